Context: an optimization exercise on an open-source flow, tuned for small area, a short achievable clock period and few clock cycles. The choices shown serve that exercise and are no tape-out recipe.
At most, simulation tests tie the RTL to the original design; equivalence was not proved.
The runs stand in the order in which they began. Some may have run side by side, so a run need not build on the results above it, and the first need not be the original design.
Not every run is shown, and edits may drop behaviour that the tests do not exercise.
Function not checked in runs 2, 7, 8 and 11 to 14: the RTL went through the layout flow alone.
No activity file was given, so power comes from the tool's default toggle rates.

**config.mk**
```make
export PLATFORM = sky130hd
export DESIGN_NAME = chunk_bounds_centroid_reduce
export DESIGN_NICKNAME = chunk_bounds_centroid_reduce
export VERILOG_FILES = /design/flow/design.v
export SDC_FILE = /design/flow/constraint.sdc
export NUM_CORES = 4
export LEC_CHECK = 0
export CAP_MARGIN = 20
export CORE_MARGIN = 2
export CORE_UTILIZATION = 40
export SLEW_MARGIN = 20
```
**design.v**
```verilog
package cbcr_pkg;
   localparam int CHUNK_LEN_DEF = 256;
   localparam int POS_W   = 32;
   localparam int SCALE_W = 31;
   localparam int BOX_W   = 34;
   localparam int SIZE_W  = 33;
   localparam int CNT_OUT_W = 9;
   localparam int START_W = 32;
   localparam int AXES    = 3;
   typedef enum logic [1:0] {
      DIV_IDLE,
      DIV_RUN,
      DIV_HOLD
   } div_state_type;
   typedef struct packed {
      logic acc_en;      
      logic close;       
      logic div_step;    
      logic out_load;    
   } cmd_type;
   typedef struct packed {
      logic close_hit;   
   } status_type;
endpackage
module cbcr_div #(
   parameter int SUM_W = 40,
   parameter int CNT_W = 9
) (
   input  logic                    clock,
   input  logic                    load,
   input  logic                    step,
   input  logic signed [SUM_W-1:0] dividend,
   input  logic        [CNT_W-1:0] divisor,
   output logic        [cbcr_pkg::POS_W-1:0] quotient
);
   logic             neg_ff;
   logic [SUM_W-1:0] q_ff, q_in;
   logic [CNT_W-1:0] rem_ff, rem_in;
   logic [CNT_W-1:0] d_ff;
   logic [CNT_W:0]   rem_sh;
   logic [CNT_W:0]   diff;
   logic [cbcr_pkg::POS_W-1:0] q_low;
   always_comb begin
      rem_sh = {rem_ff, q_ff[SUM_W-1]};
      diff   = rem_sh - {1'b0, d_ff};
      if (load) begin
         q_in   = dividend[SUM_W-1] ? SUM_W'(-dividend) : SUM_W'(dividend);
         rem_in = '0;
      end else if (step) begin
         if (!diff[CNT_W]) begin
            rem_in = diff[CNT_W-1:0];
            q_in   = {q_ff[SUM_W-2:0], 1'b1};
         end else begin
            rem_in = rem_sh[CNT_W-1:0];
            q_in   = {q_ff[SUM_W-2:0], 1'b0};
         end
      end else begin
         rem_in = rem_ff;
         q_in   = q_ff;
      end
   end
   always_ff @(posedge clock) begin
      q_ff   <= q_in;
      rem_ff <= rem_in;
      if (load) begin
         neg_ff <= dividend[SUM_W-1];
         d_ff   <= divisor;
      end
   end
   assign q_low    = q_ff[cbcr_pkg::POS_W-1:0];
   assign quotient = neg_ff ? (~q_low + cbcr_pkg::POS_W'(1)) : q_low;
endmodule
module cbcr_ctrl #(
   parameter int SUM_W = 40
) (
   input  logic       clock,
   input  logic       reset,
   input  logic       req_tvalid,
   output logic       req_tready,
   output logic       rsp_tvalid,
   input  logic       rsp_tready,
   input  cbcr_pkg::status_type status,
   output cbcr_pkg::cmd_type    cmd
);
   localparam int STEP_W = $clog2(SUM_W);
   cbcr_pkg::div_state_type     state_ff, state_in;
   logic [STEP_W-1:0] step_ff, step_in;
   logic              out_valid_ff, out_valid_in;
   logic              step_last;
   logic              out_free;
   assign step_last = (step_ff == STEP_W'(SUM_W - 1));
   assign out_free  = !out_valid_ff || rsp_tready;
   always_comb begin
      state_in = state_ff;
      unique case (state_ff)
         cbcr_pkg::DIV_IDLE: if (cmd.close) state_in = cbcr_pkg::DIV_RUN;
         cbcr_pkg::DIV_RUN:  if (step_last) state_in = cbcr_pkg::DIV_HOLD;
         cbcr_pkg::DIV_HOLD: if (out_free)  state_in = cbcr_pkg::DIV_IDLE;
         default:  state_in = cbcr_pkg::DIV_IDLE;
      endcase
   end
   always_comb begin
      req_tready   = (state_ff == cbcr_pkg::DIV_IDLE) || !status.close_hit;
      cmd.acc_en   = req_tvalid && req_tready;
      cmd.close    = cmd.acc_en && status.close_hit;
      cmd.div_step = (state_ff == cbcr_pkg::DIV_RUN);
      cmd.out_load = (state_ff == cbcr_pkg::DIV_HOLD) && out_free;
      step_in      = cmd.div_step ? step_ff + STEP_W'(1) : '0;
      if (cmd.out_load) begin
         out_valid_in = 1'b1;
      end else if (rsp_tready) begin
         out_valid_in = 1'b0;
      end else begin
         out_valid_in = out_valid_ff;
      end
   end
   assign rsp_tvalid = out_valid_ff;
   always_ff @(posedge clock) begin
      if (reset) begin
         state_ff     <= cbcr_pkg::DIV_IDLE;
         step_ff      <= '0;
         out_valid_ff <= 1'b0;
      end else begin
         state_ff     <= state_in;
         step_ff      <= step_in;
         out_valid_ff <= out_valid_in;
      end
   end
endmodule
module cbcr_datapath #(
   parameter int CHUNK_LEN = cbcr_pkg::CHUNK_LEN_DEF,
   parameter int SUM_W     = 40,
   parameter int CNT_W     = 9
) (
   input  logic                       clock,
   input  logic                       reset,
   input  cbcr_pkg::cmd_type                    cmd,
   output cbcr_pkg::status_type                 status,
   input  logic signed [cbcr_pkg::POS_W-1:0]    pos_x,
   input  logic signed [cbcr_pkg::POS_W-1:0]    pos_y,
   input  logic signed [cbcr_pkg::POS_W-1:0]    pos_z,
   input  logic        [cbcr_pkg::SCALE_W-1:0]  scale_x,
   input  logic        [cbcr_pkg::SCALE_W-1:0]  scale_y,
   input  logic        [cbcr_pkg::SCALE_W-1:0]  scale_z,
   input  logic                       final_splat,
   output logic        [cbcr_pkg::START_W-1:0]  chunk_start,
   output logic        [cbcr_pkg::CNT_OUT_W-1:0] chunk_count,
   output logic signed [cbcr_pkg::POS_W-1:0]    center_x,
   output logic signed [cbcr_pkg::POS_W-1:0]    center_y,
   output logic signed [cbcr_pkg::POS_W-1:0]    center_z,
   output logic        [cbcr_pkg::SCALE_W-1:0]  largest_radius,
   output logic signed [cbcr_pkg::BOX_W-1:0]    box_min_x,
   output logic signed [cbcr_pkg::BOX_W-1:0]    box_min_y,
   output logic signed [cbcr_pkg::BOX_W-1:0]    box_min_z,
   output logic        [cbcr_pkg::SIZE_W-1:0]   box_size_x,
   output logic        [cbcr_pkg::SIZE_W-1:0]   box_size_y,
   output logic        [cbcr_pkg::SIZE_W-1:0]   box_size_z
);
   logic signed [cbcr_pkg::POS_W-1:0]   pos [cbcr_pkg::AXES];
   logic        [cbcr_pkg::SCALE_W-1:0] radius;
   logic        [CNT_W-1:0]   count_new;
   logic signed [SUM_W-1:0]   sum_ff [cbcr_pkg::AXES];
   logic signed [SUM_W-1:0]   sum_in [cbcr_pkg::AXES];
   logic signed [cbcr_pkg::BOX_W-1:0]   lo_ff  [cbcr_pkg::AXES];
   logic signed [cbcr_pkg::BOX_W-1:0]   lo_in  [cbcr_pkg::AXES];
   logic signed [cbcr_pkg::BOX_W-1:0]   hi_ff  [cbcr_pkg::AXES];
   logic signed [cbcr_pkg::BOX_W-1:0]   hi_in  [cbcr_pkg::AXES];
   logic        [cbcr_pkg::SCALE_W-1:0] peak_ff, peak_in;
   logic        [CNT_W-1:0]   fill_ff;
   logic        [cbcr_pkg::START_W-1:0] start_ff;
   logic        [cbcr_pkg::START_W-1:0] snap_start_ff;
   logic        [CNT_W-1:0]   snap_count_ff;
   logic        [cbcr_pkg::SCALE_W-1:0] snap_peak_ff;
   logic signed [cbcr_pkg::BOX_W-1:0]   snap_lo_ff [cbcr_pkg::AXES];
   logic signed [cbcr_pkg::BOX_W-1:0]   snap_hi_ff [cbcr_pkg::AXES];
   logic        [cbcr_pkg::POS_W-1:0]   quot [cbcr_pkg::AXES];
   logic        [cbcr_pkg::START_W-1:0]   o_start_ff;
   logic        [cbcr_pkg::CNT_OUT_W-1:0] o_count_ff;
   logic signed [cbcr_pkg::POS_W-1:0]     o_center_ff [cbcr_pkg::AXES];
   logic        [cbcr_pkg::SCALE_W-1:0]   o_peak_ff;
   logic signed [cbcr_pkg::BOX_W-1:0]     o_min_ff    [cbcr_pkg::AXES];
   logic        [cbcr_pkg::SIZE_W-1:0]    o_size_ff   [cbcr_pkg::AXES];
   logic signed [cbcr_pkg::BOX_W-1:0]     extent      [cbcr_pkg::AXES];
   assign pos[0] = pos_x;
   assign pos[1] = pos_y;
   assign pos[2] = pos_z;
   always_comb begin
      radius = scale_x;
      if (scale_y > radius) radius = scale_y;
      if (scale_z > radius) radius = scale_z;
      count_new = fill_ff + CNT_W'(1);
      status.close_hit = (fill_ff == CNT_W'(CHUNK_LEN - 1)) || final_splat;
      peak_in = (radius > peak_ff) ? radius : peak_ff;
      for (int k = 0; k < cbcr_pkg::AXES; k++) begin
         sum_in[k] = sum_ff[k] + SUM_W'(pos[k]);
         lo_in[k]  = cbcr_pkg::BOX_W'(pos[k]) - $signed({3'b000, radius});
         hi_in[k]  = cbcr_pkg::BOX_W'(pos[k]) + $signed({3'b000, radius});
         if (fill_ff != '0) begin
            if (lo_ff[k] < lo_in[k]) lo_in[k] = lo_ff[k];
            if (hi_ff[k] > hi_in[k]) hi_in[k] = hi_ff[k];
         end
      end
   end
   always_ff @(posedge clock) begin
      if (reset) begin
         fill_ff  <= '0;
         start_ff <= '0;
         peak_ff  <= '0;
         for (int k = 0; k < cbcr_pkg::AXES; k++) sum_ff[k] <= '0;
      end else if (cmd.close) begin
         fill_ff  <= '0;
         start_ff <= start_ff + cbcr_pkg::START_W'(count_new);
         peak_ff  <= '0;
         for (int k = 0; k < cbcr_pkg::AXES; k++) sum_ff[k] <= '0;
      end else if (cmd.acc_en) begin
         fill_ff  <= count_new;
         peak_ff  <= peak_in;
         for (int k = 0; k < cbcr_pkg::AXES; k++) sum_ff[k] <= sum_in[k];
      end
   end
   always_ff @(posedge clock) begin
      if (cmd.acc_en) begin
         for (int k = 0; k < cbcr_pkg::AXES; k++) begin
            lo_ff[k] <= lo_in[k];
            hi_ff[k] <= hi_in[k];
         end
      end
      if (cmd.close) begin
         snap_start_ff <= start_ff;
         snap_count_ff <= count_new;
         snap_peak_ff  <= peak_in;
         for (int k = 0; k < cbcr_pkg::AXES; k++) begin
            snap_lo_ff[k] <= lo_in[k];
            snap_hi_ff[k] <= hi_in[k];
         end
      end
   end
   for (genvar g = 0; g < cbcr_pkg::AXES; g++) begin : g_div
      cbcr_div #(
         .SUM_W (SUM_W),
         .CNT_W (CNT_W)
      ) u_div (
         .clock    (clock),
         .load     (cmd.close),
         .step     (cmd.div_step),
         .dividend (sum_in[g]),
         .divisor  (count_new),
         .quotient (quot[g])
      );
   end
   always_comb begin
      for (int k = 0; k < cbcr_pkg::AXES; k++) extent[k] = snap_hi_ff[k] - snap_lo_ff[k];
   end
   always_ff @(posedge clock) begin
      if (cmd.out_load) begin
         o_start_ff <= snap_start_ff;
         o_count_ff <= cbcr_pkg::CNT_OUT_W'(snap_count_ff);
         o_peak_ff  <= snap_peak_ff;
         for (int k = 0; k < cbcr_pkg::AXES; k++) begin
            o_center_ff[k] <= $signed(quot[k]);
            o_min_ff[k]    <= snap_lo_ff[k];
            o_size_ff[k]   <= extent[k][cbcr_pkg::SIZE_W-1:0];
         end
      end
   end
   assign chunk_start    = o_start_ff;
   assign chunk_count    = o_count_ff;
   assign largest_radius = o_peak_ff;
   assign center_x       = o_center_ff[0];
   assign center_y       = o_center_ff[1];
   assign center_z       = o_center_ff[2];
   assign box_min_x      = o_min_ff[0];
   assign box_min_y      = o_min_ff[1];
   assign box_min_z      = o_min_ff[2];
   assign box_size_x     = o_size_ff[0];
   assign box_size_y     = o_size_ff[1];
   assign box_size_z     = o_size_ff[2];
endmodule
module chunk_bounds_centroid_reduce #(
   parameter int CHUNK_LEN = cbcr_pkg::CHUNK_LEN_DEF
) (
   input  logic         clock,
   input  logic         reset,
   input  logic         req_tvalid,
   output logic         req_tready,
   input  logic [191:0] req_tdata,
   input  logic         req_tlast,
   output logic         rsp_tvalid,
   input  logic         rsp_tready,
   output logic [375:0] rsp_tdata
);
   localparam int SUM_W = cbcr_pkg::POS_W + $clog2(CHUNK_LEN);
   localparam int CNT_W = $clog2(CHUNK_LEN + 1);
   cbcr_pkg::cmd_type    cmd;
   cbcr_pkg::status_type status;
   logic        [cbcr_pkg::START_W-1:0]   chunk_start;
   logic        [cbcr_pkg::CNT_OUT_W-1:0] chunk_count;
   logic signed [cbcr_pkg::POS_W-1:0]     center_x, center_y, center_z;
   logic        [cbcr_pkg::SCALE_W-1:0]   largest_radius;
   logic signed [cbcr_pkg::BOX_W-1:0]     box_min_x, box_min_y, box_min_z;
   logic        [cbcr_pkg::SIZE_W-1:0]    box_size_x, box_size_y, box_size_z;
   cbcr_ctrl #(
      .SUM_W (SUM_W)
   ) u_ctrl (
      .clock      (clock),
      .reset      (reset),
      .req_tvalid (req_tvalid),
      .req_tready (req_tready),
      .rsp_tvalid (rsp_tvalid),
      .rsp_tready (rsp_tready),
      .status     (status),
      .cmd        (cmd)
   );
   cbcr_datapath #(
      .CHUNK_LEN  (CHUNK_LEN),
      .SUM_W      (SUM_W),
      .CNT_W      (CNT_W)
   ) u_datapath (
      .clock          (clock),
      .reset          (reset),
      .cmd            (cmd),
      .status         (status),
      .pos_x          (req_tdata[31:0]),
      .pos_y          (req_tdata[63:32]),
      .pos_z          (req_tdata[95:64]),
      .scale_x        (req_tdata[126:96]),
      .scale_y        (req_tdata[157:127]),
      .scale_z        (req_tdata[188:158]),
      .final_splat    (req_tlast),
      .chunk_start    (chunk_start),
      .chunk_count    (chunk_count),
      .center_x       (center_x),
      .center_y       (center_y),
      .center_z       (center_z),
      .largest_radius (largest_radius),
      .box_min_x      (box_min_x),
      .box_min_y      (box_min_y),
      .box_min_z      (box_min_z),
      .box_size_x     (box_size_x),
      .box_size_y     (box_size_y),
      .box_size_z     (box_size_z)
   );
   assign rsp_tdata = {7'b0000000,
                       box_size_z, box_size_y, box_size_x,
                       box_min_z, box_min_y, box_min_x,
                       largest_radius,
                       center_z, center_y, center_x,
                       chunk_count, chunk_start};
endmodule
```
**run.sh**
```bash
#!/bin/bash
# synth_recipe.tcl (not shown) runs the flow's synth.tcl, then flattens the netlist and writes it again
# the make line also repeats each setting of config.mk as NAME=value (left out here)
make -C /OpenROAD-flow-scripts/flow DESIGN_CONFIG=/design/flow/config.mk WORK_HOME=/design/flow/orfs CLKGATE_MAP_FILE= SYNTH_SCRIPT=/design/flow/synth_recipe.tcl finish
```
**constraint.sdc**
```tcl
create_clock -name core_clock -period 13.0 [get_ports {clock}]
set_input_delay 2.6000 -clock core_clock [delete_from_list [all_inputs] [get_ports {clock}]]
set_output_delay 2.6000 -clock core_clock [all_outputs]
set_load 0.01 [all_outputs]
```
==> metrics.md, run 1 <==
| Metric | Value |
|---|---|
| Worst hold margin | `0.406 ns` |
| Yosys reg bits | `1197` |
| Fillers | `17000` |
| YS warnings | `30` |
| Syn Area/Cell | `about 10 µm²` |
| Nets | `roughly 10000` |
| Post-Layout Cell Count | `11600` |
| Hold Buf Count CTS | `0` |
| Sequential element share of the synthesized area | `0.444` |
| # IOs | `575` |
| Area Overhead vs Synth | `27.5%` |
| Slowest stage delay, CP | `~0.51 ns` |
| Die X | `around 440 µm` |
| Min cycle time layout | `roughly 13 ns` |
| Cell Area, Synth | `around 0.076 mm²` |
| First DRT Iteration DRCs | `3970` |
| Worst Clk Skew | `0.0483 ns` |
| Slew HR | `0.233` |
| Yosys top cell area share | `0.384` |
| Largest net degree at the start of global routing | `169` |
| Worst path required time | `13.60 ns` |
| Detailed Place HPWL | `a little under 200 mm` |
| Htree depth | `4` |
| Cell Area, Placed | `0.0913 mm²` |
| DR pass1 iterations | `6` |
| Asr flop ratio synth | `0` |
| TNS Setup | `0 ns` |
| Worst-Skew Late Latency | `~0.82 ns` |
| Number of global-route vias before repair | `60400` |
| Status | `timing/DRC/antenna clean` |
| Final ANT Viol Nets | `0` |
| Root Driver | `clkbuf_16` |
| Chip Height | `~440 µm` |
| Crit. End Element | `flop` |
| Effective utilization at floorplan | `0.403` |
| CP max stage cell | `or4_1` |
| Routed wire length | `248 mm` |
| Routed vias/inst | `5.32` |
| Most used cell, CP | `buf_4` |
| Yosys top cell by area | `edfxtp_1` |
| Arr. time, crit path | `13.12 ns` |
| Clk slew on worst S/H paths | `0.06 ns` |
| Max-slew violations | `0` |
| Setup slack after layout | `about 0.48 ns` |
| Routed vias | `62000` |
| Remaining routing DRC violations | `0` |
| Die ar. | `roughly 0.19 mm²` |
| Pre-CTS worst setup slack | `-0.726 ns` |
| Least-Margin Pin Slew | `approximately 1.2 ns` |
| Setup-failing EPs final | `0` |
| CTS sink cnt | `roughly 1200` |
| Area contributors post-synth | `edfxtp_1 (38%), ha_1 (12%), dfxtp_1 (6.0%)` |
| Power per cell area | `176 mW/mm²` |
| # placed instances | `11400` |
| Initial antenna violation count | `26` |
| Drt wl/cell | `about 21 µm` |
| Port bufs | `564` |
| Num rows | `159` |
| Fmax achieved | `79.9 MHz` |
| Leak Pwr | `40.5 nW` |
| CTS tree | `done` |
| Max-cap violations | `0` |
| Placer Congestion | `0.985` |
| Core Region | `around 0.19 mm²` |
| Post-synth top flop | `edfxtp_1` |
| Grt ovf | `0` |
| Synth cell types | `114` |
| Type of origin of the critical path | `primary input` |
| CTS max path bufs | `3` |
| Fraction of layout cells with a size suffix above 1 | `0.145` |
| Period utilisation layout | `0.963` |
| First-pass GRT wire length | `365 mm` |
| VDD IR max | `0.118 mV` |
| Crit path kind | `primary input to flop` |
| Final hold viol count | `0` |
| GRT Util Overall | `0.250` |
| Post-synth EDFFs | `969` |
| TritonCTS buffer count | `between 100 and 150` |
| Hold Crit Class | `flop to flop` |
| Crit Path Max Fanout | `12` |
| Cell area after layout | `0.0966 mm²` |
| Instance count of the mapped netlist | `7607` |
-- layer usage --
metal,global-route usage,routed length [µm],part of all wire
met4,0.133,14200,0.057
met3,0.0372,11500,0.046
met2,0.427,120000,0.48
met1,0.304,102000,0.41
met5,0,69,0.00028
-- metrics by stage --
step / total power [W] / util
finish: 0.0170 / 0.514
global route: 0.0181 / 0.514
CTS: 0.0170 / 0.512
detailed placement: 0.0127 / 0.486
global placement: 0.0126 / 0.486
floorplan: 0.00973 / -
-- synth_stat cells (12+ instances only) --
| master | instances |
|---|---|
| nor3_1 | 119 |
| o211ai_1 | 30 |
| and2_1 | 24 |
| mux2i_1 | 221 |
| mux2_2 | 14 |
| o41ai_1 | 27 |
| a21o_1 | 207 |
| and3_1 | 44 |
| a31oi_1 | 49 |
| a21oi_1 | 651 |
| nand2_1 | 667 |
| a211oi_1 | 74 |
| nand2b_1 | 82 |
| or4_1 | 21 |
| o21ai_0 | 508 |
| a21boi_0 | 16 |
| o21ai_1 | 39 |
| nand3_1 | 97 |
| dfxtp_1 | 228 |
| o31ai_1 | 64 |
| buf_1 | 16 |
| edfxtp_1 | 969 |
| xor2_1 | 158 |
| nor2_1 | 524 |
| nand3b_1 | 12 |
| a2111oi_0 | 13 |
| o21a_1 | 71 |
| or2_2 | 26 |
| a211o_1 | 20 |
| nor2b_1 | 80 |
| nand4_1 | 87 |
| or3_1 | 55 |
| nor4_1 | 44 |
| inv_1 | 595 |
| clkbuf_1 | 228 |
| fa_1 | 16 |
| ha_1 | 742 |
| and4_1 | 22 |
| o21bai_1 | 83 |
| xnor2_1 | 447 |
-- final timing paths --
| check | cells after the start | slack, ns | from | to |
|---|---|---|---|---|
| max | 50 | 0.48 | req_tdata[112] | u_datapath.lo_ff[0][31] |
| min | 0 | 0.41 | u_datapath.snap_peak_ff[15] | u_datapath.o_peak_ff[15] |
| max reg2reg | 14 | 7.96 | u_datapath.sum_ff[2][0] | u_datapath.g_div[2].u_div.q_ff[39] |
| min reg2reg | 0 | 0.41 | u_datapath.snap_peak_ff[15] | u_datapath.o_peak_ff[15] |
-- worst max-delay path: cells and delay by family --
kind	cells	cell delay (ns)
AOI/OAI and AO/OA	16	2.92
xor gates and xnor gates	1	0.17
adders and majority gates	4	1.16
buffers and inverters	15	2.86
muxes	3	0.66
and+or+nand+nor	11	2.72
-- power by group --
| part | total (W) | switching [W] | leakage, nW | internal [W] |
|---|---|---|---|---|
| sequential | 0.00545 | 0.000348 | 10.9 | 0.00511 |
| combinational | 0.00737 | 0.00402 | 27.2 | 0.00335 |
| clock | 0.00421 | 0.00176 | 2.38 | 0.00245 |
-- layout make-up --
class                           count  area [µm²]  area share
Multi-Input combinational cell   5558       39200       0.406
Sequential cell                  1197       33700       0.348
Timing Repair Buffer             1517       13300       0.138
Clock buffer                      169        3730      0.0386
Tap cell                         2495        3120      0.0323
Inverter                          598        2260      0.0234
Clock inverter                     93        1230      0.0127
Antenna cell                       19        47.5    0.000492
-- cell families (layout without fill, tap and decap cells) --
kind of cell,after synthesis,count (layout),synth area share
compound gates,1997,1997,0.163
simple gates,1956,1956,0.122
flops,1197,1197,0.444
buf+inv,858,2377,0.0431
fa+ha+maj,758,758,0.127
xor+xnor,605,605,0.0699
mux,235,235,0.0313
other cells,1,26,0.0000495
-- state kept, by name, indices dropped and copies added, names as in the netlist, 3 cells and up --
signal and flops:
u_datapath.hi_ff 102, u_datapath.g_div.u_div.neg_ff 3, u_datapath.o_peak_ff 31, u_datapath.g_div.u_div.q_ff 120
u_datapath.snap_lo_ff 102, u_datapath.o_center_ff 96, u_datapath.snap_peak_ff 31, u_datapath.start_ff 32
u_datapath.lo_ff 102, u_datapath.snap_start_ff 32, u_datapath.peak_ff 31, u_datapath.o_size_ff 99
u_datapath.o_min_ff 102, u_datapath.fill_ff 9, u_ctrl.step_ff 6, u_datapath.o_start_ff 32
u_datapath.snap_count_ff 9, u_datapath.g_div.u_div.rem_ff 27, u_datapath.snap_hi_ff 99, u_datapath.sum_ff 120
u_datapath.o_count_ff 9
-- what timing repair did --
action | 4_1_cts | 5_1_grt
setup buffers | 0 | 4
resized for setup | 0 | 49
endpoints found under the setup margin | 0 | 332
-- layout by cell type (no fill, tap or decap), types with 207 or more instances in the layout --
cell type / instances
buf_4: 911
o21ai_0: 502
ha_1: 742
clkdlybuf4s50_1: 564
xnor2_1: 444
nand2_1: 665
edfxtp_1: 969
dfxtp_1: 228
a21oi_1: 650
inv_1: 592
a21o_1: 207
nor2_1: 523
Testbench counts, summed over its fixed seeds: cycles 76,991.
==> run 2: changes to the inputs <==
==> design.v (replaced) <==
package cbcr_pkg;
   localparam int CHUNK_LEN_DEF = 256;
   localparam int POS_W     = 32;
   localparam int SCALE_W   = 31;
   localparam int BOX_W     = 34;
   localparam int SIZE_W    = 33;
   localparam int CNT_OUT_W = 9;
   localparam int START_W   = 32;
   localparam int AXES      = 3;
   localparam int DIV_BITS  = 4;
endpackage
module cbcr_div #(
   parameter int REM_W = 8,
   parameter int Q_W   = 32,
   parameter int BITS  = 4
) (
   input  logic [REM_W+Q_W-1:0] word_in,
   input  logic [REM_W:0]       divisor,
   output logic [REM_W+Q_W-1:0] word_out
);
   logic [REM_W-1:0] rem;
   logic [Q_W-1:0]   q;
   logic [REM_W:0]   t;
   logic [REM_W+1:0] diff;
   always_comb begin
      rem = word_in[REM_W+Q_W-1:Q_W];
      q   = word_in[Q_W-1:0];
      for (int i = 0; i < BITS; i++) begin
         t    = {rem, q[Q_W-1]};
         diff = {1'b0, t} - {1'b0, divisor};
         if (!diff[REM_W+1]) begin
            rem = diff[REM_W-1:0];
            q   = {q[Q_W-2:0], 1'b1};
         end else begin
            rem = t[REM_W-1:0];
            q   = {q[Q_W-2:0], 1'b0};
         end
      end
      word_out = {rem, q};
   end
endmodule
module cbcr_ctrl #(
   parameter int DIV_CYC = 8
) (
   input  logic clock,
   input  logic reset,
   input  logic req_tvalid,
   output logic req_tready,
   output logic rsp_tvalid,
   input  logic rsp_tready,
   input  logic s1_last,      
   input  logic fill_full,    
   output logic fold,         
   output logic div_step,     
   output logic xfer          
);
   localparam int STEP_W = (DIV_CYC > 1) ? $clog2(DIV_CYC) : 1;
   logic              s1_v_ff;
   logic              div_ff;
   logic              out_ff;
   logic [STEP_W-1:0] step_ff;
   logic              close;
   logic              step_last;
   assign fold       = s1_v_ff;
   assign close      = s1_v_ff && (s1_last || fill_full);
   assign div_step   = div_ff;
   assign step_last  = (step_ff == STEP_W'(DIV_CYC - 1));
   assign xfer       = out_ff && rsp_tready;
   assign rsp_tvalid = out_ff;
   assign req_tready = !div_ff && !out_ff && !close;
   always_ff @(posedge clock) begin
      if (reset) begin
         s1_v_ff <= 1'b0;
         div_ff  <= 1'b0;
         out_ff  <= 1'b0;
         step_ff <= '0;
      end else begin
         s1_v_ff <= req_tvalid && req_tready;
         if (close) div_ff <= 1'b1;
         else if (div_ff && step_last) div_ff <= 1'b0;
         if (div_ff && step_last) out_ff <= 1'b1;
         else if (rsp_tready) out_ff <= 1'b0;
         step_ff <= div_ff ? step_ff + STEP_W'(1) : '0;
      end
   end
endmodule
module cbcr_datapath #(
   parameter int CHUNK_LEN = cbcr_pkg::CHUNK_LEN_DEF,
   parameter int DIV_BITS  = cbcr_pkg::DIV_BITS
) (
   input  logic         clock,
   input  logic         reset,
   input  logic [191:0] req_tdata,
   input  logic         req_tlast,
   input  logic         fold,
   input  logic         div_step,
   input  logic         xfer,
   output logic         s1_last,
   output logic         fill_full,
   output logic [375:0] rsp_tdata
);
   localparam int POS_W   = cbcr_pkg::POS_W;
   localparam int SCALE_W = cbcr_pkg::SCALE_W;
   localparam int BOX_W   = cbcr_pkg::BOX_W;
   localparam int SIZE_W  = cbcr_pkg::SIZE_W;
   localparam int START_W = cbcr_pkg::START_W;
   localparam int AXES    = cbcr_pkg::AXES;
   localparam int CNT_W   = $clog2(CHUNK_LEN + 1);
   localparam int REM_W   = CNT_W - 1;
   localparam int SUM_W   = POS_W + REM_W;
   logic [POS_W-1:0]   p_ff [AXES];
   logic [SCALE_W-1:0] r_ff;
   logic               last_ff;
   logic [SCALE_W-1:0] sx, sy, sz, radius;
   logic [SUM_W-1:0]   sum_ff [AXES];
   logic [BOX_W-1:0]   lo_ff  [AXES];
   logic [BOX_W-1:0]   hi_ff  [AXES];
   logic [SCALE_W-1:0] peak_ff;
   logic [CNT_W-1:0]   fill_ff;
   logic [START_W-1:0] start_ff;
   logic               first;
   logic [SUM_W-1:0]   sum_in [AXES];
   logic [SUM_W-1:0]   div_out [AXES];
   logic [BOX_W-1:0]   lo_new [AXES];
   logic [BOX_W-1:0]   hi_new [AXES];
   logic [POS_W-1:0]   center [AXES];
   logic [SIZE_W-1:0]  size   [AXES];
   assign sx = req_tdata[126:96];
   assign sy = req_tdata[157:127];
   assign sz = req_tdata[188:158];
   always_comb begin
      logic xy, xz, yz;
      xy = sx >= sy;
      xz = sx >= sz;
      yz = sy >= sz;
      if (xy && xz)      radius = sx;
      else if (!xy && yz) radius = sy;
      else               radius = sz;
   end
   always_ff @(posedge clock) begin
      for (int k = 0; k < AXES; k++) p_ff[k] <= req_tdata[32*k +: 32];
      r_ff    <= radius;
      last_ff <= req_tlast;
   end
   assign s1_last   = last_ff;
   assign fill_full = (fill_ff == CNT_W'(CHUNK_LEN - 1));
   assign first     = (fill_ff == '0);
   for (genvar g = 0; g < AXES; g++) begin : g_axis
      cbcr_div #(
         .REM_W (REM_W),
         .Q_W   (POS_W),
         .BITS  (DIV_BITS)
      ) u_div (
         .word_in  (sum_ff[g]),
         .divisor  (fill_ff),
         .word_out (div_out[g])
      );
      always_comb begin
         logic [BOX_W-1:0] pe, re, lo_c, hi_c;
         sum_in[g] = (first ? SUM_W'(0) : sum_ff[g])
                   + SUM_W'({~p_ff[g][POS_W-1], p_ff[g][POS_W-2:0]});
         pe   = BOX_W'($signed(p_ff[g]));
         re   = BOX_W'(r_ff);
         lo_c = pe - re;
         hi_c = pe + re;
         lo_new[g] = (first || $signed(lo_c) < $signed(lo_ff[g])) ? lo_c : lo_ff[g];
         hi_new[g] = (first || $signed(hi_c) > $signed(hi_ff[g])) ? hi_c : hi_ff[g];
      end
      always_ff @(posedge clock) begin
         if (fold) begin
            sum_ff[g] <= sum_in[g];
            lo_ff[g]  <= lo_new[g];
            hi_ff[g]  <= hi_new[g];
         end else if (div_step) begin
            sum_ff[g] <= div_out[g];
         end
      end
      always_comb begin
         logic [POS_W-1:0] q;
         logic             up;
         q  = sum_ff[g][POS_W-1:0];
         up = !q[POS_W-1] && (sum_ff[g][SUM_W-1:POS_W] != '0);
         center[g] = {~q[POS_W-1], q[POS_W-2:0]} + POS_W'(up);
         size[g]   = SIZE_W'(hi_ff[g] - lo_ff[g]);
      end
   end
   always_ff @(posedge clock) begin
      if (fold) peak_ff <= (first || r_ff > peak_ff) ? r_ff : peak_ff;
   end
   always_ff @(posedge clock) begin
      if (reset) begin
         fill_ff  <= '0;
         start_ff <= '0;
      end else if (xfer) begin
         fill_ff  <= '0;
         start_ff <= start_ff + START_W'(fill_ff);
      end else if (fold) begin
         fill_ff  <= fill_ff + CNT_W'(1);
      end
   end
   assign rsp_tdata = {7'b0000000,
                       size[2], size[1], size[0],
                       lo_ff[2], lo_ff[1], lo_ff[0],
                       peak_ff,
                       center[2], center[1], center[0],
                       fill_ff, start_ff};
endmodule
module chunk_bounds_centroid_reduce #(
   parameter int CHUNK_LEN = cbcr_pkg::CHUNK_LEN_DEF
) (
   input  logic         clock,
   input  logic         reset,
   input  logic         req_tvalid,
   output logic         req_tready,
   input  logic [191:0] req_tdata,
   input  logic         req_tlast,
   output logic         rsp_tvalid,
   input  logic         rsp_tready,
   output logic [375:0] rsp_tdata
);
   localparam int DIV_CYC = cbcr_pkg::POS_W / cbcr_pkg::DIV_BITS;
   logic s1_last, fill_full, fold, div_step, xfer;
   cbcr_ctrl #(
      .DIV_CYC (DIV_CYC)
   ) u_ctrl (
      .clock      (clock),
      .reset      (reset),
      .req_tvalid (req_tvalid),
      .req_tready (req_tready),
      .rsp_tvalid (rsp_tvalid),
      .rsp_tready (rsp_tready),
      .s1_last    (s1_last),
      .fill_full  (fill_full),
      .fold       (fold),
      .div_step   (div_step),
      .xfer       (xfer)
   );
   cbcr_datapath #(
      .CHUNK_LEN (CHUNK_LEN),
      .DIV_BITS  (cbcr_pkg::DIV_BITS)
   ) u_datapath (
      .clock     (clock),
      .reset     (reset),
      .req_tdata (req_tdata),
      .req_tlast (req_tlast),
      .fold      (fold),
      .div_step  (div_step),
      .xfer      (xfer),
      .s1_last   (s1_last),
      .fill_full (fill_full),
      .rsp_tdata (rsp_tdata)
   );
endmodule
==> run 2 against run 1 <==
Compared with the run above: still clean; global-route usage increased by 2.5 points; cell area fell by 37%; utilization is 3.1 points lower; die area shrank 33%; area after synthesis decreased by 33%; clock skew down 0.022 ns; worst hold slack improved by 0.023 ns; non-clock buffer count is 891 lower; sequential power shrank 48%; clock power fell by 54%.
==> metrics.md, run 2 <==
| Metric | Value |
|---|---|
| Crit path kind | `flop to flop (was primary input to flop)` |
| Fmax achieved | `99.7 MHz (was 79.9 MHz)` |
| Asr flop ratio synth | `0 (unchanged)` |
| Cell Area, Placed | `0.0583 mm² (was 0.0913 mm²)` |
| Synth cell types | `89 (was 114)` |
| Reg2reg setup slack | `2.97 ns (was 7.96 ns)` |
| Leak Pwr | `26.5 nW (was 40.5 nW)` |
| Most used cell, CP | `o21ai_0 (was buf_4)` |
| Max reg flops | `120` |
| Logic pwr share | `0.738 (was 0.433)` |
| Routed vias | `45000 (was 62000)` |
| TNS Setup | `0 ns (unchanged)` |
| Fillers | `12100 (was 17000)` |
| Clock power frac | `0.107 (was 0.247)` |
| Min cycle time layout | `10.03 ns (was 12.52 ns)` |
| Least-Margin Pin Slew | `0.963 ns (was 1.15 ns)` |
| First DRT Iteration DRCs | `3830 (was 3970)` |
| Met3 usage | `0.0426 (was 0.0372)` |
| Slew HR | `0.358 (was 0.233)` |
| Final hold viol count | `0 (unchanged)` |
| Remaining routing DRC violations | `0 (unchanged)` |
| Status | `timing/DRC/antenna clean (unchanged)` |
| Drt wl/cell | `22.9 µm (was 21.3 µm)` |
| Hold Crit Class | `flop to flop (unchanged)` |
| Worst path required time | `13.40 ns (was 13.60 ns)` |
| Port bufs | `564 (unchanged)` |
| Crit. End Element | `flop (unchanged)` |
| First-pass GRT wire length | `271 mm (was 365 mm)` |
| Die X | `360 µm (was 439 µm)` |
| Most common cell after layout, fill and taps aside | `ha_1 (was edfxtp_1)` |
| CTS sink cnt | `524 (was 1197)` |
| Max-cap violations | `0 (unchanged)` |
| Yosys top cell by area | `edfxtp_1 (unchanged)` |
| Initial antenna violation count | `20 (was 26)` |
| GR Util met2 | `0.420 (was 0.427)` |
| Htree depth | `3 (was 4)` |
| GRT busiest layer | `met2 (unchanged)` |
| Post-synth EDFFs | `349 (was 969)` |
| Max-slew violations | `0 (unchanged)` |
| Worst Clk Skew | `0.0260 ns (was 0.0483 ns)` |
| Nets | `7345 (was 9969)` |
| Clk slew on worst S/H paths | `0.06 ns (about the same)` |
| Worst-Skew Late Latency | `0.69 ns (was 0.82 ns)` |
| Die ar. | `0.129 mm² (was 0.193 mm²)` |
| Arr. time, crit path | `10.43 ns (was 13.12 ns)` |
| CP max stage cell | `dfxtp_1 (was or4_1)` |
| Placer Congestion | `0.961 (was 0.985)` |
| Area of the multi-input gates | `0.0340 mm² (was 0.0392 mm²)` |
| Yosys top cell area share | `0.207 (was 0.384)` |
| Internal power | `0.00970 W (was 0.0109 W)` |
| Largest regs | `u_datapath.sum_ff (120), u_datapath.hi_ff (99), u_datapath.lo_ff (99) (was u_datapath.g_div.u_div.q_ff (120), u_datapath.sum_ff (120))` |
| Power per cell area | `301 mW/mm² (was 176 mW/mm²)` |
| CTS max path bufs | `3 (unchanged)` |
| Fraction of layout cells with a size suffix above 1 | `0.0508 (was 0.145)` |
| Instance count of the mapped netlist | `5743 (was 7607)` |
| Period utilisation layout | `0.772 (was 0.963)` |
| Setup-failing EPs final | `0 (unchanged)` |
| Final Util | `0.483 (was 0.514)` |
| Switching Share | `0.467 (was 0.360)` |
| Largest net degree at the start of global routing | `72 (was 169)` |
| TritonCTS buffer count | `68 (was 142)` |
| # IOs | `575 (unchanged)` |
| Post-synth top flop | `edfxtp_1 (unchanged)` |
| Crit Path Max Fanout | `13 (was 12)` |
| Count leader, synth | `ha_1 (was edfxtp_1)` |
| Detailed Place HPWL | `151 mm (was 196 mm)` |
| Overall Power | `0.0182 W (was 0.0170 W)` |
| FF/Latch Area | `0.0140 mm² (was 0.0337 mm²)` |
| NetSw | `0.00851 W (was 0.00612 W)` |
| Type of origin of the critical path | `flop (was primary input)` |
| CTS tree | `done (unchanged)` |
| Area Overhead vs Synth | `19.8% (was 27.5%)` |
| M1 GR Usage | `0.384 (was 0.304)` |
| Area contributors post-synth | `edfxtp_1 (21%), ha_1 (20%), dfxtp_1 (6.9%) (was edfxtp_1 (38%), ha_1 (12%), dfxtp_1 (6.0%))` |
| YS warnings | `22 (was 30)` |
| Num rows | `130 (was 159)` |
| Top post-synthesis cells by count | `ha_1 (825), inv_1 (550), a21oi_1 (508), nor2_1 (461), xnor2_1 (394) (was edfxtp_1 (969), ha_1 (742), nand2_1 (667), a21oi_1 (651), inv_1 (595))` |
| R2R depth | `41 (was 14)` |
| Most flop-heavy register | `u_datapath.sum_ff` |
| Core Region | `0.126 mm² (was 0.188 mm²)` |
| RSZ-0062 raised after global routing | `false` |
| Effective utilization at floorplan | `0.403 (about the same)` |
| Routed vias/inst | `5.61 (was 5.32)` |
| DR pass1 iterations | `6 (unchanged)` |
| Root Driver | `clkbuf_16 (unchanged)` |
| FF-to-FF Start | `u_datapath.fill_ff[1] (was u_datapath.sum_ff[2][0])` |
| Yosys reg bits | `524 (was 1197)` |
| Grt ovf | `0 (unchanged)` |
| Worst hold margin | `0.429 ns (was 0.406 ns)` |
| Sequential Power Share | `0.155 (was 0.320)` |
| Routed wire length | `183 mm (was 248 mm)` |
| Critical Path End | `u_datapath.sum_ff[1][34] (was u_datapath.lo_ff[0][31])` |
| Chip Height | `360 µm (was 439 µm)` |
| Hold Buf Count CTS | `0 (unchanged)` |
| GRT Util Overall | `0.275 (was 0.250)` |
| VDD IR max | `0.621 mV (was 0.118 mV)` |
| Cell Area, Synth | `0.0506 mm² (was 0.0758 mm²)` |
| Syn Area/Cell | `8.81 µm² (was 9.96 µm²)` |
| Post-CTS Resized | `0 (unchanged)` |
| Number of global-route vias before repair | `42800 (was 60400)` |
| Setup repair bufs after CTS | `0 (unchanged)` |
| Crit path from | `u_datapath.fill_ff[1] (was req_tdata[112])` |
| Cell area after layout | `0.0606 mm² (was 0.0966 mm²)` |
| Final ANT Viol Nets | `0 (unchanged)` |
| Slowest stage delay, CP | `0.81 ns (was 0.51 ns)` |
| Sequential element share of the synthesized area | `0.276 (was 0.444)` |
| Most frequent cells in the layout | `ha_1 (825), clkdlybuf4s50_1 (564), inv_1 (549) (was edfxtp_1 (969), buf_4 (911), ha_1 (742))` |
| Critical R2R Capture | `u_datapath.sum_ff[1][34] (was u_datapath.g_div[2].u_div.q_ff[39])` |
-- run 2: how the worst min path moves through the flow --
| stage | from | end | slack (ns) | cells past startpoint |
|---|---|---|---|---|
| 6_report | u_ctrl.step_ff[0] | u_ctrl.step_ff[0] | 0.43 | 1 |
| 5_1_grt | u_ctrl.step_ff[0] | u_ctrl.step_ff[0] | 0.47 | 1 |
| 4_1_cts | u_ctrl.step_ff[0] | u_ctrl.step_ff[0] | 0.43 | 1 |
| 3_5_place_dp | u_ctrl.step_ff[0] | u_ctrl.step_ff[0] | 0.42 | 1 |
| 3_3_place_gp | u_ctrl.step_ff[0] | u_ctrl.step_ff[0] | 0.42 | 1 |
| 2_1_floorplan | u_ctrl.step_ff[0] | u_ctrl.step_ff[0] | 0.40 | 1 |
-- run 2: metal layers --
metal | up-vias | routed length, µm
met5 | - | 0
met2 | 1540 | 78300
met4 | 0 | 7980
li1 | 21800 | -
met3 | 284 | 13300
met1 | 21400 | 83600
-- run 2: critical path: cells and delay by family (launching register included) --
kind	cells	cell delay, ns
buf+inv	4	0.65
mux	3	1.24
fa+ha+maj	4	1.13
compound gates	23	4.72
simple gates	7	1.18
flops	1	0.81
-- run 2: cell type report --
class | count | area share
multi-input combinational | 4528 | 0.562
sequential | 524 | 0.231
timing repair buffer | 626 | 0.102
inverter | 550 | 0.0341
tap | 1650 | 0.0341
clock buffer | 92 | 0.0318
clock inverter | 34 | 0.00574
antenna | 10 | 0.000413
-- run 2: stage by stage --
stage,setup slack [ns],cells
final,2.97,8014
after CTS,2.65,8003
after detailed placement,2.71,7877
after global placement,2.80,7875
after global routing,1.99,8013
after floorplan,3.59,5749
-- run 2: power by group through the flow --
| stage | clock network [W] | logic [W] | registers, W |
|---|---|---|---|
| 6_report | 0.00195 | 0.0134 | 0.00282 |
| 5_1_grt | 0.00205 | 0.0150 | 0.00284 |
| 4_1_cts | 0.00199 | 0.0133 | 0.00280 |
| 3_5_place_dp | 0 | 0.0132 | 0.00283 |
| 3_3_place_gp | 0 | 0.0128 | 0.00282 |
| 2_1_floorplan | 0 | 0.00990 | 0.00273 |
-- run 2: cell families (layout without fill, tap and decap cells) --
kind of cell             after synthesis  after routing  synth area share
flip-flops                           524            524             0.276
XOR/XNOR                             524            524            0.0907
multiplexers                         113            113            0.0246
AO/OA/AOI/OAI                       1520           1520             0.193
other                                  1             17         0.0000741
adder cells (fa/ha/maj)              850            850             0.214
buffers and inverters                697           1302            0.0529
AND/OR/NAND/NOR                     1514           1514             0.149
==> run 3: changes to the inputs <==
--- a/design.v
+++ b/design.v
@@ -8,5 +8,7 @@
    localparam int START_W   = 32;
    localparam int AXES      = 3;
-   localparam int DIV_BITS  = 4;
+   localparam int DIV_BITS  = 3;
+   localparam int DIV_CYC   = (POS_W + DIV_BITS - 1) / DIV_BITS;
+   localparam int DIV_STEPS = DIV_CYC * DIV_BITS;
 endpackage
 module cbcr_div #(
@@ -41,5 +43,5 @@
 endmodule
 module cbcr_ctrl #(
-   parameter int DIV_CYC = 8
+   parameter int DIV_CYC = 11
 ) (
    input  logic clock,
@@ -53,4 +55,5 @@
    output logic fold,         
    output logic div_step,     
+   output logic div_first,    
    output logic xfer          
 );
@@ -65,8 +68,9 @@
    assign close      = s1_v_ff && (s1_last || fill_full);
    assign div_step   = div_ff;
+   assign div_first  = div_ff && (step_ff == '0);
    assign step_last  = (step_ff == STEP_W'(DIV_CYC - 1));
    assign xfer       = out_ff && rsp_tready;
    assign rsp_tvalid = out_ff;
-   assign req_tready = !div_ff && !out_ff && !close;
+   assign req_tready = out_ff ? rsp_tready : (!div_ff && !close);
    always_ff @(posedge clock) begin
       if (reset) begin
@@ -95,4 +99,5 @@
    input  logic         fold,
    input  logic         div_step,
+   input  logic         div_first,
    input  logic         xfer,
    output logic         s1_last,
@@ -108,5 +113,8 @@
    localparam int CNT_W   = $clog2(CHUNK_LEN + 1);
    localparam int REM_W   = CNT_W - 1;
-   localparam int SUM_W   = POS_W + REM_W;
+   localparam int ACC_W   = POS_W + REM_W;
+   localparam int STEPS   = cbcr_pkg::DIV_STEPS;
+   localparam int SUM_W   = STEPS + REM_W;
+   localparam int BND_W   = BOX_W - 1;
    logic [POS_W-1:0]   p_ff [AXES];
    logic [SCALE_W-1:0] r_ff;
@@ -114,6 +122,6 @@
    logic [SCALE_W-1:0] sx, sy, sz, radius;
    logic [SUM_W-1:0]   sum_ff [AXES];
-   logic [BOX_W-1:0]   lo_ff  [AXES];
-   logic [BOX_W-1:0]   hi_ff  [AXES];
+   logic [BND_W-1:0]   lo_ff  [AXES];
+   logic [BND_W-1:0]   hi_ff  [AXES];
    logic [SCALE_W-1:0] peak_ff;
    logic [CNT_W-1:0]   fill_ff;
@@ -122,6 +130,8 @@
    logic [SUM_W-1:0]   sum_in [AXES];
    logic [SUM_W-1:0]   div_out [AXES];
-   logic [BOX_W-1:0]   lo_new [AXES];
-   logic [BOX_W-1:0]   hi_new [AXES];
+   logic [BND_W-1:0]   lo_c   [AXES];
+   logic [BND_W-1:0]   hi_c   [AXES];
+   logic               lo_take [AXES];
+   logic               hi_take [AXES];
    logic [POS_W-1:0]   center [AXES];
    logic [SIZE_W-1:0]  size   [AXES];
@@ -149,5 +159,5 @@
       cbcr_div #(
          .REM_W (REM_W),
-         .Q_W   (POS_W),
+         .Q_W   (STEPS),
          .BITS  (DIV_BITS)
       ) u_div (
@@ -157,21 +167,27 @@
       );
       always_comb begin
-         logic [BOX_W-1:0] pe, re, lo_c, hi_c;
-         sum_in[g] = (first ? SUM_W'(0) : sum_ff[g])
-                   + SUM_W'({~p_ff[g][POS_W-1], p_ff[g][POS_W-2:0]});
-         pe   = BOX_W'($signed(p_ff[g]));
-         re   = BOX_W'(r_ff);
-         lo_c = pe - re;
-         hi_c = pe + re;
-         lo_new[g] = (first || $signed(lo_c) < $signed(lo_ff[g])) ? lo_c : lo_ff[g];
-         hi_new[g] = (first || $signed(hi_c) > $signed(hi_ff[g])) ? hi_c : hi_ff[g];
+         logic [BND_W-1:0] pe, re;
+         logic [ACC_W-1:0] acc;
+         acc = (first ? ACC_W'(0) : sum_ff[g][ACC_W-1:0])
+             + ACC_W'({~p_ff[g][POS_W-1], p_ff[g][POS_W-2:0]});
+         sum_in[g] = SUM_W'(acc);
+         pe   = BND_W'($signed(p_ff[g]));
+         re   = BND_W'(r_ff);
+         lo_c[g] = pe - re;
+         hi_c[g] = pe + re;
+         lo_take[g] = first || $signed(lo_c[g]) < $signed(lo_ff[g]);
+         hi_take[g] = first || $signed(hi_c[g]) > $signed(hi_ff[g]);
       end
       always_ff @(posedge clock) begin
          if (fold) begin
             sum_ff[g] <= sum_in[g];
-            lo_ff[g]  <= lo_new[g];
-            hi_ff[g]  <= hi_new[g];
          end else if (div_step) begin
             sum_ff[g] <= div_out[g];
+         end
+         if (fold && lo_take[g]) lo_ff[g] <= lo_c[g];
+         if (div_first) begin
+            hi_ff[g] <= hi_ff[g] - lo_ff[g];
+         end else if (fold && hi_take[g]) begin
+            hi_ff[g] <= hi_c[g];
          end
       end
@@ -180,7 +196,7 @@
          logic             up;
          q  = sum_ff[g][POS_W-1:0];
-         up = !q[POS_W-1] && (sum_ff[g][SUM_W-1:POS_W] != '0);
+         up = !q[POS_W-1] && (sum_ff[g][SUM_W-1:STEPS] != '0);
          center[g] = {~q[POS_W-1], q[POS_W-2:0]} + POS_W'(up);
-         size[g]   = SIZE_W'(hi_ff[g] - lo_ff[g]);
+         size[g]   = SIZE_W'(hi_ff[g]);
       end
    end
@@ -201,5 +217,6 @@
    assign rsp_tdata = {7'b0000000,
                        size[2], size[1], size[0],
-                       lo_ff[2], lo_ff[1], lo_ff[0],
+                       lo_ff[2][BND_W-1], lo_ff[2], lo_ff[1][BND_W-1], lo_ff[1],
+                       lo_ff[0][BND_W-1], lo_ff[0],
                        peak_ff,
                        center[2], center[1], center[0],
@@ -219,6 +236,6 @@
    output logic [375:0] rsp_tdata
 );
-   localparam int DIV_CYC = cbcr_pkg::POS_W / cbcr_pkg::DIV_BITS;
-   logic s1_last, fill_full, fold, div_step, xfer;
+   localparam int DIV_CYC = cbcr_pkg::DIV_CYC;
+   logic s1_last, fill_full, fold, div_step, div_first, xfer;
    cbcr_ctrl #(
       .DIV_CYC (DIV_CYC)
@@ -234,4 +251,5 @@
       .fold       (fold),
       .div_step   (div_step),
+      .div_first  (div_first),
       .xfer       (xfer)
    );
@@ -246,4 +264,5 @@
       .fold      (fold),
       .div_step  (div_step),
+      .div_first (div_first),
       .xfer      (xfer),
       .s1_last   (s1_last),
--- a/config.mk
+++ b/config.mk
@@ -6,6 +6,8 @@
 export NUM_CORES = 4
 export LEC_CHECK = 0
+export ABC_CLOCK_PERIOD_IN_PS = 7000
 export CAP_MARGIN = 20
 export CORE_MARGIN = 2
 export CORE_UTILIZATION = 40
+export SETUP_SLACK_MARGIN = 5
 export SLEW_MARGIN = 20
==> run 3 against run 2 <==
Compared with the run above: still clean; sequential share of layout area fell by 0.22 points; area after synthesis rose by 1.8%; die area rose by 1.7%; synthesized cell count rose by 3.1%; cell area rose by 1.5%; power fell by 29%; flip-flop and latch count rose by 4; clock-buffer cell count fell by 5; critical endpoint unchanged; largest cell class unchanged; highest routed layer is now met5.
==> metrics.md, run 3 <==
| Metric | Value |
|---|---|
| Status | `timing/DRC/antenna clean (unchanged)` |
| Detailed Place HPWL | `163 mm (was 151 mm)` |
| Remaining routing DRC violations | `0 (unchanged)` |
| Root Driver | `clkbuf_16 (unchanged)` |
| Grt ovf | `0 (unchanged)` |
| Leak Pwr | `26.8 nW (was 26.5 nW)` |
| CTS tree | `done (unchanged)` |
| Syn Area/Cell | `8.69 µm² (was 8.81 µm²)` |
| Yosys top cell area share | `0.204 (was 0.207)` |
| Fillers | `12200 (was 12100)` |
| NetSw | `0.00588 W (was 0.00851 W)` |
| Largest net degree at the start of global routing | `69 (was 72)` |
| YS warnings | `26 (was 22)` |
| Min cycle time layout | `7.26 ns (was 10.03 ns)` |
| Delay-heaviest family, CP | `compound AO/OA/AOI/OAI gates (unchanged)` |
| Htree depth | `3 (unchanged)` |
| DR pass1 iterations | `6 (unchanged)` |
| Chip Height | `363 µm (was 360 µm)` |
| First DRT Iteration DRCs | `4246 (was 3830)` |
| Logic pwr share | `0.633 (was 0.738)` |
| Effective utilization at floorplan | `0.403 (about the same)` |
| Routed vias | `47000 (was 45000)` |
| CTS sink cnt | `528 (was 524)` |
| # IOs | `575 (unchanged)` |
| Routed vias/inst | `5.74 (was 5.61)` |
| Slew HR | `0.300 (was 0.358)` |
| Num rows | `131 (was 130)` |
| Most frequent cells in the layout | `ha_1 (799), clkdlybuf4s50_1 (564), inv_1 (555) (was ha_1 (825), clkdlybuf4s50_1 (564), inv_1 (549))` |
| Largest regs | `u_datapath.sum_ff (123), u_datapath.hi_ff (99), u_datapath.lo_ff (99) (was u_datapath.sum_ff (120), u_datapath.hi_ff (99), u_datapath.lo_ff (99))` |
| Core Region | `0.128 mm² (was 0.126 mm²)` |
| CP max stage cell | `a31oi_2 (was dfxtp_1)` |
| Least-Margin Pin Slew | `1.05 ns (was 0.963 ns)` |
| CTS max path bufs | `3 (unchanged)` |
| Yosys top cell by area | `edfxtp_1 (unchanged)` |
| Count leader, synth | `ha_1 (unchanged)` |
| Placer Congestion | `1.00 (was 0.961)` |
| Max-cap violations | `0 (unchanged)` |
| Max-slew violations | `0 (unchanged)` |
| Fmax achieved | `138 MHz (was 99.7 MHz)` |
| VDD IR max | `0.235 mV (was 0.621 mV)` |
| Die X | `363 µm (was 360 µm)` |
| Port bufs | `564 (unchanged)` |
| Sequential element share of the synthesized area | `0.273 (was 0.276)` |
| Largest family of logic cells by synthesized area | `adder cells (unchanged)` |
| Fraction of layout cells with a size suffix above 1 | `0.0562 (was 0.0508)` |
| Clk slew on worst S/H paths | `0.06 ns (about the same)` |
| Worst hold margin | `0.463 ns (was 0.429 ns)` |
| Crit Path Max Fanout | `15 (was 13)` |
| Crit. End Element | `flop (unchanged)` |
| First-pass GRT wire length | `288 mm (was 271 mm)` |
| Switching Share | `0.456 (was 0.467)` |
| Die ar. | `0.132 mm² (was 0.129 mm²)` |
| Simple-gate share of the synthesized area | `0.148 (was 0.149)` |
| Power per cell area | `209 mW/mm² (was 301 mW/mm²)` |
| # placed instances | `8041 (was 7877)` |
| Nets | `7472 (was 7345)` |
| Internal power | `0.00700 W (was 0.00970 W)` |
| Compound-Gate Fraction of Synth Area | `0.201 (was 0.193)` |
| Clock power frac | `0.161 (was 0.107)` |
| Type of origin of the critical path | `flop (unchanged)` |
| Top post-synthesis cells by count | `ha_1 (799), inv_1 (555), a21oi_1 (543), nor2_1 (444), xnor2_1 (388) (was ha_1 (825), inv_1 (550), a21oi_1 (508), nor2_1 (461), xnor2_1 (394))` |
| Asr flop ratio synth | `0 (unchanged)` |
| Yosys reg bits | `528 (was 524)` |
| Setup-failing EPs final | `0 (unchanged)` |
| Crit path kind | `flop to flop (unchanged)` |
| Max reg flops | `123 (was 120)` |
| RSZ-0062 raised after global routing | `false (unchanged)` |
| Instance count of the mapped netlist | `5923 (was 5743)` |
| TritonCTS buffer count | `72 (was 68)` |
| Area Overhead vs Synth | `19.6% (was 19.8%)` |
| Drt wl/cell | `24.2 µm (was 22.9 µm)` |
| Most common cell after layout, fill and taps aside | `ha_1 (unchanged)` |
| Sequential Power Share | `0.206 (was 0.155)` |
| Worst path required time | `13.41 ns (was 13.40 ns)` |
| Arr. time, crit path | `7.68 ns (was 10.43 ns)` |
| Reg2reg setup slack | `5.74 ns (was 2.97 ns)` |
| Final ANT Viol Nets | `0 (unchanged)` |
| Adder-cell share of the synthesized area | `0.203 (was 0.214)` |
| Number of global-route vias before repair | `43900 (was 42800)` |
| Post-Layout Cell Count | `8187 (was 8014)` |
| Final Util | `0.482 (was 0.483)` |
| Initial antenna violation count | `27 (was 20)` |
| Hold Crit Class | `flop to flop (unchanged)` |
| Most flop-heavy register | `u_datapath.sum_ff (unchanged)` |
| Routed wire length | `198 mm (was 183 mm)` |
| Cell Area, Synth | `0.0515 mm² (was 0.0506 mm²)` |
| Post-synth EDFFs | `349 (unchanged)` |
| Slowest stage delay, CP | `0.63 ns (was 0.81 ns)` |
| Mux contribution to synthesized area | `0.0315 (was 0.0246)` |
| Synth cell types | `98 (was 89)` |
| GRT Util Overall | `0.292 (was 0.275)` |
| Worst Clk Skew | `0.0334 ns (was 0.0260 ns)` |
| Final hold viol count | `0 (unchanged)` |
| Area contributors post-synth | `edfxtp_1 (20%), ha_1 (19%), dfxtp_1 (7.0%) (was edfxtp_1 (21%), ha_1 (20%), dfxtp_1 (6.9%))` |
| Post-synthesis xor/xnor area fraction | `0.0878 (was 0.0907)` |
| Period utilisation layout | `0.559 (was 0.772)` |
| Worst-Skew Late Latency | `0.69 ns (about the same)` |
| CP Buf/Inv Count | `2 (was 4)` |
| Post-synth top flop | `edfxtp_1 (unchanged)` |
| TNS Setup | `0 ns (unchanged)` |
-- run 3: area by class of cell --
cell class | instances | area (µm²) | area share
Multi-Input combinational cell | 4654 | 34700 | 0.563
Sequential cell | 528 | 14100 | 0.229
Timing Repair Buffer | 623 | 6110 | 0.0993
Inverter | 575 | 2160 | 0.0351
Tap cell | 1662 | 2080 | 0.0338
Clock buffer | 87 | 2020 | 0.0328
Clock inverter | 45 | 402 | 0.00653
Antenna cell | 13 | 32.5 | 0.000529
-- run 3: power by group through the flow --
| stage | registers (W) | logic (W) | clock network, W |
|---|---|---|---|
| 5_1_grt | 0.00267 | 0.00901 | 0.00218 |
| 4_1_cts | 0.00264 | 0.00803 | 0.00212 |
| 3_5_place_dp | 0.00267 | 0.00798 | 0 |
| 3_3_place_gp | 0.00267 | 0.00782 | 0 |
| 2_1_floorplan | 0.00257 | 0.00578 | 0 |
| 6_report | 0.00265 | 0.00816 | 0.00208 |
-- run 3: final timing paths --
kind                    startpoint  cells after the start                       end
max          u_datapath.fill_ff[2]                     28  u_datapath.sum_ff[1][34]
min reg2reg      u_ctrl.step_ff[0]                      1         u_ctrl.step_ff[0]
max reg2reg  u_datapath.fill_ff[2]                     28  u_datapath.sum_ff[1][34]
min              u_ctrl.step_ff[0]                      1         u_ctrl.step_ff[0]
-- run 3: repair_timing --
item | in CTS | in global routing
setup buffers | 0 | 0
hold buffers | 0 | 0
gates resized for setup | 0 | 2
setup endpoints to repair | 0 | 10
-- run 3: metrics by stage --
stage / setup slack [ns] / total power [W] / instance area (µm²)
6_report: 5.74 / 0.0129 / 61500
5_1_grt: 5.01 / 0.0139 / 61500
4_1_cts: 5.40 / 0.0128 / 61500
3_5_place_dp: 5.40 / 0.0107 / 59000
3_3_place_gp: 5.46 / 0.0105 / 59000
2_1_floorplan: 6.07 / 0.00836 / 51500
-- run 3: cell families (layout without fill, tap and decap cells) --
| family | count (synthesis) | in the layout |
|---|---|---|
| mux | 147 | 147 |
| buf+inv | 747 | 1330 |
| xor+xnor | 516 | 516 |
| fa+ha+maj | 821 | 821 |
| flops | 528 | 528 |
| other cells | 1 | 20 |
| simple gates | 1550 | 1550 |
| compound gates | 1613 | 1613 |
-- run 3: layer usage --
layer  part of all wire  up-vias  wire, µm  GRT usage
li1                   -    22500         -          -
met4              0.041       14      8200      0.113
met1               0.47    22500     93200      0.426
met5            0.00043        -        85          0
met3              0.075      317     14900     0.0472
met2               0.41     1738     81700      0.426
Testbench counts for the RTL of run 3, summed over its fixed seeds: cycles 75,377.
==> run 4: changes to the inputs <==
--- a/config.mk
+++ b/config.mk
@@ -6,8 +6,6 @@
 export NUM_CORES = 4
 export LEC_CHECK = 0
-export ABC_CLOCK_PERIOD_IN_PS = 7000
 export CAP_MARGIN = 20
 export CORE_MARGIN = 2
 export CORE_UTILIZATION = 40
-export SETUP_SLACK_MARGIN = 5
 export SLEW_MARGIN = 20
==> run 4 against run 3 <==
Compared with the run above: flip-flop and latch count did not move; power decreased by 0.14%; utilization is essentially flat; die area unchanged; non-clock buffer count stayed put; critical path depth stayed put; register-to-register slack got worse by 0.34 ns; critical path type unchanged; global-route usage unchanged; highest routed layer unchanged; synthesized cell count stayed put; via count fell by 0.27%; routed wire length about the same; combinational power is essentially flat; critical endpoint unchanged; still clean on timing, DRC and antenna.
==> metrics.md, run 4 <==
| Metric | Value |
|---|---|
| Crit path kind | `flop to flop (unchanged)` |
| Final hold viol count | `0 (unchanged)` |
| Worst path required time | `13.41 ns (about the same)` |
| Hold Path Depth | `1 (unchanged)` |
| Routed wire length | `198 mm (about the same)` |
| Root Driver | `clkbuf_16 (unchanged)` |
| Hold Buf Count CTS | `0 (unchanged)` |
| Chip Height | `363 µm (unchanged)` |
| Area of the multi-input gates | `0.0347 mm² (about the same)` |
| Status | `timing/DRC/antenna clean (unchanged)` |
| Sequential element share of the synthesized area | `0.273 (unchanged)` |
| CP max stage cell | `a21oi_1 (was a31oi_2)` |
| Period utilisation layout | `0.585 (was 0.559)` |
| Setup repair bufs after CTS | `0 (unchanged)` |
| First-pass GRT wire length | `288 mm (unchanged)` |
| Hold Crit Class | `flop to flop (unchanged)` |
| Worst Clk Skew | `0.0343 ns (was 0.0334 ns)` |
| Met3 usage | `0.0472 (unchanged)` |
| FF/Latch Area | `0.0141 mm² (unchanged)` |
| Htree depth | `3 (unchanged)` |
| Number of global-route vias before repair | `43900 (unchanged)` |
| Max-slew violations | `0 (unchanged)` |
| VDD IR max | `0.302 mV (was 0.235 mV)` |
| Crit Path Max Fanout | `15 (unchanged)` |
| Final ANT Viol Nets | `0 (unchanged)` |
| Post-synth top flop | `edfxtp_1 (unchanged)` |
| Remaining routing DRC violations | `0 (unchanged)` |
| Fraction of layout cells with a size suffix above 1 | `0.0561 (was 0.0562)` |
| Die ar. | `0.132 mm² (unchanged)` |
| Top post-synthesis cells by count | `ha_1 (799), inv_1 (555), a21oi_1 (543), nor2_1 (444), xnor2_1 (388) (unchanged)` |
| Num rows | `131 (unchanged)` |
| Die X | `363 µm (unchanged)` |
| Syn Area/Cell | `8.69 µm² (unchanged)` |
| R2R depth | `28 (unchanged)` |
| Most used cell, CP | `a21oi_1` |
| # IOs | `575 (unchanged)` |
| Type of origin of the critical path | `flop (unchanged)` |
| Largest regs | `u_datapath.sum_ff (123), u_datapath.hi_ff (99), u_datapath.lo_ff (99) (unchanged)` |
| Cell Area, Synth | `0.0515 mm² (unchanged)` |
| Detailed Place HPWL | `163 mm (unchanged)` |
| Drt wl/cell | `24.2 µm (about the same)` |
| Effective utilization at floorplan | `0.403 (unchanged)` |
| Yosys top cell by area | `edfxtp_1 (unchanged)` |
| Max reg flops | `123 (unchanged)` |
| Post-CTS Resized | `0 (unchanged)` |
| Most common cell after layout, fill and taps aside | `ha_1 (unchanged)` |
| Routed vias | `46900 (was 47000)` |
| Least-Margin Pin Slew | `1.04 ns (was 1.05 ns)` |
| Most frequent cells in the layout | `ha_1 (799), clkdlybuf4s50_1 (564), inv_1 (555) (unchanged)` |
| DR pass1 iterations | `9 (was 6)` |
| First DRT Iteration DRCs | `4257 (was 4246)` |
| Port bufs | `564 (unchanged)` |
| Power per cell area | `209 mW/mm² (about the same)` |
| Final Util | `0.482 (about the same)` |
| Clk slew on worst S/H paths | `0.06 ns (about the same)` |
| Synth cell types | `98 (unchanged)` |
| Min cycle time layout | `7.61 ns (was 7.26 ns)` |
| Max-cap violations | `0 (unchanged)` |
| Slew HR | `0.305 (was 0.300)` |
| Grt ovf | `0 (unchanged)` |
| TritonCTS buffer count | `72 (unchanged)` |
| Fmax achieved | `131 MHz (was 138 MHz)` |
| CTS sink cnt | `528 (unchanged)` |
| Fillers | `12200 (about the same)` |
| Area Overhead vs Synth | `19.5% (was 19.6%)` |
| Worst-Skew Late Latency | `0.69 ns (about the same)` |
| Setup-failing EPs final | `0 (unchanged)` |
| Asr flop ratio synth | `0 (unchanged)` |
| CTS max path bufs | `3 (unchanged)` |
| Largest net degree at the start of global routing | `69 (unchanged)` |
| Nets | `7472 (unchanged)` |
| Worst hold margin | `0.463 ns (about the same)` |
| CTS tree | `done (unchanged)` |
| M1 GR Usage | `0.426 (unchanged)` |
| TNS Setup | `0 ns (unchanged)` |
| Arr. time, crit path | `8.02 ns (was 7.68 ns)` |
| GRT Util Overall | `0.292 (unchanged)` |
| Instance count of the mapped netlist | `5923 (unchanged)` |
| GRT busiest layer | `met2 (unchanged)` |
| GR Util met2 | `0.426 (unchanged)` |
| RSZ-0062 raised after global routing | `false (unchanged)` |
| Placer Congestion | `1.00 (unchanged)` |
| Slowest stage delay, CP | `0.81 ns (was 0.63 ns)` |
| Routed vias/inst | `5.73 (was 5.74)` |
| Post-synth EDFFs | `349 (unchanged)` |
| YS warnings | `26 (unchanged)` |
| Core Region | `0.128 mm² (unchanged)` |
| Initial antenna violation count | `27 (unchanged)` |
| Crit. End Element | `flop (unchanged)` |
| Most flop-heavy register | `u_datapath.sum_ff (unchanged)` |
| Yosys top cell area share | `0.204 (unchanged)` |
| Yosys reg bits | `528 (unchanged)` |
| Leak Pwr | `26.8 nW (about the same)` |
| Count leader, synth | `ha_1 (unchanged)` |
| Area contributors post-synth | `edfxtp_1 (20%), ha_1 (19%), dfxtp_1 (7.0%) (unchanged)` |
-- run 4: cell counts after synthesis --
No cell type changed its count.
-- run 4: cell type report --
class	instances	area share
diodes	12	0.000488
repair buffers	623	0.0993
inverters	575	0.0351
well taps	1662	0.0338
clock buffers	87	0.0328
multi-input cells	4654	0.563
clock inverters	45	0.00653
flip-flops and latches	528	0.229
-- run 4: path summary, 6_finish.rpt --
check / from / endpoint / slack (ns)
max reg2reg: u_datapath.fill_ff[2] / u_datapath.sum_ff[1][34] / 5.39
max: u_datapath.fill_ff[2] / u_datapath.sum_ff[1][34] / 5.39
min: u_ctrl.step_ff[0] / u_ctrl.step_ff[0] / 0.46
min reg2reg: u_ctrl.step_ff[0] / u_ctrl.step_ff[0] / 0.46
-- run 4: metrics by stage --
step	setup slack, ns	area, µm²	std cells	total power (W)
2_1_floorplan	6.07	51500	5929	0.00836
3_3_place_gp	5.46	59000	8041	0.0105
3_5_place_dp	5.40	59000	8041	0.0107
4_1_cts	5.40	61500	8173	0.0128
5_1_grt	4.62	61500	8186	0.0138
6_report	5.39	61500	8186	0.0129
-- run 4: cell families (layout without fill, tap and decap cells) --
family	Yosys count	count (layout)	share of synthesized area
AO/OA/AOI/OAI	1613	1613	0.201
XOR/XNOR	516	516	0.0878
adder cells (fa/ha/maj)	821	821	0.203
buffers and inverters	747	1330	0.0555
flip-flops	528	528	0.273
multiplexers	147	147	0.0315
other	1	19	0.0000729
AND/OR/NAND/NOR	1550	1550	0.148
-- run 4: critical path, delay by kind of cell (launching register included) --
family                   cells  cell delay (ns)
AO/OA/AOI/OAI               19             4.90
adder cells (fa/ha/maj)      3             0.93
buffers and inverters        2             0.28
flip-flops                   1             0.47
multiplexers                 1             0.42
AND/OR/NAND/NOR              3             0.35
-- run 4: power by group --
group	total (W)	switching, W	leakage, nW	internal [W]
sequential	0.00265	0.000351	4.75	0.00230
clock	0.00208	0.000882	1.18	0.00120
combinational	0.00814	0.00464	20.8	0.00350
total	0.0129	0.00587	26.8	0.00700
-- run 4: layer usage --
layer / vias up / wire length (µm) / share of wire
li1: 22500 / - / -
met1: 22400 / 93600 / 0.47
met2: 1680 / 82000 / 0.41
met3: 294 / 14600 / 0.074
met4: 14 / 7820 / 0.039
met5: - / 85 / 0.00043
==> run 5: changes to the inputs <==
==> flow/run.sh (new file) <==
#!/bin/bash
# The standard layout, with the port buffers made of the smallest buffer cell.
set -euo pipefail
export BUFFER_PORTS_ARGS="-buffer_cell sky130_fd_sc_hd__buf_1"
bash standard.sh > standard.log 2>&1
==> standard.sh (new file) <==
#!/bin/bash
# synth_recipe.tcl (not shown) runs the flow's synth.tcl, then flattens the netlist and writes it again
# the make line also repeats each setting of config.mk as NAME=value (left out here)
make -C /OpenROAD-flow-scripts/flow DESIGN_CONFIG=/design/flow/config.mk WORK_HOME=/design/flow/orfs CLKGATE_MAP_FILE= SYNTH_SCRIPT=/design/flow/synth_recipe.tcl "${@:-finish}"
--- a/config.mk
+++ b/config.mk
@@ -9,3 +9,4 @@
 export CORE_MARGIN = 2
 export CORE_UTILIZATION = 40
+export SETUP_SLACK_MARGIN = 5
 export SLEW_MARGIN = 20
removed: run.sh
==> run 5 against run 4 <==
Compared with the run above: still clean; register-to-register slack better by 0.27 ns; clock skew up 0.013 ns; cell count barely moved; combinational power is 2% lower; critical path type unchanged; critical endpoint is now u_datapath.sum_ff[2][39].
==> metrics.md, run 5 <==
| Metric | Value |
|---|---|
| Status | `timing/DRC/antenna clean (unchanged)` |
| Remaining routing DRC violations | `0 (unchanged)` |
| Area of the multi-input gates | `0.0347 mm² (about the same)` |
| Slew HR | `0.280 (was 0.305)` |
| Grt ovf | `0 (unchanged)` |
| Most flop-heavy register | `u_datapath.sum_ff (unchanged)` |
| Least-Margin Pin Slew | `1.08 ns (was 1.04 ns)` |
| Routed wire length | `192 mm (was 198 mm)` |
| Sequential element share of the synthesized area | `0.273 (unchanged)` |
| Port bufs | `564 (unchanged)` |
| Leak Pwr | `25.2 nW (was 26.8 nW)` |
| Yosys top cell by area | `edfxtp_1 (unchanged)` |
| Yosys reg bits | `528 (unchanged)` |
| Cell Area, Synth | `0.0515 mm² (unchanged)` |
| Yosys top cell area share | `0.204 (unchanged)` |
| Hold Crit Class | `flop to flop (unchanged)` |
| Arr. time, crit path | `7.71 ns (was 8.02 ns)` |
| Die X | `363 µm (unchanged)` |
| Most frequent cells in the layout | `ha_1 (799), buf_1 (564), inv_1 (555) (was ha_1 (799), clkdlybuf4s50_1 (564), inv_1 (555))` |
| Drt wl/cell | `23.5 µm (was 24.2 µm)` |
| Htree depth | `3 (unchanged)` |
| Nets | `7465 (was 7472)` |
| Overall Power | `0.0126 W (was 0.0129 W)` |
| Effective utilization at floorplan | `0.403 (unchanged)` |
| Initial antenna violation count | `28 (was 27)` |
| Chip Height | `363 µm (unchanged)` |
| GRT Util Overall | `0.283 (was 0.292)` |
| Final Util | `0.453 (was 0.482)` |
| Cell Area, Placed | `0.0555 mm² (was 0.0590 mm²)` |
| CTS tree | `done (unchanged)` |
| RSZ-0062 raised after global routing | `true (was false)` |
| Routed vias/inst | `5.76 (was 5.73)` |
| Setup repair bufs after CTS | `0 (unchanged)` |
| Clk slew on worst S/H paths | `0.06 ns (about the same)` |
| Fillers | `12600 (was 12200)` |
| Worst-Skew Late Latency | `0.71 ns (was 0.69 ns)` |
| Worst path required time | `13.37 ns (was 13.41 ns)` |
| Max reg flops | `123 (unchanged)` |
| Period utilisation layout | `0.564 (was 0.585)` |
| Max-cap violations | `0 (unchanged)` |
| Final hold viol count | `0 (unchanged)` |
| Root Driver | `clkbuf_16 (unchanged)` |
| Num rows | `131 (unchanged)` |
| CTS sink cnt | `528 (unchanged)` |
| VDD IR max | `0.268 mV (was 0.302 mV)` |
| Min cycle time layout | `7.33 ns (was 7.61 ns)` |
| Slowest stage delay, CP | `0.83 ns (was 0.81 ns)` |
| Synth cell types | `98 (unchanged)` |
| CP max stage cell | `a31oi_1 (was a21oi_1)` |
| Power per cell area | `218 mW/mm² (was 209 mW/mm²)` |
| Worst Clk Skew | `0.0474 ns (was 0.0343 ns)` |
| Core Region | `0.128 mm² (unchanged)` |
| Most common cell after layout, fill and taps aside | `ha_1 (unchanged)` |
| Area Overhead vs Synth | `12.5% (was 19.5%)` |
| Syn Area/Cell | `8.69 µm² (unchanged)` |
| Cell area after layout | `0.0579 mm² (was 0.0615 mm²)` |
| Placer Congestion | `1.05 (was 1.00)` |
| Largest net degree at the start of global routing | `80 (was 69)` |
| Top post-synthesis cells by count | `ha_1 (799), inv_1 (555), a21oi_1 (543), nor2_1 (444), xnor2_1 (388) (unchanged)` |
| Largest regs | `u_datapath.sum_ff (123), u_datapath.hi_ff (99), u_datapath.lo_ff (99) (unchanged)` |
| Setup-failing EPs final | `0 (unchanged)` |
| Post-synth EDFFs | `349 (unchanged)` |
| Crit. End Element | `flop (unchanged)` |
| Crit Path Max Fanout | `19 (was 15)` |
| DR pass1 iterations | `10 (was 9)` |
| Detailed Place HPWL | `158 mm (was 163 mm)` |
| Die ar. | `0.132 mm² (unchanged)` |
| TritonCTS buffer count | `72 (unchanged)` |
| CTS max path bufs | `3 (unchanged)` |
| Max-slew violations | `0 (unchanged)` |
| Area contributors post-synth | `edfxtp_1 (20%), ha_1 (19%), dfxtp_1 (7.0%) (unchanged)` |
| FF/Latch Area | `0.0141 mm² (unchanged)` |
| TNS Setup | `0 ns (unchanged)` |
| First DRT Iteration DRCs | `4298 (was 4257)` |
| Final ANT Viol Nets | `0 (unchanged)` |
| Fraction of layout cells with a size suffix above 1 | `0.0544 (was 0.0561)` |
| Fmax achieved | `136 MHz (was 131 MHz)` |
| Type of origin of the critical path | `flop (unchanged)` |
| YS warnings | `26 (unchanged)` |
| First-pass GRT wire length | `280 mm (was 288 mm)` |
| Count leader, synth | `ha_1 (unchanged)` |
| Asr flop ratio synth | `0 (unchanged)` |
| Number of global-route vias before repair | `44100 (was 43900)` |
| Routed vias | `47100 (was 46900)` |
| Most used cell, CP | `a21oi_1 (unchanged)` |
| Crit path kind | `flop to flop (unchanged)` |
| # IOs | `575 (unchanged)` |
| Post-synth top flop | `edfxtp_1 (unchanged)` |
| Instance count of the mapped netlist | `5923 (unchanged)` |
[run 5: cell count changes in the layout (fill, tap and decap cells not counted), sizes merged]
cell / before / now
buf: 59 / 616
bufinv: 4 / 2
clkbuf: 87 / 94
clkdlybuf4s50: 564 / 0
clkinv: 22 / 25
clkinvlp: 7 / 2
diode: 12 / 15
inv: 587 / 584
[run 5: layout make-up]
| cell class | count | share of cell area |
|---|---|---|
| well taps | 1662 | 0.0359 |
| clock inverters | 38 | 0.00534 |
| multi-input cells | 4654 | 0.599 |
| inverters | 575 | 0.0373 |
| clock buffers | 94 | 0.0354 |
| repair buffers | 616 | 0.0433 |
| flip-flops and latches | 528 | 0.243 |
| diodes | 15 | 0.000649 |
[run 5: cell families (layout without fill, tap and decap cells)]
group,count (synthesis),count (layout),synth area share
buf+inv,747,1323,0.0555
fa+ha+maj,821,821,0.203
compound gates,1613,1613,0.201
mux,147,147,0.0315
simple gates,1550,1550,0.148
flops,528,528,0.273
xor+xnor,516,516,0.0878
other cells,1,22,0.0000729
[run 5: routing by layer]
layer / vias up / GRT usage / routed length, µm
met3: 358 / 0.0525 / 16100
met2: 1868 / 0.410 / 78100
met5: - / 0 / 86
met1: 22400 / 0.399 / 87800
li1: 22400 / - / -
met4: 14 / 0.142 / 10000
[run 5: power by group]
group          switching, W  internal [W]  total [W]
clock network      0.000858       0.00116    0.00202
registers          0.000323       0.00230    0.00262
logic               0.00472       0.00329    0.00801
[run 5: worst max-delay path, delay by kind of cell, from the launching register on]
family                   cells  cell delay (ns)
AND/OR/NAND/NOR              3             0.31
AO/OA/AOI/OAI               17             3.84
flip-flops                   1             0.36
multiplexers                 2             0.82
buffers and inverters        3             0.71
adder cells (fa/ha/maj)      3             0.93
[run 5: worst paths after layout]
| kind | to | slack [ns] | depth (start not counted) | from |
|---|---|---|---|---|
| setup reg to reg | u_datapath.sum_ff[2][39] | 5.67 | 28 | u_datapath.fill_ff[1] |
| setup / recovery | u_datapath.sum_ff[2][39] | 5.67 | 28 | u_datapath.fill_ff[1] |
| hold / removal | u_ctrl.step_ff[0] | 0.47 | 1 | u_ctrl.step_ff[0] |
| hold reg to reg | u_ctrl.step_ff[0] | 0.47 | 1 | u_ctrl.step_ff[0] |
[run 5: per-stage QoR]
stage               hold slack, ns  worst slack [ns]  instances
floorplan                    0.430              6.07       5929
global placement             0.441              5.66       8035
detailed placement           0.458              5.57       8035
CTS                          0.472              5.53       8167
global route                 0.507              4.96       8182
finish                       0.471              5.67       8182
[run 5: repair_timing]
| action | in CTS | in global routing |
|---|---|---|
| gates resized for setup | 0 | 2 |
| setup endpoints to repair | 0 | 7 |
| hold buffers | 0 | 0 |
==> run 6: changes to the inputs <==
==> flow/run.sh (replaced) <==
#!/bin/bash
# The standard layout, with the port buffers made of the smallest buffer
# cell and timing repair aiming for more setup slack.
set -euo pipefail
bash standard.sh "BUFFER_PORTS_ARGS=-buffer_cell sky130_fd_sc_hd__buf_1" SETUP_SLACK_MARGIN=7.5 finish > standard.log 2>&1
--- a/config.mk
+++ b/config.mk
@@ -9,4 +9,3 @@
 export CORE_MARGIN = 2
 export CORE_UTILIZATION = 40
-export SETUP_SLACK_MARGIN = 5
 export SLEW_MARGIN = 20
==> run 6 against run 5 <==
Compared with the run above: maximum frequency rose by 25%; global-route usage rose by 1.4 points; clock power barely moved; critical endpoint is now u_datapath.sum_ff[1][38]; largest cell class unchanged; largest power group unchanged.
==> metrics.md, run 6 <==
| Metric | Value |
|---|---|
| Cell Area, Placed | `0.0557 mm² (was 0.0555 mm²)` |
| CP max stage cell | `dfxtp_4 (was a31oi_1)` |
| Reg2reg setup slack | `7.11 ns (was 5.67 ns)` |
| FF-to-FF Start | `u_datapath.fill_ff[3] (was u_datapath.fill_ff[1])` |
| Fraction of layout cells with a size suffix above 1 | `0.148 (was 0.0544)` |
| Post-synth EDFFs | `349 (unchanged)` |
| Grt ovf | `0 (unchanged)` |
| Overall Power | `0.0160 W (was 0.0126 W)` |
| First-pass GRT wire length | `293 mm (was 280 mm)` |
| Routed vias | `48700 (was 47100)` |
| Yosys top cell area share | `0.204 (unchanged)` |
| Crit path kind | `flop to flop (unchanged)` |
| Max reg flops | `123 (unchanged)` |
| Synth cell types | `98 (unchanged)` |
| Worst Clk Skew | `0.0332 ns (was 0.0474 ns)` |
| Post-synth top flop | `edfxtp_1 (unchanged)` |
| Hold Crit Class | `flop to flop (unchanged)` |
| Area Overhead vs Synth | `22.1% (was 12.5%)` |
| Largest regs | `u_datapath.sum_ff (123), u_datapath.hi_ff (99), u_datapath.lo_ff (99) (unchanged)` |
| Sequential element share of the synthesized area | `0.273 (unchanged)` |
| Logic pwr share | `0.708 (was 0.633)` |
| Nets | `7709 (was 7465)` |
| Min cycle time layout | `5.89 ns (was 7.33 ns)` |
| Type of origin of the critical path | `flop (unchanged)` |
| Hold Buf Count CTS | `0 (unchanged)` |
| Most frequent cells in the layout | `ha_1 (742), inv_1 (536), buf_1 (516) (was ha_1 (799), buf_1 (564), inv_1 (555))` |
| Routed vias/inst | `5.78 (was 5.76)` |
| Slew HR | `0.307 (was 0.280)` |
| Effective utilization at floorplan | `0.403 (unchanged)` |
| Initial antenna violation count | `21 (was 28)` |
| Critical Path Stages | `28 (unchanged)` |
| TritonCTS buffer count | `70 (was 72)` |
| Fillers | `12000 (was 12600)` |
| Fmax achieved | `170 MHz (was 136 MHz)` |
| Number of global-route vias before repair | `45300 (was 44100)` |
| Power per cell area | `254 mW/mm² (was 218 mW/mm²)` |
| Critical R2R Capture | `u_datapath.sum_ff[1][38] (was u_datapath.sum_ff[2][39])` |
| Syn Area/Cell | `8.69 µm² (unchanged)` |
| YS warnings | `26 (unchanged)` |
| Delay-heaviest family, CP | `compound AO/OA/AOI/OAI gates (unchanged)` |
| Drt wl/cell | `24.3 µm (was 23.5 µm)` |
| Period utilisation layout | `0.453 (was 0.564)` |
| Most common cell after layout, fill and taps aside | `ha_1 (unchanged)` |
| VDD IR max | `0.413 mV (was 0.268 mV)` |
| Crit Path Max Fanout | `7 (was 19)` |
| Area contributors post-synth | `edfxtp_1 (20%), ha_1 (19%), dfxtp_1 (7.0%) (unchanged)` |
| Hold endpoint | `u_ctrl.step_ff[0] (unchanged)` |
| Instance count of the mapped netlist | `5923 (unchanged)` |
| Count leader, synth | `ha_1 (unchanged)` |
| Max-cap violations | `0 (unchanged)` |
| NetSw | `0.00724 W (was 0.00590 W)` |
| Arr. time, crit path | `6.29 ns (was 7.71 ns)` |
| Worst-Skew Late Latency | `0.70 ns (was 0.71 ns)` |
| Detailed Place HPWL | `162 mm (was 158 mm)` |
| Port bufs | `564 (unchanged)` |
| GRT Util Overall | `0.297 (was 0.283)` |
| Status | `timing/DRC/antenna clean (unchanged)` |
| Cell area after layout | `0.0629 mm² (was 0.0579 mm²)` |
| Largest net degree at the start of global routing | `127 (was 80)` |
| Hold Crit Start | `u_ctrl.step_ff[0] (unchanged)` |
| Internal power | `0.00874 W (was 0.00675 W)` |
| CTS max path bufs | `3 (unchanged)` |
| Worst hold margin | `0.473 ns (was 0.471 ns)` |
| Switching Share | `0.453 (was 0.466)` |
| TNS Setup | `0 ns (unchanged)` |
| CTS sink cnt | `528 (unchanged)` |
| Hold Path Depth | `1 (unchanged)` |
| Crit. End Element | `flop (unchanged)` |
| Chip Height | `363 µm (unchanged)` |
| Core Region | `0.128 mm² (unchanged)` |
| Clock power frac | `0.128 (was 0.160)` |
| Root Driver | `clkbuf_16 (unchanged)` |
| Setup-failing EPs final | `0 (unchanged)` |
| Routed wire length | `205 mm (was 192 mm)` |
| RSZ-0062 raised after global routing | `true (unchanged)` |
| Htree depth | `3 (unchanged)` |
| Leak Pwr | `27.3 nW (was 25.2 nW)` |
| # IOs | `575 (unchanged)` |
| R2R depth | `28 (unchanged)` |
| Placer Congestion | `1.01 (was 1.05)` |
| Final Util | `0.492 (was 0.453)` |
| Worst path required time | `13.40 ns (was 13.37 ns)` |
| Max-slew violations | `0 (unchanged)` |
| Final ANT Viol Nets | `0 (unchanged)` |
| Asr flop ratio synth | `0 (unchanged)` |
| Slowest stage delay, CP | `0.40 ns (was 0.83 ns)` |
| Least-Margin Pin Slew | `1.04 ns (was 1.08 ns)` |
| Yosys reg bits | `528 (unchanged)` |
| DR pass1 iterations | `6 (was 10)` |
| Most used cell, CP | `o21ai_2 (was a21oi_1)` |
| Remaining routing DRC violations | `0 (unchanged)` |
| Cell Area, Synth | `0.0515 mm² (unchanged)` |
| Yosys top cell by area | `edfxtp_1 (unchanged)` |
| First DRT Iteration DRCs | `4472 (was 4298)` |
| Final hold viol count | `0 (unchanged)` |
| Top post-synthesis cells by count | `ha_1 (799), inv_1 (555), a21oi_1 (543), nor2_1 (444), xnor2_1 (388) (unchanged)` |
| Die ar. | `0.132 mm² (unchanged)` |
| Most flop-heavy register | `u_datapath.sum_ff (unchanged)` |
| CTS tree | `done (unchanged)` |
| Clk slew on worst S/H paths | `0.06 ns (about the same)` |
| Sequential Power Share | `0.164 (was 0.207)` |
| CP Buf/Inv Count | `3 (unchanged)` |
| Num rows | `131 (unchanged)` |
| Die X | `363 µm (unchanged)` |
-- run 6: changes by cell type in the layout (fill, tap and decap cells not counted), sizes merged --
cell,change
bufinv,+1
mux2i,+1
buf,+231
a21oi,+1
inv,-18
nand2,+1
clkbuf,+22
clkinvlp,+15
clkinv,-11
-- run 6: metal layers --
metal | GRT usage | wire length [µm]
met2 | 0.437 | 86200
met4 | 0.141 | 10200
met3 | 0.0546 | 17400
met1 | 0.417 | 90800
met5 | 0 | 35
-- run 6: how the worst max path moves through the flow --
stage                                   from                  endpoint  slack [ns]
floorplan              u_datapath.fill_ff[1]  u_datapath.sum_ff[1][37]        6.95
global placement       u_datapath.fill_ff[2]  u_datapath.sum_ff[0][37]        6.02
detailed placement     u_datapath.fill_ff[2]  u_datapath.sum_ff[0][37]        5.96
CTS                 u_datapath.sum_ff[1][33]  u_datapath.sum_ff[1][36]        7.06
global route           u_datapath.fill_ff[1]  u_datapath.sum_ff[1][38]        6.96
finish                 u_datapath.fill_ff[3]  u_datapath.sum_ff[1][38]        7.11
-- run 6: layout make-up --
cell class	instances	area, µm²	share of cell area
tap	1662	2080	0.0331
antenna	15	37.5	0.000597
clock buffer	104	2130	0.0339
timing repair buffer	859	4970	0.0791
multi-input combinational	4657	37100	0.590
sequential	528	14100	0.224
inverter	575	2220	0.0353
clock inverter	25	238	0.00378
-- run 6: power groups by stage --
stage	clock network, W	registers, W	logic [W]
after floorplan	0	0.00257	0.00612
after global placement	0	0.00267	0.00783
after detailed placement	0	0.00267	0.00796
after CTS	0.00207	0.00260	0.00968
after global routing	0.00213	0.00264	0.0122
final	0.00204	0.00262	0.0113
-- run 6: what timing repair did --
item,CTS,global route
hold endpoints to repair,0,0
setup buffers,143,97
gates cloned,3,8
pin swaps,97,132
resized for setup,304,298
endpoints found under the setup margin,313,300
-- run 6: cells by family after synthesis --
| family | count (synthesis) | synth area share |
|---|---|---|
| buf+inv | 747 | 0.0555 |
| simple gates | 1550 | 0.148 |
| other cells | 1 | 0.0000729 |
| xor+xnor | 516 | 0.0878 |
| mux | 147 | 0.0315 |
| fa+ha+maj | 821 | 0.203 |
| compound gates | 1613 | 0.201 |
| flops | 528 | 0.273 |
-- run 6: through the flow --
step | cells | setup slack, ns
floorplan | 5929 | 6.95
global placement | 8030 | 6.02
detailed placement | 8030 | 5.96
CTS | 8305 | 7.06
global route | 8419 | 6.96
finish | 8425 | 7.11
==> run 7: changes to the inputs <==
--- a/design.v
+++ b/design.v
@@ -8,7 +8,8 @@
    localparam int START_W   = 32;
    localparam int AXES      = 3;
-   localparam int DIV_BITS  = 3;
+   localparam int DIV_BITS  = 2;
    localparam int DIV_CYC   = (POS_W + DIV_BITS - 1) / DIV_BITS;
    localparam int DIV_STEPS = DIV_CYC * DIV_BITS;
+   localparam bit READY_THRU = 1'b0;
 endpackage
 module cbcr_div #(
@@ -43,5 +44,6 @@
 endmodule
 module cbcr_ctrl #(
-   parameter int DIV_CYC = 11
+   parameter int DIV_CYC = 16,
+   parameter bit READY_THRU = 1'b0
 ) (
    input  logic clock,
@@ -72,5 +74,5 @@
    assign xfer       = out_ff && rsp_tready;
    assign rsp_tvalid = out_ff;
-   assign req_tready = out_ff ? rsp_tready : (!div_ff && !close);
+   assign req_tready = out_ff ? (READY_THRU && rsp_tready) : (!div_ff && !close);
    always_ff @(posedge clock) begin
       if (reset) begin
@@ -239,5 +241,6 @@
    logic s1_last, fill_full, fold, div_step, div_first, xfer;
    cbcr_ctrl #(
-      .DIV_CYC (DIV_CYC)
+      .DIV_CYC    (DIV_CYC),
+      .READY_THRU (cbcr_pkg::READY_THRU)
    ) u_ctrl (
       .clock      (clock),
==> flow/run.sh (replaced) <==
#!/bin/bash
# The standard layout, with the port buffers made of the smallest buffer
# cell and timing repair aiming for more setup slack.
set -euo pipefail
bash standard.sh "BUFFER_PORTS_ARGS=-buffer_cell sky130_fd_sc_hd__buf_1" SETUP_SLACK_MARGIN=8 finish > standard.log 2>&1
==> run 7 against run 6 <==
Compared with the run above: clock skew grew 0.0097 ns; register-to-register slack gained 0.66 ns; clock-buffer cell count shrank 8; utilization grew 2.0 points; maximum frequency shrank 0.31%; power shrank 28%; worst hold slack gained 0.0017 ns; cell area grew 2.2%; routed wire length grew 0.42%; critical path type is now flop to output port.
==> metrics.md, run 7 <==
| Metric | Value |
|---|---|
| Status | `timing/DRC/antenna clean (unchanged)` |
| Detailed Place HPWL | `157 mm (was 162 mm)` |
| Cell Area, Synth | `0.0505 mm² (was 0.0515 mm²)` |
| Adder-cell share of the synthesized area | `0.199 (was 0.203)` |
| Final ANT Viol Nets | `0 (unchanged)` |
| Syn Area/Cell | `8.72 µm² (was 8.69 µm²)` |
| CTS tree | `done (unchanged)` |
| Clk slew on worst S/H paths | `0.06 ns (about the same)` |
| TritonCTS buffer count | `71 (was 70)` |
| Least-Margin Pin Slew | `1.11 ns (was 1.04 ns)` |
| Root Driver | `clkbuf_16 (unchanged)` |
| Sequential element share of the synthesized area | `0.277 (was 0.273)` |
| Min cycle time layout | `5.91 ns (was 5.89 ns)` |
| Remaining routing DRC violations | `0 (unchanged)` |
| # IOs | `575 (unchanged)` |
| Instance count of the mapped netlist | `5785 (was 5923)` |
| Worst hold margin | `0.474 ns (was 0.473 ns)` |
| Post-synthesis xor/xnor area fraction | `0.0854 (was 0.0878)` |
| Asr flop ratio synth | `0 (unchanged)` |
| Chip Height | `359 µm (was 363 µm)` |
| YS warnings | `26 (unchanged)` |
| Htree depth | `3 (unchanged)` |
| GRT Util Overall | `0.299 (was 0.297)` |
| Setup-failing EPs final | `0 (unchanged)` |
| Post-synth top flop | `edfxtp_1 (unchanged)` |
| Arr. time, crit path | `3.31 ns (was 6.29 ns)` |
| Nets | `7658 (was 7709)` |
| Routed wire length | `206 mm (was 205 mm)` |
| Core Region | `0.125 mm² (was 0.128 mm²)` |
| RSZ-0062 raised after global routing | `true (unchanged)` |
| Top post-synthesis cells by count | `ha_1 (771), inv_1 (524), a21oi_1 (515), nor2_1 (427), xnor2_1 (364) (was ha_1 (799), inv_1 (555), a21oi_1 (543), nor2_1 (444), xnor2_1 (388))` |
| Hold Buf Count CTS | `0 (unchanged)` |
| CTS sink cnt | `525 (was 528)` |
| Largest regs | `u_datapath.sum_ff (120), u_datapath.hi_ff (99), u_datapath.lo_ff (99) (was u_datapath.sum_ff (123), u_datapath.hi_ff (99), u_datapath.lo_ff (99))` |
| Drt wl/cell | `24.5 µm (was 24.3 µm)` |
| Crit Path Max Fanout | `6 (was 7)` |
| Yosys top cell area share | `0.208 (was 0.204)` |
| Largest family of logic cells by synthesized area | `compound AO/OA/AOI/OAI gates (was adder cells)` |
| Compound-Gate Fraction of Synth Area | `0.204 (was 0.201)` |
| Area contributors post-synth | `edfxtp_1 (21%), ha_1 (19%), dfxtp_1 (7.0%) (was edfxtp_1 (20%), ha_1 (19%), dfxtp_1 (7.0%))` |
| Most common cell after layout, fill and taps aside | `ha_1 (unchanged)` |
| VDD IR max | `0.139 mV (was 0.413 mV)` |
| Period utilisation layout | `0.454 (was 0.453)` |
| Count leader, synth | `ha_1 (unchanged)` |
| Die ar. | `0.129 mm² (was 0.132 mm²)` |
| Num rows | `130 (was 131)` |
| Worst path required time | `10.40 ns (was 13.40 ns)` |
| Max reg flops | `120 (was 123)` |
| Worst-Skew Late Latency | `0.67 ns (was 0.70 ns)` |
| Yosys reg bits | `525 (was 528)` |
| Max-cap violations | `0 (unchanged)` |
| Port bufs | `564 (unchanged)` |
| Grt ovf | `0 (unchanged)` |
| Most flop-heavy register | `u_datapath.sum_ff (unchanged)` |
| Post-synth EDFFs | `349 (unchanged)` |
| Mux contribution to synthesized area | `0.0300 (was 0.0315)` |
| Hold Crit Class | `flop to flop (unchanged)` |
| Yosys top cell by area | `edfxtp_1 (unchanged)` |
| CTS max path bufs | `3 (unchanged)` |
| Final hold viol count | `0 (unchanged)` |
| Simple-gate share of the synthesized area | `0.150 (was 0.148)` |
| Fmax achieved | `169 MHz (was 170 MHz)` |
| Most frequent cells in the layout | `ha_1 (704), inv_1 (491), buf_1 (474) (was ha_1 (742), inv_1 (536), buf_1 (516))` |
| Fillers | `11700 (was 12000)` |
| First-pass GRT wire length | `291 mm (was 293 mm)` |
| Overall Power | `0.0115 W (was 0.0160 W)` |
| Type of origin of the critical path | `flop (unchanged)` |
| Initial antenna violation count | `19 (was 21)` |
| DR pass1 iterations | `6 (unchanged)` |
| Routed vias | `48500 (was 48700)` |
| Area Overhead vs Synth | `27.3% (was 22.1%)` |
| Die X | `359 µm (was 363 µm)` |
| Effective utilization at floorplan | `0.402 (was 0.403)` |
| Slew HR | `0.256 (was 0.307)` |
| Leak Pwr | `27.6 nW (was 27.3 nW)` |
| Placer Congestion | `0.975 (was 1.01)` |
| TNS Setup | `0 ns (unchanged)` |
| Routed vias/inst | `5.78 (about the same)` |
| Number of global-route vias before repair | `44700 (was 45300)` |
| Synth cell types | `103 (was 98)` |
| Power per cell area | `179 mW/mm² (was 254 mW/mm²)` |
| Crit path kind | `flop to output port (was flop to flop)` |
| First DRT Iteration DRCs | `4631 (was 4472)` |
| Max-slew violations | `0 (unchanged)` |
| Worst Clk Skew | `0.0428 ns (was 0.0332 ns)` |
| Crit. End Element | `output port (was flop)` |
| Fraction of layout cells with a size suffix above 1 | `0.194 (was 0.148)` |
| Largest net degree at the start of global routing | `74 (was 127)` |
run 7: metrics by stage:
stage	utilization	instances	cell area (µm²)	setup WS, ns
finish	0.512	8391	64200	7.09
global route	0.512	8389	64200	6.93
CTS	0.485	8210	60900	7.10
detailed placement	0.434	7878	54400	6.81
global placement	0.434	7878	54400	6.83
floorplan	-	5791	50600	8.00
run 7: metal layers:
layer | global-route usage | part of all wire | vias up
li1 | - | - | 22700
met1 | 0.416 | 0.43 | 23400
met2 | 0.450 | 0.42 | 2038
met3 | 0.0536 | 0.091 | 383
met4 | 0.135 | 0.053 | 4
met5 | 0 | 0.00012 | -
run 7: cell type report:
class                           instances  area (µm²)  area share
Antenna cell                           12        30.0    0.000468
Tap cell                             1650        2060      0.0321
Inverter                              531        2100      0.0327
Clock inverter                         35         314     0.00489
Multi-Input combinational cell       4568       37400       0.582
Clock buffer                           96        2000      0.0311
Timing Repair Buffer                  974        6310      0.0983
Sequential cell                       525       14000       0.219
run 7: logic make-up (layout without fill, tap and decap cells):
kind of cell	count (synthesis)	after routing
AOI/OAI and AO/OA	1589	1591
xor gates and xnor gates	492	492
adders and majority gates	790	790
buffers and inverters	703	1636
DFF	525	525
muxes	137	137
other	1	19
and+or+nand+nor	1548	1551
run 7: path summary, 6_finish.rpt:
path	from	cells after the start	slack, ns	endpoint
max reg2reg	u_datapath.r_ff[2]	27	7.77	u_datapath.lo_ff[1][2]
max	u_datapath.sum_ff[2][7]	8	7.09	rsp_tdata[136]
min reg2reg	u_datapath.start_ff[7]	2	0.47	u_datapath.start_ff[7]
min	u_datapath.start_ff[7]	2	0.47	u_datapath.start_ff[7]
run 7: worst max-delay path, stage by stage (launching register included):
cell	delay (ns)
edfxtp_1	0.60
nand3_1	0.31
or3_4	0.42
nor2_4	0.19
nand4_1	0.16
or3_4	0.44
nor3_4	0.18
xnor2_2	0.17
buf_2	0.18
run 7: power breakdown:
part           total, W  internal (W)  switching [W]
combinational   0.00697       0.00303        0.00394
clock           0.00199       0.00115       0.000846
sequential      0.00250       0.00221       0.000295
total            0.0115       0.00638        0.00508
run 7: timing repair:
action | 4_1_cts | 5_1_grt
gates cloned | 13 | 10
resized for setup | 563 | 397
setup buffers | 188 | 159
pin swaps | 164 | 230
endpoints found under the setup margin | 404 | 332
==> run 8: changes to the inputs <==
--- a/design.v
+++ b/design.v
@@ -8,8 +8,10 @@
    localparam int START_W   = 32;
    localparam int AXES      = 3;
-   localparam int DIV_BITS  = 2;
+   localparam int DIV_BITS  = 3;
    localparam int DIV_CYC   = (POS_W + DIV_BITS - 1) / DIV_BITS;
    localparam int DIV_STEPS = DIV_CYC * DIV_BITS;
-   localparam bit READY_THRU = 1'b0;
+   localparam bit READY_THRU = 1'b1;
+   localparam int SIZE_BITS = 3;
+   localparam int SIZE_CYC  = (SIZE_W + SIZE_BITS - 1) / SIZE_BITS;
 endpackage
 module cbcr_div #(
@@ -45,5 +47,6 @@
 module cbcr_ctrl #(
    parameter int DIV_CYC = 16,
-   parameter bit READY_THRU = 1'b0
+   parameter bit READY_THRU = 1'b0,
+   parameter int SIZE_CYC = 11
 ) (
    input  logic clock,
@@ -57,5 +60,5 @@
    output logic fold,         
    output logic div_step,     
-   output logic div_first,    
+   output logic size_step,    
    output logic xfer          
 );
@@ -70,5 +73,5 @@
    assign close      = s1_v_ff && (s1_last || fill_full);
    assign div_step   = div_ff;
-   assign div_first  = div_ff && (step_ff == '0);
+   assign size_step  = div_ff && (step_ff < STEP_W'(SIZE_CYC));
    assign step_last  = (step_ff == STEP_W'(DIV_CYC - 1));
    assign xfer       = out_ff && rsp_tready;
@@ -101,5 +104,5 @@
    input  logic         fold,
    input  logic         div_step,
-   input  logic         div_first,
+   input  logic         size_step,
    input  logic         xfer,
    output logic         s1_last,
@@ -136,4 +139,8 @@
    logic               lo_take [AXES];
    logic               hi_take [AXES];
+   localparam int SB = cbcr_pkg::SIZE_BITS;
+   logic [SB-1:0]      size_bits  [AXES];
+   logic               borrow_out [AXES];
+   logic               borrow_ff  [AXES];
    logic [POS_W-1:0]   center [AXES];
    logic [SIZE_W-1:0]  size   [AXES];
@@ -181,4 +188,10 @@
          hi_take[g] = first || $signed(hi_c[g]) > $signed(hi_ff[g]);
       end
+      always_comb begin
+         logic [SB:0] d;
+         d = {1'b0, hi_ff[g][SB-1:0]} - {1'b0, lo_ff[g][SB-1:0]} - (SB+1)'(borrow_ff[g]);
+         size_bits[g]  = d[SB-1:0];
+         borrow_out[g] = d[SB];
+      end
       always_ff @(posedge clock) begin
          if (fold) begin
@@ -187,10 +200,12 @@
             sum_ff[g] <= div_out[g];
          end
-         if (fold && lo_take[g]) lo_ff[g] <= lo_c[g];
-         if (div_first) begin
-            hi_ff[g] <= hi_ff[g] - lo_ff[g];
-         end else if (fold && hi_take[g]) begin
-            hi_ff[g] <= hi_c[g];
+         if (size_step) begin
+            lo_ff[g] <= {lo_ff[g][SB-1:0], lo_ff[g][BND_W-1:SB]};
+            hi_ff[g] <= {size_bits[g], hi_ff[g][BND_W-1:SB]};
+         end else if (fold) begin
+            if (lo_take[g]) lo_ff[g] <= lo_c[g];
+            if (hi_take[g]) hi_ff[g] <= hi_c[g];
          end
+         borrow_ff[g] <= size_step && borrow_out[g];
       end
       always_comb begin
@@ -239,8 +254,9 @@
 );
    localparam int DIV_CYC = cbcr_pkg::DIV_CYC;
-   logic s1_last, fill_full, fold, div_step, div_first, xfer;
+   logic s1_last, fill_full, fold, div_step, size_step, xfer;
    cbcr_ctrl #(
       .DIV_CYC    (DIV_CYC),
-      .READY_THRU (cbcr_pkg::READY_THRU)
+      .READY_THRU (cbcr_pkg::READY_THRU),
+      .SIZE_CYC   (cbcr_pkg::SIZE_CYC)
    ) u_ctrl (
       .clock      (clock),
@@ -254,5 +270,5 @@
       .fold       (fold),
       .div_step   (div_step),
-      .div_first  (div_first),
+      .size_step  (size_step),
       .xfer       (xfer)
    );
@@ -267,5 +283,5 @@
       .fold      (fold),
       .div_step  (div_step),
-      .div_first (div_first),
+      .size_step (size_step),
       .xfer      (xfer),
       .s1_last   (s1_last),
==> flow/run.sh (replaced) <==
#!/bin/bash
# The standard layout, except: adders' carry logic starts from the map in
# flow/lcu.v, the port buffers are the smallest buffer cell, and timing
# repair aims for more setup slack.
set -euo pipefail
here=$(pwd)
bash standard.sh "SYNTH_OPERATIONS_ARGS=-extra-map $here/flow/lcu.v" \
   "BUFFER_PORTS_ARGS=-buffer_cell sky130_fd_sc_hd__buf_1" SETUP_SLACK_MARGIN=7.5 finish > standard.log 2>&1
==> flow/lcu.v (new file) <==
(* techmap_celltype = "$lcu" *)
module _80_lcu_sklansky (P, G, CI, CO);
	parameter WIDTH = 2;

	(* force_downto *)
	input [WIDTH-1:0] P, G;
	input CI;

	(* force_downto *)
	output [WIDTH-1:0] CO;

	integer i, j;
	(* force_downto *)
	reg [WIDTH-1:0] p, g;

	wire [1023:0] _TECHMAP_DO_ = "proc; opt -fast";

	always @* begin
		p = P;
		g = G;

		// in almost all cases CI will be constant zero
		g[0] = g[0] | (p[0] & CI);

		for (i = 0; i < $clog2(WIDTH); i = i + 1) begin
			// iterate in reverse so we don't confuse a result from this stage and the previous
			for (j = WIDTH - 1; j >= 0; j = j - 1) begin
				if (j & 2**i) begin
					g[j] = g[j] | p[j] & g[(j & ~(2**i - 1)) - 1];
					p[j] = p[j] & p[(j & ~(2**i - 1)) - 1];
				end
			end
		end
	end

	assign CO = g;
endmodule
==> run 8 against run 7 <==
Compared with the run above: combinational power rose by 26%; critical path depth rose by 8; sequential share of layout area increased by 2.8 points; cell count down 14%; global-route usage fell by 2.5 points; critical endpoint is now rsp_tdata[68].
==> metrics.md, run 8 <==
| Metric | Value |
|---|---|
| Status | `timing/DRC/antenna clean (unchanged)` |
| Max-slew violations | `0 (unchanged)` |
| YS warnings | `32 (was 26)` |
| Htree depth | `3 (unchanged)` |
| Crit path from | `u_datapath.sum_ff[0][33] (was u_datapath.sum_ff[2][7])` |
| Post-Layout Cell Count | `7185 (was 8391)` |
| Clock power frac | `0.150 (was 0.174)` |
| Least-Margin Pin Slew | `1.13 ns (was 1.11 ns)` |
| Hold Path Depth | `1 (was 2)` |
| Post-synth EDFFs | `349 (unchanged)` |
| Slew HR | `0.245 (was 0.256)` |
| Hold Buf Count CTS | `0 (unchanged)` |
| Yosys top cell area share | `0.236 (was 0.208)` |
| Post-synth top flop | `edfxtp_1 (unchanged)` |
| Port bufs | `564 (unchanged)` |
| Worst Clk Skew | `0.0412 ns (was 0.0428 ns)` |
| Synth cell types | `87 (was 103)` |
| Max reg flops | `123 (was 120)` |
| Power per cell area | `232 mW/mm² (was 179 mW/mm²)` |
| GRT Util Overall | `0.274 (was 0.299)` |
| R2R depth | `35 (was 27)` |
| Pre-CTS worst setup slack | `5.54 ns (was 6.81 ns)` |
| First DRT Iteration DRCs | `3172 (was 4631)` |
| Final ANT Viol Nets | `0 (unchanged)` |
| Switching Share | `0.428 (was 0.443)` |
| Area contributors post-synth | `edfxtp_1 (24%), ha_1 (20%), dfxtp_1 (8.2%) (was edfxtp_1 (21%), ha_1 (19%), dfxtp_1 (7.0%))` |
| Initial antenna violation count | `11 (was 19)` |
| Slowest stage delay, CP | `0.39 ns (was 0.60 ns)` |
| Core Region | `0.110 mm² (was 0.125 mm²)` |
| Setup-failing EPs final | `0 (unchanged)` |
| Min cycle time layout | `6.22 ns (was 5.91 ns)` |
| RSZ-0062 raised after global routing | `true (unchanged)` |
| VDD IR max | `0.325 mV (was 0.139 mV)` |
| Chip Height | `337 µm (was 359 µm)` |
| Final hold viol count | `0 (unchanged)` |
| Placer Congestion | `0.940 (was 0.975)` |
| Period utilisation layout | `0.479 (was 0.454)` |
| CTS tree | `done (unchanged)` |
| Setup slack after layout | `6.78 ns (was 7.09 ns)` |
| Routed wire length | `162 mm (was 206 mm)` |
| Adder-cell share of the synthesized area | `0.238 (was 0.199)` |
| Simple-gate share of the synthesized area | `0.125 (was 0.150)` |
| Fillers | `10000 (was 11700)` |
| Worst path required time | `10.40 ns (about the same)` |
| CTS sink cnt | `531 (was 525)` |
| Effective utilization at floorplan | `0.403 (was 0.402)` |
| Root Driver | `clkbuf_16 (unchanged)` |
| TNS Setup | `0 ns (unchanged)` |
| Routed vias/inst | `5.40 (was 5.78)` |
| Max-cap violations | `0 (unchanged)` |
| Grt ovf | `0 (unchanged)` |
| Reg2reg setup slack | `7.01 ns (was 7.77 ns)` |
| CTS max path bufs | `3 (unchanged)` |
| Routed vias | `38800 (was 48500)` |
| Sequential element share of the synthesized area | `0.318 (was 0.277)` |
| Yosys top cell by area | `edfxtp_1 (unchanged)` |
| Nets | `6625 (was 7658)` |
| NetSw | `0.00572 W (was 0.00508 W)` |
| Largest regs | `u_datapath.sum_ff (123), u_datapath.hi_ff (99), u_datapath.lo_ff (99) (was u_datapath.sum_ff (120), u_datapath.hi_ff (99), u_datapath.lo_ff (99))` |
| Count leader, synth | `ha_1 (unchanged)` |
| Most common cell after layout, fill and taps aside | `ha_1 (unchanged)` |
| Asr flop ratio synth | `0 (unchanged)` |
| Hold Crit Class | `flop to flop (unchanged)` |
| Largest net degree at the start of global routing | `131 (was 74)` |
| TritonCTS buffer count | `70 (was 71)` |
| Most frequent cells in the layout | `ha_1 (641), buf_1 (507), inv_1 (478) (was ha_1 (704), inv_1 (491), buf_1 (474))` |
| Compound-Gate Fraction of Synth Area | `0.143 (was 0.204)` |
| Clk slew on worst S/H paths | `0.07 ns (was 0.06 ns)` |
| Arr. time, crit path | `3.62 ns (was 3.31 ns)` |
| Post-synthesis xor/xnor area fraction | `0.0739 (was 0.0854)` |
| Largest family of logic cells by synthesized area | `adder cells (was compound AO/OA/AOI/OAI gates)` |
| Crit. End Element | `output port (unchanged)` |
| Yosys reg bits | `531 (was 525)` |
| Worst-Skew Late Latency | `0.68 ns (was 0.67 ns)` |
| Mux contribution to synthesized area | `0.0450 (was 0.0300)` |
| Crit Path Max Fanout | `3 (was 6)` |
| Fraction of layout cells with a size suffix above 1 | `0.214 (was 0.194)` |
| CP max stage cell | `edfxtp_1 (unchanged)` |
| Hold endpoint | `u_ctrl.step_ff[0] (was u_datapath.start_ff[7])` |
| Internal power | `0.00764 W (was 0.00638 W)` |
| Syn Area/Cell | `9.41 µm² (was 8.72 µm²)` |
| Die X | `337 µm (was 359 µm)` |
| Most flop-heavy register | `u_datapath.sum_ff (unchanged)` |
| # placed instances | `6684 (was 7878)` |
| Leak Pwr | `25.5 nW (was 27.6 nW)` |
| Area Overhead vs Synth | `29.6% (was 27.3%)` |
| Fmax achieved | `161 MHz (was 169 MHz)` |
| Number of global-route vias before repair | `37100 (was 44700)` |
| First-pass GRT wire length | `232 mm (was 291 mm)` |
| Num rows | `122 (was 130)` |
| Remaining routing DRC violations | `0 (unchanged)` |
| Critical R2R Capture | `u_datapath.sum_ff[0][40] (was u_datapath.lo_ff[1][2])` |
| # IOs | `575 (unchanged)` |
| Type of origin of the critical path | `flop (unchanged)` |
| Logic pwr share | `0.658 (was 0.608)` |
| FF-to-FF Start | `u_datapath.fill_ff[0] (was u_datapath.r_ff[2])` |
| DR pass1 iterations | `6 (unchanged)` |
| CP cell instances | `nor4_2 > a21oi_1 > ha_2 > ha_4 > nand3_4 > nor3_4 > and3_4 > and2_4 > nand4_1 > nor3_4 > and3_4 > and2_4 > buf_4 > nand2_4 > xnor2_2 > buf_4 (was nand3_1 > or3_4 > nor2_4 > nand4_1 > or3_4 > nor3_4 > xnor2_2 > buf_2)` |
| Hold Crit Start | `u_ctrl.step_ff[0] (was u_datapath.start_ff[7])` |
| Sequential Power Share | `0.191 (was 0.218)` |
| Instance count of the mapped netlist | `4721 (was 5785)` |
| Top post-synthesis cells by count | `ha_1 (699), inv_1 (506), a21oi_1 (384), nor2_1 (357), edfxtp_1 (349) (was ha_1 (771), inv_1 (524), a21oi_1 (515), nor2_1 (427), xnor2_1 (364))` |
| Drt wl/cell | `22.6 µm (was 24.5 µm)` |
| Cell Area, Synth | `0.0444 mm² (was 0.0505 mm²)` |
| Detailed Place HPWL | `122 mm (was 157 mm)` |
| Crit path kind | `flop to output port (unchanged)` |
| Die ar. | `0.114 mm² (was 0.129 mm²)` |
-- run 8: cell count changes after synthesis, moves of 50 or more --
cell and change:
ha_1 -72, fa_1 +72, a21o_1 -86, xnor2_1 -121, nor2_1 -70, nand2_1 -79, nor3_1 -50, o21ai_0 -57
a21oi_1 -131
-- run 8: logic make-up (layout without fill, tap and decap cells) --
| kind of cell | count (synthesis) | in the layout |
|---|---|---|
| flops | 531 | 531 |
| xor+xnor | 375 | 375 |
| mux | 184 | 184 |
| fa+ha+maj | 790 | 790 |
| simple gates | 1156 | 1172 |
| buf+inv | 655 | 1604 |
| other cells | 1 | 9 |
| compound gates | 1029 | 1032 |
-- run 8: what timing repair did --
action                     in CTS  in global routing
pin swaps                     202                204
gates cloned                   22                  3
setup endpoints to repair     347                323
resized for setup             558                262
setup buffers                 237                108
-- run 8: cell type report --
class | instances | area (µm²) | share of cell area
tap | 1488 | 1860 | 0.0323
multi-input combinational | 3560 | 31200 | 0.542
clock buffer | 107 | 2200 | 0.0382
inverter | 512 | 2020 | 0.0351
clock inverter | 22 | 164 | 0.00285
sequential | 531 | 14200 | 0.246
timing repair buffer | 963 | 5930 | 0.103
antenna | 2 | 5.00 | 0.0000869
-- run 8: worst max path at each step --
stage / endpoint / cells past startpoint / slack, ns
finish: rsp_tdata[68] / 16 / 6.78
global route: rsp_tdata[70] / 15 / 6.63
CTS: rsp_tdata[102] / 15 / 6.71
detailed placement: u_datapath.sum_ff[2][39] / 27 / 5.54
global placement: u_datapath.sum_ff[2][39] / 27 / 5.56
floorplan: u_datapath.sum_ff[0][36] / 32 / 7.06
-- run 8: metal layers --
metal / track usage / vias to the layer above / share of wire
li1: - / 18400 / -
met5: 0 / - / 0.00036
met2: 0.432 / 1386 / 0.45
met3: 0.0483 / 300 / 0.080
met4: 0.126 / 8 / 0.051
met1: 0.367 / 18700 / 0.42
-- run 8: power by group through the flow --
| stage | logic [W] | clock network (W) | registers, W |
|---|---|---|---|
| 2_1_floorplan | 0.00457 | 0 | 0.00254 |
| 3_3_place_gp | 0.00579 | 0 | 0.00259 |
| 3_5_place_dp | 0.00591 | 0 | 0.00259 |
| 4_1_cts | 0.00791 | 0.00204 | 0.00253 |
| 5_1_grt | 0.00953 | 0.00210 | 0.00258 |
| 6_report | 0.00880 | 0.00201 | 0.00256 |
-- run 8: critical path, delay by kind of cell, from the launching register on --
kind                       cells  cell delay, ns
AOI/OAI and AO/OA              1            0.17
xor gates and xnor gates       1            0.17
adders and majority gates      2            0.37
buffers and inverters          2            0.27
DFF                            1            0.39
and+or+nand+nor               10            1.57
-- run 8: metrics by stage --
stage / utilization / power, W / hold WS [ns] / instance area (µm²)
after floorplan: - / 0.00711 / 0.417 / 44800
after global placement: 0.439 / 0.00838 / 0.428 / 48500
after detailed placement: 0.439 / 0.00850 / 0.442 / 48500
after CTS: 0.502 / 0.0125 / 0.454 / 55400
after global routing: 0.522 / 0.0142 / 0.473 / 57600
final: 0.522 / 0.0134 / 0.450 / 57600
==> run 9: changes to the inputs <==
--- a/design.v
+++ b/design.v
@@ -8,8 +8,8 @@
    localparam int START_W   = 32;
    localparam int AXES      = 3;
-   localparam int DIV_BITS  = 3;
+   localparam int DIV_BITS  = 2;
    localparam int DIV_CYC   = (POS_W + DIV_BITS - 1) / DIV_BITS;
    localparam int DIV_STEPS = DIV_CYC * DIV_BITS;
-   localparam bit READY_THRU = 1'b1;
+   localparam bit READY_THRU = 1'b0;
    localparam int SIZE_BITS = 3;
    localparam int SIZE_CYC  = (SIZE_W + SIZE_BITS - 1) / SIZE_BITS;
@@ -60,8 +60,9 @@
    output logic fold,         
    output logic div_step,     
+   output logic fix,          
    output logic size_step,    
    output logic xfer          
 );
-   localparam int STEP_W = (DIV_CYC > 1) ? $clog2(DIV_CYC) : 1;
+   localparam int STEP_W = $clog2(DIV_CYC + 1);
    logic              s1_v_ff;
    logic              div_ff;
@@ -72,7 +73,8 @@
    assign fold       = s1_v_ff;
    assign close      = s1_v_ff && (s1_last || fill_full);
-   assign div_step   = div_ff;
+   assign div_step   = div_ff && !step_last;
+   assign fix        = div_ff && step_last;
    assign size_step  = div_ff && (step_ff < STEP_W'(SIZE_CYC));
-   assign step_last  = (step_ff == STEP_W'(DIV_CYC - 1));
+   assign step_last  = (step_ff == STEP_W'(DIV_CYC));
    assign xfer       = out_ff && rsp_tready;
    assign rsp_tvalid = out_ff;
@@ -104,4 +106,5 @@
    input  logic         fold,
    input  logic         div_step,
+   input  logic         fix,
    input  logic         size_step,
    input  logic         xfer,
@@ -178,6 +181,10 @@
          logic [BND_W-1:0] pe, re;
          logic [ACC_W-1:0] acc;
-         acc = (first ? ACC_W'(0) : sum_ff[g][ACC_W-1:0])
-             + ACC_W'({~p_ff[g][POS_W-1], p_ff[g][POS_W-2:0]});
+         logic [POS_W-1:0] q;
+         logic             up, lsb;
+         q   = sum_ff[g][POS_W-1:0];
+         up  = fix && !q[POS_W-1] && (sum_ff[g][SUM_W-1:STEPS] != '0);
+         {acc, lsb} = {(first ? ACC_W'(0) : sum_ff[g][ACC_W-1:0]), up}
+                    + {ACC_W'({~p_ff[g][POS_W-1], p_ff[g][POS_W-2:0]} & {POS_W{fold}}), up};
          sum_in[g] = SUM_W'(acc);
          pe   = BND_W'($signed(p_ff[g]));
@@ -195,5 +202,5 @@
       end
       always_ff @(posedge clock) begin
-         if (fold) begin
+         if (fold || fix) begin
             sum_ff[g] <= sum_in[g];
          end else if (div_step) begin
@@ -210,9 +217,5 @@
       end
       always_comb begin
-         logic [POS_W-1:0] q;
-         logic             up;
-         q  = sum_ff[g][POS_W-1:0];
-         up = !q[POS_W-1] && (sum_ff[g][SUM_W-1:STEPS] != '0);
-         center[g] = {~q[POS_W-1], q[POS_W-2:0]} + POS_W'(up);
+         center[g] = {~sum_ff[g][POS_W-1], sum_ff[g][POS_W-2:0]};
          size[g]   = SIZE_W'(hi_ff[g]);
       end
@@ -254,5 +257,5 @@
 );
    localparam int DIV_CYC = cbcr_pkg::DIV_CYC;
-   logic s1_last, fill_full, fold, div_step, size_step, xfer;
+   logic s1_last, fill_full, fold, div_step, fix, size_step, xfer;
    cbcr_ctrl #(
       .DIV_CYC    (DIV_CYC),
@@ -270,4 +273,5 @@
       .fold       (fold),
       .div_step   (div_step),
+      .fix        (fix),
       .size_step  (size_step),
       .xfer       (xfer)
@@ -283,4 +287,5 @@
       .fold      (fold),
       .div_step  (div_step),
+      .fix       (fix),
       .size_step (size_step),
       .xfer      (xfer),
--- a/flow/run.sh
+++ b/flow/run.sh
@@ -6,3 +6,3 @@
 here=$(pwd)
 bash standard.sh "SYNTH_OPERATIONS_ARGS=-extra-map $here/flow/lcu.v" \
-   "BUFFER_PORTS_ARGS=-buffer_cell sky130_fd_sc_hd__buf_1" SETUP_SLACK_MARGIN=7.5 finish > standard.log 2>&1
+   "BUFFER_PORTS_ARGS=-buffer_cell sky130_fd_sc_hd__buf_1" SETUP_SLACK_MARGIN=8 finish > standard.log 2>&1
==> run 9 against run 8 <==
Compared with the run above: largest power group unchanged; first-iteration DRC count shrank 2.0%; highest routed layer unchanged; sequential power shrank 3%; cell count shrank 3.4%; sequential share of layout area grew 2.0 points; area after synthesis shrank 0.70%.
==> metrics.md, run 9 <==
| Metric | Value |
|---|---|
| Synth cell types | `89 (was 87)` |
| Routed vias | `37500 (was 38800)` |
| Most used cell, CP | `o21ai_2` |
| Crit path kind | `flop to flop (was flop to output port)` |
| Largest net degree at the start of global routing | `99 (was 131)` |
| Placer Congestion | `0.952 (was 0.940)` |
| R2R depth | `28 (was 35)` |
| Hold Path Depth | `1 (unchanged)` |
| Htree depth | `3 (unchanged)` |
| Detailed Place HPWL | `120 mm (was 122 mm)` |
| Hold Crit Class | `flop to flop (unchanged)` |
| Most frequent cells in the layout | `ha_1 (620), buf_1 (563), inv_1 (489) (was ha_1 (641), buf_1 (507), inv_1 (478))` |
| Highest metal used | `met5 (unchanged)` |
| Max-slew violations | `0 (unchanged)` |
| Nets | `6327 (was 6625)` |
| Most common cell after layout, fill and taps aside | `ha_1 (unchanged)` |
| Number of global-route vias before repair | `35500 (was 37100)` |
| Worst Clk Skew | `0.0366 ns (was 0.0412 ns)` |
| RSZ-0062 raised after global routing | `true (unchanged)` |
| Effective utilization at floorplan | `0.404 (was 0.403)` |
| # placed instances | `6618 (was 6684)` |
| Crit. End Element | `flop (was output port)` |
| Initial antenna violation count | `26 (was 11)` |
| Min cycle time layout | `5.62 ns (was 6.22 ns)` |
| Slowest stage delay, CP | `0.52 ns (was 0.39 ns)` |
| Hold Crit Start | `u_ctrl.step_ff[0] (unchanged)` |
| Chip Height | `336 µm (was 337 µm)` |
| Worst path required time | `13.35 ns (was 10.40 ns)` |
| Routed wire length | `156 mm (was 162 mm)` |
| Count leader, synth | `ha_1 (unchanged)` |
| YS warnings | `32 (unchanged)` |
| Crit Path Max Fanout | `8 (was 3)` |
| CTS tree | `done (unchanged)` |
| Top post-synthesis cells by count | `ha_1 (654), inv_1 (509), a21oi_1 (365), edfxtp_1 (349), nor2_1 (343) (was ha_1 (699), inv_1 (506), a21oi_1 (384), nor2_1 (357), edfxtp_1 (349))` |
| Yosys reg bits | `529 (was 531)` |
| Final Util | `0.486 (was 0.522)` |
| TritonCTS buffer count | `68 (was 70)` |
| Routed vias/inst | `5.41 (was 5.40)` |
| Fmax achieved | `178 MHz (was 161 MHz)` |
| Cell Area, Synth | `0.0441 mm² (was 0.0444 mm²)` |
| First DRT Iteration DRCs | `3110 (was 3172)` |
| Area Overhead vs Synth | `20.3% (was 29.6%)` |
| Root Driver | `clkbuf_16 (unchanged)` |
| Remaining routing DRC violations | `0 (unchanged)` |
| Status | `timing/DRC/antenna clean (unchanged)` |
| Port bufs | `564 (unchanged)` |
| Period utilisation layout | `0.433 (was 0.479)` |
| Least-Margin Pin Slew | `1.15 ns (was 1.13 ns)` |
| Type of origin of the critical path | `flop (unchanged)` |
| Fillers | `10300 (was 10000)` |
| Wl on met1 | `66.6 mm (was 68.6 mm)` |
| Die ar. | `0.113 mm² (was 0.114 mm²)` |
| Post-synth top flop | `edfxtp_1 (unchanged)` |
| Instance count of the mapped netlist | `4788 (was 4721)` |
| Post-synth EDFFs | `349 (unchanged)` |
| Setup slack after layout | `7.38 ns (was 6.78 ns)` |
| Leak Pwr | `23.4 nW (was 25.5 nW)` |
| FF-to-FF Start | `u_datapath.r_ff[0] (was u_datapath.fill_ff[0])` |
| Max reg flops | `120 (was 123)` |
| Max-cap violations | `0 (unchanged)` |
| Grt ovf | `0 (unchanged)` |
| Metal3 WL | `12.2 mm (was 12.9 mm)` |
| Area contributors post-synth | `edfxtp_1 (24%), ha_1 (19%), dfxtp_1 (8.2%) (was edfxtp_1 (24%), ha_1 (20%), dfxtp_1 (8.2%))` |
| Worst-Skew Late Latency | `0.67 ns (was 0.68 ns)` |
| VDD IR max | `0.125 mV (was 0.325 mV)` |
| Setup-failing EPs final | `0 (unchanged)` |
| Post-Layout Cell Count | `6938 (was 7185)` |
| Critical R2R Capture | `u_datapath.hi_ff[0][28] (was u_datapath.sum_ff[0][40])` |
| Most flop-heavy register | `u_datapath.sum_ff (unchanged)` |
| Power per cell area | `172 mW/mm² (was 232 mW/mm²)` |
| CP max stage cell | `or4_4 (was edfxtp_1)` |
| First-pass GRT wire length | `225 mm (was 232 mm)` |
| Pre-CTS worst setup slack | `6.48 ns (was 5.54 ns)` |
| Clk slew on worst S/H paths | `0.06 ns (was 0.07 ns)` |
| Metal2 WL | `68.8 mm (was 72.5 mm)` |
| Worst hold margin | `0.453 ns (was 0.450 ns)` |
| Final ANT Viol Nets | `0 (unchanged)` |
| Die X | `336 µm (was 337 µm)` |
| Syn Area/Cell | `9.21 µm² (was 9.41 µm²)` |
| Num rows | `121 (was 122)` |
| Drt wl/cell | `22.5 µm (was 22.6 µm)` |
| # IOs | `575 (unchanged)` |
| Sequential element share of the synthesized area | `0.319 (was 0.318)` |
| Yosys top cell by area | `edfxtp_1 (unchanged)` |
| GRT Util Overall | `0.267 (was 0.274)` |
| CTS sink cnt | `529 (was 531)` |
| Yosys top cell area share | `0.238 (was 0.236)` |
| Arr. time, crit path | `5.97 ns (was 3.62 ns)` |
| Final hold viol count | `0 (unchanged)` |
| Core Region | `0.109 mm² (was 0.110 mm²)` |
| TNS Setup | `0 ns (unchanged)` |
| Hold Buf Count CTS | `0 (unchanged)` |
| Asr flop ratio synth | `0 (unchanged)` |
| Largest regs | `u_datapath.sum_ff (120), u_datapath.hi_ff (99), u_datapath.lo_ff (99) (was u_datapath.sum_ff (123), u_datapath.hi_ff (99), u_datapath.lo_ff (99))` |
| DR pass1 iterations | `6 (unchanged)` |
| Fraction of layout cells with a size suffix above 1 | `0.128 (was 0.214)` |
| Hold endpoint | `u_ctrl.step_ff[0] (unchanged)` |
| Reg2reg setup slack | `7.38 ns (was 7.01 ns)` |
| Slew HR | `0.230 (was 0.245)` |
| CTS max path bufs | `3 (unchanged)` |
## run 9: cell count changes in the layout (fill, tap and decap cells not counted), moves of 61 or more
cell and delta:
and2_1 +94, buf_4 -146, buf_6 -62, mux2_2 -77, mux2i_1 +61, nand2_1 +78
## run 9: cell type report
| class | instances | area [µm²] | share of cell area |
|---|---|---|---|
| Multi-Input combinational cell | 3513 | 28800 | 0.543 |
| Sequential cell | 529 | 14100 | 0.266 |
| Timing Repair Buffer | 769 | 3990 | 0.0751 |
| Clock buffer | 98 | 2040 | 0.0385 |
| Inverter | 510 | 1960 | 0.0370 |
| Tap cell | 1476 | 1850 | 0.0348 |
| Clock inverter | 28 | 260 | 0.00490 |
| Antenna cell | 15 | 37.5 | 0.000707 |
## run 9: what timing repair did
action	CTS	global route
gates resized for setup	295	126
pin swaps	88	147
setup buffers	105	49
setup endpoints to repair	296	261
cloned	22	3
endpoints found under the hold margin	0	0
## run 9: worst max path at each step
stage                            start                       to  slack (ns)  cells past startpoint
floorplan               req_tdata[127]      u_datapath.r_ff[20]        8.00                     14
detailed placement  u_datapath.r_ff[4]  u_datapath.hi_ff[2][15]        6.48                     21
global placement    u_datapath.r_ff[4]  u_datapath.hi_ff[2][21]        6.60                     21
CTS                 u_datapath.r_ff[0]  u_datapath.hi_ff[0][28]        7.45                     28
finish              u_datapath.r_ff[0]  u_datapath.hi_ff[0][28]        7.38                     28
global route        u_datapath.r_ff[2]  u_datapath.hi_ff[0][28]        7.22                     30
## run 9: logic make-up (layout without fill, tap and decap cells)
family | after synthesis | count (layout) | share of synthesized area
buffers and inverters | 775 | 1405 | 0.0754
AO/OA/AOI/OAI | 1069 | 1071 | 0.152
flip-flops | 529 | 529 | 0.319
adder cells (fa/ha/maj) | 739 | 739 | 0.224
other | 1 | 22 | 0.0000850
multiplexers | 158 | 158 | 0.0372
AND/OR/NAND/NOR | 1240 | 1261 | 0.137
XOR/XNOR | 277 | 277 | 0.0552
## run 9: critical path: cells and delay by family, from the launching register on
family	cells	cell delay, ns
AOI/OAI and AO/OA	10	1.85
xor gates and xnor gates	1	0.18
adders and majority gates	4	1.08
buffers and inverters	5	0.61
DFF	1	0.43
and+or+nand+nor	8	1.17
## run 9: routing by layer
metal	track usage	vias to the layer above
met5	0	-
li1	-	17800
met3	0.0479	314
met1	0.359	18000
met2	0.411	1404
met4	0.131	10
## run 9: power breakdown
group | total, W | leakage (nW) | internal [W] | switching (W)
registers | 0.00248 | 4.79 | 0.00221 | 0.000277
clock network | 0.00197 | 1.13 | 0.00116 | 0.000812
logic | 0.00468 | 17.5 | 0.00199 | 0.00270
## run 9: per-stage QoR
stage	instance area [µm²]	total power [W]
after floorplan	44200	0.00534
after global placement	47200	0.00645
after detailed placement	47200	0.00652
after CTS	52000	0.00885
after global routing	53100	0.00976
final	53100	0.00914
Testbench counts for the RTL of run 9, summed over its fixed seeds: cycles 79,926.
==> run 10: changes to the inputs <==
--- a/config.mk
+++ b/config.mk
@@ -10,2 +10,3 @@
 export CORE_UTILIZATION = 40
 export SLEW_MARGIN = 20
+export TNS_END_PERCENT = 5
==> run 10 against run 9 <==
Compared with the run above: still clean on timing, DRC and antenna; synthesized cell count is the same; worst hold slack got worse by 0.0042 ns; combinational power is 4.9% lower; via count fell by 1.5%; first-iteration DRC count down 5.6%; largest power group unchanged.
==> metrics.md, run 10 <==
| Metric | Value |
|---|---|
| Worst path required time | `13.36 ns (was 13.35 ns)` |
| Htree depth | `3 (unchanged)` |
| Fillers | `10600 (was 10300)` |
| Largest regs | `u_datapath.sum_ff (120), u_datapath.hi_ff (99), u_datapath.lo_ff (99) (unchanged)` |
| Slew HR | `0.238 (was 0.230)` |
| Nets | `6255 (was 6327)` |
| VDD IR max | `0.150 mV (was 0.125 mV)` |
| YS warnings | `32 (unchanged)` |
| Fmax achieved | `180 MHz (was 178 MHz)` |
| Most common cell after layout, fill and taps aside | `ha_1 (unchanged)` |
| TritonCTS buffer count | `68 (unchanged)` |
| Period utilisation layout | `0.427 (was 0.433)` |
| Remaining routing DRC violations | `0 (unchanged)` |
| Final Util | `0.474 (was 0.486)` |
| Routed vias/inst | `5.39 (was 5.41)` |
| Num rows | `121 (unchanged)` |
| Crit Path Max Fanout | `9 (was 8)` |
| Worst-Skew Late Latency | `0.67 ns (about the same)` |
| Fraction of layout cells with a size suffix above 1 | `0.103 (was 0.128)` |
| Effective utilization at floorplan | `0.404 (unchanged)` |
| Max reg flops | `120 (unchanged)` |
| Area contributors post-synth | `edfxtp_1 (24%), ha_1 (19%), dfxtp_1 (8.2%) (unchanged)` |
| Max-slew violations | `0 (unchanged)` |
| Die ar. | `0.113 mm² (unchanged)` |
| Die X | `336 µm (unchanged)` |
| Initial antenna violation count | `22 (was 26)` |
| CP max stage cell | `or4_4 (unchanged)` |
| Setup-failing EPs final | `0 (unchanged)` |
| Number of global-route vias before repair | `34700 (was 35500)` |
| Post-synth top flop | `edfxtp_1 (unchanged)` |
| Crit. End Element | `flop (unchanged)` |
| CTS max path bufs | `3 (unchanged)` |
| # IOs | `575 (unchanged)` |
| Max-cap violations | `0 (unchanged)` |
| Post-synth EDFFs | `349 (unchanged)` |
| Min cycle time layout | `5.55 ns (was 5.62 ns)` |
| Slowest stage delay, CP | `0.57 ns (was 0.52 ns)` |
| Hold Buf Count CTS | `0 (unchanged)` |
| First DRT Iteration DRCs | `2937 (was 3110)` |
| Worst hold margin | `0.449 ns (was 0.453 ns)` |
| CP Buf/Inv Count | `5 (unchanged)` |
| Yosys reg bits | `529 (unchanged)` |
| Overall Power | `0.00885 W (was 0.00914 W)` |
| Area Overhead vs Synth | `17.4% (was 20.3%)` |
| GRT Util Overall | `0.261 (was 0.267)` |
| Hold Crit Class | `flop to flop (unchanged)` |
| Top post-synthesis cells by count | `ha_1 (654), inv_1 (509), a21oi_1 (365), edfxtp_1 (349), nor2_1 (343) (unchanged)` |
| RSZ-0062 raised after global routing | `true (unchanged)` |
| Synth cell types | `89 (unchanged)` |
| Most used cell, CP | `o21ai_2 (unchanged)` |
| Status | `timing/DRC/antenna clean (unchanged)` |
| Leak Pwr | `22.9 nW (was 23.4 nW)` |
| Clk slew on worst S/H paths | `0.06 ns (about the same)` |
| Yosys top cell area share | `0.238 (unchanged)` |
| Crit path kind | `flop to flop (unchanged)` |
| Detailed Place HPWL | `120 mm (about the same)` |
| Port bufs | `564 (unchanged)` |
| Power per cell area | `171 mW/mm² (was 172 mW/mm²)` |
| DR pass1 iterations | `6 (unchanged)` |
| Drt wl/cell | `22.2 µm (was 22.5 µm)` |
| Yosys top cell by area | `edfxtp_1 (unchanged)` |
| Asr flop ratio synth | `0 (unchanged)` |
| Final hold viol count | `0 (unchanged)` |
| Delay-heaviest family, CP | `compound AO/OA/AOI/OAI gates (unchanged)` |
| Instance count of the mapped netlist | `4788 (unchanged)` |
| TNS Setup | `0 ns (unchanged)` |
| Largest net degree at the start of global routing | `214 (was 99)` |
| Chip Height | `336 µm (unchanged)` |
| CTS sink cnt | `529 (unchanged)` |
| Sequential element share of the synthesized area | `0.319 (unchanged)` |
| Routed wire length | `152 mm (was 156 mm)` |
| CTS tree | `done (unchanged)` |
| First-pass GRT wire length | `220 mm (was 225 mm)` |
| Type of origin of the critical path | `flop (unchanged)` |
| Core Region | `0.109 mm² (unchanged)` |
| Syn Area/Cell | `9.21 µm² (unchanged)` |
| Placer Congestion | `0.962 (was 0.952)` |
| Least-Margin Pin Slew | `1.14 ns (was 1.15 ns)` |
| Root Driver | `clkbuf_16 (unchanged)` |
| Final ANT Viol Nets | `0 (unchanged)` |
| Routed vias | `37000 (was 37500)` |
| Most flop-heavy register | `u_datapath.sum_ff (unchanged)` |
| Worst Clk Skew | `0.0339 ns (was 0.0366 ns)` |
| Cell Area, Synth | `0.0441 mm² (unchanged)` |
| Count leader, synth | `ha_1 (unchanged)` |
| Most frequent cells in the layout | `ha_1 (627), buf_1 (563), inv_1 (493) (was ha_1 (620), buf_1 (563), inv_1 (489))` |
| Arr. time, crit path | `5.92 ns (was 5.97 ns)` |
| Grt ovf | `0 (unchanged)` |
-- run 10: cell counts after synthesis --
No cell type changed its count.
-- run 10: through the flow --
step	setup WS (ns)	instance area [µm²]	instances
2_1_floorplan	7.91	44200	4794
4_1_cts	7.59	51100	6819
6_report	7.45	51800	6863
3_5_place_dp	6.30	47200	6617
5_1_grt	7.28	51800	6860
3_3_place_gp	6.48	47200	6617
-- run 10: layout make-up --
cell class                 count  area, µm²  share of cell area
multi-input combinational   3504      28200               0.544
sequential                   529      14100               0.272
timing repair buffer         706       3420              0.0661
inverter                     510       1960              0.0379
clock buffer                  90       1910              0.0368
tap                         1476       1850              0.0357
clock inverter                36        333             0.00643
antenna                       12       30.0            0.000580
-- run 10: power by group --
| group | switching (W) | internal (W) | total (W) |
|---|---|---|---|
| Sequential | 0.000275 | 0.00221 | 0.00248 |
| Combinational | 0.00260 | 0.00185 | 0.00445 |
| Clock | 0.000824 | 0.00109 | 0.00192 |
| Total | 0.00370 | 0.00515 | 0.00885 |
-- run 10: logic make-up after synthesis --
logic type	synth area share
DFF	0.319
adders and majority gates	0.224
xor gates and xnor gates	0.0552
other	0.0000850
muxes	0.0372
AOI/OAI and AO/OA	0.152
and+or+nand+nor	0.137
buffers and inverters	0.0754
-- run 10: per-layer routing --
layer	global-route usage	routed length [µm]
met3	0.0422	11200
met1	0.356	66000
met4	0.108	6680
met2	0.410	68600
met5	0	0
-- run 10: worst paths after layout --
path | start | cells past startpoint | endpoint | slack [ns]
max | u_datapath.r_ff[8] | 29 | u_datapath.hi_ff[0][20] | 7.45
min | u_ctrl.step_ff[0] | 1 | u_ctrl.step_ff[0] | 0.45
max reg2reg | u_datapath.r_ff[8] | 29 | u_datapath.hi_ff[0][20] | 7.45
min reg2reg | u_ctrl.step_ff[0] | 1 | u_ctrl.step_ff[0] | 0.45
-- run 10: worst reg2reg max path, delay by kind of cell (launching register included) --
kind,cells,cell delay (ns)
fa+ha+maj,3,0.85
xor+xnor,1,0.19
compound gates,12,1.79
simple gates,8,1.41
flops,1,0.29
buf+inv,5,0.75
-- run 10: what timing repair did --
action | in CTS | in global routing
cloned | 16 | 0
endpoints found under the setup margin | 294 | 286
setup buffers | 60 | 31
pin swaps | 85 | 54
gates resized for setup | 208 | 75
==> run 11: changes to the inputs <==
--- a/design.v
+++ b/design.v
@@ -45,4 +45,30 @@
    end
 endmodule
+module cbcr_gt #(
+   parameter int W = 32
+) (
+   input  logic [W-1:0] a,
+   input  logic [W-1:0] b,
+   output logic         gt
+);
+   localparam int LV = (W > 1) ? $clog2(W) : 1;
+   localparam int N  = 1 << LV;
+   always_comb begin
+      logic [N-1:0] g, t;
+      g = '0;
+      t = '1;
+      for (int i = 0; i < W; i++) begin
+         g[i] = a[i] & ~b[i];
+         t[i] = a[i] | ~b[i];
+      end
+      for (int l = 0; l < LV; l++) begin
+         for (int j = 0; j < (N >> (l + 1)); j++) begin
+            g[j] = g[2*j+1] | (t[2*j+1] & g[2*j]);
+            t[j] = t[2*j+1] & t[2*j];
+         end
+      end
+      gt = g[0];
+   end
+endmodule
 module cbcr_ctrl #(
    parameter int DIV_CYC = 16,
@@ -135,4 +161,5 @@
    logic [CNT_W-1:0]   fill_ff;
    logic [START_W-1:0] start_ff;
+   logic               full_ff;       
    logic               first;
    logic [SUM_W-1:0]   sum_in [AXES];
@@ -141,4 +168,6 @@
    logic [BND_W-1:0]   hi_c   [AXES];
    logic               lo_take [AXES];
+   logic               lo_lt   [AXES];
+   logic               hi_gt   [AXES];
    logic               hi_take [AXES];
    localparam int SB = cbcr_pkg::SIZE_BITS;
@@ -151,12 +180,17 @@
    assign sy = req_tdata[157:127];
    assign sz = req_tdata[188:158];
+   logic yx, zx, zy;
+   cbcr_gt #(.W(SCALE_W)) u_yx (.a(sy), .b(sx), .gt(yx));
+   cbcr_gt #(.W(SCALE_W)) u_zx (.a(sz), .b(sx), .gt(zx));
+   cbcr_gt #(.W(SCALE_W)) u_zy (.a(sz), .b(sy), .gt(zy));
    always_comb begin
-      logic xy, xz, yz;
-      xy = sx >= sy;
-      xz = sx >= sz;
-      yz = sy >= sz;
-      if (xy && xz)      radius = sx;
-      else if (!xy && yz) radius = sy;
-      else               radius = sz;
+      logic xy, xz, yz, tx, ty, tz;
+      xy = !yx;
+      xz = !zx;
+      yz = !zy;
+      tx = xy && xz;
+      ty = !xy && yz;
+      tz = !tx && !ty;
+      radius = (sx & {SCALE_W{tx}}) | (sy & {SCALE_W{ty}}) | (sz & {SCALE_W{tz}});
    end
    always_ff @(posedge clock) begin
@@ -166,5 +200,5 @@
    end
    assign s1_last   = last_ff;
-   assign fill_full = (fill_ff == CNT_W'(CHUNK_LEN - 1));
+   assign fill_full = full_ff;
    assign first     = (fill_ff == '0);
    for (genvar g = 0; g < AXES; g++) begin : g_axis
@@ -192,7 +226,17 @@
          lo_c[g] = pe - re;
          hi_c[g] = pe + re;
-         lo_take[g] = first || $signed(lo_c[g]) < $signed(lo_ff[g]);
-         hi_take[g] = first || $signed(hi_c[g]) > $signed(hi_ff[g]);
+         lo_take[g] = first || lo_lt[g];
+         hi_take[g] = first || hi_gt[g];
       end
+      cbcr_gt #(.W(BND_W)) u_lo_lt (
+         .a  ({~lo_ff[g][BND_W-1], lo_ff[g][BND_W-2:0]}),
+         .b  ({~lo_c[g][BND_W-1],  lo_c[g][BND_W-2:0]}),
+         .gt (lo_lt[g])
+      );
+      cbcr_gt #(.W(BND_W)) u_hi_gt (
+         .a  ({~hi_c[g][BND_W-1],  hi_c[g][BND_W-2:0]}),
+         .b  ({~hi_ff[g][BND_W-1], hi_ff[g][BND_W-2:0]}),
+         .gt (hi_gt[g])
+      );
       always_comb begin
          logic [SB:0] d;
@@ -221,16 +265,21 @@
       end
    end
+   logic peak_lt;
+   cbcr_gt #(.W(SCALE_W)) u_peak (.a(r_ff), .b(peak_ff), .gt(peak_lt));
    always_ff @(posedge clock) begin
-      if (fold) peak_ff <= (first || r_ff > peak_ff) ? r_ff : peak_ff;
+      if (fold && (first || peak_lt)) peak_ff <= r_ff;
    end
    always_ff @(posedge clock) begin
       if (reset) begin
          fill_ff  <= '0;
+         full_ff  <= 1'b0;
          start_ff <= '0;
       end else if (xfer) begin
          fill_ff  <= '0;
+         full_ff  <= 1'b0;
          start_ff <= start_ff + START_W'(fill_ff);
       end else if (fold) begin
          fill_ff  <= fill_ff + CNT_W'(1);
+         full_ff  <= (fill_ff == CNT_W'(CHUNK_LEN - 2));
       end
    end
--- a/flow/run.sh
+++ b/flow/run.sh
@@ -6,3 +6,3 @@
 here=$(pwd)
 bash standard.sh "SYNTH_OPERATIONS_ARGS=-extra-map $here/flow/lcu.v" \
-   "BUFFER_PORTS_ARGS=-buffer_cell sky130_fd_sc_hd__buf_1" SETUP_SLACK_MARGIN=8 finish > standard.log 2>&1
+   "BUFFER_PORTS_ARGS=-buffer_cell sky130_fd_sc_hd__buf_1" SETUP_SLACK_MARGIN=7.5 finish > standard.log 2>&1
==> run 11 against run 10 <==
Compared with the run above: utilization down 0.33 points; flip-flop and latch count up 1; first-iteration DRC count is 8.4% higher; register-to-register slack worse by 0.49 ns; clock power increased by 9%; setup slack got worse by 0.49 ns; routed wire length is 5.7% higher; clock skew down 0.0088 ns; worst hold slack better by 0.0031 ns; clock-buffer cell count is 8 lower; maximum frequency shrank 8.1%; cell area fell by 5.7%.
==> metrics.md, run 11 <==
| Metric | Value |
|---|---|
| Status | `timing/DRC/antenna clean (unchanged)` |
| Max-slew violations | `0 (unchanged)` |
| CTS sink cnt | `530 (was 529)` |
| Sequential element share of the synthesized area | `0.337 (was 0.319)` |
| First DRT Iteration DRCs | `3185 (was 2937)` |
| Most common cell after layout, fill and taps aside | `buf_1 (was ha_1)` |
| Crit. End Element | `flop (unchanged)` |
| Drt wl/cell | `24.2 µm (was 22.2 µm)` |
| Crit Path Max Fanout | `7 (was 9)` |
| Yosys top cell area share | `0.250 (was 0.238)` |
| Worst path required time | `13.53 ns (was 13.36 ns)` |
| Crit path kind | `primary input to flop (was flop to flop)` |
| Cell Area, Synth | `0.0419 mm² (was 0.0441 mm²)` |
| Yosys top cell by area | `edfxtp_1 (unchanged)` |
| CP cell instances | `buf_2 > nand2b_4 > maj3_2 > maj3_2 > maj3_2 > maj3_2 > maj3_2 > maj3_2 > o221ai_2 > o211ai_1 > a31oi_2 > a2111oi_2 > o32ai_1 > buf_4 > nor2_4 > buf_16 > a221o_1` |
| Arr. time, crit path | `6.57 ns (was 5.92 ns)` |
| Top post-synthesis cells by count | `nand2_1 (459), nor2_1 (440), a21oi_1 (350), edfxtp_1 (349), ha_1 (338) (was ha_1 (654), inv_1 (509), a21oi_1 (365), edfxtp_1 (349), nor2_1 (343))` |
| Count leader, synth | `nand2_1 (was ha_1)` |
| CTS tree | `done (unchanged)` |
| Area contributors post-synth | `edfxtp_1 (25%), ha_1 (10%), dfxtp_1 (8.6%) (was edfxtp_1 (24%), ha_1 (19%), dfxtp_1 (8.2%))` |
| Routed vias/inst | `5.65 (was 5.39)` |
| Setup-failing EPs final | `0 (unchanged)` |
| Period utilisation layout | `0.465 (was 0.427)` |
| Max-cap violations | `0 (unchanged)` |
| Area Overhead vs Synth | `16.5% (was 17.4%)` |
| CP Buf/Inv Count | `3 (was 5)` |
| Least-Margin Pin Slew | `1.09 ns (was 1.14 ns)` |
| Worst Clk Skew | `0.0251 ns (was 0.0339 ns)` |
| Die ar. | `0.107 mm² (was 0.113 mm²)` |
| Logic pwr share | `0.479 (was 0.503)` |
| CP max stage cell | `a221o_1 (was or4_4)` |
| Root Driver | `clkbuf_16 (unchanged)` |
| Num rows | `118 (was 121)` |
| Number of global-route vias before repair | `36100 (was 34700)` |
| TritonCTS buffer count | `71 (was 68)` |
| Slowest stage delay, CP | `0.35 ns (was 0.57 ns)` |
| Max reg flops | `120 (unchanged)` |
| Fmax achieved | `165 MHz (was 180 MHz)` |
| Compound-Gate Fraction of Synth Area | `0.197 (was 0.152)` |
| RSZ-0062 raised after global routing | `true (unchanged)` |
| Largest net degree at the start of global routing | `93 (was 214)` |
| Initial antenna violation count | `6 (was 22)` |
| Min cycle time layout | `6.05 ns (was 5.55 ns)` |
| Placer Congestion | `0.981 (was 0.962)` |
| Post-synth EDFFs | `349 (unchanged)` |
| Asr flop ratio synth | `0 (unchanged)` |
| Power per cell area | `188 mW/mm² (was 171 mW/mm²)` |
| Final ANT Viol Nets | `0 (unchanged)` |
| Slew HR | `0.276 (was 0.238)` |
| GRT Util Overall | `0.291 (was 0.261)` |
| Hold Crit Class | `flop to flop (unchanged)` |
| Largest regs | `u_datapath.sum_ff (120), u_datapath.hi_ff (99), u_datapath.lo_ff (99) (unchanged)` |
| Worst hold margin | `0.452 ns (was 0.449 ns)` |
| Post-synthesis xor/xnor area fraction | `0.0564 (was 0.0552)` |
| Largest family of logic cells by synthesized area | `compound AO/OA/AOI/OAI gates (was adder cells)` |
| Delay-heaviest family, CP | `adder cells (was compound AO/OA/AOI/OAI gates)` |
| Final hold viol count | `0 (unchanged)` |
| Type of origin of the critical path | `primary input (was flop)` |
| Post-synth top flop | `edfxtp_1 (unchanged)` |
| DR pass1 iterations | `7 (was 6)` |
| # IOs | `575 (unchanged)` |
| Port bufs | `564 (unchanged)` |
| Nets | `5837 (was 6255)` |
| Switching Share | `0.420 (was 0.418)` |
| Fillers | `10300 (was 10600)` |
| YS warnings | `36 (was 32)` |
| Routed wire length | `161 mm (was 152 mm)` |
| First-pass GRT wire length | `233 mm (was 220 mm)` |
| Adder-cell share of the synthesized area | `0.160 (was 0.224)` |
| Clk slew on worst S/H paths | `0.06 ns (about the same)` |
| Synth cell types | `101 (was 89)` |
| Core Region | `0.104 mm² (was 0.109 mm²)` |
| Remaining routing DRC violations | `0 (unchanged)` |
| Chip Height | `328 µm (was 336 µm)` |
| Cell Area, Placed | `0.0448 mm² (was 0.0472 mm²)` |
| Routed vias | `37600 (was 37000)` |
| Syn Area/Cell | `8.84 µm² (was 9.21 µm²)` |
| Most flop-heavy register | `u_datapath.sum_ff (unchanged)` |
| TNS Setup | `0 ns (unchanged)` |
| Leak Pwr | `19.5 nW (was 22.9 nW)` |
| Htree depth | `3 (unchanged)` |
| Cell area after layout | `0.0488 mm² (was 0.0518 mm²)` |
| Worst-Skew Late Latency | `0.66 ns (was 0.67 ns)` |
| Sequential Power Share | `0.292 (was 0.280)` |
| Instance count of the mapped netlist | `4737 (was 4788)` |
| Effective utilization at floorplan | `0.404 (about the same)` |
| Grt ovf | `0 (unchanged)` |
| Mux contribution to synthesized area | `0.00980 (was 0.0372)` |
| VDD IR max | `0.0940 mV (was 0.150 mV)` |
| Clock power frac | `0.228 (was 0.217)` |
| Internal power | `0.00533 W (was 0.00515 W)` |
| CTS max path bufs | `3 (unchanged)` |
| NetSw | `0.00386 W (was 0.00370 W)` |
| Yosys reg bits | `530 (was 529)` |
| Die X | `328 µm (was 336 µm)` |
| Most used cell, CP | `maj3_2 (was o21ai_2)` |
| Fraction of layout cells with a size suffix above 1 | `0.0871 (was 0.103)` |
| Simple-gate share of the synthesized area | `0.176 (was 0.137)` |
| Overall Power | `0.00919 W (was 0.00885 W)` |
| Most frequent cells in the layout | `buf_1 (562), nand2_1 (456), nor2_1 (437) (was ha_1 (627), buf_1 (563), inv_1 (493))` |
| Detailed Place HPWL | `126 mm (was 120 mm)` |
run 11: cell types whose count changed after synthesis, moves of 29 or more:
cell,change
a21o_1,-48
nand2_1,+126
a221o_1,+39
o22ai_1,+38
mux2i_1,-88
mux2_2,-30
nor2_1,+97
nor3_1,+33
maj3_1,+85
ha_1,-316
inv_1,-184
o21a_1,-29
nand4_1,-49
run 11: layout make-up:
cell class	count	area, µm²	area share
timing repair buffer	690	3450	0.0707
tap	1380	1730	0.0354
inverter	328	1270	0.0261
sequential	530	14100	0.289
clock buffer	82	1880	0.0385
multi-input combinational	3602	25800	0.528
antenna	2	5.00	0.000102
clock inverter	49	558	0.0114
run 11: kinds of logic (layout without fill, tap and decap cells):
group,after synthesis,after routing
buffers and inverters,614,1149
flip-flops,530,530
adder cells (fa/ha/maj),505,505
XOR/XNOR,270,270
AND/OR/NAND/NOR,1542,1542
multiplexers,39,39
other,1,9
AO/OA/AOI/OAI,1236,1239
run 11: power groups by stage:
stage | sequential, W | clock (W) | combinational [W]
floorplan | 0.00262 | 0 | 0.00287
global placement | 0.00270 | 0 | 0.00395
detailed placement | 0.00271 | 0 | 0.00402
CTS | 0.00268 | 0.00214 | 0.00428
global route | 0.00272 | 0.00219 | 0.00485
finish | 0.00269 | 0.00210 | 0.00441
run 11: per-layer routing:
| layer | share of wire | vias to the layer above | track usage |
|---|---|---|---|
| met5 | 0.00013 | - | 0 |
| met4 | 0.062 | 4 | 0.160 |
| met2 | 0.45 | 1393 | 0.461 |
| met3 | 0.086 | 289 | 0.0761 |
| met1 | 0.41 | 18100 | 0.362 |
| li1 | - | 17800 | - |
run 11: repair_timing:
action | 4_1_cts | 5_1_grt
hold buffers | 0 | 0
hold endpoints to repair | 0 | 0
resized for setup | 161 | 29
gates cloned | 9 | 1
endpoints found under the setup margin | 324 | 293
setup buffers | 48 | 15
pin swaps | 63 | 22
run 11: path summary, 6_finish.rpt:
check	start	to	slack, ns	depth (start not counted)
setup / recovery	req_tdata[127]	u_datapath.r_ff[12]	6.95	17
hold / removal	u_ctrl.step_ff[0]	u_ctrl.step_ff[0]	0.45	1
setup reg to reg	u_datapath.r_ff[0]	u_datapath.hi_ff[1][10]	6.96	24
hold reg to reg	u_ctrl.step_ff[0]	u_ctrl.step_ff[0]	0.45	1
run 11: through the flow:
step	utilization	setup slack, ns	instances
finish	0.471	6.95	6663
global route	0.471	6.82	6661
CTS	0.469	7.04	6645
detailed placement	0.433	5.69	6457
global placement	0.433	5.73	6457
floorplan	-	7.07	4743
run 11: worst reg2reg max path, delay by kind of cell, from the launching register on:
family | cells | cell delay [ns]
simple gates | 5 | 0.60
buf+inv | 2 | 0.27
compound gates | 11 | 2.12
fa+ha+maj | 6 | 2.34
flops | 1 | 0.44
==> run 12: changes to the inputs <==
--- a/flow/run.sh
+++ b/flow/run.sh
@@ -6,3 +6,3 @@
 here=$(pwd)
 bash standard.sh "SYNTH_OPERATIONS_ARGS=-extra-map $here/flow/lcu.v" \
-   "BUFFER_PORTS_ARGS=-buffer_cell sky130_fd_sc_hd__buf_1" SETUP_SLACK_MARGIN=7.5 finish > standard.log 2>&1
+   "BUFFER_PORTS_ARGS=-buffer_cell sky130_fd_sc_hd__buf_1" SETUP_SLACK_MARGIN=8.0 finish > standard.log 2>&1
==> run 12 against run 11 <==
Compared with the run above: clock skew is 0.0086 ns higher; setup slack better by 0.095 ns; first-iteration DRC count decreased by 0.28%; cell count is 2.1% higher; utilization is 2.4 points higher; flip-flop and latch count did not move; critical path type unchanged.
==> metrics.md, run 12 <==
| Metric | Value |
|---|---|
| Period utilisation layout | `0.458 (was 0.465)` |
| Cell Area, Synth | `0.0419 mm² (unchanged)` |
| Routed vias/inst | `5.70 (was 5.65)` |
| Core Region | `0.104 mm² (unchanged)` |
| Most flop-heavy register | `u_datapath.sum_ff (unchanged)` |
| R2R depth | `21 (was 24)` |
| Final hold viol count | `0 (unchanged)` |
| Most common cell after layout, fill and taps aside | `buf_1 (unchanged)` |
| TritonCTS buffer count | `70 (was 71)` |
| Least-Margin Pin Slew | `1.10 ns (was 1.09 ns)` |
| Final Util | `0.495 (was 0.471)` |
| FF-to-FF Start | `u_datapath.r_ff[1] (was u_datapath.r_ff[0])` |
| Htree depth | `3 (unchanged)` |
| Max reg flops | `120 (unchanged)` |
| Post-synth top flop | `edfxtp_1 (unchanged)` |
| Power per cell area | `189 mW/mm² (was 188 mW/mm²)` |
| Hold Crit Class | `flop to flop (unchanged)` |
| Yosys top cell area share | `0.250 (unchanged)` |
| First DRT Iteration DRCs | `3176 (was 3185)` |
| CTS sink cnt | `530 (unchanged)` |
| Asr flop ratio synth | `0 (unchanged)` |
| CP max stage cell | `a221o_1 (unchanged)` |
| Root Driver | `clkbuf_16 (unchanged)` |
| Area contributors post-synth | `edfxtp_1 (25%), ha_1 (10%), dfxtp_1 (8.6%) (unchanged)` |
| RSZ-0062 raised after global routing | `true (unchanged)` |
| Area Overhead vs Synth | `22.4% (was 16.5%)` |
| # IOs | `575 (unchanged)` |
| Clk slew on worst S/H paths | `0.07 ns (was 0.06 ns)` |
| Worst-Skew Late Latency | `0.66 ns (about the same)` |
| Number of global-route vias before repair | `35800 (was 36100)` |
| Remaining routing DRC violations | `0 (unchanged)` |
| Arr. time, crit path | `6.48 ns (was 6.57 ns)` |
| Crit Path Max Fanout | `7 (unchanged)` |
| CTS tree | `done (unchanged)` |
| First-pass GRT wire length | `231 mm (was 233 mm)` |
| Top post-synthesis cells by count | `nand2_1 (459), nor2_1 (440), a21oi_1 (350), edfxtp_1 (349), ha_1 (338) (unchanged)` |
| CTS max path bufs | `3 (unchanged)` |
| Die X | `328 µm (unchanged)` |
| Most used cell, CP | `maj3_2 (unchanged)` |
| Chip Height | `328 µm (unchanged)` |
| Hold Buf Count CTS | `0 (unchanged)` |
| Slowest stage delay, CP | `0.34 ns (was 0.35 ns)` |
| Status | `timing/DRC/antenna clean (unchanged)` |
| Sequential element share of the synthesized area | `0.337 (unchanged)` |
| Count leader, synth | `nand2_1 (unchanged)` |
| Hold Path Depth | `1 (unchanged)` |
| Slew HR | `0.269 (was 0.276)` |
| Reg2reg setup slack | `7.07 ns (was 6.96 ns)` |
| Num rows | `118 (unchanged)` |
| CP cell instances | `buf_1 > nand2b_4 > maj3_2 > maj3_2 > maj3_2 > maj3_2 > maj3_2 > maj3_2 > o221ai_4 > o211ai_1 > a31oi_2 > a2111oi_2 > o32ai_2 > buf_4 > nor2_4 > buf_12 > a221o_1 (was buf_2 > nand2b_4 > maj3_2 > maj3_2 > maj3_2 > maj3_2 > maj3_2 > maj3_2 > o221ai_2 > o211ai_1 > a31oi_2 > a2111oi_2 > o32ai_1 > buf_4 > nor2_4 > buf_16 > a221o_1)` |
| VDD IR max | `0.105 mV (was 0.0940 mV)` |
| TNS Setup | `0 ns (unchanged)` |
| Routed vias | `38800 (was 37600)` |
| Syn Area/Cell | `8.84 µm² (unchanged)` |
| Crit path kind | `primary input to flop (unchanged)` |
| Most frequent cells in the layout | `buf_1 (562), nand2_1 (454), nor2_1 (428) (was buf_1 (562), nand2_1 (456), nor2_1 (437))` |
| Worst path required time | `13.53 ns (about the same)` |
| Hold endpoint | `u_ctrl.step_ff[0] (unchanged)` |
| Fmax achieved | `168 MHz (was 165 MHz)` |
| YS warnings | `36 (unchanged)` |
| Routed wire length | `167 mm (was 161 mm)` |
| Delay-heaviest family, CP | `adder cells (unchanged)` |
| Max-slew violations | `0 (unchanged)` |
| CP Buf/Inv Count | `3 (unchanged)` |
| Largest regs | `u_datapath.sum_ff (120), u_datapath.hi_ff (99), u_datapath.lo_ff (99) (unchanged)` |
| Drt wl/cell | `24.6 µm (was 24.2 µm)` |
| Worst Clk Skew | `0.0337 ns (was 0.0251 ns)` |
| Grt ovf | `0 (unchanged)` |
| Critical R2R Capture | `u_datapath.lo_ff[0][30] (was u_datapath.hi_ff[1][10])` |
| Final ANT Viol Nets | `0 (unchanged)` |
| Nets | `5976 (was 5837)` |
| Synth cell types | `101 (unchanged)` |
| Port bufs | `564 (unchanged)` |
| Min cycle time layout | `5.95 ns (was 6.05 ns)` |
| Yosys reg bits | `530 (unchanged)` |
| Placer Congestion | `0.967 (was 0.981)` |
| Instance count of the mapped netlist | `4737 (unchanged)` |
| Die ar. | `0.107 mm² (unchanged)` |
| GRT Util Overall | `0.290 (was 0.291)` |
| Post-synth EDFFs | `349 (unchanged)` |
| Hold Crit Start | `u_ctrl.step_ff[0] (unchanged)` |
| Largest net degree at the start of global routing | `94 (was 93)` |
| Setup-failing EPs final | `0 (unchanged)` |
| Type of origin of the critical path | `primary input (unchanged)` |
| Yosys top cell by area | `edfxtp_1 (unchanged)` |
| Initial antenna violation count | `5 (was 6)` |
| Detailed Place HPWL | `126 mm (about the same)` |
| Effective utilization at floorplan | `0.404 (unchanged)` |
| DR pass1 iterations | `7 (unchanged)` |
| Leak Pwr | `20.4 nW (was 19.5 nW)` |
| Fraction of layout cells with a size suffix above 1 | `0.142 (was 0.0871)` |
| Max-cap violations | `0 (unchanged)` |
| Crit. End Element | `flop (unchanged)` |
run 12: cell types whose count changed in the layout (fill, tap and decap cells not counted), moves of 19 or more:
| cell | before | now |
|---|---|---|
| a21oi_2 | 12 | 32 |
| a21oi_1 | 334 | 307 |
| ha_1 | 326 | 301 |
| buf_6 | 6 | 25 |
| buf_4 | 96 | 195 |
| ha_4 | 4 | 27 |
run 12: what timing repair did:
action | 4_1_cts | 5_1_grt
cloned | 7 | 19
setup buffers | 55 | 134
endpoints found under the setup margin | 366 | 346
pin swaps | 50 | 157
resized for setup | 183 | 298
run 12: area by class of cell:
class | instances | area (µm²)
clock buffers | 103 | 2060
inverters | 328 | 1290
fillers | 10100 | 52400
repair buffers | 829 | 4840
well taps | 1380 | 1730
flip-flops and latches | 530 | 14100
multi-input cells | 3603 | 26900
diodes | 4 | 10.0
clock inverters | 26 | 312
run 12: kinds of logic after synthesis:
logic type,synth area share
xor+xnor,0.0564
flops,0.337
compound gates,0.197
other cells,0.0000895
buf+inv,0.0650
fa+ha+maj,0.160
simple gates,0.176
mux,0.00980
run 12: layer usage:
metal  vias up  share of wire  GRT usage  routed length, µm
met2      1483           0.45      0.463              75600
met5         -        0.00026          0                 43
met1     18800           0.40      0.360              67200
met4         6          0.061      0.152              10200
met3       338          0.085     0.0739              14200
li1      18100              -          -                  -
run 12: worst reg2reg max path: cells and delay by family, from the launching register on:
family	cells	cell delay (ns)
AO/OA/AOI/OAI	11	2.66
adder cells (fa/ha/maj)	4	1.63
AND/OR/NAND/NOR	3	0.57
buffers and inverters	3	0.45
flip-flops	1	0.36
run 12: where the power goes:
part / switching, W / total, W / leakage, nW / internal [W]
sequential: 0.000430 / 0.00271 / 4.80 / 0.00228
clock: 0.000828 / 0.00204 / 1.16 / 0.00121
combinational: 0.00283 / 0.00498 / 14.4 / 0.00215
total: 0.00409 / 0.00972 / 20.4 / 0.00563
run 12: how the worst max path moves through the flow:
stage | startpoint | endpoint | slack [ns] | cells past startpoint
after global routing | u_datapath.r_ff[0] | u_datapath.hi_ff[0][20] | 6.95 | 26
after global placement | u_datapath.r_ff[1] | u_datapath.lo_ff[1][22] | 5.79 | 19
after detailed placement | u_datapath.r_ff[1] | u_datapath.lo_ff[1][26] | 5.84 | 19
final | req_tdata[127] | u_datapath.r_ff[5] | 7.05 | 17
after floorplan | req_tdata[127] | u_datapath.r_ff[10] | 7.07 | 17
after CTS | u_datapath.r_ff[0] | u_datapath.lo_ff[0][8] | 7.04 | 24
run 12: per-stage QoR:
stage,total power [W],hold slack [ns],instance area [µm²],setup slack [ns],instances
2_1_floorplan,0.00549,0.408,42100,7.07,4743
3_3_place_gp,0.00665,0.424,44800,5.79,6455
3_5_place_dp,0.00672,0.451,44800,5.84,6455
4_1_cts,0.00903,0.464,48600,7.04,6646
5_1_grt,0.0103,0.447,51300,6.95,6800
6_report,0.00972,0.432,51300,7.05,6803
==> run 13: changes to the inputs <==
--- a/design.v
+++ b/design.v
@@ -45,30 +45,4 @@
    end
 endmodule
-module cbcr_gt #(
-   parameter int W = 32
-) (
-   input  logic [W-1:0] a,
-   input  logic [W-1:0] b,
-   output logic         gt
-);
-   localparam int LV = (W > 1) ? $clog2(W) : 1;
-   localparam int N  = 1 << LV;
-   always_comb begin
-      logic [N-1:0] g, t;
-      g = '0;
-      t = '1;
-      for (int i = 0; i < W; i++) begin
-         g[i] = a[i] & ~b[i];
-         t[i] = a[i] | ~b[i];
-      end
-      for (int l = 0; l < LV; l++) begin
-         for (int j = 0; j < (N >> (l + 1)); j++) begin
-            g[j] = g[2*j+1] | (t[2*j+1] & g[2*j]);
-            t[j] = t[2*j+1] & t[2*j];
-         end
-      end
-      gt = g[0];
-   end
-endmodule
 module cbcr_ctrl #(
    parameter int DIV_CYC = 16,
@@ -168,6 +142,4 @@
    logic [BND_W-1:0]   hi_c   [AXES];
    logic               lo_take [AXES];
-   logic               lo_lt   [AXES];
-   logic               hi_gt   [AXES];
    logic               hi_take [AXES];
    localparam int SB = cbcr_pkg::SIZE_BITS;
@@ -180,13 +152,9 @@
    assign sy = req_tdata[157:127];
    assign sz = req_tdata[188:158];
-   logic yx, zx, zy;
-   cbcr_gt #(.W(SCALE_W)) u_yx (.a(sy), .b(sx), .gt(yx));
-   cbcr_gt #(.W(SCALE_W)) u_zx (.a(sz), .b(sx), .gt(zx));
-   cbcr_gt #(.W(SCALE_W)) u_zy (.a(sz), .b(sy), .gt(zy));
    always_comb begin
       logic xy, xz, yz, tx, ty, tz;
-      xy = !yx;
-      xz = !zx;
-      yz = !zy;
+      xy = sx >= sy;
+      xz = sx >= sz;
+      yz = sy >= sz;
       tx = xy && xz;
       ty = !xy && yz;
@@ -226,17 +194,7 @@
          lo_c[g] = pe - re;
          hi_c[g] = pe + re;
-         lo_take[g] = first || lo_lt[g];
-         hi_take[g] = first || hi_gt[g];
+         lo_take[g] = first || $signed(lo_c[g]) < $signed(lo_ff[g]);
+         hi_take[g] = first || $signed(hi_c[g]) > $signed(hi_ff[g]);
       end
-      cbcr_gt #(.W(BND_W)) u_lo_lt (
-         .a  ({~lo_ff[g][BND_W-1], lo_ff[g][BND_W-2:0]}),
-         .b  ({~lo_c[g][BND_W-1],  lo_c[g][BND_W-2:0]}),
-         .gt (lo_lt[g])
-      );
-      cbcr_gt #(.W(BND_W)) u_hi_gt (
-         .a  ({~hi_c[g][BND_W-1],  hi_c[g][BND_W-2:0]}),
-         .b  ({~hi_ff[g][BND_W-1], hi_ff[g][BND_W-2:0]}),
-         .gt (hi_gt[g])
-      );
       always_comb begin
          logic [SB:0] d;
@@ -265,8 +223,6 @@
       end
    end
-   logic peak_lt;
-   cbcr_gt #(.W(SCALE_W)) u_peak (.a(r_ff), .b(peak_ff), .gt(peak_lt));
    always_ff @(posedge clock) begin
-      if (fold && (first || peak_lt)) peak_ff <= r_ff;
+      if (fold) peak_ff <= (first || r_ff > peak_ff) ? r_ff : peak_ff;
    end
    always_ff @(posedge clock) begin
--- a/flow/run.sh
+++ b/flow/run.sh
@@ -6,3 +6,3 @@
 here=$(pwd)
 bash standard.sh "SYNTH_OPERATIONS_ARGS=-extra-map $here/flow/lcu.v" \
-   "BUFFER_PORTS_ARGS=-buffer_cell sky130_fd_sc_hd__buf_1" SETUP_SLACK_MARGIN=8.0 finish > standard.log 2>&1
+   "BUFFER_PORTS_ARGS=-buffer_cell sky130_fd_sc_hd__buf_1" SETUP_SLACK_MARGIN=8 finish > standard.log 2>&1
==> run 13 against run 12 <==
Compared with the run above: cell count down 1.8%; cell area fell by 1.8%; clock skew about the same; clock-buffer cell count is 20 lower; worst hold slack improved by 0.015 ns; first-iteration DRC count shrank 5.3%; combinational power decreased by 11%; utilization fell by 2.5 points; global-route usage fell by 2.1 points; largest cell class unchanged; largest power group unchanged.
==> metrics.md, run 13 <==
| Metric | Value |
|---|---|
| Root Driver | `clkbuf_16 (unchanged)` |
| Drt wl/cell | `22.9 µm (was 24.6 µm)` |
| Crit. End Element | `flop (unchanged)` |
| First DRT Iteration DRCs | `3007 (was 3176)` |
| Die ar. | `0.111 mm² (was 0.107 mm²)` |
| Nets | `6149 (was 5976)` |
| Final hold viol count | `0 (unchanged)` |
| Crit path kind | `flop to flop (was primary input to flop)` |
| Final ANT Viol Nets | `0 (unchanged)` |
| Least-Margin Pin Slew | `1.27 ns (was 1.10 ns)` |
| M1 GR Usage | `0.371 (was 0.360)` |
| Compound-Gate Fraction of Synth Area | `0.163 (was 0.197)` |
| Fillers | `10400 (was 10100)` |
| Yosys top cell by area | `edfxtp_1 (unchanged)` |
| Number of global-route vias before repair | `34700 (was 35800)` |
| Yosys reg bits | `530 (unchanged)` |
| CTS tree | `done (unchanged)` |
| # IOs | `575 (unchanged)` |
| DR pass1 iterations | `6 (was 7)` |
| Hold Path Depth | `1 (unchanged)` |
| Area of the multi-input gates | `0.0273 mm² (was 0.0269 mm²)` |
| Area contributors post-synth | `edfxtp_1 (24%), ha_1 (19%), dfxtp_1 (8.4%) (was edfxtp_1 (25%), ha_1 (10%), dfxtp_1 (8.6%))` |
| Slowest stage delay, CP | `0.40 ns (was 0.34 ns)` |
| Critical R2R Capture | `u_datapath.hi_ff[2][2] (was u_datapath.lo_ff[0][30])` |
| Setup-failing EPs final | `0 (unchanged)` |
| Most flop-heavy register | `u_datapath.sum_ff (unchanged)` |
| Effective utilization at floorplan | `0.404 (about the same)` |
| Die X | `333 µm (was 328 µm)` |
| Placer Congestion | `0.944 (was 0.967)` |
| Slew HR | `0.156 (was 0.269)` |
| Status | `timing/DRC/antenna clean (unchanged)` |
| Reg2reg setup slack | `7.12 ns (was 7.07 ns)` |
| Crit path from | `u_datapath.r_ff[3] (was req_tdata[127])` |
| Worst hold margin | `0.447 ns (was 0.432 ns)` |
| FF/Latch Area | `0.0141 mm² (about the same)` |
| Worst Clk Skew | `0.0337 ns (about the same)` |
| Routed wire length | `153 mm (was 167 mm)` |
| Fraction of layout cells with a size suffix above 1 | `0.0869 (was 0.142)` |
| Hold endpoint | `u_ctrl.step_ff[0] (unchanged)` |
| Port bufs | `564 (unchanged)` |
| Asr flop ratio synth | `0 (unchanged)` |
| GRT busiest layer | `met2 (unchanged)` |
| Num rows | `120 (was 118)` |
| Simple-gate share of the synthesized area | `0.138 (was 0.176)` |
| Worst path required time | `13.34 ns (was 13.53 ns)` |
| Synth cell types | `86 (was 101)` |
| Detailed Place HPWL | `121 mm (was 126 mm)` |
| Routed vias | `36500 (was 38800)` |
| RSZ-0062 raised after global routing | `true (unchanged)` |
| Leak Pwr | `22.1 nW (was 20.4 nW)` |
| Crit Path Max Fanout | `8 (was 7)` |
| Largest family of logic cells by synthesized area | `adder cells (was compound AO/OA/AOI/OAI gates)` |
| Grt ovf | `0 (unchanged)` |
| Delay-heaviest family, CP | `compound AO/OA/AOI/OAI gates (was adder cells)` |
| GR Util met2 | `0.406 (was 0.463)` |
| Period utilisation layout | `0.452 (was 0.458)` |
| # placed instances | `6479 (was 6455)` |
| Hold Crit Start | `u_ctrl.step_ff[0] (unchanged)` |
| Min cycle time layout | `5.88 ns (was 5.95 ns)` |
| CP max stage cell | `o311a_4 (was a221o_1)` |
| Core Region | `0.107 mm² (was 0.104 mm²)` |
| GRT Util Overall | `0.268 (was 0.290)` |
| Top post-synthesis cells by count | `ha_1 (654), inv_1 (495), a21oi_1 (360), edfxtp_1 (349), nor2_1 (342) (was nand2_1 (459), nor2_1 (440), a21oi_1 (350), edfxtp_1 (349), ha_1 (338))` |
| Largest net degree at the start of global routing | `176 (was 94)` |
| Post-synth top flop | `edfxtp_1 (unchanged)` |
| Most common cell after layout, fill and taps aside | `ha_1 (was buf_1)` |
| Sequential element share of the synthesized area | `0.325 (was 0.337)` |
| CP Buf/Inv Count | `3 (unchanged)` |
| Hold Crit Class | `flop to flop (unchanged)` |
| Fmax achieved | `170 MHz (was 168 MHz)` |
| Remaining routing DRC violations | `0 (unchanged)` |
| Syn Area/Cell | `9.19 µm² (was 8.84 µm²)` |
| Type of origin of the critical path | `flop (was primary input)` |
| YS warnings | `32 (was 36)` |
| TritonCTS buffer count | `67 (was 70)` |
| Pre-CTS worst setup slack | `6.24 ns (was 5.84 ns)` |
| Most frequent cells in the layout | `ha_1 (626), buf_1 (563), inv_1 (479) (was buf_1 (562), nand2_1 (454), nor2_1 (428))` |
| Setup slack after layout | `7.12 ns (was 7.05 ns)` |
| Yosys top cell area share | `0.242 (was 0.250)` |
| Max reg flops | `120 (unchanged)` |
| Chip Height | `333 µm (was 328 µm)` |
| First-pass GRT wire length | `223 mm (was 231 mm)` |
| Htree depth | `3 (unchanged)` |
| Post-synth EDFFs | `349 (unchanged)` |
| Cell Area, Synth | `0.0433 mm² (was 0.0419 mm²)` |
| TNS Setup | `0 ns (unchanged)` |
| Count leader, synth | `ha_1 (was nand2_1)` |
| CTS sink cnt | `530 (unchanged)` |
| Adder-cell share of the synthesized area | `0.228 (was 0.160)` |
| Routed vias/inst | `5.46 (was 5.70)` |
| Clk slew on worst S/H paths | `0.06 ns (was 0.07 ns)` |
| Max-slew violations | `0 (unchanged)` |
| Area Overhead vs Synth | `16.2% (was 22.4%)` |
| Largest regs | `u_datapath.sum_ff (120), u_datapath.hi_ff (99), u_datapath.lo_ff (99) (unchanged)` |
| FF-to-FF Start | `u_datapath.r_ff[3] (was u_datapath.r_ff[1])` |
| Post-Layout Cell Count | `6681 (was 6803)` |
| Arr. time, crit path | `6.22 ns (was 6.48 ns)` |
| Instance count of the mapped netlist | `4714 (was 4737)` |
| Hold Buf Count CTS | `0 (unchanged)` |
| Met3 usage | `0.0569 (was 0.0739)` |
| R2R depth | `28 (was 21)` |
| Worst-Skew Late Latency | `0.65 ns (was 0.66 ns)` |
| Mux contribution to synthesized area | `0.0154 (was 0.00980)` |
| VDD IR max | `0.112 mV (was 0.105 mV)` |
| CTS max path bufs | `3 (unchanged)` |
| Power per cell area | `176 mW/mm² (was 189 mW/mm²)` |
| Post-synthesis xor/xnor area fraction | `0.0560 (was 0.0564)` |
| Initial antenna violation count | `15 (was 5)` |
| Max-cap violations | `0 (unchanged)` |
| Final Util | `0.470 (was 0.495)` |
==> run 13: cell count changes after synthesis, sizes merged, moves of 30 or more <==
cell,change
nor3,-39
nand4,+57
inv,+171
o22ai,-37
mux2,+30
o21a,+30
nor2,-98
ha,+316
a21o,+50
a221o,-38
maj3,-88
nand2,-129
==> run 13: final cells by class <==
type / count / area share
Clock inverter: 41 / 0.00666
Multi-Input combinational cell: 3452 / 0.543
Timing Repair Buffer: 665 / 0.0589
Antenna cell: 10 / 0.000497
Inverter: 497 / 0.0381
Clock buffer: 83 / 0.0378
Sequential cell: 530 / 0.280
Tap cell: 1403 / 0.0349
==> run 13: power breakdown <==
| group | total (W) | internal, W | switching [W] |
|---|---|---|---|
| clock network | 0.00193 | 0.00111 | 0.000815 |
| registers | 0.00248 | 0.00222 | 0.000263 |
| logic | 0.00445 | 0.00180 | 0.00264 |
| total | 0.00886 | 0.00513 | 0.00372 |
==> run 13: logic make-up after synthesis <==
logic type / after synthesis
AOI/OAI and AO/OA: 1122
muxes: 61
xor gates and xnor gates: 277
and+or+nand+nor: 1229
buffers and inverters: 755
adders and majority gates: 739
DFF: 530
other: 1
==> run 13: worst max path at each step <==
stage,endpoint,slack [ns],cells past startpoint
floorplan,u_datapath.hi_ff[2][0],7.71,28
global placement,u_datapath.lo_ff[0][8],6.35,25
detailed placement,u_datapath.hi_ff[1][14],6.24,23
CTS,u_datapath.hi_ff[2][26],7.35,28
global route,u_datapath.hi_ff[2][0],6.88,29
finish,u_datapath.hi_ff[2][2],7.12,28
==> run 13: timing repair <==
action / CTS / global route
setup buffers: 40 / 11
endpoints found under the hold margin: 0 / 0
pin swaps: 34 / 49
setup endpoints to repair: 302 / 293
gates cloned: 14 / 3
gates resized for setup: 136 / 67
==> run 13: layer usage <==
metal | vias to the layer above | part of all wire | routed length [µm]
met2 | 1367 | 0.43 | 65800
met1 | 17400 | 0.44 | 67000
met3 | 263 | 0.085 | 12900
li1 | 17500 | - | -
met4 | 4 | 0.045 | 6950
met5 | - | 0.00017 | 26
==> run 13: through the flow <==
stage / total power [W] / area (µm²)
floorplan: 0.00538 / 43500
finish: 0.00886 / 50400
global route: 0.00946 / 50400
CTS: 0.00874 / 49900
detailed placement: 0.00663 / 46400
global placement: 0.00654 / 46400
==> run 14: changes to the inputs <==
--- a/config.mk
+++ b/config.mk
@@ -8,5 +8,6 @@
 export CAP_MARGIN = 20
 export CORE_MARGIN = 2
-export CORE_UTILIZATION = 40
+export CORE_UTILIZATION = 60
+export PLACE_DENSITY = 0.8
 export SLEW_MARGIN = 20
 export TNS_END_PERCENT = 5
==> run 14 against run 13 <==
Compared with the run above: still clean; sequential share of layout area is 0.78 points higher; register-to-register slack better by 0.05 ns; utilization is 22 points higher; worst hold slack better by 0.0079 ns; critical path depth is 4 lower; global-route usage is 10 points higher; combinational power is 2% lower; sequential power hardly changed; routed wire length is 6.5% lower; synthesized cell count stayed put; non-clock buffer count is 35 lower; cell count is 7.4% lower.
==> metrics.md, run 14 <==
| Metric | Value |
|---|---|
| Status | `timing/DRC/antenna clean (unchanged)` |
| Drt wl/cell | `23.1 µm (was 22.9 µm)` |
| CP Buf/Inv Count | `2 (was 3)` |
| Delay-heaviest family, CP | `adder cells (was compound AO/OA/AOI/OAI gates)` |
| NetSw | `0.00365 W (was 0.00372 W)` |
| Final hold viol count | `0 (unchanged)` |
| Die ar. | `0.0744 mm² (was 0.111 mm²)` |
| Worst path required time | `13.35 ns (was 13.34 ns)` |
| Worst-Skew Late Latency | `0.66 ns (was 0.65 ns)` |
| Initial antenna violation count | `18 (was 15)` |
| YS warnings | `32 (unchanged)` |
| Slew HR | `0.126 (was 0.156)` |
| First-pass GRT wire length | `209 mm (was 223 mm)` |
| Cell Area, Synth | `0.0433 mm² (unchanged)` |
| VDD IR max | `0.136 mV (was 0.112 mV)` |
| Max-slew violations | `0 (unchanged)` |
| Largest regs | `u_datapath.sum_ff (120), u_datapath.hi_ff (99), u_datapath.lo_ff (99) (unchanged)` |
| Top post-synthesis cells by count | `ha_1 (654), inv_1 (495), a21oi_1 (360), edfxtp_1 (349), nor2_1 (342) (unchanged)` |
| RSZ-0062 raised after global routing | `true (unchanged)` |
| # IOs | `575 (unchanged)` |
| Count leader, synth | `ha_1 (unchanged)` |
| Htree depth | `2 (was 3)` |
| Hold Crit Class | `flop to flop (unchanged)` |
| DR pass1 iterations | `8 (was 6)` |
| Final ANT Viol Nets | `0 (unchanged)` |
| Power per cell area | `177 mW/mm² (was 176 mW/mm²)` |
| Fraction of layout cells with a size suffix above 1 | `0.0710 (was 0.0869)` |
| Chip Height | `273 µm (was 333 µm)` |
| Logic pwr share | `0.501 (was 0.502)` |
| Core Region | `0.0715 mm² (was 0.107 mm²)` |
| Max reg flops | `120 (unchanged)` |
| Most frequent cells in the layout | `ha_1 (639), buf_1 (563), inv_1 (485) (was ha_1 (626), buf_1 (563), inv_1 (479))` |
| Post-synth EDFFs | `349 (unchanged)` |
| Instance count of the mapped netlist | `4714 (unchanged)` |
| Syn Area/Cell | `9.19 µm² (unchanged)` |
| Crit. End Element | `flop (unchanged)` |
| Fmax achieved | `172 MHz (was 170 MHz)` |
| CTS max path bufs | `3 (unchanged)` |
| Final Util | `0.686 (was 0.470)` |
| Sequential Power Share | `0.289 (was 0.280)` |
| Routed vias | `37600 (was 36500)` |
| Yosys top cell area share | `0.242 (unchanged)` |
| Remaining routing DRC violations | `0 (unchanged)` |
| Num rows | `98 (was 120)` |
| Root Driver | `clkbuf_16 (unchanged)` |
| Clk slew on worst S/H paths | `0.06 ns (about the same)` |
| GRT Util Overall | `0.370 (was 0.268)` |
| First DRT Iteration DRCs | `4151 (was 3007)` |
| Most common cell after layout, fill and taps aside | `ha_1 (unchanged)` |
| Yosys reg bits | `530 (unchanged)` |
| CP max stage cell | `ha_1 (was o311a_4)` |
| Hold Buf Count CTS | `0 (unchanged)` |
| Period utilisation layout | `0.448 (was 0.452)` |
| Synth cell types | `86 (unchanged)` |
| CTS sink cnt | `530 (unchanged)` |
| CP cell instances | `buf_6 > clkinvlp_4 > ha_1 > or4_1 > o2111ai_1 > or2_2 > o21a_1 > fa_1 > xnor2_2 > ha_1 > a21oi_1 > nor2b_1 > o21ai_0 > nand2b_1 > a21oi_1 > nor2b_1 > o21ai_0 > nand2b_1 > a221oi_2 > o31ai_1 > fa_1 > nand2_1 > nand2_4 > nand2_8` |
| Type of origin of the critical path | `flop (unchanged)` |
| Nets | `6106 (was 6149)` |
| Largest net degree at the start of global routing | `114 (was 176)` |
| Number of global-route vias before repair | `35300 (was 34700)` |
| Max-cap violations | `0 (unchanged)` |
| Sequential element share of the synthesized area | `0.325 (unchanged)` |
| Leak Pwr | `21.8 nW (was 22.1 nW)` |
| Grt ovf | `0 (unchanged)` |
| Yosys top cell by area | `edfxtp_1 (unchanged)` |
| Port bufs | `564 (unchanged)` |
| Asr flop ratio synth | `0 (unchanged)` |
| Crit Path Max Fanout | `6 (was 8)` |
| Area contributors post-synth | `edfxtp_1 (24%), ha_1 (19%), dfxtp_1 (8.4%) (unchanged)` |
| Min cycle time layout | `5.82 ns (was 5.88 ns)` |
| Arr. time, crit path | `6.18 ns (was 6.22 ns)` |
| Least-Margin Pin Slew | `1.31 ns (was 1.27 ns)` |
| Routed vias/inst | `6.08 (was 5.46)` |
| Die X | `273 µm (was 333 µm)` |
| Clock power frac | `0.211 (was 0.218)` |
| Detailed Place HPWL | `112 mm (was 121 mm)` |
| Most flop-heavy register | `u_datapath.sum_ff (unchanged)` |
| Area Overhead vs Synth | `13.2% (was 16.2%)` |
| CTS tree | `done (unchanged)` |
| Effective utilization at floorplan | `0.606 (was 0.404)` |
| Slowest stage delay, CP | `0.47 ns (was 0.40 ns)` |
| Routed wire length | `143 mm (was 153 mm)` |
| TritonCTS buffer count | `60 (was 67)` |
| Switching Share | `0.419 (was 0.420)` |
| Crit path kind | `flop to flop (unchanged)` |
| TNS Setup | `0 ns (unchanged)` |
| Worst Clk Skew | `0.0357 ns (was 0.0337 ns)` |
| Internal power | `0.00506 W (was 0.00513 W)` |
| Placer Congestion | `1.01 (was 0.944)` |
| Post-synth top flop | `edfxtp_1 (unchanged)` |
| Setup-failing EPs final | `0 (unchanged)` |
-- run 14: per-stage QoR --
step / total power (W) / area (µm²) / setup slack (ns) / instances / hold WS (ns)
finish: 0.00870 / 49000 / 7.18 / 6187 / 0.455
detailed placement: 0.00658 / 45800 / 6.18 / 6018 / 0.436
floorplan: 0.00538 / 43500 / 7.71 / 4720 / 0.417
CTS: 0.00851 / 48500 / 7.32 / 6160 / 0.451
global placement: 0.00642 / 45800 / 6.25 / 6018 / 0.430
global route: 0.00920 / 49000 / 7.00 / 6187 / 0.493
-- run 14: final cells by class --
class                   instances  area (µm²)
diodes                         15        37.5
clock inverters                35         337
well taps                     950        1190
multi-input cells            3451       27000
flip-flops and latches        530       14100
fillers                      5602       22400
inverters                     497        1900
clock buffers                  79        1790
repair buffers                630        2640
-- run 14: worst paths after layout --
kind | startpoint | end | slack (ns) | cells after the start
setup / recovery | u_datapath.r_ff[5] | u_datapath.lo_ff[2][10] | 7.18 | 24
hold / removal | u_ctrl.step_ff[0] | u_ctrl.step_ff[0] | 0.45 | 1
setup reg to reg | u_datapath.r_ff[5] | u_datapath.lo_ff[2][10] | 7.18 | 24
hold reg to reg | u_ctrl.step_ff[0] | u_ctrl.step_ff[0] | 0.45 | 1
-- run 14: kinds of logic after synthesis --
kind of cell / after synthesis / synth area share
AOI/OAI and AO/OA: 1122 / 0.163
xor gates and xnor gates: 277 / 0.0560
adders and majority gates: 739 / 0.228
buffers and inverters: 755 / 0.0745
DFF: 530 / 0.325
muxes: 61 / 0.0154
other: 1 / 0.0000865
and+or+nand+nor: 1229 / 0.138
-- run 14: repair_timing --
item	4_1_cts	5_1_grt
setup endpoints to repair	277	287
pin swaps	16	28
gates resized for setup	83	62
cloned	12	4
setup buffers	16	8
-- run 14: power by group through the flow --
stage / combinational [W] / sequential (W) / clock (W)
floorplan: 0.00290 / 0.00248 / 0
global placement: 0.00390 / 0.00252 / 0
detailed placement: 0.00406 / 0.00253 / 0
CTS: 0.00418 / 0.00250 / 0.00183
global route: 0.00477 / 0.00253 / 0.00190
finish: 0.00436 / 0.00251 / 0.00183
-- run 14: per-layer routing --
| metal | global-route usage | share of wire |
|---|---|---|
| met3 | 0.0761 | 0.11 |
| met2 | 0.565 | 0.43 |
| met1 | 0.500 | 0.40 |
| met4 | 0.182 | 0.059 |
| met5 | 0 | 0.00023 |
==> run 15: changes to the inputs <==
--- a/design.v
+++ b/design.v
@@ -135,5 +135,4 @@
    logic [CNT_W-1:0]   fill_ff;
    logic [START_W-1:0] start_ff;
-   logic               full_ff;       
    logic               first;
    logic [SUM_W-1:0]   sum_in [AXES];
@@ -153,12 +152,11 @@
    assign sz = req_tdata[188:158];
    always_comb begin
-      logic xy, xz, yz, tx, ty, tz;
+      logic xy, xz, yz;
       xy = sx >= sy;
       xz = sx >= sz;
       yz = sy >= sz;
-      tx = xy && xz;
-      ty = !xy && yz;
-      tz = !tx && !ty;
-      radius = (sx & {SCALE_W{tx}}) | (sy & {SCALE_W{ty}}) | (sz & {SCALE_W{tz}});
+      if (xy && xz)      radius = sx;
+      else if (!xy && yz) radius = sy;
+      else               radius = sz;
    end
    always_ff @(posedge clock) begin
@@ -168,5 +166,5 @@
    end
    assign s1_last   = last_ff;
-   assign fill_full = full_ff;
+   assign fill_full = (fill_ff == CNT_W'(CHUNK_LEN - 1));
    assign first     = (fill_ff == '0);
    for (genvar g = 0; g < AXES; g++) begin : g_axis
@@ -229,13 +227,10 @@
       if (reset) begin
          fill_ff  <= '0;
-         full_ff  <= 1'b0;
          start_ff <= '0;
       end else if (xfer) begin
          fill_ff  <= '0;
-         full_ff  <= 1'b0;
          start_ff <= start_ff + START_W'(fill_ff);
       end else if (fold) begin
          fill_ff  <= fill_ff + CNT_W'(1);
-         full_ff  <= (fill_ff == CNT_W'(CHUNK_LEN - 2));
       end
    end
==> run 15 against run 14 <==
Compared with the run above: setup slack better by 0.24 ns; critical endpoint is now u_datapath.hi_ff[0][30]; area after synthesis is 1.8% higher; clock power hardly changed; critical path type unchanged; via count is 2.0% higher.
==> metrics.md, run 15 <==
| Metric | Value |
|---|---|
| Crit Path Max Fanout | `8 (was 6)` |
| Drt wl/cell | `22.7 µm (was 23.1 µm)` |
| Max-cap violations | `0 (unchanged)` |
| Syn Area/Cell | `9.21 µm² (was 9.19 µm²)` |
| Reg2reg setup slack | `7.41 ns (was 7.18 ns)` |
| Port bufs | `564 (unchanged)` |
| Period utilisation layout | `0.430 (was 0.448)` |
| Die ar. | `0.0757 mm² (was 0.0744 mm²)` |
| Effective utilization at floorplan | `0.606 (about the same)` |
| Nets | `6234 (was 6106)` |
| First DRT Iteration DRCs | `4002 (was 4151)` |
| RSZ-0062 raised after global routing | `true (unchanged)` |
| Worst-Skew Late Latency | `0.64 ns (was 0.66 ns)` |
| CP max stage cell | `or4_4 (was ha_1)` |
| Count leader, synth | `ha_1 (unchanged)` |
| Chip Height | `275 µm (was 273 µm)` |
| Final ANT Viol Nets | `0 (unchanged)` |
| Instance count of the mapped netlist | `4788 (was 4714)` |
| Most frequent cells in the layout | `ha_1 (628), buf_1 (564), inv_1 (499) (was ha_1 (639), buf_1 (563), inv_1 (485))` |
| Power per cell area | `172 mW/mm² (was 177 mW/mm²)` |
| Crit path kind | `flop to flop (unchanged)` |
| Max reg flops | `120 (unchanged)` |
| FF-to-FF Start | `u_datapath.r_ff[5] (unchanged)` |
| Slew HR | `0.256 (was 0.126)` |
| Asr flop ratio synth | `0 (unchanged)` |
| Least-Margin Pin Slew | `1.12 ns (was 1.31 ns)` |
| YS warnings | `32 (unchanged)` |
| Routed vias | `38300 (was 37600)` |
| Area contributors post-synth | `edfxtp_1 (24%), ha_1 (19%), dfxtp_1 (8.2%) (was edfxtp_1 (24%), ha_1 (19%), dfxtp_1 (8.4%))` |
| Die X | `275 µm (was 273 µm)` |
| TritonCTS buffer count | `59 (was 60)` |
| Most common cell after layout, fill and taps aside | `ha_1 (unchanged)` |
| Hold Crit Class | `flop to flop (unchanged)` |
| Largest net degree at the start of global routing | `178 (was 114)` |
| Largest regs | `u_datapath.sum_ff (120), u_datapath.hi_ff (99), u_datapath.lo_ff (99) (unchanged)` |
| Root Driver | `clkbuf_16 (unchanged)` |
| GRT Util Overall | `0.363 (was 0.370)` |
| Worst Clk Skew | `0.0194 ns (was 0.0357 ns)` |
| Final Util | `0.697 (was 0.686)` |
| Setup-failing EPs final | `0 (unchanged)` |
| Htree depth | `2 (unchanged)` |
| Num rows | `99 (was 98)` |
| DR pass1 iterations | `6 (was 8)` |
| CTS sink cnt | `529 (was 530)` |
| Synth cell types | `89 (was 86)` |
| Critical Path Stages | `25 (was 24)` |
| Crit path from | `u_datapath.r_ff[5] (unchanged)` |
| Yosys reg bits | `529 (was 530)` |
| Post-synth top flop | `edfxtp_1 (unchanged)` |
| Yosys top cell by area | `edfxtp_1 (unchanged)` |
| Detailed Place HPWL | `109 mm (was 112 mm)` |
| Max-slew violations | `0 (unchanged)` |
| Critical R2R Capture | `u_datapath.hi_ff[0][30] (was u_datapath.lo_ff[2][10])` |
| Cell Area, Synth | `0.0441 mm² (was 0.0433 mm²)` |
| CTS max path bufs | `3 (unchanged)` |
| Final hold viol count | `0 (unchanged)` |
| Placer Congestion | `0.994 (was 1.01)` |
| Critical Path End | `u_datapath.hi_ff[0][30] (was u_datapath.lo_ff[2][10])` |
| Initial antenna violation count | `32 (was 18)` |
| # IOs | `575 (unchanged)` |
| Yosys top cell area share | `0.238 (was 0.242)` |
| Most flop-heavy register | `u_datapath.sum_ff (unchanged)` |
| Crit. End Element | `flop (unchanged)` |
| VDD IR max | `0.180 mV (was 0.136 mV)` |
| Worst path required time | `13.33 ns (was 13.35 ns)` |
| Post-Layout Cell Count | `6335 (was 6187)` |
| Post-synth EDFFs | `349 (unchanged)` |
| First-pass GRT wire length | `208 mm (was 209 mm)` |
| Slowest stage delay, CP | `0.48 ns (was 0.47 ns)` |
| Sequential element share of the synthesized area | `0.319 (was 0.325)` |
| Fraction of layout cells with a size suffix above 1 | `0.0965 (was 0.0710)` |
| # placed instances | `6094 (was 6018)` |
| Hold Buf Count CTS | `0 (unchanged)` |
| Fmax achieved | `179 MHz (was 172 MHz)` |
| Top post-synthesis cells by count | `ha_1 (654), inv_1 (509), a21oi_1 (365), edfxtp_1 (349), nor2_1 (343) (was ha_1 (654), inv_1 (495), a21oi_1 (360), edfxtp_1 (349), nor2_1 (342))` |
| Leak Pwr | `22.7 nW (was 21.8 nW)` |
| Routed wire length | `144 mm (was 143 mm)` |
| Arr. time, crit path | `5.92 ns (was 6.18 ns)` |
| Type of origin of the critical path | `flop (unchanged)` |
| Remaining routing DRC violations | `0 (unchanged)` |
| Core Region | `0.0728 mm² (was 0.0715 mm²)` |
| CP Buf/Inv Count | `3 (was 2)` |
| Grt ovf | `0 (unchanged)` |
| Status | `timing/DRC/antenna clean (unchanged)` |
| CTS tree | `done (unchanged)` |
| Min cycle time layout | `5.59 ns (was 5.82 ns)` |
| Delay-heaviest family, CP | `simple AND/OR/NAND/NOR gates (was adder cells)` |
| R2R depth | `25 (was 24)` |
| Routed vias/inst | `6.05 (was 6.08)` |
| TNS Setup | `0 ns (unchanged)` |
| Number of global-route vias before repair | `35300 (about the same)` |
| Clk slew on worst S/H paths | `0.06 ns (about the same)` |
| Area Overhead vs Synth | `15.1% (was 13.2%)` |
run 15: area by class of cell:
type	count	area, µm²
diodes	27	67.6
clock buffers	87	1860
clock inverters	25	230
fillers	5524	22100
inverters	510	1940
multi-input cells	3508	28100
flip-flops and latches	529	14100
well taps	959	1200
repair buffers	690	3230
run 15: logic make-up (layout without fill, tap and decap cells):
family                     count (synthesis)  in the layout  share of synthesized area
AOI/OAI and AO/OA                       1069           1069                      0.152
and+or+nand+nor                         1240           1258                      0.137
DFF                                      529            529                      0.319
buffers and inverters                    775           1312                     0.0754
adders and majority gates                739            739                      0.224
muxes                                    158            158                     0.0372
xor gates and xnor gates                 277            277                     0.0552
other                                      1             34                  0.0000850
run 15: worst reg2reg max path: cells and delay by family (launching register included):
kind,cells,cell delay [ns]
fa+ha+maj,3,1.02
flops,1,0.33
buf+inv,3,0.55
simple gates,11,2.20
compound gates,7,1.07
xor+xnor,1,0.12
run 15: power breakdown:
| group | internal, W | switching (W) | leakage (nW) | total [W] |
|---|---|---|---|---|
| logic | 0.00183 | 0.00260 | 16.9 | 0.00443 |
| registers | 0.00221 | 0.000283 | 4.78 | 0.00249 |
| clock network | 0.00106 | 0.000752 | 1.03 | 0.00181 |
| total | 0.00510 | 0.00363 | 22.7 | 0.00873 |
run 15: routing by layer:
metal	global-route usage	up-vias	share of wire
li1	-	17600	-
met1	0.476	18200	0.39
met2	0.561	2114	0.44
met3	0.0817	427	0.11
met4	0.191	4	0.060
met5	0	-	0.00022
run 15: worst min path at each step:
stage	start	end	slack, ns	cells past startpoint
2_1_floorplan	u_ctrl.step_ff[0]	u_ctrl.step_ff[0]	0.42	1
5_1_grt	u_ctrl.step_ff[0]	u_ctrl.step_ff[0]	0.48	1
3_3_place_gp	u_ctrl.step_ff[0]	u_ctrl.step_ff[0]	0.43	1
4_1_cts	u_ctrl.step_ff[0]	u_ctrl.step_ff[0]	0.45	1
6_report	u_ctrl.step_ff[0]	u_ctrl.step_ff[0]	0.46	1
3_5_place_dp	u_ctrl.step_ff[0]	u_ctrl.step_ff[0]	0.44	1
run 15: per-stage QoR:
stage / power, W / hold slack [ns] / instance area [µm²] / setup slack, ns
2_1_floorplan: 0.00534 / 0.417 / 44200 / 7.91
3_3_place_gp: 0.00633 / 0.430 / 46500 / 6.65
3_5_place_dp: 0.00649 / 0.439 / 46500 / 6.48
4_1_cts: 0.00853 / 0.448 / 50400 / 7.60
5_1_grt: 0.00925 / 0.477 / 50800 / 7.21
6_report: 0.00873 / 0.455 / 50800 / 7.41
run 15: timing repair:
action,4_1_cts,5_1_grt
setup buffers,67,16
pin swaps,75,55
setup endpoints to repair,284,276
cloned,19,0
resized for setup,201,47
Testbench counts for the RTL of run 15, summed over its fixed seeds: cycles 79,926.
==> run 16: changes to the inputs <==
--- a/config.mk
+++ b/config.mk
@@ -9,4 +9,6 @@
 export CORE_MARGIN = 2
 export CORE_UTILIZATION = 60
+export CTS_CLUSTER_DIAMETER = 60
+export CTS_CLUSTER_SIZE = 25
 export PLACE_DENSITY = 0.8
 export SLEW_MARGIN = 20
==> run 16 against run 15 <==
Compared with the run above: global-route usage fell by 0.12 points; clock power fell by 14%; die area did not move; highest routed layer is now met4; non-clock buffer count rose by 17; combinational power rose by 1%.
==> metrics.md, run 16 <==
| Metric | Value |
|---|---|
| Status | `timing/DRC/antenna clean (unchanged)` |
| Root Driver | `clkbuf_16 (unchanged)` |
| Slew HR | `0.211 (was 0.256)` |
| Effective utilization at floorplan | `0.606 (unchanged)` |
| Syn Area/Cell | `9.21 µm² (unchanged)` |
| Yosys reg bits | `529 (unchanged)` |
| Core Region | `0.0728 mm² (unchanged)` |
| Largest net degree at the start of global routing | `178 (unchanged)` |
| CTS max path bufs | `3 (unchanged)` |
| Drt wl/cell | `22.7 µm (about the same)` |
| Number of global-route vias before repair | `35500 (was 35300)` |
| Port bufs | `564 (unchanged)` |
| TNS Setup | `0 ns (unchanged)` |
| Setup slack after layout | `7.37 ns (was 7.41 ns)` |
| Area Overhead vs Synth | `14.7% (was 15.1%)` |
| Area of the multi-input gates | `0.0282 mm² (was 0.0281 mm²)` |
| First DRT Iteration DRCs | `3941 (was 4002)` |
| Hold Buf Count CTS | `0 (unchanged)` |
| FF/Latch Area | `0.0141 mm² (about the same)` |
| Max reg flops | `120 (unchanged)` |
| Clock power frac | `0.183 (was 0.207)` |
| Clk slew on worst S/H paths | `0.09 ns (was 0.06 ns)` |
| Top post-synthesis cells by count | `ha_1 (654), inv_1 (509), a21oi_1 (365), edfxtp_1 (349), nor2_1 (343) (unchanged)` |
| Instance count of the mapped netlist | `4788 (unchanged)` |
| Remaining routing DRC violations | `0 (unchanged)` |
| Final hold viol count | `0 (unchanged)` |
| Cell Area, Synth | `0.0441 mm² (unchanged)` |
| Leak Pwr | `22.6 nW (was 22.7 nW)` |
| Crit Path Max Fanout | `8 (unchanged)` |
| Placer Congestion | `0.994 (unchanged)` |
| Least-Margin Pin Slew | `1.18 ns (was 1.12 ns)` |
| Count leader, synth | `ha_1 (unchanged)` |
| Fmax achieved | `178 MHz (was 179 MHz)` |
| Power per cell area | `169 mW/mm² (was 172 mW/mm²)` |
| Pre-CTS worst setup slack | `6.48 ns (unchanged)` |
| NetSw | `0.00370 W (was 0.00363 W)` |
| Worst Clk Skew | `0.0385 ns (was 0.0194 ns)` |
| Logic pwr share | `0.526 (was 0.508)` |
| Max-cap violations | `0 (unchanged)` |
| Die ar. | `0.0757 mm² (unchanged)` |
| # IOs | `575 (unchanged)` |
| First-pass GRT wire length | `208 mm (about the same)` |
| Detailed Place HPWL | `109 mm (unchanged)` |
| Fillers | `5601 (was 5524)` |
| Yosys top cell by area | `edfxtp_1 (unchanged)` |
| Type of origin of the critical path | `flop (unchanged)` |
| Largest regs | `u_datapath.sum_ff (120), u_datapath.hi_ff (99), u_datapath.lo_ff (99) (unchanged)` |
| Most common cell after layout, fill and taps aside | `ha_1 (unchanged)` |
| CTS tree | `done (unchanged)` |
| Die X | `275 µm (unchanged)` |
| Post-synth EDFFs | `349 (unchanged)` |
| Area contributors post-synth | `edfxtp_1 (24%), ha_1 (19%), dfxtp_1 (8.2%) (unchanged)` |
| Post-synth top flop | `edfxtp_1 (unchanged)` |
| Initial antenna violation count | `28 (was 32)` |
| Fraction of layout cells with a size suffix above 1 | `0.100 (was 0.0965)` |
| Most frequent cells in the layout | `ha_1 (626), buf_1 (564), inv_1 (496) (was ha_1 (628), buf_1 (564), inv_1 (499))` |
| Arr. time, crit path | `5.95 ns (was 5.92 ns)` |
| Chip Height | `275 µm (unchanged)` |
| Setup-failing EPs final | `0 (unchanged)` |
| VDD IR max | `0.131 mV (was 0.180 mV)` |
| Worst-Skew Late Latency | `0.64 ns (about the same)` |
| Synth cell types | `89 (unchanged)` |
| Overall Power | `0.00855 W (was 0.00873 W)` |
| Sequential Power Share | `0.291 (was 0.285)` |
| Grt ovf | `0 (unchanged)` |
| Htree depth | `2 (unchanged)` |
| Period utilisation layout | `0.433 (was 0.430)` |
| Crit path kind | `flop to flop (unchanged)` |
| Sequential element share of the synthesized area | `0.319 (unchanged)` |
| Routed wire length | `144 mm (about the same)` |
| Hold Crit Class | `flop to flop (unchanged)` |
| TritonCTS buffer count | `46 (was 59)` |
| YS warnings | `32 (unchanged)` |
| CTS sink cnt | `529 (unchanged)` |
| Switching Share | `0.433 (was 0.416)` |
| Asr flop ratio synth | `0 (unchanged)` |
| Final ANT Viol Nets | `0 (unchanged)` |
| DR pass1 iterations | `8 (was 6)` |
| Min cycle time layout | `5.63 ns (was 5.59 ns)` |
| RSZ-0062 raised after global routing | `true (unchanged)` |
| Routed vias/inst | `6.07 (was 6.05)` |
| Routed vias | `38400 (was 38300)` |
| Most flop-heavy register | `u_datapath.sum_ff (unchanged)` |
| Crit. End Element | `flop (unchanged)` |
| Yosys top cell area share | `0.238 (unchanged)` |
| Worst path required time | `13.32 ns (was 13.33 ns)` |
| Internal power | `0.00484 W (was 0.00510 W)` |
| Num rows | `99 (unchanged)` |
| Max-slew violations | `0 (unchanged)` |
| Nets | `6239 (was 6234)` |
| GRT Util Overall | `0.362 (was 0.363)` |
## run 16: layer usage
layer / GRT usage / wire (µm) / up-vias
met2: 0.551 / 63100 / 2109
met5: 0 / 0 / -
li1: - / - / 17600
met4: 0.205 / 9210 / 0
met3: 0.0674 / 15600 / 458
met1: 0.484 / 55700 / 18100
## run 16: worst max-delay path, stage by stage (launching register included)
cell,delay [ns]
dfxtp_4,0.49
ha_4,0.17
inv_2,0.03
fa_2,0.36
nor2_4,0.12
o311a_4,0.20
nor2_4,0.05
or4_4,0.52
a21oi_4,0.24
buf_6,0.13
o211ai_1,0.13
nand4_1,0.21
a21oi_4,0.10
o21ba_4,0.25
xnor2_2,0.12
ha_1,0.32
nand4_1,0.08
or2_4,0.26
nor3_4,0.20
nand2_1,0.09
nor2_2,0.16
a2111oi_4,0.08
fa_2,0.39
a31oi_2,0.17
o21ai_2,0.09
buf_12,0.21
nand2_8,0.12
## run 16: timing repair
| item | CTS | global route |
|---|---|---|
| resized for setup | 213 | 68 |
| setup buffers | 69 | 30 |
| endpoints found under the hold margin | 0 | 0 |
| pin swaps | 100 | 62 |
| endpoints found under the setup margin | 286 | 282 |
| cloned | 20 | 0 |
## run 16: layout make-up
class	instances	share of cell area
multi-input cells	3509	0.558
flip-flops and latches	529	0.279
repair buffers	707	0.0665
inverters	510	0.0386
well taps	959	0.0237
clock buffers	49	0.0236
clock inverters	37	0.00991
diodes	21	0.00104
## run 16: kinds of logic after synthesis
group	after synthesis	synth area share
adders and majority gates	739	0.224
and+or+nand+nor	1240	0.137
other	1	0.0000850
AOI/OAI and AO/OA	1069	0.152
xor gates and xnor gates	277	0.0552
muxes	158	0.0372
DFF	529	0.319
buffers and inverters	775	0.0754
## run 16: path summary, 6_finish.rpt
check | cells past startpoint | to | start | slack (ns)
worst max-delay path | 26 | u_datapath.hi_ff[0][14] | u_datapath.r_ff[0] | 7.37
worst min-delay path | 1 | u_ctrl.step_ff[0] | u_ctrl.step_ff[0] | 0.46
worst min register to register | 1 | u_ctrl.step_ff[0] | u_ctrl.step_ff[0] | 0.46
worst max register to register | 26 | u_datapath.hi_ff[0][14] | u_datapath.r_ff[0] | 7.37
## run 16: per-stage QoR
stage          hold WS [ns]  cell area [µm²]  instances   util
2_1_floorplan         0.417            44200       4794      -
3_3_place_gp          0.430            46500       6094  0.638
3_5_place_dp          0.439            46500       6094  0.638
4_1_cts               0.451            50000       6269  0.686
5_1_grt               0.480            50600       6318  0.695
6_report              0.459            50600       6321  0.695
## run 16: power groups by stage
stage | Sequential (W) | Combinational [W] | Clock, W
2_1_floorplan | 0.00245 | 0.00289 | 0
3_3_place_gp | 0.00250 | 0.00384 | 0
3_5_place_dp | 0.00250 | 0.00398 | 0
4_1_cts | 0.00247 | 0.00424 | 0.00157
5_1_grt | 0.00251 | 0.00493 | 0.00163
6_report | 0.00249 | 0.00449 | 0.00156
==> run 17: changes to the inputs <==
--- a/config.mk
+++ b/config.mk
@@ -8,8 +8,6 @@
 export CAP_MARGIN = 20
 export CORE_MARGIN = 2
-export CORE_UTILIZATION = 60
-export CTS_CLUSTER_DIAMETER = 60
-export CTS_CLUSTER_SIZE = 25
-export PLACE_DENSITY = 0.8
+export CORE_UTILIZATION = 40
+export CTS_BUF_LIST = sky130_fd_sc_hd__clkbuf_4 sky130_fd_sc_hd__clkbuf_8
 export SLEW_MARGIN = 20
-export TNS_END_PERCENT = 5
+export TNS_END_PERCENT = 0
==> run 17 against run 16 <==
Compared with the run above: still clean; non-clock buffer count fell by 17; largest power group unchanged; global-route usage decreased by 10 points; critical path depth is the same; largest cell class unchanged; sequential power barely moved.
==> metrics.md, run 17 <==
| Metric | Value |
|---|---|
| Period utilisation layout | `0.431 (was 0.433)` |
| Final hold viol count | `0 (unchanged)` |
| Synth cell types | `89 (unchanged)` |
| Leak Pwr | `22.9 nW (was 22.6 nW)` |
| Placer Congestion | `0.942 (was 0.994)` |
| Post-synth EDFFs | `349 (unchanged)` |
| Chip Height | `336 µm (was 275 µm)` |
| TritonCTS buffer count | `97 (was 46)` |
| Post-Layout Cell Count | `6910 (was 6321)` |
| Root Driver | `clkbuf_8 (was clkbuf_16)` |
| Min cycle time layout | `5.60 ns (was 5.63 ns)` |
| Max reg flops | `120 (unchanged)` |
| Yosys top cell area share | `0.238 (unchanged)` |
| Cell Area, Synth | `0.0441 mm² (unchanged)` |
| Post-synthesis xor/xnor area fraction | `0.0552 (unchanged)` |
| Instance count of the mapped netlist | `4788 (unchanged)` |
| Detailed Place HPWL | `120 mm (was 109 mm)` |
| Core Region | `0.109 mm² (was 0.0728 mm²)` |
| # placed instances | `6618 (was 6094)` |
| Number of global-route vias before repair | `35100 (was 35500)` |
| Die X | `336 µm (was 275 µm)` |
| Adder-cell share of the synthesized area | `0.224 (unchanged)` |
| Fmax achieved | `179 MHz (was 178 MHz)` |
| Slew HR | `0.237 (was 0.211)` |
| Max-cap violations | `0 (unchanged)` |
| Most common cell after layout, fill and taps aside | `ha_1 (unchanged)` |
| Crit. End Element | `flop (unchanged)` |
| Setup-failing EPs final | `0 (unchanged)` |
| Initial antenna violation count | `24 (was 28)` |
| Num rows | `121 (was 99)` |
| Area contributors post-synth | `edfxtp_1 (24%), ha_1 (19%), dfxtp_1 (8.2%) (unchanged)` |
| Crit path from | `u_datapath.r_ff[17] (was u_datapath.r_ff[0])` |
| Crit path kind | `flop to flop (unchanged)` |
| Most frequent cells in the layout | `ha_1 (637), buf_1 (563), inv_1 (502) (was ha_1 (626), buf_1 (564), inv_1 (496))` |
| YS warnings | `32 (unchanged)` |
| Sequential element share of the synthesized area | `0.319 (unchanged)` |
| FF-to-FF Start | `u_datapath.r_ff[17] (was u_datapath.r_ff[0])` |
| Largest net degree at the start of global routing | `167 (was 178)` |
| Routed vias | `37100 (was 38400)` |
| Drt wl/cell | `22.2 µm (was 22.7 µm)` |
| Worst path required time | `13.54 ns (was 13.32 ns)` |
| Least-Margin Pin Slew | `1.14 ns (was 1.18 ns)` |
| Max-slew violations | `0 (unchanged)` |
| Crit Path Max Fanout | `7 (was 8)` |
| Remaining routing DRC violations | `0 (unchanged)` |
| Fraction of layout cells with a size suffix above 1 | `0.106 (was 0.100)` |
| Htree depth | `3 (was 2)` |
| # IOs | `575 (unchanged)` |
| Largest regs | `u_datapath.sum_ff (120), u_datapath.hi_ff (99), u_datapath.lo_ff (99) (unchanged)` |
| R2R depth | `26 (unchanged)` |
| Critical R2R Capture | `u_datapath.hi_ff[1][24] (was u_datapath.hi_ff[0][14])` |
| Hold Crit Class | `flop to flop (unchanged)` |
| GRT Util Overall | `0.262 (was 0.362)` |
| CTS max path bufs | `3 (unchanged)` |
| CTS sink cnt | `529 (unchanged)` |
| Yosys reg bits | `529 (unchanged)` |
| Simple-gate share of the synthesized area | `0.137 (unchanged)` |
| Top post-synthesis cells by count | `ha_1 (654), inv_1 (509), a21oi_1 (365), edfxtp_1 (349), nor2_1 (343) (unchanged)` |
| Clk slew on worst S/H paths | `0.06 ns (was 0.09 ns)` |
| Most flop-heavy register | `u_datapath.sum_ff (unchanged)` |
| Worst-Skew Late Latency | `0.83 ns (was 0.64 ns)` |
| Area Overhead vs Synth | `16.6% (was 14.7%)` |
| DR pass1 iterations | `6 (was 8)` |
| Status | `timing/DRC/antenna clean (unchanged)` |
| Largest family of logic cells by synthesized area | `adder cells (unchanged)` |
| Compound-Gate Fraction of Synth Area | `0.152 (unchanged)` |
| Power per cell area | `170 mW/mm² (was 169 mW/mm²)` |
| Worst Clk Skew | `0.0740 ns (was 0.0385 ns)` |
| Routed wire length | `153 mm (was 144 mm)` |
| First DRT Iteration DRCs | `3104 (was 3941)` |
| Reg2reg setup slack | `7.40 ns (was 7.37 ns)` |
| Die ar. | `0.113 mm² (was 0.0757 mm²)` |
| First-pass GRT wire length | `221 mm (was 208 mm)` |
| Port bufs | `564 (unchanged)` |
| TNS Setup | `0 ns (unchanged)` |
| Hold endpoint | `u_ctrl.step_ff[0] (unchanged)` |
| Nets | `6269 (was 6239)` |
| Yosys top cell by area | `edfxtp_1 (unchanged)` |
| Grt ovf | `0 (unchanged)` |
| Count leader, synth | `ha_1 (unchanged)` |
| Final ANT Viol Nets | `0 (unchanged)` |
| Routed vias/inst | `5.37 (was 6.07)` |
| Hold Path Depth | `1 (unchanged)` |
| Asr flop ratio synth | `0 (unchanged)` |
| CTS tree | `done (unchanged)` |
| VDD IR max | `0.133 mV (was 0.131 mV)` |
| Arr. time, crit path | `6.14 ns (was 5.95 ns)` |
| Type of origin of the critical path | `flop (unchanged)` |
| Effective utilization at floorplan | `0.404 (was 0.606)` |
| Mux contribution to synthesized area | `0.0372 (unchanged)` |
| Syn Area/Cell | `9.21 µm² (unchanged)` |
| Post-synth top flop | `edfxtp_1 (unchanged)` |
| RSZ-0062 raised after global routing | `true (unchanged)` |
| Hold Crit Start | `u_ctrl.step_ff[0] (unchanged)` |
==> run 17: cell counts after synthesis <==
Identical to the previous run, type by type.
==> run 17: layer usage <==
layer / track usage / wire length, µm
met5: 0 / 0
met4: 0.104 / 6730
met3: 0.0498 / 11600
met2: 0.410 / 68300
met1: 0.354 / 66400
==> run 17: kinds of logic after synthesis <==
family                     after synthesis
adders and majority gates              739
xor gates and xnor gates               277
and+or+nand+nor                       1240
AOI/OAI and AO/OA                     1069
muxes                                  158
DFF                                    529
other                                    1
buffers and inverters                  775
==> run 17: how the worst max path moves through the flow <==
| stage | cells past startpoint | end | slack [ns] |
|---|---|---|---|
| 2_1_floorplan | 25 | u_datapath.lo_ff[0][0] | 7.88 |
| 3_3_place_gp | 20 | u_datapath.hi_ff[2][31] | 6.33 |
| 3_5_place_dp | 20 | u_datapath.hi_ff[2][25] | 6.26 |
| 4_1_cts | 30 | u_datapath.hi_ff[0][17] | 7.41 |
| 5_1_grt | 26 | u_datapath.hi_ff[1][30] | 7.22 |
| 6_report | 26 | u_datapath.hi_ff[1][24] | 7.40 |
==> run 17: where the power goes <==
part           internal (W)  total, W  switching (W)
sequential          0.00221   0.00248       0.000274
clock               0.00108   0.00189       0.000812
combinational       0.00181   0.00439        0.00258
total               0.00510   0.00877        0.00366
==> run 17: final cells by class <==
class | instances | area (µm²)
tap | 1476 | 1850
multi-input combinational | 3505 | 28000
inverter | 510 | 1940
clock buffer | 149 | 1860
fill | 10600 | 57700
clock inverter | 35 | 408
sequential | 529 | 14100
timing repair buffer | 690 | 3290
antenna | 16 | 40.0
==> run 17: repair_timing <==
item / in CTS / in global routing
hold buffers: 0 / 0
endpoints found under the setup margin: 286 / 273
gates cloned: 16 / 0
resized for setup: 131 / 91
setup buffers: 42 / 34
pin swaps: 57 / 72
==> run 17: critical path, cell delays in order, from the launching register on <==
cell and delay [ns]:
dfxtp_1 0.31, buf_4 0.18, inv_1 0.17, ha_1 0.52
inv_1 0.11, a21oi_1 0.14, nor2_1 0.07, o31ai_1 0.31
a2bb2oi_1 0.15, a221o_1 0.36, a221oi_4 0.35, buf_4 0.18
xor2_1 0.25, ha_1 0.30, a21o_1 0.17, a21oi_1 0.14
nor2b_1 0.06, o21ai_0 0.14, nand2b_1 0.07, a21oi_1 0.18
o31ai_2 0.10, a21oi_1 0.19, fa_1 0.24, a31oi_2 0.05
o21ai_2 0.27, nand2_2 0.12, buf_4 0.24
==> run 17: metrics by stage <==
step	instance area, µm²	util	worst slack (ns)	hold WS [ns]	total power (W)
finish	51400	0.471	7.40	0.449	0.00877
global route	51400	0.471	7.22	0.483	0.00938
CTS	50600	0.464	7.41	0.453	0.00862
detailed placement	47200	0.432	6.26	0.438	0.00654
global placement	47200	0.432	6.33	0.434	0.00646
floorplan	44200	-	7.88	0.417	0.00534
==> run 18: changes to the inputs <==
--- a/flow/run.sh
+++ b/flow/run.sh
@@ -6,3 +6,3 @@
 here=$(pwd)
 bash standard.sh "SYNTH_OPERATIONS_ARGS=-extra-map $here/flow/lcu.v" \
-   "BUFFER_PORTS_ARGS=-buffer_cell sky130_fd_sc_hd__buf_1" SETUP_SLACK_MARGIN=8 finish > standard.log 2>&1
+   "BUFFER_PORTS_ARGS=-buffer_cell sky130_fd_sc_hd__buf_1" SETUP_SLACK_MARGIN=8.5 finish > standard.log 2>&1
--- a/config.mk
+++ b/config.mk
@@ -11,3 +11,3 @@
 export CTS_BUF_LIST = sky130_fd_sc_hd__clkbuf_4 sky130_fd_sc_hd__clkbuf_8
 export SLEW_MARGIN = 20
-export TNS_END_PERCENT = 0
+export TNS_END_PERCENT = 5
==> run 18 against run 17 <==
Compared with the run above: area after synthesis did not move; clock-buffer cell count decreased by 5; flip-flop and latch count unchanged; first-iteration DRC count shrank 11%; non-clock buffer count rose by 20; largest power group unchanged.
==> metrics.md, run 18 <==
| Metric | Value |
|---|---|
| Critical R2R Capture | `u_datapath.lo_ff[0][25] (was u_datapath.hi_ff[1][24])` |
| Critical Path Stages | `26 (unchanged)` |
| Max-slew violations | `0 (unchanged)` |
| Delay-heaviest family, CP | `compound AO/OA/AOI/OAI gates (unchanged)` |
| Largest net degree at the start of global routing | `176 (was 167)` |
| Synth cell types | `89 (unchanged)` |
| Setup slack after layout | `7.48 ns (was 7.40 ns)` |
| Effective utilization at floorplan | `0.404 (unchanged)` |
| Max-cap violations | `0 (unchanged)` |
| Routed vias | `37200 (was 37100)` |
| Most common cell after layout, fill and taps aside | `ha_1 (unchanged)` |
| Post-synth EDFFs | `349 (unchanged)` |
| Core Region | `0.109 mm² (unchanged)` |
| CTS sink cnt | `529 (unchanged)` |
| Max reg flops | `120 (unchanged)` |
| CTS tree | `done (unchanged)` |
| Crit. End Element | `flop (unchanged)` |
| Die ar. | `0.113 mm² (unchanged)` |
| Slew HR | `0.165 (was 0.237)` |
| First-pass GRT wire length | `225 mm (was 221 mm)` |
| GRT Util Overall | `0.266 (was 0.262)` |
| Num rows | `121 (unchanged)` |
| Arr. time, crit path | `5.99 ns (was 6.14 ns)` |
| Min cycle time layout | `5.52 ns (was 5.60 ns)` |
| Detailed Place HPWL | `121 mm (was 120 mm)` |
| Fraction of layout cells with a size suffix above 1 | `0.121 (was 0.106)` |
| FF-to-FF Start | `u_datapath.r_ff[0] (was u_datapath.r_ff[17])` |
| Chip Height | `336 µm (unchanged)` |
| Most flop-heavy register | `u_datapath.sum_ff (unchanged)` |
| Reg2reg setup slack | `7.48 ns (was 7.40 ns)` |
| Initial antenna violation count | `19 (was 24)` |
| Die X | `336 µm (unchanged)` |
| Remaining routing DRC violations | `0 (unchanged)` |
| Most used cell, CP | `a21o_1 (was a21oi_1)` |
| Instance count of the mapped netlist | `4788 (unchanged)` |
| VDD IR max | `0.135 mV (was 0.133 mV)` |
| Worst Clk Skew | `0.0283 ns (was 0.0740 ns)` |
| Area contributors post-synth | `edfxtp_1 (24%), ha_1 (19%), dfxtp_1 (8.2%) (unchanged)` |
| Yosys top cell area share | `0.238 (unchanged)` |
| Hold Buf Count CTS | `0 (unchanged)` |
| Sequential element share of the synthesized area | `0.319 (unchanged)` |
| Number of global-route vias before repair | `35200 (was 35100)` |
| Crit Path Max Fanout | `8 (was 7)` |
| Port bufs | `564 (unchanged)` |
| DR pass1 iterations | `6 (unchanged)` |
| Status | `timing/DRC/antenna clean (unchanged)` |
| Hold Crit Class | `flop to flop (unchanged)` |
| Setup-failing EPs final | `0 (unchanged)` |
| TNS Setup | `0 ns (unchanged)` |
| Largest regs | `u_datapath.sum_ff (120), u_datapath.hi_ff (99), u_datapath.lo_ff (99) (unchanged)` |
| Routed wire length | `155 mm (was 153 mm)` |
| Period utilisation layout | `0.425 (was 0.431)` |
| Asr flop ratio synth | `0 (unchanged)` |
| Htree depth | `3 (unchanged)` |
| Post-synth top flop | `edfxtp_1 (unchanged)` |
| Slowest stage delay, CP | `0.44 ns (was 0.52 ns)` |
| Fmax achieved | `181 MHz (was 179 MHz)` |
| Count leader, synth | `ha_1 (unchanged)` |
| Pre-CTS worst setup slack | `6.76 ns (was 6.26 ns)` |
| Crit path kind | `flop to flop (unchanged)` |
| Worst path required time | `13.47 ns (was 13.54 ns)` |
| Placer Congestion | `0.925 (was 0.942)` |
| Most frequent cells in the layout | `ha_1 (619), buf_1 (563), inv_1 (491) (was ha_1 (637), buf_1 (563), inv_1 (502))` |
| Area Overhead vs Synth | `18.1% (was 16.6%)` |
| Root Driver | `clkbuf_8 (unchanged)` |
| R2R depth | `26 (unchanged)` |
| Clk slew on worst S/H paths | `0.06 ns (about the same)` |
| TritonCTS buffer count | `100 (was 97)` |
| CTS max path bufs | `3 (unchanged)` |
| Type of origin of the critical path | `flop (unchanged)` |
| Least-Margin Pin Slew | `1.25 ns (was 1.14 ns)` |
| Worst-Skew Late Latency | `0.79 ns (was 0.83 ns)` |
| Power per cell area | `169 mW/mm² (was 170 mW/mm²)` |
| # IOs | `575 (unchanged)` |
| Yosys top cell by area | `edfxtp_1 (unchanged)` |
| YS warnings | `32 (unchanged)` |
| CP Buf/Inv Count | `2 (was 5)` |
| Cell Area, Synth | `0.0441 mm² (unchanged)` |
| Grt ovf | `0 (unchanged)` |
| Crit path from | `u_datapath.r_ff[0] (was u_datapath.r_ff[17])` |
| Final Util | `0.477 (was 0.471)` |
| Drt wl/cell | `22.4 µm (was 22.2 µm)` |
| Final hold viol count | `0 (unchanged)` |
| First DRT Iteration DRCs | `2761 (was 3104)` |
| Leak Pwr | `23.0 nW (was 22.9 nW)` |
| Fillers | `10600 (unchanged)` |
| Top post-synthesis cells by count | `ha_1 (654), inv_1 (509), a21oi_1 (365), edfxtp_1 (349), nor2_1 (343) (unchanged)` |
| Syn Area/Cell | `9.21 µm² (unchanged)` |
| CP max stage cell | `dfxtp_4 (was ha_1)` |
| RSZ-0062 raised after global routing | `true (unchanged)` |
| Critical Path End | `u_datapath.lo_ff[0][25] (was u_datapath.hi_ff[1][24])` |
| Yosys reg bits | `529 (unchanged)` |
| Routed vias/inst | `5.36 (was 5.37)` |
| Nets | `6298 (was 6269)` |
| Final ANT Viol Nets | `0 (unchanged)` |
==> run 18: cell counts after synthesis <==
Identical to the previous run, type by type.
==> run 18: timing repair <==
item,CTS,global route
setup buffers,51,45
gates resized for setup,165,130
setup endpoints to repair,337,294
pin swaps,44,96
gates cloned,21,4
==> run 18: cells by family after synthesis <==
logic type               share of synthesized area
flip-flops                                   0.319
buffers and inverters                       0.0754
XOR/XNOR                                    0.0552
multiplexers                                0.0372
other                                    0.0000850
adder cells (fa/ha/maj)                      0.224
AO/OA/AOI/OAI                                0.152
AND/OR/NAND/NOR                              0.137
==> run 18: through the flow <==
step	std cells	total power [W]	hold slack, ns	area (µm²)
6_report	6933	0.00878	0.449	52100
5_1_grt	6928	0.00941	0.467	52100
4_1_cts	6869	0.00860	0.453	51000
3_5_place_dp	6615	0.00658	0.444	47300
3_3_place_gp	6615	0.00649	0.435	47300
2_1_floorplan	4794	0.00535	0.417	44300
==> run 18: area by class of cell <==
cell class	instances	area (µm²)	area share
Multi-Input combinational cell	3511	28500	0.546
Clock buffer	144	1790	0.0343
Timing Repair Buffer	710	3500	0.0673
Tap cell	1476	1850	0.0355
Sequential cell	529	14100	0.271
Clock inverter	38	367	0.00704
Inverter	510	1960	0.0377
Antenna cell	15	37.5	0.000721
==> run 18: worst reg2reg max path: cells and delay by family (launching register included) <==
family / cells / cell delay (ns)
AO/OA/AOI/OAI: 13 / 2.27
adder cells (fa/ha/maj): 5 / 1.53
AND/OR/NAND/NOR: 5 / 0.60
flip-flops: 1 / 0.44
buffers and inverters: 2 / 0.21
XOR/XNOR: 1 / 0.17
==> run 18: how the worst min path moves through the flow <==
stage / from / end / slack, ns / depth (start not counted)
floorplan: u_ctrl.step_ff[0] / u_ctrl.step_ff[0] / 0.42 / 1
global placement: u_ctrl.step_ff[0] / u_ctrl.step_ff[0] / 0.44 / 1
detailed placement: u_ctrl.step_ff[0] / u_ctrl.step_ff[0] / 0.44 / 1
CTS: u_ctrl.step_ff[0] / u_ctrl.step_ff[0] / 0.45 / 1
global route: u_ctrl.step_ff[0] / u_ctrl.step_ff[0] / 0.47 / 1
finish: u_ctrl.step_ff[0] / u_ctrl.step_ff[0] / 0.45 / 1
==> run 18: layer usage <==
layer | share of wire | track usage
met5 | 0 | 0
met4 | 0.041 | 0.0979
met3 | 0.076 | 0.0490
met2 | 0.45 | 0.419
met1 | 0.44 | 0.364
==> run 18: report_power, final <==
| part | total [W] | switching, W | internal, W |
|---|---|---|---|
| combinational | 0.00449 | 0.00263 | 0.00187 |
| clock | 0.00180 | 0.000799 | 0.00101 |
| sequential | 0.00249 | 0.000278 | 0.00221 |
==> run 19: changes to the inputs <==
--- a/flow/run.sh
+++ b/flow/run.sh
@@ -6,3 +6,3 @@
 here=$(pwd)
 bash standard.sh "SYNTH_OPERATIONS_ARGS=-extra-map $here/flow/lcu.v" \
-   "BUFFER_PORTS_ARGS=-buffer_cell sky130_fd_sc_hd__buf_1" SETUP_SLACK_MARGIN=8.5 finish > standard.log 2>&1
+   "BUFFER_PORTS_ARGS=-buffer_cell sky130_fd_sc_hd__buf_1" SETUP_SLACK_MARGIN=8 finish > standard.log 2>&1
==> run 19 against run 18 <==
Compared with the run above: cell count grew 0.40%; routed wire length down 0.24%; flip-flop and latch count is the same; first-iteration DRC count increased by 7.4%; setup slack improved by 0.025 ns; clock-buffer cell count rose by 13; sequential share of layout area shrank 0.077 points; power about the same; cell area grew 0.19%; via count barely moved; sequential power about the same; combinational power about the same; highest routed layer is now met5.
==> metrics.md, run 19 <==
| Metric | Value |
|---|---|
| Clk slew on worst S/H paths | `0.06 ns (about the same)` |
| CP Buf/Inv Count | `32 (was 2)` |
| Largest family of logic cells by synthesized area | `adder cells (unchanged)` |
| First DRT Iteration DRCs | `2964 (was 2761)` |
| Area contributors post-synth | `edfxtp_1 (24%), ha_1 (19%), dfxtp_1 (8.2%) (unchanged)` |
| Mux contribution to synthesized area | `0.0372 (unchanged)` |
| Routed vias/inst | `5.34 (was 5.36)` |
| Count leader, synth | `ha_1 (unchanged)` |
| Drt wl/cell | `22.3 µm (was 22.4 µm)` |
| Detailed Place HPWL | `120 mm (was 121 mm)` |
| Placer Congestion | `0.962 (was 0.925)` |
| Syn Area/Cell | `9.21 µm² (unchanged)` |
| Cell Area, Synth | `0.0441 mm² (unchanged)` |
| Max-cap violations | `0 (unchanged)` |
| Initial antenna violation count | `25 (was 19)` |
| Die X | `336 µm (unchanged)` |
| Arr. time, crit path | `6.20 ns (was 5.99 ns)` |
| Simple-gate share of the synthesized area | `0.137 (unchanged)` |
| Most common cell after layout, fill and taps aside | `ha_1 (unchanged)` |
| Instance count of the mapped netlist | `4788 (unchanged)` |
| Yosys top cell by area | `edfxtp_1 (unchanged)` |
| GRT busiest layer | `met2 (unchanged)` |
| Largest net degree at the start of global routing | `215 (was 176)` |
| First-pass GRT wire length | `222 mm (was 225 mm)` |
| VDD IR max | `0.0982 mV (was 0.135 mV)` |
| Number of global-route vias before repair | `35000 (was 35200)` |
| Overall Power | `0.00878 W (about the same)` |
| Nets | `6321 (was 6298)` |
| Slew HR | `0.249 (was 0.165)` |
| Yosys reg bits | `529 (unchanged)` |
| Post-synth EDFFs | `349 (unchanged)` |
| Fillers | `10500 (was 10600)` |
| Setup slack after layout | `7.50 ns (was 7.48 ns)` |
| Num rows | `121 (unchanged)` |
| Leak Pwr | `23.1 nW (was 23.0 nW)` |
| Fmax achieved | `182 MHz (was 181 MHz)` |
| Crit Path Max Fanout | `3 (was 8)` |
| Most flop-heavy register | `u_datapath.sum_ff (unchanged)` |
| Core Region | `0.109 mm² (unchanged)` |
| Pre-CTS worst setup slack | `6.30 ns (was 6.76 ns)` |
| TNS Setup | `0 ns (unchanged)` |
| Worst-Skew Late Latency | `0.81 ns (was 0.79 ns)` |
| GRT Util Overall | `0.264 (was 0.266)` |
| Area Overhead vs Synth | `18.3% (was 18.1%)` |
| Chip Height | `336 µm (unchanged)` |
| Synth cell types | `89 (unchanged)` |
| Crit. End Element | `flop (unchanged)` |
| Hold Crit Class | `flop to flop (unchanged)` |
| M1 GR Usage | `0.355 (was 0.364)` |
| Type of origin of the critical path | `flop (unchanged)` |
| CP max stage cell | `dfxtp_2 (was dfxtp_4)` |
| Most frequent cells in the layout | `ha_1 (615), buf_1 (563), inv_1 (493) (was ha_1 (619), buf_1 (563), inv_1 (491))` |
| RSZ-0062 raised after global routing | `true (unchanged)` |
| Slowest stage delay, CP | `0.36 ns (was 0.44 ns)` |
| Final hold viol count | `0 (unchanged)` |
| Post-synth top flop | `edfxtp_1 (unchanged)` |
| Routed wire length | `155 mm (about the same)` |
| Status | `timing/DRC/antenna clean (unchanged)` |
| Met3 usage | `0.0477 (was 0.0490)` |
| CTS max path bufs | `3 (unchanged)` |
| Most used cell, CP | `buf_4 (was a21o_1)` |
| Period utilisation layout | `0.423 (was 0.425)` |
| Root Driver | `clkbuf_8 (unchanged)` |
| Effective utilization at floorplan | `0.404 (unchanged)` |
| Least-Margin Pin Slew | `1.13 ns (was 1.25 ns)` |
| Crit path kind | `flop to flop (unchanged)` |
| Adder-cell share of the synthesized area | `0.224 (unchanged)` |
| CTS tree | `done (unchanged)` |
| # IOs | `575 (unchanged)` |
| Remaining routing DRC violations | `0 (unchanged)` |
| TritonCTS buffer count | `100 (unchanged)` |
| Post-synthesis xor/xnor area fraction | `0.0552 (unchanged)` |
| Grt ovf | `0 (unchanged)` |
| YS warnings | `32 (unchanged)` |
| Final ANT Viol Nets | `0 (unchanged)` |
| CTS sink cnt | `529 (unchanged)` |
| Power per cell area | `168 mW/mm² (was 169 mW/mm²)` |
| DR pass1 iterations | `6 (unchanged)` |
| Yosys top cell area share | `0.238 (unchanged)` |
| Sequential element share of the synthesized area | `0.319 (unchanged)` |
| Min cycle time layout | `5.50 ns (was 5.52 ns)` |
| Reg2reg setup slack | `7.50 ns (was 7.48 ns)` |
| Delay-heaviest family, CP | `buffers and inverters (was compound AO/OA/AOI/OAI gates)` |
| Setup-failing EPs final | `0 (unchanged)` |
| Asr flop ratio synth | `0 (unchanged)` |
| Port bufs | `564 (unchanged)` |
| Max-slew violations | `0 (unchanged)` |
| Compound-Gate Fraction of Synth Area | `0.152 (unchanged)` |
| Worst Clk Skew | `0.0681 ns (was 0.0283 ns)` |
| GR Util met2 | `0.417 (was 0.419)` |
| Worst path required time | `13.71 ns (was 13.47 ns)` |
| Top post-synthesis cells by count | `ha_1 (654), inv_1 (509), a21oi_1 (365), edfxtp_1 (349), nor2_1 (343) (unchanged)` |
| Largest regs | `u_datapath.sum_ff (120), u_datapath.hi_ff (99), u_datapath.lo_ff (99) (unchanged)` |
| Fraction of layout cells with a size suffix above 1 | `0.124 (was 0.121)` |
| Routed vias | `37200 (about the same)` |
| Max reg flops | `120 (unchanged)` |
| Die ar. | `0.113 mm² (unchanged)` |
| Htree depth | `3 (unchanged)` |
run 19: cell counts after synthesis:
No cell type changed its count.
run 19: routing by layer:
layer	wire length [µm]	share of wire	vias up
li1	-	-	17800
met1	66200	0.43	17800
met2	69900	0.45	1304
met3	11900	0.076	279
met4	7080	0.046	2
met5	13	0.000084	-
run 19: layout make-up:
type                    count  area (µm²)  area share
diodes                     14        35.0    0.000671
clock buffers             157        1920      0.0368
clock inverters            31         284     0.00544
inverters                 510        1960      0.0376
multi-input cells        3508       28300       0.543
flip-flops and latches    529       14100       0.270
well taps                1476        1850      0.0354
repair buffers            736        3680      0.0705
run 19: per-stage QoR:
step / area, µm² / util / cells / hold slack (ns)
2_1_floorplan: 44200 / - / 4794 / 0.417
3_3_place_gp: 47200 / 0.432 / 6617 / 0.432
3_5_place_dp: 47200 / 0.432 / 6617 / 0.444
4_1_cts: 51400 / 0.471 / 6915 / 0.458
5_1_grt: 52200 / 0.478 / 6957 / 0.470
6_report: 52200 / 0.478 / 6961 / 0.458
run 19: report_power, final:
| group | total (W) | internal, W | switching [W] |
|---|---|---|---|
| Combinational | 0.00448 | 0.00186 | 0.00262 |
| Clock | 0.00183 | 0.00101 | 0.000817 |
| Sequential | 0.00248 | 0.00221 | 0.000271 |
run 19: cells by family after synthesis:
family                     Yosys count
and+or+nand+nor                   1240
AOI/OAI and AO/OA                 1069
adders and majority gates          739
muxes                              158
xor gates and xnor gates           277
buffers and inverters              775
DFF                                529
other                                1
run 19: final timing paths:
kind                         start                end  cells after the start
max          u_datapath.fill_ff[1]      u_ctrl.div_ff                     39
max reg2reg  u_datapath.fill_ff[1]      u_ctrl.div_ff                     39
min reg2reg      u_ctrl.step_ff[0]  u_ctrl.step_ff[0]                      1
min              u_ctrl.step_ff[0]  u_ctrl.step_ff[0]                      1
run 19: repair_timing:
item | in CTS | in global routing
resized for setup | 229 | 83
endpoints found under the setup margin | 285 | 274
pin swaps | 104 | 61
gates cloned | 17 | 1
hold buffers | 0 | 0
setup buffers | 93 | 30

[re-timing with driven ports]
The results above use ideal ports. As a check the final layouts listed here were re-extracted and re-timed, cells and wires unchanged.
Step 1: set_driving_cell puts a clkbuf_16 on clock and a buf_2 on each other input, an assumption about the parent block.
Step 2 times the ports against the registers' clock, not the clock port: input delays grow and output delays shrink by t, the midpoint of the rising clock arrivals with the driver on.
Three values: no drivers, after step 1, after step 2; two values: the first two.
| run | t, ns | setup WS [ns] | slew at the worst register clock pin (ns) | pins driven straight from the clock port |
|---|---|---|---|---|
| run 1 | 0.889 | 0.478 / 0.490 / -0.399 | 0.07 / 0.07 | 1 |
| run 2 | 0.749 | 2.969 / 2.969 / 2.969 | 0.07 / 0.07 | 1 |
| run 3 | 0.752 | 5.736 / 5.736 / 5.736 | 0.07 / 0.07 | 1 |
| run 4 | 0.752 | 5.392 / 5.392 / 5.392 | 0.07 / 0.07 | 1 |
| run 5 | 0.762 | 5.665 / 5.665 / 5.665 | 0.07 / 0.07 | 1 |
| run 6 | 0.758 | 7.112 / 7.100 / 6.706 | 0.07 / 0.07 | 1 |
| run 7 | 0.732 | 7.094 / 7.014 / 7.322 | 0.07 / 0.07 | 1 |
| run 8 | 0.729 | 6.777 / 6.703 / 7.014 | 0.07 / 0.07 | 1 |
| run 9 | 0.712 | 7.377 / 7.377 / 7.377 | 0.07 / 0.07 | 1 |
| run 10 | 0.716 | 7.446 / 7.446 / 7.003 | 0.07 / 0.07 | 1 |
| run 11 | 0.711 | 6.953 / 6.959 / 6.293 | 0.07 / 0.07 | 1 |
| run 12 | 0.717 | 7.049 / 7.073 / 6.387 | 0.07 / 0.07 | 1 |
| run 13 | 0.706 | 7.122 / 7.122 / 6.760 | 0.07 / 0.07 | 1 |
| run 14 | 0.702 | 7.175 / 7.175 / 6.722 | 0.07 / 0.07 | 1 |
| run 15 | 0.696 | 7.413 / 7.413 / 6.977 | 0.07 / 0.07 | 1 |
| run 16 | 0.684 | 7.370 / 7.370 / 6.988 | 0.09 / 0.09 | 1 |
| run 17 | 0.857 | 7.399 / 7.399 / 6.744 | 0.08 / 0.08 | 1 |
| run 18 | 0.843 | 7.479 / 7.479 / 7.015 | 0.07 / 0.07 | 1 |
| run 19 | 0.841 | 7.503 / 7.503 / 6.811 | 0.09 / 0.09 | 1 |
With both steps, setup timing fails in run 1, where it was met with ideal ports. The setup slack of run 1, which loses most, moves by +0.012 ns with the drivers and by -0.877 ns with both steps.
